What follows belongs to an exercise in optimizing a design on an open flow for small area; a production flow would make more cautious choices.
Where RTL was checked, it was by simulation tests only, not by an equivalence proof against the original.
The runs stand in the order in which they began. Some may have run side by side, so a run need not build on the results above it, and the first need not be the original design.
The series may have gaps, and a smaller design here may also do less where the tests do not look.
For runs 1 and 3 to 6, only the layout was checked, not whether the RTL still works. No driver is modelled on the clock port, so clocking that relies on it looks cheaper here than on a real chip.

==> flow/design.v <==
`timescale 1ns/10ps
`default_nettype none
module adc_scaler (
    input  logic        clk,
    input  logic        rst_n,
    input  logic [11:0] adc,
    input  logic        adc_dv,
    output logic [12:0] scaled
);
    localparam logic [11:0] CONV_GAIN = 12'h9B2;     
    logic [11:0] adc_q;                              
    logic [23:0] prod_q;                             
    logic [11:0] data_q;                             
    logic [2:0]  dv_sr;                              
    always_ff @(posedge clk) begin
        if (!rst_n) begin
            dv_sr <= '0;
        end else begin
            dv_sr <= {dv_sr[1:0], adc_dv};
        end
    end
    always_ff @(posedge clk) begin
        adc_q  <= adc;
        prod_q <= 24'(adc_q) * 24'(CONV_GAIN);       
        data_q <= prod_q[23:12];                     
    end
    assign scaled = {dv_sr[2], data_q};
endmodule
`default_nettype wire
`timescale 1ns/10ps
`default_nettype none
module boxcar_filter #(
    parameter int AVG_LOG2 = 4
) (
    input  logic        clk,
    input  logic        rst_n,
    input  logic [12:0] scaled,
    output logic [12:0] filtered
);
    localparam int DEPTH = 2 ** AVG_LOG2;
    localparam int ACC_W = 12 + AVG_LOG2;            
    logic [11:0]      taps [DEPTH];                  
    logic [ACC_W-1:0] acc;                           
    logic [ACC_W-1:0] sum_next;
    logic             filt_valid;
    logic [11:0]      filt_data;
    always_comb begin
        sum_next = acc + {{AVG_LOG2{1'b0}}, scaled[11:0]}
                       - {{AVG_LOG2{1'b0}}, taps[DEPTH-1]};
    end
    always_ff @(posedge clk) begin
        if (!rst_n) begin
            acc        <= '0;
            filt_valid <= 1'b0;
            for (int i = 0; i < DEPTH; i++) begin
                taps[i] <= '0;                       
            end
        end else begin
            filt_valid <= 1'b0;
            if (scaled[12]) begin
                acc     <= sum_next;
                taps[0] <= scaled[11:0];
                for (int i = 1; i < DEPTH; i++) begin
                    taps[i] <= taps[i-1];
                end
                filt_valid <= 1'b1;
            end
        end
    end
    always_ff @(posedge clk) begin
        if (rst_n && scaled[12]) begin
            filt_data <= sum_next[ACC_W-1:AVG_LOG2];     
        end
    end
    assign filtered = {filt_valid, filt_data};
endmodule
`default_nettype wire
`timescale 1ns/10ps
`default_nettype none
module run_sequencer #(
    parameter int TICKS_PER_SEC = 1000
) (
    input  logic        clk,
    input  logic        rst_n,
    input  logic        run_en,
    input  logic [31:0] run_cfg,
    input  logic        run_start,
    input  logic        run_stop,
    input  logic [12:0] filtered,
    output logic [12:0] seq_dac0,
    output logic [12:0] seq_dac1,
    output logic        seq_pv,
    output logic [2:0]  seq_status
);
    localparam int CNT_W = 8 + $clog2(TICKS_PER_SEC + 1);     
    localparam logic [CNT_W-1:0] ONE_SEC = CNT_W'(TICKS_PER_SEC);
    localparam logic [11:0] TWO_VOLT = 12'h9B2;      
    localparam logic [11:0] ONE_VOLT = 12'h505;      
    localparam logic [2:0] SEQ_INIT  = 3'd0;
    localparam logic [2:0] SEQ_WAIT  = 3'd1;
    localparam logic [2:0] SEQ_PRE   = 3'd2;
    localparam logic [2:0] SEQ_PULSE = 3'd3;
    localparam logic [2:0] SEQ_POST  = 3'd4;
    localparam logic [2:0] ST_OFF   = 3'd0;
    localparam logic [2:0] ST_WAIT  = 3'd1;          
    localparam logic [2:0] ST_PRE   = 3'd2;
    localparam logic [2:0] ST_PULSE = 3'd3;
    localparam logic [2:0] ST_POST  = 3'd4;
    logic [2:0]       state;
    logic [CNT_W-1:0] cnt;                           
    logic [CNT_W-1:0] pre_lim;
    logic [CNT_W-1:0] pulse_lim;
    logic [CNT_W-1:0] post_lim;
    logic [7:0]       loops_q;                       
    always_ff @(posedge clk) begin
        if (!rst_n) begin
            state        <= SEQ_INIT;
            cnt          <= '0;
            seq_dac0[12] <= 1'b0;
            seq_dac1[12] <= 1'b0;
            seq_pv       <= 1'b0;
            seq_status   <= ST_OFF;
        end else begin
            seq_dac0[12] <= 1'b0;                    
            seq_dac1[12] <= 1'b0;
            seq_pv       <= 1'b0;                    
            seq_status   <= ST_OFF;
            if (!run_en) begin
                state <= SEQ_INIT;
            end else begin
                case (state)
                    SEQ_INIT: begin
                        seq_dac0   <= {1'b1, 12'd0};             
                        seq_dac1   <= {1'b1, 12'd0};
                        seq_status <= ST_WAIT;
                        state      <= SEQ_WAIT;
                    end
                    SEQ_WAIT: begin
                        seq_status <= ST_WAIT;
                        if (run_start) begin
                            loops_q   <= run_cfg[31:24];
                            pre_lim   <= CNT_W'(run_cfg[23:16]) * ONE_SEC;
                            pulse_lim <= CNT_W'(run_cfg[15:8]) * ONE_SEC;
                            post_lim  <= CNT_W'(run_cfg[7:0]) * ONE_SEC;
                            cnt       <= '0;
                            state     <= SEQ_PRE;
                        end
                    end
                    SEQ_PRE: begin
                        seq_status <= ST_PRE;
                        if (cnt == '0) begin
                            seq_dac1 <= {1'b1, TWO_VOLT};        
                        end
                        if (cnt == ONE_SEC) begin
                            seq_dac1 <= {1'b1, 12'd0};           
                        end
                        if (cnt == pre_lim) begin
                            seq_dac1 <= {1'b1, ONE_VOLT};        
                            cnt      <= '0;
                            state    <= SEQ_PULSE;
                        end else begin
                            cnt <= cnt + 1'b1;
                        end
                    end
                    SEQ_PULSE: begin
                        seq_status <= ST_PULSE;
                        seq_pv     <= 1'b1;
                        if (cnt == pulse_lim) begin
                            seq_dac0 <= {1'b1, 12'd0};           
                            seq_dac1 <= {1'b1, 12'd0};
                            cnt      <= '0;
                            state    <= SEQ_POST;
                        end else begin
                            seq_dac0 <= filtered;                
                            cnt      <= cnt + 1'b1;
                        end
                    end
                    SEQ_POST: begin
                        seq_status <= ST_POST;
                        if (cnt == post_lim) begin
                            cnt <= '0;
                            if (loops_q > 8'd1) begin
                                loops_q <= loops_q - 8'd1;
                                state   <= SEQ_PRE;
                            end else begin
                                state <= SEQ_WAIT;
                            end
                        end else begin
                            cnt <= cnt + 1'b1;
                        end
                    end
                    default: state <= SEQ_INIT;
                endcase
                if (run_stop && (state == SEQ_PRE || state == SEQ_PULSE || state == SEQ_POST)) begin
                    seq_dac0[12] <= 1'b0;
                    seq_dac1[12] <= 1'b0;
                    seq_pv       <= 1'b0;
                    state        <= SEQ_INIT;
                end
            end
        end
    end
endmodule
`default_nettype wire
`timescale 1ns/10ps
`default_nettype none
module mode_controller (
    input  logic        clk,
    input  logic        rst_n,
    input  logic [1:0]  mode,
    input  logic        mode_update,
    input  logic [12:0] filtered,
    input  logic [12:0] dac0_test,
    input  logic [12:0] dac1_test,
    input  logic        pv_test,
    input  logic [12:0] seq_dac0,
    input  logic [12:0] seq_dac1,
    input  logic        seq_pv,
    input  logic [2:0]  seq_status,
    output logic        run_en,
    output logic [12:0] dac0,
    output logic [12:0] dac1,
    output logic        pv,
    output logic [2:0]  status
);
    localparam logic [1:0] MODE_LOOPBACK = 2'd1;
    localparam logic [1:0] MODE_DAC_TEST = 2'd2;
    localparam logic [1:0] MODE_RUN      = 2'd3;
    localparam logic [1:0] CTRL_IDLE     = 2'd0;
    localparam logic [1:0] CTRL_LOOPBACK = 2'd1;
    localparam logic [1:0] CTRL_DAC_TEST = 2'd2;
    localparam logic [1:0] CTRL_RUN      = 2'd3;
    localparam logic [2:0] ST_OFF = 3'd0;
    logic [1:0] state;
    assign run_en = (state == CTRL_RUN);             
    always_ff @(posedge clk) begin
        if (!rst_n) begin
            state    <= CTRL_IDLE;
            dac0[12] <= 1'b0;
            dac1[12] <= 1'b0;
            pv       <= 1'b0;
            status   <= ST_OFF;
        end else begin
            dac0[12] <= 1'b0;
            dac1[12] <= 1'b0;
            pv       <= 1'b0;
            status   <= ST_OFF;                      
            if (mode_update) begin
                state <= CTRL_IDLE;
            end else begin
                case (state)
                    CTRL_IDLE: begin
                        case (mode)
                            MODE_LOOPBACK: state <= CTRL_LOOPBACK;
                            MODE_DAC_TEST: state <= CTRL_DAC_TEST;
                            MODE_RUN:      state <= CTRL_RUN;
                            default:       state <= CTRL_IDLE;
                        endcase
                    end
                    CTRL_LOOPBACK: begin
                        dac0 <= filtered;            
                        dac1 <= filtered;
                        pv   <= pv_test;
                    end
                    CTRL_DAC_TEST: begin
                        dac0 <= dac0_test;
                        dac1 <= dac1_test;
                        pv   <= pv_test;
                    end
                    CTRL_RUN: begin
                        dac0   <= seq_dac0;
                        dac1   <= seq_dac1;
                        pv     <= seq_pv;
                        status <= seq_status;
                    end
                    default: state <= CTRL_IDLE;
                endcase
            end
        end
    end
endmodule
`default_nettype wire
`timescale 1ns/10ps
`default_nettype none
module ups_top #(
    parameter int TICKS_PER_SEC = 1000,
    parameter int AVG_LOG2      = 4
) (
    input  logic        clk,
    input  logic        rst_n,
    input  logic [11:0] adc,
    input  logic        adc_dv,
    input  logic [1:0]  mode,
    input  logic        mode_update,
    input  logic [12:0] dac0_test,
    input  logic [12:0] dac1_test,
    input  logic        pv_test,
    input  logic [31:0] run_cfg,
    input  logic        run_start,
    input  logic        run_stop,
    output logic [12:0] dac0,
    output logic [12:0] dac1,
    output logic        pv,
    output logic [2:0]  status
);
    logic [12:0] scaled;
    logic [12:0] filtered;
    logic [12:0] seq_dac0;
    logic [12:0] seq_dac1;
    logic        seq_pv;
    logic [2:0]  seq_status;
    logic        run_en;
    adc_scaler u_adc_scaler (
        .clk    (clk),
        .rst_n  (rst_n),
        .adc    (adc),
        .adc_dv (adc_dv),
        .scaled (scaled)
    );
    boxcar_filter #(
        .AVG_LOG2 (AVG_LOG2)
    ) u_boxcar_filter (
        .clk      (clk),
        .rst_n    (rst_n),
        .scaled   (scaled),
        .filtered (filtered)
    );
    run_sequencer #(
        .TICKS_PER_SEC (TICKS_PER_SEC)
    ) u_run_sequencer (
        .clk        (clk),
        .rst_n      (rst_n),
        .run_en     (run_en),
        .run_cfg    (run_cfg),
        .run_start  (run_start),
        .run_stop   (run_stop),
        .filtered   (filtered),
        .seq_dac0   (seq_dac0),
        .seq_dac1   (seq_dac1),
        .seq_pv     (seq_pv),
        .seq_status (seq_status)
    );
    mode_controller u_mode_controller (
        .clk         (clk),
        .rst_n       (rst_n),
        .mode        (mode),
        .mode_update (mode_update),
        .filtered    (filtered),
        .dac0_test   (dac0_test),
        .dac1_test   (dac1_test),
        .pv_test     (pv_test),
        .seq_dac0    (seq_dac0),
        .seq_dac1    (seq_dac1),
        .seq_pv      (seq_pv),
        .seq_status  (seq_status),
        .run_en      (run_en),
        .dac0        (dac0),
        .dac1        (dac1),
        .pv          (pv),
        .status      (status)
    );
endmodule
`default_nettype wire
==> flow/run.sh <==
#!/bin/bash
# synth_recipe.tcl (not shown) runs the flow's synth.tcl, then flattens the netlist and writes it again
# the make line also repeats each setting of config.mk as NAME=value (left out here)
make -C /OpenROAD-flow-scripts/flow DESIGN_CONFIG=/design/flow/config.mk WORK_HOME=/design/flow/orfs CLKGATE_MAP_FILE= SYNTH_SCRIPT=/design/flow/synth_recipe.tcl finish
==> flow/config.mk <==
export PLATFORM = sky130hd
export DESIGN_NAME = ups_top
export DESIGN_NICKNAME = ups_top
export VERILOG_FILES = /design/flow/design.v
export SDC_FILE = /design/flow/constraint.sdc
export NUM_CORES = 4
export LEC_CHECK = 0
export CAP_MARGIN = 20
export CORE_MARGIN = 2
export CORE_UTILIZATION = 40
export SLEW_MARGIN = 20
==> flow/constraint.sdc <==
create_clock -name core_clock -period 8.0 [get_ports {clk}]
set_input_delay 1.6000 -clock core_clock [delete_from_list [all_inputs] [get_ports {clk}]]
set_output_delay 1.6000 -clock core_clock [all_outputs]
set_load 0.01 [all_outputs]
==> impl_metrics.json, run 1 <==
{
  "coreArea_sq_mm": 0.0527,
  "synth_top_area_share": 0.265,
  "port_buffers": 108,
  "synthCells": 2052,
  "antenna-diode-count": 0,
  "required_ps": 8400,
  "path_clk_slew_ps": 60,
  "drive_gt1_frac": 0.0447,
  "crit_buf_inv": 3,
  "ys.flop_type": "dfxtp_1",
  "dpl_cell_area_sq_mm": 0.0231,
  "synth_area_leaders": "dfxtp_1, edfxtp_1, ha_1, fa_1, mux2i_1",
  "critical-path-top-delay-family": "adder cells",
  "synth.ff_latch_count": 387,
  "start_kind": "input pin",
  "cts_max_path_buffers": 3,
  "max-slew-margin-rel": 0.239,
  "post_cts_buffers": 0,
  "fmax_mhz": 178,
  "place.gp.congestion": 0.826,
  "start_util": 0.406,
  "post-route-period-util": 0.703,
  "first_pass_iters": 5,
  "io_pins": 109,
  "first_global_vias": 14000,
  "critical_path.max_fanout": 5,
  "yosysMostFrequentCell": "dfxtp_1",
  "htree_levels": 2,
  "cp_slowest_cell": "fa_1",
  "post-route-min-period_ps": 5620,
  "max_stage_delay_ps": 610,
  "cp-end-kind": "flop",
  "outcome": "timing/DRC/antenna clean",
  "ys_warn_count": 5,
  "die_w_microns": 235,
  "critPathKind": "input pin to flop",
  "stdcell_area_sq_mm": 0.0246,
  "worst_pin_slew_ps": 1140,
  "met2_length_microns": 18200,
  "yosys.area.top_type": "dfxtp_1",
  "drc": 0,
  "post_cts_resize_count": 0,
  "synth_comb_area_leader": "adder cells",
  "track_usage": 0.141,
  "synthArstFlopShare": 0,
  "drt_iter0_markers": 620,
  "synthAdderAreaFrac": 0.223,
  "areaGrowthSynthToFinish_pct": 15.3,
  "dp_hpwl_microns": 28400,
  "final_nets": 2529,
  "drt-total-wl_microns": 38600,
  "ant_nets": 0,
  "syn_area_sq_mm": 0.0214,
  "seq_area_frac_synth": 0.411,
  "cap_violations": 0,
  "synth_simple_gate_area_frac": 0.108,
  "cts_tree": "built",
  "wl_per_cell_microns": 13.5,
  "cts_root_buf": "clkbuf_16",
  "rsz0062_at_grt": "false",
  "slew_violations": 0,
  "hold_viol_final": 0,
  "setup_tns_ps": 0,
  "overflow": 0,
  "postSynthNetCount": 2445,
  "via_per_inst": 4.82,
  "clkSinkCount": 387,
  "clock_latency_ps": 560,
  "postCtsHoldBufs": 0,
  "hold_path_class": "flop to flop",
  "die_y_microns": 235,
  "grt_max_degree": 156,
  "path_common_cell": "fa_1",
  "ys_types": 62,
  "setup_viol": 0,
  "synth_compound_area_frac": 0.0556,
  "die_area_sq_mm": 0.0553,
  "arrival_ps": 6030,
  "fillers": 4869,
  "wl_met1_microns": 18200,
  "crit_path_cell_trace": "clkdlybuf4s50_1 > fa_1 > inv_1 > fa_1 > fa_1 > fa_1 > inv_1 > ha_1 > a21oi_1 > o21ai_0 > a21oi_1 > o21a_1 > or4b_2 > o2111ai_1",
  "synth_area_per_cell_sq_um": 10.4,
  "grt_pass1_wl_microns": 66400,
  "top_layer_used": "met4",
  "yosys-top-cells-count": "dfxtp_1, nor2_1, inv_1, ha_1, mux2i_1",
  "cts_buffers": 43,
  "row_count": 84,
  "synth_edf_count": 104,
  "synthMuxAreaShare": 0.0932,
  "met3WireLength_microns": 1420,
  "skew_ps": 17.1,
  "synth_xor_area_frac": 0.0492,
  "vias": 13800,
  "antenna_found_initial": 0
}
## cells by family after synthesis
group / Yosys count
AND/OR/NAND/NOR: 511
flip-flops: 387
buffers and inverters: 338
adder cells (fa/ha/maj): 314
multiplexers: 199
AO/OA/AOI/OAI: 183
XOR/XNOR: 120
## placed cells by master (no fill, tap or decap), types with 15 or more instances in the layout
cell             synthesis  layout
mux2i_1                199     199
a21oi_1                 59      59
nand2_1                 81      81
nor2b_1                 15      15
o21ai_0                 34      34
xnor2_1                 59      59
nand3_1                 18      18
inv_1                  259     259
ha_1                   204     204
edfxtp_1               104     104
dfxtp_1                283     282
nor3_1                  32      30
and2_1                  20      20
clkdlybuf4s50_1          0     108
clkbuf_16                0      47
xor2_1                  61      61
nor2_1                 264     264
fa_1                   110     110
nand4_1                 18      18
## routing by layer
| layer | vias up | global-route usage |
|---|---|---|
| met3 | 57 | 0.0237 |
| met1 | 6527 | 0.185 |
| met4 | 0 | 0.0437 |
| met2 | 186 | 0.239 |
| met5 | - | 0 |
| li1 | 7020 | - |
## worst paths after layout
check                                              from  slack (ps)                      endpoint  depth (start not counted)
worst max register to register    u_adc_scaler.adc_q[8]        3160       u_adc_scaler.prod_q[20]                         15
worst min-delay path            u_adc_scaler.prod_q[16]         330        u_adc_scaler.data_q[4]                          0
worst min register to register  u_adc_scaler.prod_q[16]         330        u_adc_scaler.data_q[4]                          0
worst max-delay path                         run_cfg[0]        2380  u_run_sequencer.post_lim[16]                         14
## stage by stage
stage / cells / hold slack [ps] / util / setup slack, ps
floorplan: 2052 / 310 / - / 2200
global placement: 2779 / 313 / 0.439 / 1900
detailed placement: 2779 / 315 / 0.439 / 1820
CTS: 2859 / 330 / 0.468 / 2430
global route: 2859 / 334 / 0.468 / 2190
finish: 2859 / 327 / 0.468 / 2380
## layout make-up
type / instances / area (sq um) / share of cell area
tap: 688 / 861 / 0.0350
multi-input combinational: 1327 / 11300 / 0.459
clock inverter: 19 / 220 / 0.00894
inverter: 261 / 985 / 0.0400
timing repair buffer: 116 / 1150 / 0.0468
sequential: 387 / 8790 / 0.357
clock buffer: 61 / 1310 / 0.0531
## sequential cells by signal, summed over array words and instances, names as in the netlist, 4 cells and up
register and cells:
u_boxcar_filter.filt_data 12, u_boxcar_filter.taps 192, u_adc_scaler.adc_q 12, u_run_sequencer.seq_dac1 4, u_adc_scaler.data_q 12, u_run_sequencer.cnt 18, u_run_sequencer.seq_dac0 13, u_run_sequencer.pre_lim 15
u_mode_controller.dac0 13, u_adc_scaler.prod_q 12, u_boxcar_filter.acc 16, u_run_sequencer.post_lim 15, u_run_sequencer.pulse_lim 15, u_run_sequencer.loops_q 8, u_mode_controller.dac1 13
Power of run 1 is not shown: the default activity estimate is doubtful for this run.
==> run 2: changes to the inputs <==
==> flow/design.v (replaced) <==
`timescale 1ns/10ps
`default_nettype none
module adc_scaler (
    input  logic        clk,
    input  logic        rst_n,
    input  logic [11:0] adc,
    input  logic        adc_dv,
    output logic [12:0] scaled
);
    localparam logic [11:0] CONV_GAIN = 12'h9B2;     
    logic [11:0] adc_q;                              
    logic [23:0] prod;
    logic [11:0] mid_q;                              
    logic [11:0] data_q;                             
    logic [2:0]  dv_sr;                              
    always_ff @(posedge clk) begin
        if (!rst_n) begin
            dv_sr <= '0;
        end else begin
            dv_sr <= {dv_sr[1:0], adc_dv};
        end
    end
    assign prod = 24'(adc_q) * 24'(CONV_GAIN);
    always_ff @(posedge clk) begin
        adc_q  <= adc;
        mid_q  <= prod[23:12];                       
        data_q <= mid_q;
    end
    assign scaled = {dv_sr[2], data_q};
endmodule
`default_nettype wire
`timescale 1ns/10ps
`default_nettype none
module boxcar_filter #(
    parameter int AVG_LOG2 = 4
) (
    input  logic        clk,
    input  logic        rst_n,
    input  logic [12:0] scaled,
    output logic [12:0] filtered
);
    localparam int DEPTH = 2 ** AVG_LOG2;
    localparam int ACC_W = 12 + AVG_LOG2;            
    logic [11:0]       taps [DEPTH];                 
    logic [ACC_W-1:0]  acc;                          
    logic [AVG_LOG2:0] fill;                         
    logic [11:0]       oldest;
    logic              filt_valid;
    assign oldest = fill[AVG_LOG2] ? taps[DEPTH-1] : 12'd0;
    always_ff @(posedge clk) begin
        if (scaled[12]) begin
            taps[0] <= scaled[11:0];
            for (int i = 1; i < DEPTH; i++) begin
                taps[i] <= taps[i-1];
            end
        end
    end
    always_ff @(posedge clk) begin
        if (!rst_n) begin
            acc        <= '0;
            fill       <= '0;
            filt_valid <= 1'b0;
        end else begin
            filt_valid <= scaled[12];
            if (scaled[12]) begin
                acc <= acc + {{AVG_LOG2{1'b0}}, scaled[11:0]} - {{AVG_LOG2{1'b0}}, oldest};
                if (!fill[AVG_LOG2]) begin
                    fill <= fill + 1'b1;
                end
            end
        end
    end
    assign filtered = {filt_valid, acc[ACC_W-1:AVG_LOG2]};    
endmodule
`default_nettype wire
`timescale 1ns/10ps
`default_nettype none
module run_sequencer #(
    parameter int TICKS_PER_SEC = 1000
) (
    input  logic        clk,
    input  logic        rst_n,
    input  logic        run_en,
    input  logic [31:0] run_cfg,
    input  logic        run_start,
    input  logic        run_stop,
    input  logic        filt_valid,
    output logic        seq_stb0,
    output logic        seq_stb1,
    output logic [1:0]  seq_kind,
    output logic        seq_pv,
    output logic [2:0]  seq_status
);
    localparam logic [9:0] TICK_LAST = 10'h2B2;      
    localparam logic [1:0] KIND_ZERO = 2'd0;
    localparam logic [1:0] KIND_TWO  = 2'd1;
    localparam logic [1:0] KIND_ONE  = 2'd2;
    localparam logic [1:0] KIND_FILT = 2'd3;
    localparam logic [2:0] SEQ_INIT  = 3'd0;
    localparam logic [2:0] SEQ_WAIT  = 3'd1;
    localparam logic [2:0] SEQ_PRE   = 3'd2;
    localparam logic [2:0] SEQ_PULSE = 3'd3;
    localparam logic [2:0] SEQ_POST  = 3'd4;
    localparam logic [2:0] ST_OFF   = 3'd0;
    localparam logic [2:0] ST_WAIT  = 3'd1;
    localparam logic [2:0] ST_PRE   = 3'd2;
    localparam logic [2:0] ST_PULSE = 3'd3;
    localparam logic [2:0] ST_POST  = 3'd4;
    logic [2:0] state;
    logic [9:0] tick;                                
    logic [7:0] secs;                                
    logic [7:0] pre_s, pulse_s, post_s;
    logic [7:0] loops_q;                             
    logic       active;
    logic       tick0;
    logic       tick_wrap;
    logic [7:0] lim;
    logic       phase_end;
    assign active    = (state == SEQ_PRE) || (state == SEQ_PULSE) || (state == SEQ_POST);
    assign tick0     = (tick == 10'd0);
    assign tick_wrap = (tick == TICK_LAST);
    assign lim       = (state == SEQ_PRE) ? pre_s : (state == SEQ_PULSE) ? pulse_s : post_s;
    assign phase_end = tick0 && (secs == lim);
    always_ff @(posedge clk) begin
        if (!active || phase_end) begin
            tick <= '0;
            secs <= '0;
        end else if (tick_wrap) begin
            tick <= '0;
            secs <= secs + 1'b1;
        end else begin
            tick <= {tick[8:0], ~(tick[9] ^ tick[6])};
        end
    end
    always_ff @(posedge clk) begin
        if (run_en && state == SEQ_WAIT && run_start) begin
            loops_q <= run_cfg[31:24];
            pre_s   <= run_cfg[23:16];
            pulse_s <= run_cfg[15:8];
            post_s  <= run_cfg[7:0];
        end else if (run_en && state == SEQ_POST && phase_end && loops_q > 8'd1) begin
            loops_q <= loops_q - 8'd1;
        end
    end
    always_ff @(posedge clk) begin
        if (state == SEQ_PULSE && !phase_end) begin
            seq_kind <= KIND_FILT;
        end else if (state == SEQ_PRE && phase_end) begin
            seq_kind <= KIND_ONE;
        end else if (state == SEQ_PRE && secs == 8'd0) begin
            seq_kind <= KIND_TWO;
        end else begin
            seq_kind <= KIND_ZERO;
        end
    end
    always_ff @(posedge clk) begin
        if (!rst_n) begin
            state      <= SEQ_INIT;
            seq_stb0   <= 1'b0;
            seq_stb1   <= 1'b0;
            seq_pv     <= 1'b0;
            seq_status <= ST_OFF;
        end else begin
            seq_stb0   <= 1'b0;
            seq_stb1   <= 1'b0;
            seq_pv     <= 1'b0;
            seq_status <= ST_OFF;
            if (!run_en) begin
                state <= SEQ_INIT;
            end else begin
                case (state)
                    SEQ_INIT: begin
                        seq_stb0   <= 1'b1;              
                        seq_stb1   <= 1'b1;
                        seq_status <= ST_WAIT;
                        state      <= SEQ_WAIT;
                    end
                    SEQ_WAIT: begin
                        seq_status <= ST_WAIT;
                        if (run_start) begin
                            state <= SEQ_PRE;
                        end
                    end
                    SEQ_PRE: begin
                        seq_status <= ST_PRE;
                        if (tick0 && (secs == 8'd0 || secs == 8'd1 || phase_end)) begin
                            seq_stb1 <= 1'b1;
                        end
                        if (phase_end) begin
                            state <= SEQ_PULSE;
                        end
                    end
                    SEQ_PULSE: begin
                        seq_status <= ST_PULSE;
                        seq_pv     <= 1'b1;
                        if (phase_end) begin
                            seq_stb0 <= 1'b1;            
                            seq_stb1 <= 1'b1;
                            state    <= SEQ_POST;
                        end else begin
                            seq_stb0 <= filt_valid;      
                        end
                    end
                    SEQ_POST: begin
                        seq_status <= ST_POST;
                        if (phase_end) begin
                            state <= (loops_q > 8'd1) ? SEQ_PRE : SEQ_WAIT;
                        end
                    end
                    default: state <= SEQ_INIT;
                endcase
                if (run_stop && active) begin
                    seq_stb0 <= 1'b0;
                    seq_stb1 <= 1'b0;
                    seq_pv   <= 1'b0;
                    state    <= SEQ_INIT;
                end
            end
        end
    end
endmodule
`default_nettype wire
`timescale 1ns/10ps
`default_nettype none
module mode_controller (
    input  logic        clk,
    input  logic        rst_n,
    input  logic [1:0]  mode,
    input  logic        mode_update,
    input  logic [12:0] filtered,
    input  logic [12:0] dac0_test,
    input  logic [12:0] dac1_test,
    input  logic        pv_test,
    input  logic        seq_stb0,
    input  logic        seq_stb1,
    input  logic [1:0]  seq_kind,
    input  logic        seq_pv,
    input  logic [2:0]  seq_status,
    output logic        run_en,
    output logic [12:0] dac0,
    output logic [12:0] dac1,
    output logic        pv,
    output logic [2:0]  status
);
    localparam logic [1:0] MODE_LOOPBACK = 2'd1;
    localparam logic [1:0] MODE_DAC_TEST = 2'd2;
    localparam logic [1:0] MODE_RUN      = 2'd3;
    localparam logic [1:0] CTRL_IDLE     = 2'd0;
    localparam logic [1:0] CTRL_LOOPBACK = 2'd1;
    localparam logic [1:0] CTRL_DAC_TEST = 2'd2;
    localparam logic [1:0] CTRL_RUN      = 2'd3;
    localparam logic [11:0] TWO_VOLT = 12'h9B2;
    localparam logic [11:0] ONE_VOLT = 12'h505;
    localparam logic [2:0] ST_OFF = 3'd0;
    logic [1:0]  state;
    logic [11:0] dac0_q;
    logic [11:0] dac1_q;
    logic        stb0_q;
    logic        stb1_q;
    logic [11:0] seq_level;
    assign run_en = (state == CTRL_RUN);             
    always_comb begin
        case (seq_kind)
            2'd0:    seq_level = 12'd0;
            2'd1:    seq_level = TWO_VOLT;
            2'd2:    seq_level = ONE_VOLT;
            default: seq_level = dac1_q;             
        endcase
    end
    always_ff @(posedge clk) begin
        dac1_q <= (state == CTRL_DAC_TEST) ? dac1_test[11:0] : filtered[11:0];
        case (state)
            CTRL_DAC_TEST: dac0_q <= dac0_test[11:0];
            CTRL_RUN:      dac0_q <= seq_level;
            default:       dac0_q <= filtered[11:0];
        endcase
    end
    always_ff @(posedge clk) begin
        if (!rst_n) begin
            state  <= CTRL_IDLE;
            stb0_q <= 1'b0;
            stb1_q <= 1'b0;
            pv     <= 1'b0;
            status <= ST_OFF;
        end else begin
            stb0_q <= 1'b0;
            stb1_q <= 1'b0;
            pv     <= 1'b0;
            status <= ST_OFF;                        
            if (mode_update) begin
                state <= CTRL_IDLE;
            end else begin
                case (state)
                    CTRL_IDLE: begin
                        case (mode)
                            MODE_LOOPBACK: state <= CTRL_LOOPBACK;
                            MODE_DAC_TEST: state <= CTRL_DAC_TEST;
                            MODE_RUN:      state <= CTRL_RUN;
                            default:       state <= CTRL_IDLE;
                        endcase
                    end
                    CTRL_LOOPBACK: begin
                        stb0_q <= filtered[12];      
                        stb1_q <= filtered[12];
                        pv     <= pv_test;
                    end
                    CTRL_DAC_TEST: begin
                        stb0_q <= dac0_test[12];
                        stb1_q <= dac1_test[12];
                        pv     <= pv_test;
                    end
                    CTRL_RUN: begin
                        stb0_q <= seq_stb0;
                        stb1_q <= seq_stb1;
                        pv     <= seq_pv;
                        status <= seq_status;
                    end
                    default: state <= CTRL_IDLE;
                endcase
            end
        end
    end
    assign dac0 = {stb0_q, dac0_q};
    assign dac1 = {stb1_q, (state == CTRL_RUN) ? dac0_q : dac1_q};
endmodule
`default_nettype wire
`timescale 1ns/10ps
`default_nettype none
module ups_top #(
    parameter int TICKS_PER_SEC = 1000,
    parameter int AVG_LOG2      = 4
) (
    input  logic        clk,
    input  logic        rst_n,
    input  logic [11:0] adc,
    input  logic        adc_dv,
    input  logic [1:0]  mode,
    input  logic        mode_update,
    input  logic [12:0] dac0_test,
    input  logic [12:0] dac1_test,
    input  logic        pv_test,
    input  logic [31:0] run_cfg,
    input  logic        run_start,
    input  logic        run_stop,
    output logic [12:0] dac0,
    output logic [12:0] dac1,
    output logic        pv,
    output logic [2:0]  status
);
    logic [12:0] scaled;
    logic [12:0] filtered;
    logic        seq_stb0;
    logic        seq_stb1;
    logic [1:0]  seq_kind;
    logic        seq_pv;
    logic [2:0]  seq_status;
    logic        run_en;
    adc_scaler u_adc_scaler (
        .clk    (clk),
        .rst_n  (rst_n),
        .adc    (adc),
        .adc_dv (adc_dv),
        .scaled (scaled)
    );
    boxcar_filter #(
        .AVG_LOG2 (AVG_LOG2)
    ) u_boxcar_filter (
        .clk      (clk),
        .rst_n    (rst_n),
        .scaled   (scaled),
        .filtered (filtered)
    );
    run_sequencer #(
        .TICKS_PER_SEC (TICKS_PER_SEC)
    ) u_run_sequencer (
        .clk        (clk),
        .rst_n      (rst_n),
        .run_en     (run_en),
        .run_cfg    (run_cfg),
        .run_start  (run_start),
        .run_stop   (run_stop),
        .filt_valid (filtered[12]),
        .seq_stb0   (seq_stb0),
        .seq_stb1   (seq_stb1),
        .seq_kind   (seq_kind),
        .seq_pv     (seq_pv),
        .seq_status (seq_status)
    );
    mode_controller u_mode_controller (
        .clk         (clk),
        .rst_n       (rst_n),
        .mode        (mode),
        .mode_update (mode_update),
        .filtered    (filtered),
        .dac0_test   (dac0_test),
        .dac1_test   (dac1_test),
        .pv_test     (pv_test),
        .seq_stb0    (seq_stb0),
        .seq_stb1    (seq_stb1),
        .seq_kind    (seq_kind),
        .seq_pv      (seq_pv),
        .seq_status  (seq_status),
        .run_en      (run_en),
        .dac0        (dac0),
        .dac1        (dac1),
        .pv          (pv),
        .status      (status)
    );
endmodule
`default_nettype wire
==> impl_metrics.json, run 2 <==
{
  "clkSinkCount": 346,
  "ys.flop_type": "edfxtp_1",
  "io_pins": 109,
  "start_kind": "flop",
  "cp-end-kind": "flop",
  "coreArea_sq_mm": 0.0364,
  "syn_area_sq_mm": 0.0148,
  "dp_hpwl_microns": 17900,
  "setup_viol": 0,
  "final_nets": 1411,
  "cts_max_path_buffers": 3,
  "synthCells": 1067,
  "antenna_found_initial": 0,
  "yosys-top-cells-count": "edfxtp_1, dfxtp_1, inv_1, ha_1, nor2_1",
  "vias": 8040,
  "via_per_inst": 4.77,
  "critPathKind": "flop to flop",
  "first_global_vias": 8103,
  "seq_area_frac_synth": 0.621,
  "arrival_ps": 5340,
  "die_area_sq_mm": 0.0384,
  "path_clk_slew_ps": 60,
  "synthArstFlopShare": 0,
  "htree_levels": 2,
  "die_w_microns": 196,
  "skew_ps": 18.1,
  "fillers": 3238,
  "postCtsHoldBufs": 0,
  "met3WireLength_microns": 1100,
  "critical_path.max_fanout": 4,
  "wl_met1_microns": 12700,
  "drt_iter0_markers": 431,
  "layout_common_cells": "edfxtp_1, dfxtp_1, inv_1, clkdlybuf4s50_1, ha_1",
  "place.gp.congestion": 0.866,
  "cts_buffers": 37,
  "setup_tns_ps": 0,
  "top_layer_used": "met4",
  "yosys.area.top_type": "edfxtp_1",
  "cap_violations": 0,
  "postSynthNetCount": 1288,
  "max-slew-margin-rel": 0.370,
  "rsz0062_at_grt": "false",
  "wl_per_cell_microns": 15.4,
  "slew_violations": 0,
  "antenna-diode-count": 0,
  "drt-total-wl_microns": 26000,
  "post_cts_resize_count": 0,
  "synth_edf_count": 224,
  "reg_top3": "u_boxcar_filter.taps x192, u_boxcar_filter.acc x16",
  "start_util": 0.405,
  "ant_nets": 0,
  "die_y_microns": 196,
  "met2_length_microns": 11600,
  "synth_area_leaders": "edfxtp_1, dfxtp_1, ha_1, fa_1, inv_1",
  "hold_path_class": "flop to flop",
  "grt_pass1_wl_microns": 42100,
  "required_ps": 8450,
  "ys_types": 71,
  "post-route-min-period_ps": 4880,
  "post_cts_buffers": 0,
  "port_buffers": 108,
  "synth_area_per_cell_sq_um": 13.8,
  "largest_reg_flops": 192,
  "yosysMostFrequentCell": "edfxtp_1",
  "regMostFlops": "u_boxcar_filter.taps",
  "worst_pin_slew_ps": 944,
  "areaGrowthSynthToFinish_pct": 18.8,
  "track_usage": 0.137,
  "synth.ff_latch_count": 346,
  "outcome": "timing/DRC/antenna clean",
  "post-route-period-util": 0.610,
  "cts_root_buf": "clkbuf_16",
  "cts_tree": "built",
  "drc": 0,
  "drive_gt1_frac": 0.0755,
  "hold_viol_final": 0,
  "clock_latency_ps": 530,
  "final_common_cell": "edfxtp_1",
  "first_pass_iters": 4,
  "row_count": 70,
  "ys_warn_count": 5,
  "overflow": 0,
  "fmax_mhz": 205,
  "synth_top_area_share": 0.456,
  "grt_max_degree": 159
}
==> run 2: cell types whose count changed after synthesis, moves of 66 or more <==
cell / previous run / this run
dfxtp_1: 283 / 122
edfxtp_1: 104 / 224
mux2i_1: 199 / 19
nor2_1: 264 / 57
ha_1: 204 / 98
fa_1: 110 / 44
inv_1: 259 / 111
==> run 2: layout make-up <==
class | instances | area [sq um] | area share
clock inverters | 20 | 163 | 0.00928
flip-flops and latches | 346 | 9170 | 0.523
multi-input cells | 581 | 5020 | 0.286
repair buffers | 113 | 1130 | 0.0645
clock buffers | 48 | 1040 | 0.0596
well taps | 468 | 586 | 0.0334
inverters | 111 | 417 | 0.0238
==> run 2: per-stage QoR <==
stage                     std cells   util  worst slack [ps]  hold slack (ps)  area, sq um
after floorplan                1067      -              2280              310        14800
after global placement         1619  0.448              3220              310        16300
after detailed placement       1619  0.448              3100              312        16300
after CTS                      1687  0.481              3080              326        17500
after global routing           1687  0.481              2870              332        17500
final                          1687  0.481              3120              326        17500
==> run 2: worst max-delay path: stages (launching register included) <==
cell and delay, ps:
dfxtp_1 360, ha_1 320, inv_1 60, fa_1 530
inv_1 50, fa_1 460, fa_1 550, inv_1 50
fa_1 530, inv_1 50, ha_1 230, or2_1 260
o221ai_2 200, a31oi_1 190, a41o_1 320, o41a_1 370
a21oi_2 160, xnor2_1 110
==> run 2: path summary, 6_finish.rpt <==
check             slack, ps             startpoint                     end  cells after the start
setup reg to reg       3120  u_adc_scaler.adc_q[9]  u_adc_scaler.mid_q[11]                     17
hold reg to reg         330  u_adc_scaler.mid_q[3]  u_adc_scaler.data_q[3]                      0
hold / removal          330  u_adc_scaler.mid_q[3]  u_adc_scaler.data_q[3]                      0
setup / recovery       3120  u_adc_scaler.adc_q[9]  u_adc_scaler.mid_q[11]                     17
==> run 2: cell families (layout without fill, tap and decap cells) <==
logic type | count (synthesis) | after routing | share of synthesized area
AOI/OAI and AO/OA | 117 | 117 | 0.0576
xor gates and xnor gates | 47 | 47 | 0.0279
adders and majority gates | 142 | 142 | 0.143
buffers and inverters | 140 | 292 | 0.0384
DFF | 346 | 346 | 0.621
muxes | 35 | 35 | 0.0261
and+or+nand+nor | 240 | 240 | 0.0857
==> run 2: per-layer routing <==
layer,track usage,vias up
li1,-,4003
met1,0.196,3837
met2,0.211,149
met3,0.0263,51
met4,0.0449,0
met5,0,-
Power of run 2 is not shown: the default activity estimate is doubtful for this run.
==> run 3: changes to the inputs <==
--- a/flow/design.v
+++ b/flow/design.v
@@ -9,3 +9,2 @@
 );
-    localparam logic [11:0] CONV_GAIN = 12'h9B2;     
     logic [11:0] adc_q;                              
@@ -22,3 +21,25 @@
     end
-    assign prod = 24'(adc_q) * 24'(CONV_GAIN);
+    function automatic logic [23:0] rca(input logic [23:0] x, input logic [23:0] y);
+        logic c;
+        c = 1'b0;
+        for (int i = 0; i < 24; i++) begin
+            rca[i] = x[i] ^ y[i] ^ c;
+            c      = (x[i] & y[i]) | (x[i] & c) | (y[i] & c);
+        end
+    endfunction
+    logic [23:0] m17;                                
+    logic [23:0] csa_s;
+    logic [23:0] csa_c;
+    logic [23:0] m1241;                              
+    assign m17 = rca({8'd0, adc_q, 4'd0}, 24'(adc_q));
+    always_comb begin
+        logic [23:0] x, y, z;
+        x = m17;
+        y = m17 << 3;
+        z = m17 << 6;
+        csa_s = x ^ y ^ z;
+        csa_c = ((x & y) | (x & z) | (y & z)) << 1;
+    end
+    assign m1241 = rca(csa_s, csa_c);
+    assign prod  = m1241 << 1;
     always_ff @(posedge clk) begin
@@ -48,2 +69,21 @@
     logic              filt_valid;
+    function automatic logic [ACC_W-1:0] rca(input logic [ACC_W-1:0] x, input logic [ACC_W-1:0] y,
+                                             input logic ci);
+        logic c;
+        c = ci;
+        for (int i = 0; i < ACC_W; i++) begin
+            rca[i] = x[i] ^ y[i] ^ c;
+            c      = (x[i] & y[i]) | (x[i] & c) | (y[i] & c);
+        end
+    endfunction
+    logic [ACC_W-1:0] sum_next;
+    always_comb begin
+        logic [ACC_W-1:0] x, y, z, s, c;
+        x = acc;
+        y = {{AVG_LOG2{1'b0}}, scaled[11:0]};
+        z = ~{{AVG_LOG2{1'b0}}, oldest};
+        s = x ^ y ^ z;
+        c = ((x & y) | (x & z) | (y & z)) << 1;
+        sum_next = rca(s, c, 1'b1);
+    end
     assign oldest = fill[AVG_LOG2] ? taps[DEPTH-1] : 12'd0;
@@ -65,5 +105,5 @@
             if (scaled[12]) begin
-                acc <= acc + {{AVG_LOG2{1'b0}}, scaled[11:0]} - {{AVG_LOG2{1'b0}}, oldest};
+                acc <= sum_next;
                 if (!fill[AVG_LOG2]) begin
-                    fill <= fill + 1'b1;
+                    fill <= rca(ACC_W'(fill), '0, 1'b1);
                 end
@@ -118,2 +158,10 @@
     logic       phase_end;
+    function automatic logic [7:0] rca8(input logic [7:0] x, input logic [7:0] y, input logic ci);
+        logic c;
+        c = ci;
+        for (int i = 0; i < 8; i++) begin
+            rca8[i] = x[i] ^ y[i] ^ c;
+            c       = (x[i] & y[i]) | (x[i] & c) | (y[i] & c);
+        end
+    endfunction
     assign active    = (state == SEQ_PRE) || (state == SEQ_PULSE) || (state == SEQ_POST);
@@ -129,3 +177,3 @@
             tick <= '0;
-            secs <= secs + 1'b1;
+            secs <= rca8(secs, 8'd0, 1'b1);
         end else begin
@@ -140,4 +188,4 @@
             post_s  <= run_cfg[7:0];
-        end else if (run_en && state == SEQ_POST && phase_end && loops_q > 8'd1) begin
-            loops_q <= loops_q - 8'd1;
+        end else if (run_en && state == SEQ_POST && phase_end && (|loops_q[7:1])) begin
+            loops_q <= rca8(loops_q, 8'hFF, 1'b0);
         end
@@ -206,3 +254,3 @@
                         if (phase_end) begin
-                            state <= (loops_q > 8'd1) ? SEQ_PRE : SEQ_WAIT;
+                            state <= ((|loops_q[7:1])) ? SEQ_PRE : SEQ_WAIT;
                         end
--- a/flow/config.mk
+++ b/flow/config.mk
@@ -10,2 +10,3 @@
 export CORE_UTILIZATION = 40
+export CTS_BUF_LIST = sky130_fd_sc_hd__clkbuf_4 sky130_fd_sc_hd__clkbuf_8
 export SLEW_MARGIN = 20
==> impl_metrics.json, run 3 <==
{
  "outcome": "timing/DRC/antenna clean",
  "arrival_ps": 8130,
  "met3_usage": 0.0289,
  "max-slew-margin-rel": 0.327,
  "path_common_cell": "fa_1",
  "final_common_cell": "edfxtp_1",
  "ys_warn_count": 5,
  "row_count": 66,
  "post-route-min-period_ps": 7660,
  "grt-busiest-layer": "met2",
  "cts_buffers": 56,
  "first_global_vias": 7123,
  "clkSinkCount": 346,
  "postCtsHoldBufs": 0,
  "layout_common_cells": "edfxtp_1, dfxtp_1, inv_1, clkdlybuf4s50_1, clkbuf_8",
  "worst_pin_slew_ps": 1010,
  "wl_per_cell_microns": 15.4,
  "synthCells": 880,
  "cap_violations": 0,
  "place.gp.congestion": 0.773,
  "skew_ps": 12.5,
  "drt_iter0_markers": 299,
  "cp-end-kind": "flop",
  "setup_viol": 0,
  "setup_tns_ps": 0,
  "critPathKind": "flop to flop",
  "coreArea_sq_mm": 0.0327,
  "ys_types": 59,
  "slew_violations": 0,
  "critical_path.max_fanout": 3,
  "ys.flop_type": "edfxtp_1",
  "gr-usage-met1": 0.190,
  "syn_area_sq_mm": 0.0134,
  "path_clk_slew_ps": 60,
  "dpl_cell_area_sq_mm": 0.0149,
  "ff2ff_setup_slack_ps": 340,
  "grt_max_degree": 144,
  "hold_depth": 0,
  "areaGrowthSynthToFinish_pct": 20.8,
  "start_kind": "flop",
  "post_cts_buffers": 0,
  "synth_comb_area_leader": "adder cells",
  "cp_slowest_cell": "fa_1",
  "die_y_microns": 187,
  "clock_latency_ps": 580,
  "track_usage": 0.135,
  "dp_hpwl_microns": 15500,
  "yosysMostFrequentCell": "edfxtp_1",
  "synthAdderAreaFrac": 0.117,
  "synth_xor_area_frac": 0.0111,
  "grt_pass1_wl_microns": 37800,
  "die_w_microns": 187,
  "die_area_sq_mm": 0.0349,
  "hold-path-endpoint": "u_adc_scaler.data_q[5]",
  "rsz0062_at_grt": "false",
  "post_cts_resize_count": 0,
  "seq_area_frac_synth": 0.686,
  "use_met2": 0.208,
  "crit_buf_inv": 6,
  "rr_endpoint": "u_adc_scaler.mid_q[10]",
  "yosys.area.top_type": "edfxtp_1",
  "synth_edf_count": 224,
  "synth_compound_area_frac": 0.0460,
  "ant_nets": 0,
  "synthArstFlopShare": 0,
  "stdcell_area_sq_mm": 0.0162,
  "synth_simple_gate_area_frac": 0.0606,
  "io_pins": 109,
  "fmax_mhz": 131,
  "via_per_inst": 4.53,
  "yosys-top-cells-count": "edfxtp_1, dfxtp_1, inv_1, fa_1, nand2_1",
  "synth.ff_latch_count": 346,
  "synth_top_area_share": 0.503,
  "cts_tree": "built",
  "max_stage_delay_ps": 540,
  "drive_gt1_frac": 0.113,
  "drt-total-wl_microns": 23400,
  "first_pass_iters": 5,
  "largest_reg_flops": 192,
  "critical-path-top-delay-family": "adder cells",
  "final_nets": 1196,
  "drc": 0,
  "hold_path_class": "flop to flop",
  "hold_viol_final": 0,
  "cts_root_buf": "clkbuf_8",
  "start_util": 0.409,
  "r2r_start": "u_adc_scaler.adc_q[0]",
  "required_ps": 8470,
  "cts_max_path_buffers": 3,
  "vias": 6871,
  "antenna_found_initial": 1,
  "synth_area_per_cell_sq_um": 15.2,
  "synth_area_leaders": "edfxtp_1, dfxtp_1, fa_1, ha_1, inv_1",
  "post-route-period-util": 0.957,
  "reg_top3": "u_boxcar_filter.taps x192, u_boxcar_filter.acc x16",
  "overflow": 0,
  "min-delay-start": "u_adc_scaler.mid_q[5]",
  "htree_levels": 2,
  "postSynthNetCount": 1049,
  "regMostFlops": "u_boxcar_filter.taps",
  "synthMuxAreaShare": 0.0381,
  "reg2regPathDepth": 26,
  "port_buffers": 108
}
==> run 3: changes by cell type after synthesis, moves of 11 or more <==
cell | previous run | this run
xnor2_1 | 30 | 8
ha_1 | 98 | 35
fa_1 | 44 | 55
mux2i_1 | 19 | 34
nand2_1 | 53 | 36
nor2_1 | 57 | 30
==> run 3: cell families after synthesis <==
logic type,count (synthesis)
AOI/OAI and AO/OA,82
DFF,346
muxes,49
xor gates and xnor gates,17
buffers and inverters,140
adders and majority gates,93
and+or+nand+nor,153
==> run 3: routing by layer <==
layer | vias to the layer above | share of wire
met5 | - | 0
met4 | 0 | 0.022
met3 | 41 | 0.049
met2 | 159 | 0.44
met1 | 3319 | 0.49
li1 | 3352 | -
==> run 3: layout make-up <==
type | count | area (sq um)
timing repair buffer | 114 | 1140
clock inverter | 30 | 246
tap | 442 | 553
sequential | 346 | 9170
clock buffer | 76 | 952
fill | 2867 | 16600
antenna | 1 | 2.50
inverter | 115 | 432
multi-input combinational | 394 | 3650
==> run 3: how the worst max path moves through the flow <==
stage                     startpoint                endpoint  slack, ps  cells after the start
6_report       u_adc_scaler.adc_q[0]  u_adc_scaler.mid_q[10]        340                     26
5_1_grt        u_adc_scaler.adc_q[0]  u_adc_scaler.mid_q[10]         40                     26
4_1_cts        u_adc_scaler.adc_q[0]  u_adc_scaler.mid_q[10]        320                     26
3_5_place_dp   u_adc_scaler.adc_q[0]  u_adc_scaler.mid_q[10]        340                     26
3_3_place_gp   u_adc_scaler.adc_q[0]  u_adc_scaler.mid_q[10]        460                     26
2_1_floorplan  u_adc_scaler.adc_q[0]  u_adc_scaler.mid_q[10]        650                     26
==> run 3: through the flow <==
step,hold slack [ps],instances,util,setup slack (ps)
global placement,312,1411,0.457,457
global route,330,1518,0.494,40.5
detailed placement,312,1411,0.457,343
CTS,326,1517,0.494,324
floorplan,310,880,-,653
finish,325,1518,0.494,340
Power of run 3 is not shown: the default activity estimate is doubtful for this run.
==> run 4: changes to the inputs <==
--- a/flow/config.mk
+++ b/flow/config.mk
@@ -10,3 +10,2 @@
 export CORE_UTILIZATION = 40
-export CTS_BUF_LIST = sky130_fd_sc_hd__clkbuf_4 sky130_fd_sc_hd__clkbuf_8
 export SLEW_MARGIN = 20
==> impl_metrics.json, run 4 <==
{
  "crit_buf_inv": 6,
  "synthArstFlopShare": 0,
  "synth_edf_count": 224,
  "ys.flop_type": "edfxtp_1",
  "syn_area_sq_mm": 0.0134,
  "die_w_microns": 187,
  "whs_ps": 324,
  "yosys-top-cells-count": "edfxtp_1, dfxtp_1, inv_1, fa_1, nand2_1",
  "post_cts_buffers": 0,
  "final_common_cell": "edfxtp_1",
  "cts_tree": "built",
  "skew_ps": 11.5,
  "cts_root_buf": "clkbuf_16",
  "clock_latency_ps": 510,
  "port_buffers": 108,
  "drt_iter0_markers": 380,
  "rr_endpoint": "u_adc_scaler.mid_q[10]",
  "path_common_cell": "fa_1",
  "fmax_mhz": 131,
  "ys_types": 59,
  "start_kind": "flop",
  "track_usage": 0.133,
  "min-delay-start": "u_adc_scaler.mid_q[5]",
  "synthCells": 880,
  "vias": 6755,
  "yosys.area.top_type": "edfxtp_1",
  "ys_warn_count": 5,
  "path_clk_slew_ps": 60,
  "max-slew-margin-rel": 0.320,
  "max_stage_delay_ps": 540,
  "yosysMostFrequentCell": "edfxtp_1",
  "place.gp.congestion": 0.773,
  "post-route-period-util": 0.956,
  "setup_tns_ps": 0,
  "coreArea_sq_mm": 0.0327,
  "drive_gt1_frac": 0.0849,
  "die_area_sq_mm": 0.0349,
  "cp_slowest_cell": "fa_1",
  "synth_area_per_cell_sq_um": 15.2,
  "critical-path-top-delay-family": "adder cells",
  "first_global_vias": 6955,
  "synth_top_area_share": 0.503,
  "final_core_util": 0.492,
  "worst_pin_slew_ps": 1020,
  "grt_pass1_wl_microns": 37200,
  "hold_viol_final": 0,
  "critPathKind": "flop to flop",
  "row_count": 66,
  "rsz0062_at_grt": "false",
  "cp-end-kind": "flop",
  "startpoint": "u_adc_scaler.adc_q[0]",
  "postSynthNetCount": 1049,
  "wl_per_cell_microns": 15.6,
  "clkSinkCount": 346,
  "outcome": "timing/DRC/antenna clean",
  "regMostFlops": "u_boxcar_filter.taps",
  "setup_viol": 0,
  "ant_nets": 0,
  "dp_hpwl_microns": 15500,
  "die_y_microns": 187,
  "hold_depth": 0,
  "antenna_found_initial": 1,
  "r2r_start": "u_adc_scaler.adc_q[0]",
  "critical_path.max_fanout": 3,
  "htree_levels": 2,
  "hold-path-endpoint": "u_adc_scaler.data_q[5]",
  "postCtsHoldBufs": 0,
  "start_util": 0.409,
  "areaGrowthSynthToFinish_pct": 20.4,
  "post_cts_resize_count": 0,
  "grt_max_degree": 144,
  "seq_area_frac_synth": 0.686,
  "cts_buffers": 37,
  "io_pins": 109,
  "reg_top3": "u_boxcar_filter.taps x192, u_boxcar_filter.acc x16",
  "cap_violations": 0,
  "overflow": 0,
  "hold_path_class": "flop to flop",
  "via_per_inst": 4.57,
  "required_ps": 8410,
  "post-route-min-period_ps": 7650,
  "synth_area_leaders": "edfxtp_1, dfxtp_1, fa_1, ha_1, inv_1",
  "final_nets": 1177,
  "reg2regPathDepth": 26,
  "arrival_ps": 8060,
  "drt-total-wl_microns": 23100,
  "first_pass_iters": 5,
  "ff2ff_setup_slack_ps": 350,
  "cts_max_path_buffers": 3,
  "largest_reg_flops": 192,
  "slew_violations": 0,
  "synth.ff_latch_count": 346,
  "drc": 0,
  "layout_common_cells": "edfxtp_1, dfxtp_1, inv_1, clkdlybuf4s50_1, fa_1"
}
## run 4: cell count changes in the layout (fill, tap and decap cells not counted), sizes merged
| cell | delta |
|---|---|
| bufinv | -3 |
| inv | +2 |
| clkbuf | -27 |
| clkinvlp | +3 |
| clkinv | -14 |
## run 4: worst max path at each step
stage / endpoint / cells past startpoint
after detailed placement: u_adc_scaler.mid_q[10] / 26
final: u_adc_scaler.mid_q[10] / 26
after global routing: u_adc_scaler.mid_q[10] / 26
after global placement: u_adc_scaler.mid_q[10] / 26
after floorplan: u_adc_scaler.mid_q[10] / 26
after CTS: u_adc_scaler.mid_q[10] / 26
## run 4: kinds of logic (layout without fill, tap and decap cells)
logic type,after synthesis,in the layout,synth area share
multiplexers,49,49,0.0381
flip-flops,346,346,0.686
XOR/XNOR,17,17,0.0111
buffers and inverters,140,296,0.0409
AND/OR/NAND/NOR,153,153,0.0606
other,0,1,0
adder cells (fa/ha/maj),93,93,0.117
AO/OA/AOI/OAI,82,82,0.0460
## run 4: final cells by class
class                      instances  area (sq um)
antenna                            1          2.50
clock buffer                      49          1010
clock inverter                    18           136
fill                            2835         16600
inverter                         115           432
multi-input combinational        394          3650
sequential                       346          9170
tap                              442           553
timing repair buffer             114          1140
## run 4: per-stage QoR
stage          cells  worst slack (ps)  cell area (sq um)
6_report        1479               352              16100
5_1_grt         1479              55.6              16100
4_1_cts         1478               339              16100
3_5_place_dp    1411               343              14900
3_3_place_gp    1411               457              14900
2_1_floorplan    880               653              13400
## run 4: metal layers
metal  routed length [microns]  track usage
met1                     11200        0.190
met2                     10100        0.204
met3                      1120       0.0266
met4                       593       0.0458
met5                         0            0
Power of run 4 is not shown: the default activity estimate is doubtful for this run.
==> run 5: changes to the inputs <==
--- a/flow/design.v
+++ b/flow/design.v
@@ -45,3 +45,3 @@
     always_ff @(posedge clk) begin
-        adc_q  <= adc;
+        adc_q  <= adc_dv ? adc : 12'd0;             
         mid_q  <= prod[23:12];                       
@@ -88,3 +88,3 @@
     end
-    assign oldest = fill[AVG_LOG2] ? taps[DEPTH-1] : 12'd0;
+    assign oldest = (fill[AVG_LOG2] && scaled[12]) ? taps[DEPTH-1] : 12'd0;
     always_ff @(posedge clk) begin
@@ -104,4 +104,4 @@
             filt_valid <= scaled[12];
+            acc        <= sum_next;
             if (scaled[12]) begin
-                acc <= sum_next;
                 if (!fill[AVG_LOG2]) begin
@@ -140,5 +140,5 @@
     localparam logic [2:0] SEQ_WAIT  = 3'd1;
-    localparam logic [2:0] SEQ_PRE   = 3'd2;
-    localparam logic [2:0] SEQ_PULSE = 3'd3;
-    localparam logic [2:0] SEQ_POST  = 3'd4;
+    localparam logic [2:0] SEQ_PRE   = 3'd4;         
+    localparam logic [2:0] SEQ_PULSE = 3'd5;
+    localparam logic [2:0] SEQ_POST  = 3'd6;
     localparam logic [2:0] ST_OFF   = 3'd0;
@@ -166,3 +166,3 @@
     endfunction
-    assign active    = (state == SEQ_PRE) || (state == SEQ_PULSE) || (state == SEQ_POST);
+    assign active    = state[2];
     assign tick0     = (tick == 10'd0);
@@ -183,3 +183,3 @@
     always_ff @(posedge clk) begin
-        if (run_en && state == SEQ_WAIT && run_start) begin
+        if (state == SEQ_WAIT) begin                 
             loops_q <= run_cfg[31:24];
@@ -188,3 +188,3 @@
             post_s  <= run_cfg[7:0];
-        end else if (run_en && state == SEQ_POST && phase_end && (|loops_q[7:1])) begin
+        end else if (state == SEQ_POST && phase_end && (|loops_q[7:1])) begin
             loops_q <= rca8(loops_q, 8'hFF, 1'b0);
==> flow/flow/run.sh (new file) <==
#!/bin/bash
# The standard layout, with each port buffered by the smallest buffer cell
set -euo pipefail
bash standard.sh "BUFFER_PORTS_ARGS=-buffer_cell sky130_fd_sc_hd__buf_1" finish > standard.log 2>&1
==> flow/standard.sh (new file) <==
#!/bin/bash
# synth_recipe.tcl (not shown) runs the flow's synth.tcl, then flattens the netlist and writes it again
# the make line also repeats each setting of config.mk as NAME=value (left out here)
make -C /OpenROAD-flow-scripts/flow DESIGN_CONFIG=/design/flow/config.mk WORK_HOME=/design/flow/orfs CLKGATE_MAP_FILE= SYNTH_SCRIPT=/design/flow/synth_recipe.tcl "${@:-finish}"
removed: flow/run.sh
==> impl_metrics.json, run 5 <==
{
  "outcome": "timing/DRC/antenna clean",
  "antenna-diode-count": 0,
  "cts_root_buf": "clkbuf_16",
  "htree_levels": 2,
  "cts_buffers": 35,
  "synth_area_leaders": "edfxtp_1, dfxtp_1, fa_1, inv_1, ha_1",
  "max_stage_delay_ps": 570,
  "final_nets": 1170,
  "yosys-top-cells-count": "edfxtp_1, dfxtp_1, inv_1, fa_1, nand2_1",
  "dp_cells": 1406,
  "synth.ff_latch_count": 346,
  "ys_warn_count": 5,
  "ys.flop_type": "edfxtp_1",
  "drt-total-wl_microns": 20800,
  "start_kind": "flop",
  "regArea_sq_mm": 0.00918,
  "clock_latency_ps": 500,
  "multi_input_area_sq_mm": 0.00352,
  "antenna_found_initial": 0,
  "path_common_cell": "fa_1",
  "worst_pin_slew_ps": 906,
  "postSynthNetCount": 1043,
  "required_ps": 8400,
  "yosys.area.top_type": "edfxtp_1",
  "ant_nets": 0,
  "post-route-period-util": 0.951,
  "drc": 0,
  "path_clk_slew_ps": 60,
  "clkSinkCount": 346,
  "max-slew-margin-rel": 0.391,
  "seq_area_frac_synth": 0.693,
  "layout_common_cells": "edfxtp_1, inv_1, dfxtp_1, buf_1, fa_1",
  "regMostFlops": "u_boxcar_filter.taps",
  "die_w_microns": 186,
  "track_usage": 0.122,
  "place.gp.congestion": 0.769,
  "first_pass_iters": 4,
  "cts_tree": "built",
  "fillers": 2855,
  "synthCells": 874,
  "synth_area_per_cell_sq_um": 15.1,
  "critical_path.max_fanout": 2,
  "grt_max_degree": 77,
  "drive_gt1_frac": 0.0818,
  "wl_per_cell_microns": 14.1,
  "synth_top_area_share": 0.508,
  "die_area_sq_mm": 0.0345,
  "die_y_microns": 186,
  "cts_max_path_buffers": 3,
  "cp_slowest_cell": "fa_1",
  "setup_viol": 0,
  "port_buffers": 108,
  "cp-end-kind": "flop",
  "row_count": 66,
  "rsz0062_at_grt": "false",
  "coreArea_sq_mm": 0.0325,
  "reg_top3": "u_boxcar_filter.taps x192, u_boxcar_filter.acc x16",
  "areaGrowthSynthToFinish_pct": 15.6,
  "yosysMostFrequentCell": "edfxtp_1",
  "dp_hpwl_microns": 14100,
  "drt_iter0_markers": 410,
  "synth_edf_count": 224,
  "io_pins": 109,
  "via_per_inst": 4.48,
  "grt_pass1_wl_microns": 33200,
  "fmax_mhz": 132,
  "first_global_vias": 6593,
  "critPathKind": "flop to flop",
  "final_common_cell": "edfxtp_1",
  "setup_tns_ps": 0,
  "overflow": 0,
  "vias": 6579,
  "final_cells": 1469,
  "ys_types": 53,
  "slew_violations": 0,
  "skew_ps": 5.66,
  "hold_viol_final": 0,
  "syn_area_sq_mm": 0.0132,
  "arrival_ps": 8000,
  "synthArstFlopShare": 0,
  "hold_path_class": "flop to flop",
  "post-route-min-period_ps": 7600,
  "start_util": 0.407,
  "largest_reg_flops": 192,
  "cap_violations": 0
}
## run 5: cell count changes in the layout (fill, tap and decap cells not counted), moves of 9 or more
cell             delta
buf_1             +108
mux2i_1            -12
nor2b_1            -10
and2_1             +13
and3_1             +17
clkdlybuf4s50_1   -108
a21oi_1            -10
nand2_1             +9
## run 5: metal layers
layer / vias up / part of all wire / global-route usage / routed length, microns
met1: 3172 / 0.50 / 0.180 / 10400
met2: 132 / 0.44 / 0.181 / 9050
met3: 35 / 0.042 / 0.0245 / 871
met5: - / 0 / 0 / 0
li1: 3240 / - / - / -
met4: 0 / 0.019 / 0.0359 / 400
## run 5: worst paths after layout
check / cells after the start / startpoint / end / slack (ps)
max: 28 / u_adc_scaler.adc_q[4] / u_adc_scaler.mid_q[10] / 400
max reg2reg: 28 / u_adc_scaler.adc_q[4] / u_adc_scaler.mid_q[10] / 400
min: 0 / u_adc_scaler.mid_q[6] / u_adc_scaler.data_q[6] / 330
min reg2reg: 0 / u_adc_scaler.mid_q[6] / u_adc_scaler.data_q[6] / 330
## run 5: cell type report
type | count | share of cell area
clock buffers | 51 | 0.0653
clock inverters | 12 | 0.00933
inverters | 119 | 0.0292
multi-input cells | 384 | 0.230
flip-flops and latches | 346 | 0.600
well taps | 442 | 0.0362
repair buffers | 115 | 0.0299
## run 5: cells by family after synthesis
group | count (synthesis) | synth area share
xor gates and xnor gates | 19 | 0.0126
adders and majority gates | 92 | 0.118
DFF | 346 | 0.693
buffers and inverters | 144 | 0.0423
and+or+nand+nor | 167 | 0.0678
AOI/OAI and AO/OA | 68 | 0.0363
muxes | 38 | 0.0303
## run 5: worst max-delay path, delay by kind of cell, from the launching register on
family | cells | cell delay [ps]
AO/OA/AOI/OAI | 3 | 320
adder cells (fa/ha/maj) | 19 | 6480
buffers and inverters | 6 | 340
flip-flops | 1 | 340
## run 5: per-stage QoR
stage          setup slack, ps  hold slack [ps]  instance area (sq um)  utilization
2_1_floorplan              279              310                  13200            -
3_3_place_gp               451              310                  14100        0.435
3_5_place_dp               222              312                  14100        0.435
4_1_cts                    212              326                  15300        0.470
5_1_grt                   40.9              330                  15300        0.470
6_report                   396              326                  15300        0.470
## run 5: repair_timing
action / 4_1_cts / 5_1_grt
endpoints found under the setup margin: 0 / 2
hold buffers: 0 / 0
resized for setup: 0 / 6
setup buffers: 0 / 0
Power of run 5 is not shown: the default activity estimate is doubtful for this run.
==> run 6: changes to the inputs <==
==> flow/run.sh (new file) <==
#!/bin/bash
# synth_recipe.tcl (not shown) runs the flow's synth.tcl, then flattens the netlist and writes it again
# the make line also repeats each setting of config.mk as NAME=value (left out here)
make -C /OpenROAD-flow-scripts/flow DESIGN_CONFIG=/design/flow/config.mk WORK_HOME=/design/flow/orfs CLKGATE_MAP_FILE= SYNTH_SCRIPT=/design/flow/synth_recipe.tcl finish
--- a/flow/config.mk
+++ b/flow/config.mk
@@ -10,2 +10,4 @@
 export CORE_UTILIZATION = 40
+export CTS_CLUSTER_DIAMETER = 100
+export CTS_CLUSTER_SIZE = 30
 export SLEW_MARGIN = 20
removed: flow/flow/run.sh
removed: flow/standard.sh
==> impl_metrics.json, run 6 <==
{
  "layout_common_cells": "edfxtp_1, dfxtp_1, inv_1, clkdlybuf4s50_1, fa_1",
  "wl_per_cell_microns": 14.3,
  "synth_compound_area_frac": 0.0363,
  "skew_ps": 12.7,
  "htree_levels": 1,
  "hold_viol_final": 0,
  "cp-end-kind": "flop",
  "ff2ff_setup_slack_ps": 270,
  "required_ps": 8410,
  "start_util": 0.407,
  "synth_edf_count": 224,
  "clkSinkCount": 346,
  "postSynthNetCount": 1043,
  "place.gp.congestion": 0.801,
  "via_per_inst": 4.54,
  "hold_path_class": "flop to flop",
  "die_area_sq_mm": 0.0345,
  "yosys.area.top_type": "edfxtp_1",
  "first_global_vias": 6534,
  "synth_xor_area_frac": 0.0126,
  "start_kind": "flop",
  "regMostFlops": "u_boxcar_filter.taps",
  "antenna-diode-count": 0,
  "ys_warn_count": 5,
  "setup_tns_ps": 0,
  "synth_area_per_cell_sq_um": 15.1,
  "vias": 6497,
  "synth.ff_latch_count": 346,
  "synth_area_leaders": "edfxtp_1, dfxtp_1, fa_1, inv_1, ha_1",
  "regArea_sq_mm": 0.00917,
  "max_stage_delay_ps": 570,
  "synth_top_area_share": 0.508,
  "outcome": "timing/DRC/antenna clean",
  "ys.flop_type": "edfxtp_1",
  "row_count": 66,
  "clock_latency_ps": 500,
  "grt_max_degree": 90,
  "first_pass_iters": 5,
  "max-slew-margin-rel": 0.337,
  "cts_max_path_buffers": 3,
  "post-route-min-period_ps": 7730,
  "critical_path.max_fanout": 3,
  "drc": 0,
  "die_w_microns": 186,
  "final_common_cell": "edfxtp_1",
  "fmax_mhz": 129,
  "synthCells": 874,
  "synth_simple_gate_area_frac": 0.0678,
  "synthMuxAreaShare": 0.0303,
  "place_ws_ps": 281,
  "cp_slowest_cell": "fa_1",
  "reg_top3": "u_boxcar_filter.taps x192, u_boxcar_filter.acc x16",
  "track_usage": 0.120,
  "reg2regPathDepth": 28,
  "path_clk_slew_ps": 110,
  "seq_area_frac_synth": 0.693,
  "antenna_found_initial": 0,
  "rr_endpoint": "u_adc_scaler.mid_q[10]",
  "cts_tree": "built",
  "ant_nets": 0,
  "cts_root_buf": "clkbuf_16",
  "worst_pin_slew_ps": 991,
  "startpoint": "u_adc_scaler.adc_q[0]",
  "overflow": 0,
  "slew_violations": 0,
  "drive_gt1_frac": 0.0475,
  "arrival_ps": 8140,
  "final_nets": 1150,
  "fillers": 2946,
  "fin_ws_ps": 270,
  "multi_input_area_sq_mm": 0.00351,
  "post-route-period-util": 0.966,
  "post_cts_resize_count": 0,
  "largest_reg_flops": 192,
  "grt_pass1_wl_microns": 33200,
  "drt-total-wl_microns": 20500,
  "path_common_cell": "fa_1",
  "yosys-top-cells-count": "edfxtp_1, dfxtp_1, inv_1, fa_1, nand2_1",
  "yosysMostFrequentCell": "edfxtp_1",
  "io_pins": 109,
  "cap_violations": 0,
  "die_y_microns": 186,
  "port_buffers": 108,
  "cts_buffers": 15,
  "rsz0062_at_grt": "false",
  "postCtsHoldBufs": 0,
  "drt_iter0_markers": 511,
  "r2r_start": "u_adc_scaler.adc_q[0]",
  "syn_area_sq_mm": 0.0132,
  "setup_viol": 0,
  "critPathKind": "flop to flop",
  "endpoint": "u_adc_scaler.mid_q[10]",
  "areaGrowthSynthToFinish_pct": 15.3,
  "dp_hpwl_microns": 14000,
  "synth_comb_area_leader": "adder cells",
  "ys_types": 53,
  "synthAdderAreaFrac": 0.118,
  "coreArea_sq_mm": 0.0325,
  "post_cts_buffers": 0,
  "synthArstFlopShare": 0
}
run 6: cell counts after synthesis:
No cell type changed its count.
run 6: cell type report:
class | count | area share
repair buffers | 115 | 0.0756
well taps | 442 | 0.0362
multi-input cells | 384 | 0.230
clock buffers | 23 | 0.0266
flip-flops and latches | 346 | 0.601
clock inverters | 2 | 0.00115
inverters | 119 | 0.0293
run 6: worst min-delay path by stage:
stage                          startpoint                      to  slack (ps)  cells past startpoint
floorplan           u_adc_scaler.mid_q[0]  u_adc_scaler.data_q[0]         310                      0
global placement    u_adc_scaler.mid_q[8]  u_adc_scaler.data_q[8]         310                      0
detailed placement  u_adc_scaler.mid_q[8]  u_adc_scaler.data_q[8]         310                      0
CTS                 u_adc_scaler.mid_q[1]  u_adc_scaler.data_q[1]         330                      0
global route        u_adc_scaler.mid_q[1]  u_adc_scaler.data_q[1]         340                      0
finish              u_adc_scaler.mid_q[1]  u_adc_scaler.data_q[1]         320                      0
run 6: cells by family (layout without fill, tap and decap cells):
logic type,count (synthesis),in the layout
xor+xnor,19,19
flops,346,346
simple gates,167,167
compound gates,68,68
mux,38,38
buf+inv,144,259
fa+ha+maj,92,92
run 6: routing by layer:
metal	track usage	wire length (microns)	share of wire
met1	0.181	10600	0.51
met2	0.187	8940	0.44
met3	0.0166	701	0.034
met5	0	0	0
met4	0.0239	320	0.016
run 6: critical path: cells and delay by family, from the launching register on:
family,cells,cell delay [ps]
DFF,1,370
buffers and inverters,6,340
AOI/OAI and AO/OA,3,360
adders and majority gates,19,6590
run 6: metrics by stage:
step | cells | instance area, sq um | hold WS (ps) | util
after global routing | 1431 | 15300 | 337 | 0.469
after global placement | 1405 | 14800 | 310 | 0.455
after CTS | 1430 | 15200 | 330 | 0.468
after detailed placement | 1405 | 14800 | 312 | 0.455
after floorplan | 874 | 13200 | 310 | -
final | 1431 | 15300 | 323 | 0.469
Power of run 6 is not shown: the default activity estimate is doubtful for this run.
==> run 7: changes to the inputs <==
--- a/flow/design.v
+++ b/flow/design.v
@@ -30,18 +30,10 @@
     logic [23:0] m17;                                
-    logic [23:0] csa_s;
-    logic [23:0] csa_c;
+    logic [23:0] m576;                               
     logic [23:0] m1241;                              
-    assign m17 = rca({8'd0, adc_q, 4'd0}, 24'(adc_q));
-    always_comb begin
-        logic [23:0] x, y, z;
-        x = m17;
-        y = m17 << 3;
-        z = m17 << 6;
-        csa_s = x ^ y ^ z;
-        csa_c = ((x & y) | (x & z) | (y & z)) << 1;
-    end
-    assign m1241 = rca(csa_s, csa_c);
+    assign m17   = rca({8'd0, adc_q, 4'd0}, 24'(adc_q));
+    assign m576  = rca(m17 << 6, m17 << 3);
+    assign m1241 = rca(m576, m17);
     assign prod  = m1241 << 1;
     always_ff @(posedge clk) begin
-        adc_q  <= adc_dv ? adc : 12'd0;             
+        adc_q  <= adc;
         mid_q  <= prod[23:12];                       
@@ -67,2 +59,3 @@
     logic [AVG_LOG2:0] fill;                         
+    logic [11:0]       newest;
     logic [11:0]       oldest;
@@ -78,12 +71,7 @@
     endfunction
+    logic [ACC_W-1:0] delta;
     logic [ACC_W-1:0] sum_next;
-    always_comb begin
-        logic [ACC_W-1:0] x, y, z, s, c;
-        x = acc;
-        y = {{AVG_LOG2{1'b0}}, scaled[11:0]};
-        z = ~{{AVG_LOG2{1'b0}}, oldest};
-        s = x ^ y ^ z;
-        c = ((x & y) | (x & z) | (y & z)) << 1;
-        sum_next = rca(s, c, 1'b1);
-    end
+    assign newest   = scaled[12] ? scaled[11:0] : 12'd0;
+    assign delta    = rca({{AVG_LOG2{1'b0}}, newest}, ~{{AVG_LOG2{1'b0}}, oldest}, 1'b1);
+    assign sum_next = rca(acc, {{(AVG_LOG2-1){delta[12]}}, delta[12:0]}, 1'b0);
     assign oldest = (fill[AVG_LOG2] && scaled[12]) ? taps[DEPTH-1] : 12'd0;
==> flow/flow/run.sh (new file) <==
#!/bin/bash
# The standard layout, with each port buffered by the smallest buffer cell
set -euo pipefail
bash standard.sh "BUFFER_PORTS_ARGS=-buffer_cell sky130_fd_sc_hd__buf_1" finish > standard.log 2>&1
==> flow/standard.sh (new file) <==
#!/bin/bash
# synth_recipe.tcl (not shown) runs the flow's synth.tcl, then flattens the netlist and writes it again
# the make line also repeats each setting of config.mk as NAME=value (left out here)
make -C /OpenROAD-flow-scripts/flow DESIGN_CONFIG=/design/flow/config.mk WORK_HOME=/design/flow/orfs CLKGATE_MAP_FILE= SYNTH_SCRIPT=/design/flow/synth_recipe.tcl "${@:-finish}"
removed: flow/run.sh
==> impl_metrics.json, run 7 <==
{
  "outcome": "timing/DRC/antenna clean",
  "synth_simple_gate_area_frac": 0.0776,
  "dp_hpwl_microns": 13900,
  "ant_nets": 0,
  "postCtsHoldBufs": 0,
  "drt_iter0_markers": 407,
  "synth_compound_area_frac": 0.0332,
  "cap_violations": 0,
  "grt_max_degree": 91,
  "synth_top_area_share": 0.512,
  "ys_types": 53,
  "yosysMostFrequentCell": "edfxtp_1",
  "regMostFlops": "u_boxcar_filter.taps",
  "hold_viol_final": 0,
  "row_count": 66,
  "cts_max_path_buffers": 3,
  "stdcell_area_sq_mm": 0.0146,
  "post_cts_resize_count": 0,
  "setup_tns_ps": 0,
  "post-route-min-period_ps": 7000,
  "critPathKind": "flop to flop",
  "yosys.area.top_type": "edfxtp_1",
  "slew_violations": 0,
  "wl_per_cell_microns": 14.3,
  "rsz0062_at_grt": "false",
  "port_buffers": 108,
  "reg2regPathDepth": 22,
  "first_global_vias": 6283,
  "fmax_mhz": 143,
  "overflow": 0,
  "cts_tree": "built",
  "fillers": 2906,
  "die_w_microns": 185,
  "ff2ff_setup_slack_ps": 1000,
  "coreArea_sq_mm": 0.0325,
  "areaGrowthSynthToFinish_pct": 10.8,
  "start_util": 0.405,
  "drc": 0,
  "largest_reg_flops": 192,
  "first_pass_iters": 4,
  "path_clk_slew_ps": 100,
  "postSynthNetCount": 1035,
  "cts_root_buf": "clkbuf_16",
  "clkSinkCount": 346,
  "min-delay-start": "u_adc_scaler.mid_q[6]",
  "vias": 6489,
  "synthMuxAreaShare": 0.0297,
  "layout_common_cells": "edfxtp_1, dfxtp_1, buf_1, inv_1, nand2_1",
  "synth.ff_latch_count": 346,
  "via_per_inst": 4.57,
  "r2r_start": "u_adc_scaler.adc_q[0]",
  "die_area_sq_mm": 0.0343,
  "synth_edf_count": 224,
  "die_y_microns": 185,
  "rr_endpoint": "u_adc_scaler.mid_q[11]",
  "antenna_found_initial": 0,
  "ys_warn_count": 5,
  "synthArstFlopShare": 0,
  "final_core_util": 0.449,
  "reg_top3": "u_boxcar_filter.taps x192, u_boxcar_filter.acc x16",
  "post-route-period-util": 0.875,
  "place.gp.congestion": 0.772,
  "cts_buffers": 16,
  "htree_levels": 1,
  "synth_area_leaders": "edfxtp_1, dfxtp_1, fa_1, ha_1, inv_1",
  "syn_area_sq_mm": 0.0131,
  "post_cts_buffers": 0,
  "drt-total-wl_microns": 20200,
  "max-slew-margin-rel": 0.374,
  "final_nets": 1137,
  "synth_comb_area_leader": "adder cells",
  "cp-end-kind": "flop",
  "synthCells": 865,
  "yosys-top-cells-count": "edfxtp_1, dfxtp_1, inv_1, nand2_1, fa_1",
  "synth_area_per_cell_sq_um": 15.2,
  "ys.flop_type": "edfxtp_1",
  "skew_ps": 17.8,
  "final_common_cell": "edfxtp_1",
  "dpl_cell_area_sq_mm": 0.0141,
  "synth_xor_area_frac": 0.0107,
  "io_pins": 109,
  "arrival_ps": 7410,
  "critical_path.max_fanout": 3,
  "start_kind": "flop",
  "hold-path-endpoint": "u_adc_scaler.data_q[6]",
  "required_ps": 8410,
  "hold_path_class": "flop to flop",
  "drive_gt1_frac": 0.0706,
  "clock_latency_ps": 500,
  "setup_viol": 0,
  "synthAdderAreaFrac": 0.118,
  "seq_area_frac_synth": 0.697,
  "hold_depth": 0,
  "track_usage": 0.117,
  "antenna-diode-count": 0,
  "grt_pass1_wl_microns": 32200,
  "worst_pin_slew_ps": 937
}
## run 7: worst max-delay path, stage by stage, from the launching register on
cell and delay, ps:
dfxtp_1 350, ha_1 150, inv_1 50, fa_1 390, fa_1 390, fa_1 390, fa_1 530, fa_1 440
fa_1 410, fa_1 410, fa_1 390, fa_1 390, fa_1 400, fa_1 460, fa_1 420, inv_1 100
fa_1 180, ha_1 140, inv_1 50, fa_1 490, inv_1 50, ha_1 200, xnor2_1 120
## run 7: cells by family (layout without fill, tap and decap cells)
| family | after synthesis | count (layout) |
|---|---|---|
| buffers and inverters | 108 | 220 |
| adders and majority gates | 93 | 93 |
| xor gates and xnor gates | 16 | 16 |
| muxes | 37 | 37 |
| AOI/OAI and AO/OA | 60 | 60 |
| and+or+nand+nor | 205 | 205 |
| DFF | 346 | 346 |
## run 7: final cells by class
class	count	area (sq um)	share of cell area
flip-flops and latches	346	9170	0.630
clock inverters	5	55.1	0.00378
well taps	442	553	0.0380
clock buffers	23	448	0.0308
inverters	78	293	0.0201
repair buffers	114	455	0.0313
multi-input cells	411	3580	0.246
## run 7: stage by stage
step	setup WS [ps]	instances	hold slack, ps
after global routing	654	1419	339
after global placement	1120	1391	311
after floorplan	3.55	865	310
after detailed placement	992	1391	312
after CTS	965	1419	338
final	997	1419	336
## run 7: per-layer routing
metal | up-vias | share of wire | global-route usage
li1 | 3180 | - | -
met1 | 3183 | 0.50 | 0.175
met2 | 103 | 0.44 | 0.179
met3 | 23 | 0.040 | 0.0189
met4 | 0 | 0.018 | 0.0292
met5 | - | 0 | 0
## run 7: worst max-delay path by stage
stage                                          to  slack [ps]                  start  depth (start not counted)
after global routing       u_adc_scaler.mid_q[11]         650  u_adc_scaler.adc_q[0]                         22
after CTS                  u_adc_scaler.mid_q[11]         970  u_adc_scaler.adc_q[0]                         22
after global placement     u_adc_scaler.mid_q[11]        1120  u_adc_scaler.adc_q[0]                         22
final                      u_adc_scaler.mid_q[11]        1000  u_adc_scaler.adc_q[0]                         22
after floorplan           u_boxcar_filter.acc[15]           4  u_adc_scaler.dv_sr[2]                         24
after detailed placement   u_adc_scaler.mid_q[11]         990  u_adc_scaler.adc_q[0]                         22
Power of run 7 is not shown: the default activity estimate is doubtful for this run.
==> run 8: changes to the inputs <==
==> flow/run.sh (new file) <==
#!/bin/bash
# synth_recipe.tcl (not shown) runs the flow's synth.tcl, then flattens the netlist and writes it again
# the make line also repeats each setting of config.mk as NAME=value (left out here)
make -C /OpenROAD-flow-scripts/flow DESIGN_CONFIG=/design/flow/config.mk WORK_HOME=/design/flow/orfs CLKGATE_MAP_FILE= SYNTH_SCRIPT=/design/flow/synth_recipe.tcl finish
--- a/flow/config.mk
+++ b/flow/config.mk
@@ -10,4 +10,5 @@
 export CORE_UTILIZATION = 40
-export CTS_CLUSTER_DIAMETER = 100
-export CTS_CLUSTER_SIZE = 30
+export CTS_BUF_LIST = sky130_fd_sc_hd__clkbuf_8
+export CTS_CLUSTER_DIAMETER = 80
+export CTS_CLUSTER_SIZE = 20
 export SLEW_MARGIN = 20
removed: flow/flow/run.sh
removed: flow/standard.sh
==> impl_metrics.json, run 8 <==
{
  "grt_pass1_wl_microns": 31800,
  "post_cts_resize_count": 0,
  "critPathKind": "flop to flop",
  "grt_max_degree": 73,
  "reg2regPathDepth": 22,
  "seq_area_frac_synth": 0.697,
  "postCtsHoldBufs": 0,
  "ant_nets": 0,
  "stdcell_area_sq_mm": 0.0151,
  "port_buffers": 108,
  "clkSinkCount": 346,
  "slew_violations": 0,
  "synth_area_leaders": "edfxtp_1, dfxtp_1, fa_1, ha_1, inv_1",
  "htree_levels": 1,
  "path_common_cell": "fa_1",
  "outcome": "timing/DRC/antenna clean",
  "synthCells": 865,
  "overflow": 0,
  "hold_depth": 0,
  "place.gp.congestion": 0.748,
  "io_pins": 109,
  "vias": 6494,
  "cts_max_path_buffers": 3,
  "synth_edf_count": 224,
  "start_util": 0.405,
  "cts_root_buf": "clkbuf_8",
  "clock_latency_ps": 560,
  "cp_slowest_cell": "fa_1",
  "hold_viol_final": 0,
  "yosys.area.top_type": "edfxtp_1",
  "largest_reg_flops": 192,
  "path_clk_slew_ps": 110,
  "critical-path-top-delay-family": "adder cells",
  "synth.ff_latch_count": 346,
  "regMostFlops": "u_boxcar_filter.taps",
  "skew_ps": 12.9,
  "yosys-top-cells-count": "edfxtp_1, dfxtp_1, inv_1, nand2_1, fa_1",
  "via_per_inst": 4.54,
  "crit_buf_inv": 4,
  "track_usage": 0.116,
  "max_stage_delay_ps": 530,
  "ff2ff_setup_slack_ps": 1080,
  "yosysMostFrequentCell": "edfxtp_1",
  "coreArea_sq_mm": 0.0325,
  "antenna_found_initial": 0,
  "dp_hpwl_microns": 13800,
  "dpl_cell_area_sq_mm": 0.0147,
  "first_global_vias": 6224,
  "drive_gt1_frac": 0.0740,
  "required_ps": 8440,
  "post_cts_buffers": 0,
  "worst-path-stages": 22,
  "drt_iter0_markers": 419,
  "first_pass_iters": 4,
  "post-route-period-util": 0.866,
  "synth_area_per_cell_sq_um": 15.2,
  "drt-total-wl_microns": 20400,
  "arrival_ps": 7370,
  "setup_viol": 0,
  "fmax_mhz": 144,
  "antenna-diode-count": 0,
  "cap_violations": 0,
  "critical_path.max_fanout": 3,
  "final_nets": 1142,
  "die_y_microns": 185,
  "post-route-min-period_ps": 6920,
  "setup_tns_ps": 0,
  "max-slew-margin-rel": 0.382,
  "reg_top3": "u_boxcar_filter.taps x192, u_boxcar_filter.acc x16",
  "die_area_sq_mm": 0.0343,
  "ys.flop_type": "edfxtp_1",
  "cts_tree": "built",
  "start_kind": "flop",
  "row_count": 66,
  "layout_common_cells": "edfxtp_1, dfxtp_1, clkdlybuf4s50_1, inv_1, nand2_1",
  "crit_path_cell_trace": "ha_1 > inv_1 > fa_1 > fa_1 > fa_1 > fa_1 > fa_1 > fa_1 > fa_1 > fa_1 > fa_1 > fa_1 > fa_1 > fa_1 > inv_1 > fa_1 > ha_1 > inv_1 > fa_1 > inv_1 > ha_1 > xnor2_1",
  "die_w_microns": 185,
  "ys_types": 53,
  "ys_warn_count": 5,
  "postSynthNetCount": 1035,
  "wl_per_cell_microns": 14.2,
  "worst_pin_slew_ps": 925,
  "synthArstFlopShare": 0,
  "synth_top_area_share": 0.512,
  "cp-end-kind": "flop",
  "hold_path_class": "flop to flop",
  "final_common_cell": "edfxtp_1",
  "drc": 0,
  "rsz0062_at_grt": "false",
  "cts_buffers": 21,
  "areaGrowthSynthToFinish_pct": 15.0,
  "syn_area_sq_mm": 0.0131
}
[run 8: cell counts after synthesis]
Identical to the previous run, type by type.
[run 8: per-layer routing]
metal,global-route usage,wire [microns],vias to the layer above
met1,0.178,10500,3154
met4,0.0286,425,0
met3,0.0203,888,29
li1,-,-,3194
met2,0.171,8520,117
met5,0,0,-
[run 8: per-stage QoR]
stage,setup WS [ps],cells,hold WS [ps],util
after floorplan,3.55,865,310,-
after global placement,1130,1391,311,0.454
after detailed placement,1070,1391,314,0.454
after CTS,1060,1429,339,0.466
after global routing,764,1429,342,0.466
final,1080,1429,331,0.466
[run 8: worst paths after layout]
path                                            start                      to
worst max-delay path            u_adc_scaler.adc_q[0]  u_adc_scaler.mid_q[11]
worst min-delay path            u_adc_scaler.mid_q[8]  u_adc_scaler.data_q[8]
worst max register to register  u_adc_scaler.adc_q[0]  u_adc_scaler.mid_q[11]
worst min register to register  u_adc_scaler.mid_q[8]  u_adc_scaler.data_q[8]
[run 8: worst register-to-register path: cells and delay by family (launching register included)]
kind / cells / cell delay, ps
xor gates and xnor gates: 1 / 120
adders and majority gates: 17 / 6140
buffers and inverters: 4 / 220
DFF: 1 / 350
[run 8: final cells by class]
| class | count | area, sq um |
|---|---|---|
| Clock inverter | 17 | 98.8 |
| Timing Repair Buffer | 114 | 1130 |
| Clock buffer | 21 | 289 |
| Sequential cell | 346 | 9170 |
| Inverter | 78 | 293 |
| Multi-Input combinational cell | 411 | 3590 |
| Tap cell | 442 | 553 |
| Fill cell | 2832 | 17300 |
[run 8: cell families (layout without fill, tap and decap cells)]
kind of cell	after synthesis	count (layout)	synth area share
multiplexers	37	37	0.0297
adder cells (fa/ha/maj)	93	93	0.118
buffers and inverters	108	230	0.0336
AND/OR/NAND/NOR	205	205	0.0776
XOR/XNOR	16	16	0.0107
AO/OA/AOI/OAI	60	60	0.0332
flip-flops	346	346	0.697
Power of run 8 is not shown: the default activity estimate is doubtful for this run.
==> run 9: changes to the inputs <==
--- a/flow/design.v
+++ b/flow/design.v
@@ -127,6 +127,6 @@
     localparam logic [2:0] SEQ_INIT  = 3'd0;
-    localparam logic [2:0] SEQ_WAIT  = 3'd1;
-    localparam logic [2:0] SEQ_PRE   = 3'd4;         
-    localparam logic [2:0] SEQ_PULSE = 3'd5;
-    localparam logic [2:0] SEQ_POST  = 3'd6;
+    localparam logic [2:0] SEQ_WAIT  = 3'd3;
+    localparam logic [2:0] SEQ_PRE   = 3'd5;         
+    localparam logic [2:0] SEQ_PULSE = 3'd4;
+    localparam logic [2:0] SEQ_POST  = 3'd7;
     localparam logic [2:0] ST_OFF   = 3'd0;
==> flow/flow/run.sh (new file) <==
#!/bin/bash
# The standard layout, with each port buffered by the smallest buffer cell
# and a clock tree without dummy loads
set -euo pipefail
bash standard.sh \
  "BUFFER_PORTS_ARGS=-buffer_cell sky130_fd_sc_hd__buf_1" \
  "CTS_ARGS=-sink_clustering_enable -repair_clock_nets -sink_clustering_size 30 -sink_clustering_max_diameter 100 -dont_use_dummy_load" \
  finish > standard.log 2>&1
==> flow/standard.sh (new file) <==
#!/bin/bash
# synth_recipe.tcl (not shown) runs the flow's synth.tcl, then flattens the netlist and writes it again
# the make line also repeats each setting of config.mk as NAME=value (left out here)
make -C /OpenROAD-flow-scripts/flow DESIGN_CONFIG=/design/flow/config.mk WORK_HOME=/design/flow/orfs CLKGATE_MAP_FILE= SYNTH_SCRIPT=/design/flow/synth_recipe.tcl "${@:-finish}"
--- a/flow/config.mk
+++ b/flow/config.mk
@@ -10,5 +10,4 @@
 export CORE_UTILIZATION = 40
-export CTS_BUF_LIST = sky130_fd_sc_hd__clkbuf_8
-export CTS_CLUSTER_DIAMETER = 80
-export CTS_CLUSTER_SIZE = 20
+export CTS_CLUSTER_DIAMETER = 100
+export CTS_CLUSTER_SIZE = 30
 export SLEW_MARGIN = 20
removed: flow/run.sh
==> impl_metrics.json, run 9 <==
{
  "critPathKind": "flop to flop",
  "max_stage_delay_ps": 540,
  "skew_ps": 34.0,
  "path_clk_slew_ps": 100,
  "wl_per_cell_microns": 14.5,
  "clock_latency_ps": 500,
  "post_cts_buffers": 0,
  "first_pass_iters": 5,
  "areaGrowthSynthToFinish_pct": 10.3,
  "reg_top3": "u_boxcar_filter.taps x192, u_boxcar_filter.acc x16",
  "dp_cells": 1345,
  "drt_iter0_markers": 509,
  "setup_viol": 0,
  "cts_root_buf": "clkbuf_16",
  "cts_max_path_buffers": 3,
  "vias": 6198,
  "synth.ff_latch_count": 346,
  "ant_nets": 0,
  "overflow": 0,
  "hold_path_class": "flop to flop",
  "cap_violations": 0,
  "post-route-min-period_ps": 7020,
  "coreArea_sq_mm": 0.0323,
  "postSynthNetCount": 988,
  "io_pins": 109,
  "worst_pin_slew_ps": 952,
  "clkSinkCount": 346,
  "track_usage": 0.115,
  "drt-total-wl_microns": 19700,
  "final_cells": 1361,
  "yosysMostFrequentCell": "edfxtp_1",
  "setup_tns_ps": 0,
  "cts_tree": "built",
  "startpoint": "u_adc_scaler.adc_q[0]",
  "largest_reg_flops": 192,
  "antenna_found_initial": 0,
  "path_common_cell": "fa_1",
  "endpoint": "u_adc_scaler.mid_q[11]",
  "ys_types": 43,
  "yosys-top-cells-count": "edfxtp_1, dfxtp_1, inv_1, fa_1, ha_1",
  "synth_edf_count": 224,
  "fmax_mhz": 143,
  "place.gp.congestion": 0.745,
  "port_buffers": 108,
  "start_kind": "flop",
  "final_core_util": 0.445,
  "fillers": 2900,
  "synth_area_per_cell_sq_um": 16.0,
  "critical_path.max_fanout": 3,
  "regMostFlops": "u_boxcar_filter.taps",
  "layout_common_cells": "edfxtp_1, dfxtp_1, buf_1, inv_1, ha_1",
  "yosys.area.top_type": "edfxtp_1",
  "synthCells": 815,
  "crit_path_cell_trace": "ha_1 > inv_1 > fa_1 > fa_1 > fa_1 > fa_1 > fa_1 > fa_1 > fa_1 > fa_1 > fa_1 > fa_1 > fa_1 > fa_1 > inv_1 > fa_1 > ha_1 > inv_1 > fa_1 > inv_1 > ha_1 > xnor2_1",
  "arrival_ps": 7380,
  "htree_levels": 1,
  "synthArstFlopShare": 0,
  "required_ps": 8360,
  "grt_pass1_wl_microns": 31300,
  "rsz0062_at_grt": "false",
  "ff2ff_setup_slack_ps": 980,
  "final_common_cell": "edfxtp_1",
  "dp_hpwl_microns": 13500,
  "drive_gt1_frac": 0.0773,
  "max-slew-margin-rel": 0.365,
  "final_nets": 1094,
  "die_w_microns": 184,
  "cp_slowest_cell": "fa_1",
  "rr_endpoint": "u_adc_scaler.mid_q[11]",
  "cp-end-kind": "flop",
  "antenna-diode-count": 0,
  "slew_violations": 0,
  "ys_warn_count": 5,
  "start_util": 0.403,
  "ys.flop_type": "edfxtp_1",
  "post_cts_resize_count": 0,
  "row_count": 66,
  "drc": 0,
  "seq_area_frac_synth": 0.704,
  "reg2regPathDepth": 22,
  "postCtsHoldBufs": 0,
  "post-route-period-util": 0.877,
  "outcome": "timing/DRC/antenna clean",
  "place_ws_ps": 1030,
  "syn_area_sq_mm": 0.0130,
  "die_area_sq_mm": 0.0340,
  "r2r_start": "u_adc_scaler.adc_q[0]",
  "synth_top_area_share": 0.517,
  "synth_area_leaders": "edfxtp_1, dfxtp_1, fa_1, ha_1, inv_1",
  "hold_viol_final": 0,
  "grt_max_degree": 78,
  "first_global_vias": 6150,
  "die_y_microns": 184,
  "fin_ws_ps": 985,
  "via_per_inst": 4.55,
  "cts_buffers": 16
}
-- run 9: kinds of logic (layout without fill, tap and decap cells) --
family | Yosys count | in the layout | synth area share
mux | 38 | 38 | 0.0315
compound gates | 60 | 60 | 0.0381
flops | 346 | 346 | 0.704
xor+xnor | 16 | 16 | 0.0108
simple gates | 155 | 155 | 0.0616
fa+ha+maj | 98 | 98 | 0.123
buf+inv | 102 | 206 | 0.0303
-- run 9: how the worst min path moves through the flow --
| stage | start | cells past startpoint | endpoint | slack, ps |
|---|---|---|---|---|
| 6_report | u_adc_scaler.mid_q[9] | 0 | u_adc_scaler.data_q[9] | 310 |
| 5_1_grt | u_adc_scaler.mid_q[9] | 0 | u_adc_scaler.data_q[9] | 310 |
| 3_3_place_gp | u_adc_scaler.mid_q[1] | 0 | u_adc_scaler.data_q[1] | 310 |
| 4_1_cts | u_adc_scaler.mid_q[9] | 0 | u_adc_scaler.data_q[9] | 300 |
| 3_5_place_dp | u_adc_scaler.mid_q[0] | 0 | u_adc_scaler.data_q[0] | 310 |
| 2_1_floorplan | u_adc_scaler.mid_q[0] | 0 | u_adc_scaler.data_q[0] | 310 |
-- run 9: layer usage --
| layer | track usage | vias up | part of all wire |
|---|---|---|---|
| met1 | 0.173 | 3029 | 0.52 |
| met4 | 0.0246 | 0 | 0.012 |
| met3 | 0.0209 | 20 | 0.046 |
| met2 | 0.175 | 109 | 0.43 |
| met5 | 0 | - | 0 |
| li1 | - | 3040 | - |
-- run 9: final cells by class --
cell class / instances / area [sq um] / share of cell area
Multi-Input combinational cell: 367 / 3500 / 0.243
Sequential cell: 346 / 9170 / 0.639
Tap cell: 442 / 553 / 0.0385
Timing Repair Buffer: 115 / 458 / 0.0319
Inverter: 75 / 282 / 0.0196
Clock buffer: 16 / 400 / 0.0279
-- run 9: per-stage QoR --
stage | hold WS (ps) | cell area [sq um]
2_1_floorplan | 310 | 13100
3_3_place_gp | 311 | 14000
3_5_place_dp | 313 | 14000
4_1_cts | 304 | 14400
5_1_grt | 307 | 14400
6_report | 310 | 14400
-- run 9: worst max-delay path: cells and delay by family (launching register included) --
family                     cells  cell delay [ps]
DFF                            1              340
buffers and inverters          4              230
xor gates and xnor gates       1              120
adders and majority gates     17             6190
Power of run 9 is not shown: the default activity estimate is doubtful for this run.
==> run 10: changes to the inputs <==
--- a/flow/design.v
+++ b/flow/design.v
@@ -89,5 +89,3 @@
             fill       <= '0;
-            filt_valid <= 1'b0;
         end else begin
-            filt_valid <= scaled[12];
             acc        <= sum_next;
@@ -100,2 +98,5 @@
     end
+    always_ff @(posedge clk) begin
+        filt_valid <= scaled[12];
+    end
     assign filtered = {filt_valid, acc[ACC_W-1:AVG_LOG2]};    
@@ -117,3 +118,4 @@
     output logic        seq_stb1,
-    output logic [1:0]  seq_kind,
+    output logic        lvl_load,
+    output logic [1:0]  lvl_code,
     output logic        seq_pv,
@@ -122,6 +124,5 @@
     localparam logic [9:0] TICK_LAST = 10'h2B2;      
-    localparam logic [1:0] KIND_ZERO = 2'd0;
-    localparam logic [1:0] KIND_TWO  = 2'd1;
-    localparam logic [1:0] KIND_ONE  = 2'd2;
-    localparam logic [1:0] KIND_FILT = 2'd3;
+    localparam logic [1:0] LVL_ZERO = 2'd0;
+    localparam logic [1:0] LVL_TWO  = 2'd1;
+    localparam logic [1:0] LVL_ONE  = 2'd2;
     localparam logic [2:0] SEQ_INIT  = 3'd0;
@@ -180,11 +181,10 @@
     end
-    always_ff @(posedge clk) begin
-        if (state == SEQ_PULSE && !phase_end) begin
-            seq_kind <= KIND_FILT;
-        end else if (state == SEQ_PRE && phase_end) begin
-            seq_kind <= KIND_ONE;
+    assign lvl_load = (state == SEQ_INIT) || (state == SEQ_PRE) || (state == SEQ_PULSE && phase_end);
+    always_comb begin
+        if (state == SEQ_PRE && phase_end) begin
+            lvl_code = LVL_ONE;
         end else if (state == SEQ_PRE && secs == 8'd0) begin
-            seq_kind <= KIND_TWO;
+            lvl_code = LVL_TWO;
         end else begin
-            seq_kind <= KIND_ZERO;
+            lvl_code = LVL_ZERO;
         end
@@ -192,9 +192,3 @@
     always_ff @(posedge clk) begin
-        if (!rst_n) begin
-            state      <= SEQ_INIT;
-            seq_stb0   <= 1'b0;
-            seq_stb1   <= 1'b0;
-            seq_pv     <= 1'b0;
-            seq_status <= ST_OFF;
-        end else begin
+        begin
             seq_stb0   <= 1'b0;
@@ -271,3 +265,4 @@
     input  logic        seq_stb1,
-    input  logic [1:0]  seq_kind,
+    input  logic        lvl_load,
+    input  logic [1:0]  lvl_code,
     input  logic        seq_pv,
@@ -298,7 +293,6 @@
     always_comb begin
-        case (seq_kind)
-            2'd0:    seq_level = 12'd0;
+        case (lvl_code)
             2'd1:    seq_level = TWO_VOLT;
             2'd2:    seq_level = ONE_VOLT;
-            default: seq_level = dac1_q;             
+            default: seq_level = 12'd0;
         endcase
@@ -306,6 +300,12 @@
     always_ff @(posedge clk) begin
-        dac1_q <= (state == CTRL_DAC_TEST) ? dac1_test[11:0] : filtered[11:0];
+        if (state == CTRL_DAC_TEST) begin
+            dac1_q <= dac1_test[11:0];
+        end else if (lvl_load) begin
+            dac1_q <= seq_level;
+        end else begin
+            dac1_q <= filtered[11:0];
+        end
         case (state)
             CTRL_DAC_TEST: dac0_q <= dac0_test[11:0];
-            CTRL_RUN:      dac0_q <= seq_level;
+            CTRL_RUN:      dac0_q <= dac1_q;
             default:       dac0_q <= filtered[11:0];
@@ -359,3 +359,3 @@
     assign dac0 = {stb0_q, dac0_q};
-    assign dac1 = {stb1_q, (state == CTRL_RUN) ? dac0_q : dac1_q};
+    assign dac1 = {stb1_q, (state == CTRL_DAC_TEST) ? dac1_q : dac0_q};
 endmodule
@@ -389,3 +389,4 @@
     logic        seq_stb1;
-    logic [1:0]  seq_kind;
+    logic        lvl_load;
+    logic [1:0]  lvl_code;
     logic        seq_pv;
@@ -420,3 +421,4 @@
         .seq_stb1   (seq_stb1),
-        .seq_kind   (seq_kind),
+        .lvl_load   (lvl_load),
+        .lvl_code   (lvl_code),
         .seq_pv     (seq_pv),
@@ -435,3 +437,4 @@
         .seq_stb1    (seq_stb1),
-        .seq_kind    (seq_kind),
+        .lvl_load    (lvl_load),
+        .lvl_code    (lvl_code),
         .seq_pv      (seq_pv),
==> impl_metrics.json, run 10 <==
{
  "synth_compound_area_frac": 0.0395,
  "place_ws_ps": 1020,
  "yosys-top-cells-count": "edfxtp_1, dfxtp_1, inv_1, fa_1, nand2_1",
  "row_count": 65,
  "syn_area_sq_mm": 0.0129,
  "ys.flop_type": "edfxtp_1",
  "synth_area_leaders": "edfxtp_1, dfxtp_1, fa_1, ha_1, inv_1",
  "final_nets": 1092,
  "path_clk_slew_ps": 110,
  "cts_root_buf": "clkbuf_16",
  "synth_comb_area_leader": "adder cells",
  "postCtsHoldBufs": 0,
  "setup_tns_ps": 0,
  "required_ps": 8400,
  "post-route-min-period_ps": 6940,
  "place.gp.congestion": 0.758,
  "hold_path_class": "flop to flop",
  "coreArea_sq_mm": 0.0317,
  "synthMuxAreaShare": 0.0261,
  "clock_latency_ps": 500,
  "drt-total-wl_microns": 18900,
  "port_buffers": 108,
  "ys_types": 50,
  "met3_usage": 0.0194,
  "synth_top_area_share": 0.520,
  "post_cts_buffers": 0,
  "rsz0062_at_grt": "false",
  "clkSinkCount": 344,
  "yosys.area.top_type": "edfxtp_1",
  "antenna-diode-count": 0,
  "overflow": 0,
  "outcome": "timing/DRC/antenna clean",
  "synth_edf_count": 224,
  "start_kind": "flop",
  "ant_nets": 0,
  "synthCells": 819,
  "cts_tree": "built",
  "synthAdderAreaFrac": 0.117,
  "io_pins": 109,
  "cap_violations": 0,
  "wl_per_cell_microns": 14.3,
  "gr-usage-met1": 0.172,
  "cts_buffers": 16,
  "seq_area_frac_synth": 0.706,
  "grt-busiest-layer": "met1",
  "htree_levels": 1,
  "postSynthNetCount": 986,
  "areaGrowthSynthToFinish_pct": 9.74,
  "first_global_vias": 6031,
  "ys_warn_count": 5,
  "skew_ps": 63.4,
  "start_util": 0.408,
  "critPathKind": "flop to flop",
  "synth.ff_latch_count": 344,
  "synth_simple_gate_area_frac": 0.0658,
  "whs_ps": 248,
  "fin_ws_ps": 1060,
  "grt_pass1_wl_microns": 30700,
  "post_cts_resize_count": 0,
  "regMostFlops": "u_boxcar_filter.taps",
  "die_y_microns": 184,
  "arrival_ps": 7350,
  "die_w_microns": 184,
  "antenna_found_initial": 0,
  "synth_area_per_cell_sq_um": 15.8,
  "hold_viol_final": 0,
  "fmax_mhz": 144,
  "grt_max_degree": 138,
  "dp_hpwl_microns": 12700,
  "synthArstFlopShare": 0,
  "first_pass_iters": 4,
  "drc": 0,
  "largest_reg_flops": 192,
  "yosysMostFrequentCell": "edfxtp_1",
  "setup_viol": 0,
  "worst_pin_slew_ps": 908,
  "critical_path.max_fanout": 41,
  "cts_max_path_buffers": 3,
  "synth_xor_area_frac": 0.0129,
  "final_common_cell": "edfxtp_1",
  "drive_gt1_frac": 0.0509,
  "slew_violations": 0,
  "drt_iter0_markers": 487,
  "track_usage": 0.112,
  "vias": 6230,
  "dpl_cell_area_sq_mm": 0.0138,
  "via_per_inst": 4.70,
  "max-slew-margin-rel": 0.391,
  "layout_common_cells": "edfxtp_1, dfxtp_1, buf_1, inv_1, fa_1",
  "post-route-period-util": 0.868,
  "reg_top3": "u_boxcar_filter.taps x192, u_boxcar_filter.acc x16",
  "die_area_sq_mm": 0.0338,
  "stdcell_area_sq_mm": 0.0142,
  "cp-end-kind": "flop",
  "use_met2": 0.167
}
==> run 10: changes by cell type after synthesis, moves of 8 or more <==
cell,delta
a22oi_1,+10
and2_1,-8
a222oi_1,-8
nor3_1,+12
a21boi_0,-8
mux2_2,-10
==> run 10: worst max-delay path, cell delays in order, from the launching register on <==
cell,delay (ps)
dfxtp_4,690
and3_1,240
ha_1,140
inv_1,40
fa_1,380
fa_1,490
fa_2,350
fa_1,410
fa_2,350
fa_2,340
fa_1,360
inv_1,70
fa_1,150
inv_1,50
fa_1,370
fa_1,370
inv_1,80
fa_1,150
inv_1,50
fa_1,380
fa_2,350
fa_1,380
fa_1,380
xnor2_1,130
and2_1,140
==> run 10: logic make-up (layout without fill, tap and decap cells) <==
logic type,Yosys count,after routing
xor+xnor,19,19
compound gates,66,66
flops,344,344
simple gates,162,162
fa+ha+maj,90,90
mux,32,32
buf+inv,106,210
==> run 10: final cells by class <==
cell class              count  area [sq um]
clock buffers              16           400
fillers                  2854         17500
inverters                  81           304
multi-input cells         369          3390
flip-flops and latches    344          9130
well taps                 402           503
repair buffers            113           455
==> run 10: layer usage <==
| layer | vias up | wire (microns) |
|---|---|---|
| li1 | 3062 | - |
| met1 | 3021 | 9840 |
| met2 | 127 | 7820 |
| met3 | 20 | 896 |
| met4 | 0 | 345 |
| met5 | - | 0 |
==> run 10: metrics by stage <==
| stage | util | std cells |
|---|---|---|
| after floorplan | - | 819 |
| after global placement | 0.435 | 1309 |
| after detailed placement | 0.435 | 1309 |
| after CTS | 0.447 | 1325 |
| after global routing | 0.447 | 1325 |
| final | 0.447 | 1325 |
==> run 10: final timing paths <==
kind | startpoint | end | slack [ps] | depth (start not counted)
hold / removal | u_adc_scaler.mid_q[10] | u_adc_scaler.data_q[10] | 250 | 0
setup / recovery | u_adc_scaler.dv_sr[2] | u_boxcar_filter.acc[15] | 1060 | 24
setup reg to reg | u_adc_scaler.dv_sr[2] | u_boxcar_filter.acc[15] | 1060 | 24
hold reg to reg | u_adc_scaler.mid_q[10] | u_adc_scaler.data_q[10] | 250 | 0
Power of run 10 is not shown: the default activity estimate is doubtful for this run.
==> run 11: changes to the inputs <==
==> flow/flow/run.sh (replaced) <==
#!/bin/bash
# The standard layout, with each port buffered by the smallest buffer cell
# and a clock tree without dummy loads, small buffers above the leaf level;
# cells off the critical paths are sized down after global routing
set -euo pipefail
bash standard.sh \
  "BUFFER_PORTS_ARGS=-buffer_cell sky130_fd_sc_hd__buf_1" \
  "CTS_ARGS=-sink_clustering_enable -repair_clock_nets -sink_clustering_size 30 -sink_clustering_max_diameter 100 -dont_use_dummy_load -root_buf sky130_fd_sc_hd__clkbuf_4 -tree_buf sky130_fd_sc_hd__clkbuf_4 -sink_clustering_buffer sky130_fd_sc_hd__clkbuf_16" \
  "RECOVER_POWER=100" \
  finish > standard.log 2>&1
==> impl_metrics.json, run 11 <==
{
  "place.gp.congestion": 0.758,
  "track_usage": 0.112,
  "arrival_ps": 7690,
  "cp-end-kind": "flop",
  "post_cts_buffers": 0,
  "hold_viol_final": 0,
  "post-route-period-util": 0.889,
  "worst_pin_slew_ps": 2220,
  "final_core_util": 0.444,
  "cts_tree": "built",
  "whs_ps": 252,
  "synth.ff_latch_count": 344,
  "via_per_inst": 4.70,
  "cts_root_buf": "clkbuf_4",
  "die_area_sq_mm": 0.0338,
  "syn_area_sq_mm": 0.0129,
  "seq_area_frac_synth": 0.706,
  "cts_buffers": 16,
  "regArea_sq_mm": 0.00913,
  "rsz0062_at_grt": "false",
  "required_ps": 8570,
  "crit_path_cell_trace": "and3_1 > ha_1 > inv_1 > fa_1 > fa_1 > fa_1 > fa_1 > fa_1 > fa_1 > fa_1 > inv_1 > fa_1 > inv_1 > fa_1 > fa_1 > inv_1 > fa_1 > inv_1 > fa_1 > fa_1 > fa_1 > fa_1 > xnor2_1 > and2_0",
  "fmax_mhz": 141,
  "r2r_start": "u_adc_scaler.dv_sr[2]",
  "hold_path_class": "flop to flop",
  "drc": 0,
  "setup_viol": 0,
  "yosys.area.top_type": "edfxtp_1",
  "vias": 6230,
  "port_buffers": 108,
  "first_global_vias": 6036,
  "fillers": 2871,
  "drt_iter0_markers": 532,
  "postCtsHoldBufs": 0,
  "dp_hpwl_microns": 12700,
  "reg2regPathDepth": 24,
  "path_clk_slew_ps": 110,
  "clock_latency_ps": 690,
  "drive_gt1_frac": 0.0412,
  "largest_reg_flops": 192,
  "synthArstFlopShare": 0,
  "cp_slowest_cell": "dfxtp_4",
  "cts_max_path_buffers": 3,
  "synth_top_area_share": 0.520,
  "ys.flop_type": "edfxtp_1",
  "outcome": "finished with violations",
  "die_w_microns": 184,
  "htree_levels": 1,
  "max_stage_delay_ps": 690,
  "start_util": 0.408,
  "slew_violations": 99,
  "die_y_microns": 184,
  "antenna_found_initial": 1,
  "synthCells": 819,
  "multi_input_area_sq_mm": 0.00336,
  "row_count": 65,
  "synth_area_per_cell_sq_um": 15.8,
  "wl_per_cell_microns": 14.2,
  "start_kind": "flop",
  "overflow": 0,
  "final_common_cell": "edfxtp_1",
  "setup_tns_ps": 0,
  "skew_ps": 64.7,
  "yosysMostFrequentCell": "edfxtp_1",
  "place_ws_ps": 1020,
  "reg_top3": "u_boxcar_filter.taps x192, u_boxcar_filter.acc x16",
  "hold_depth": 0,
  "post_cts_resize_count": 0,
  "critPathKind": "flop to flop",
  "grt_max_degree": 138,
  "clkSinkCount": 344,
  "coreArea_sq_mm": 0.0317,
  "path_common_cell": "fa_1",
  "areaGrowthSynthToFinish_pct": 9.03,
  "synth_area_leaders": "edfxtp_1, dfxtp_1, fa_1, ha_1, inv_1",
  "regMostFlops": "u_boxcar_filter.taps",
  "first_pass_iters": 4,
  "io_pins": 109,
  "yosys-top-cells-count": "edfxtp_1, dfxtp_1, inv_1, fa_1, nand2_1",
  "post-route-min-period_ps": 7120,
  "min-delay-start": "u_adc_scaler.mid_q[10]",
  "cap_violations": 3,
  "ff2ff_setup_slack_ps": 880,
  "ant_nets": 0,
  "layout_common_cells": "edfxtp_1, dfxtp_1, buf_1, inv_1, fa_1",
  "postSynthNetCount": 986,
  "max-slew-margin-rel": -0.481,
  "violations": "max-capacitance violations, max-slew violations",
  "fin_ws_ps": 884,
  "final_nets": 1092,
  "drt-total-wl_microns": 18800,
  "grt_pass1_wl_microns": 30700,
  "rr_endpoint": "u_boxcar_filter.acc[15]",
  "hold-path-endpoint": "u_adc_scaler.data_q[10]",
  "ys_warn_count": 5,
  "critical_path.max_fanout": 41,
  "ys_types": 50,
  "synth_edf_count": 224
}
run 11: cell counts after synthesis:
No cell type changed its count.
run 11: logic make-up after synthesis:
logic type                 count (synthesis)  synth area share
and+or+nand+nor                          162            0.0658
AOI/OAI and AO/OA                         66            0.0395
DFF                                      344             0.706
xor gates and xnor gates                  19            0.0129
adders and majority gates                 90             0.117
buffers and inverters                    106            0.0325
muxes                                     32            0.0261
run 11: how the worst max path moves through the flow:
stage,depth (start not counted),from,end
5_1_grt,24,u_adc_scaler.dv_sr[2],u_boxcar_filter.acc[15]
3_3_place_gp,24,u_adc_scaler.dv_sr[2],u_boxcar_filter.acc[15]
6_report,24,u_adc_scaler.dv_sr[2],u_boxcar_filter.acc[15]
3_5_place_dp,24,u_adc_scaler.dv_sr[2],u_boxcar_filter.acc[15]
4_1_cts,24,u_adc_scaler.dv_sr[2],u_boxcar_filter.acc[15]
2_1_floorplan,25,u_adc_scaler.dv_sr[2],u_boxcar_filter.acc[15]
run 11: per-stage QoR:
stage | instance area [sq um] | cells
finish | 14100 | 1326
global route | 14100 | 1326
CTS | 14100 | 1325
detailed placement | 13800 | 1309
global placement | 13800 | 1309
floorplan | 12900 | 819
run 11: worst max-delay path: cells and delay by family (launching register included):
| kind | cells | cell delay [ps] |
|---|---|---|
| adders and majority gates | 16 | 5530 |
| DFF | 1 | 690 |
| and+or+nand+nor | 2 | 390 |
| buffers and inverters | 5 | 300 |
| xor gates and xnor gates | 1 | 130 |
run 11: per-layer routing:
metal | up-vias | part of all wire | global-route usage
met5 | - | 0 | 0
met4 | 0 | 0.019 | 0.0256
met3 | 19 | 0.048 | 0.0186
li1 | 3065 | - | -
met1 | 3026 | 0.52 | 0.172
met2 | 120 | 0.41 | 0.167
run 11: area by class of cell:
class                   count  area share
diodes                      1    0.000178
clock buffers              16      0.0247
inverters                  81      0.0216
multi-input cells         369       0.238
flip-flops and latches    344       0.648
well taps                 402      0.0357
repair buffers            113      0.0318
Power of run 11 is not shown: the default activity estimate is doubtful for this run.
==> run 12: changes to the inputs <==
==> flow/flow/run.sh (replaced) <==
#!/bin/bash
# The standard layout, with each port buffered by the smallest buffer cell
# and a clock tree without dummy loads, small buffers above the leaf level
set -euo pipefail
bash standard.sh \
  "BUFFER_PORTS_ARGS=-buffer_cell sky130_fd_sc_hd__buf_1" \
  "CTS_ARGS=-sink_clustering_enable -repair_clock_nets -sink_clustering_size 30 -sink_clustering_max_diameter 100 -dont_use_dummy_load -root_buf sky130_fd_sc_hd__clkbuf_4 -tree_buf sky130_fd_sc_hd__clkbuf_4 -sink_clustering_buffer sky130_fd_sc_hd__clkbuf_16" \
  finish > standard.log 2>&1
==> impl_metrics.json, run 12 <==
{
  "use_met2": 0.167,
  "yosys-top-cells-count": "edfxtp_1, dfxtp_1, inv_1, fa_1, nand2_1",
  "cts_root_buf": "clkbuf_4",
  "reg_top3": "u_boxcar_filter.taps x192, u_boxcar_filter.acc x16",
  "synth_area_per_cell_sq_um": 15.8,
  "ys.flop_type": "edfxtp_1",
  "outcome": "timing/DRC/antenna clean",
  "synthArstFlopShare": 0,
  "port_buffers": 108,
  "critPathKind": "flop to flop",
  "ant_nets": 0,
  "path_clk_slew_ps": 110,
  "clock_latency_ps": 690,
  "yosysMostFrequentCell": "edfxtp_1",
  "clkSinkCount": 344,
  "worst_pin_slew_ps": 930,
  "gr-usage-met1": 0.172,
  "postCtsHoldBufs": 0,
  "cts_buffers": 16,
  "yosys.area.top_type": "edfxtp_1",
  "hold_path_class": "flop to flop",
  "synth_area_leaders": "edfxtp_1, dfxtp_1, fa_1, ha_1, inv_1",
  "crit_path_cell_trace": "and3_1 > ha_1 > inv_1 > fa_1 > fa_1 > fa_2 > fa_1 > fa_2 > fa_2 > fa_1 > inv_1 > fa_1 > inv_1 > fa_1 > fa_1 > inv_1 > fa_1 > inv_1 > fa_1 > fa_2 > fa_1 > fa_1 > xnor2_1 > and2_1",
  "drc": 0,
  "cp_slowest_cell": "dfxtp_4",
  "rsz0062_at_grt": "false",
  "post_cts_buffers": 0,
  "max-slew-margin-rel": 0.376,
  "cap_violations": 0,
  "r2r_start": "u_adc_scaler.dv_sr[2]",
  "postSynthNetCount": 986,
  "synthCells": 819,
  "start_kind": "flop",
  "ys_warn_count": 5,
  "cp-end-kind": "flop",
  "grt_pass1_wl_microns": 30700,
  "wl_per_cell_microns": 14.2,
  "synth.ff_latch_count": 344,
  "place.gp.congestion": 0.758,
  "post-route-period-util": 0.867,
  "coreArea_sq_mm": 0.0317,
  "seq_area_frac_synth": 0.706,
  "slew_violations": 0,
  "ys_types": 50,
  "drt-total-wl_microns": 18900,
  "io_pins": 109,
  "arrival_ps": 7520,
  "via_per_inst": 4.72,
  "setup_viol": 0,
  "synth_edf_count": 224,
  "cts_tree": "built",
  "critical_path.max_fanout": 41,
  "row_count": 65,
  "syn_area_sq_mm": 0.0129,
  "skew_ps": 64.8,
  "final_nets": 1092,
  "dp_hpwl_microns": 12700,
  "largest_reg_flops": 192,
  "areaGrowthSynthToFinish_pct": 9.35,
  "max_stage_delay_ps": 680,
  "start_util": 0.408,
  "die_y_microns": 184,
  "layout_common_cells": "edfxtp_1, dfxtp_1, buf_1, inv_1, fa_1",
  "ff2ff_setup_slack_ps": 1060,
  "startpoint": "u_adc_scaler.dv_sr[2]",
  "min-delay-start": "u_adc_scaler.mid_q[10]",
  "cts_max_path_buffers": 3,
  "setup_tns_ps": 0,
  "track_usage": 0.112,
  "final_common_cell": "edfxtp_1",
  "vias": 6255,
  "first_pass_iters": 4,
  "hold_viol_final": 0,
  "drive_gt1_frac": 0.0509,
  "overflow": 0,
  "grt_max_degree": 138,
  "grt-busiest-layer": "met1",
  "path_common_cell": "fa_1",
  "antenna_found_initial": 1,
  "drt_iter0_markers": 465,
  "synth_top_area_share": 0.520,
  "htree_levels": 1,
  "met3_usage": 0.0186,
  "die_w_microns": 184,
  "first_global_vias": 6036,
  "regMostFlops": "u_boxcar_filter.taps",
  "fillers": 2858,
  "required_ps": 8580,
  "post-route-min-period_ps": 6940,
  "fmax_mhz": 144,
  "post_cts_resize_count": 0,
  "die_area_sq_mm": 0.0338
}
## run 12: kinds of logic after synthesis
| group | synth area share |
|---|---|
| AND/OR/NAND/NOR | 0.0658 |
| flip-flops | 0.706 |
| XOR/XNOR | 0.0129 |
| buffers and inverters | 0.0325 |
| adder cells (fa/ha/maj) | 0.117 |
| AO/OA/AOI/OAI | 0.0395 |
| multiplexers | 0.0261 |
## run 12: worst paths after layout
kind / endpoint / cells after the start
min: u_adc_scaler.data_q[10] / 0
max reg2reg: u_boxcar_filter.acc[15] / 24
min reg2reg: u_adc_scaler.data_q[10] / 0
max: u_boxcar_filter.acc[15] / 24
## run 12: per-layer routing
layer / vias up / routed length [microns]
met1: 3028 / 9790
met5: - / 0
met3: 20 / 929
met2: 138 / 7790
met4: 0 / 356
li1: 3069 / -
## run 12: per-stage QoR
| step | instances | util | cell area (sq um) | hold WS [ps] | worst slack, ps |
|---|---|---|---|---|---|
| after floorplan | 819 | - | 12900 | 310 | 38.1 |
| after global placement | 1309 | 0.435 | 13800 | 312 | 1060 |
| after detailed placement | 1309 | 0.435 | 13800 | 312 | 1020 |
| after CTS | 1325 | 0.446 | 14100 | 248 | 1000 |
| after global routing | 1326 | 0.446 | 14100 | 256 | 750 |
| final | 1326 | 0.446 | 14100 | 250 | 1060 |
## run 12: worst max-delay path: cells and delay by family (launching register included)
family / cells / cell delay, ps
fa+ha+maj: 16 / 5350
xor+xnor: 1 / 130
buf+inv: 5 / 290
flops: 1 / 680
simple gates: 2 / 380
## run 12: layout make-up
cell class | instances | area [sq um] | share of cell area
Inverter | 81 | 304 | 0.0215
Tap cell | 402 | 503 | 0.0356
Antenna cell | 1 | 2.50 | 0.000177
Multi-Input combinational cell | 369 | 3390 | 0.240
Clock buffer | 16 | 348 | 0.0246
Sequential cell | 344 | 9130 | 0.646
Timing Repair Buffer | 113 | 455 | 0.0322
Power of run 12 is not shown: the default activity estimate is doubtful for this run.
==> run 13: changes to the inputs <==
==> flow/flow/run.sh (replaced) <==
#!/bin/bash
# The standard layout, with each port buffered by the smallest buffer cell
# and a clock tree without dummy loads, small buffers above the leaf level
set -euo pipefail
bash standard.sh \
  "BUFFER_PORTS_ARGS=-buffer_cell sky130_fd_sc_hd__buf_1" \
  "CTS_ARGS=-sink_clustering_enable -repair_clock_nets -sink_clustering_size 36 -sink_clustering_max_diameter 100 -dont_use_dummy_load -root_buf sky130_fd_sc_hd__clkbuf_4 -tree_buf sky130_fd_sc_hd__clkbuf_4 -sink_clustering_buffer sky130_fd_sc_hd__clkbuf_16" \
  finish > standard.log 2>&1
==> impl_metrics.json, run 13 <==
{
  "outcome": "timing/DRC/antenna clean",
  "grt_max_degree": 138,
  "areaGrowthSynthToFinish_pct": 8.96,
  "hold_depth": 0,
  "reg_top3": "u_boxcar_filter.taps x192, u_boxcar_filter.acc x16",
  "regMostFlops": "u_boxcar_filter.taps",
  "whs_ps": 334,
  "ys_warn_count": 5,
  "yosys-top-cells-count": "edfxtp_1, dfxtp_1, inv_1, fa_1, nand2_1",
  "cp-end-kind": "flop",
  "drt-total-wl_microns": 18900,
  "yosys.area.top_type": "edfxtp_1",
  "track_usage": 0.111,
  "multi_input_area_sq_mm": 0.00339,
  "port_buffers": 108,
  "synth_comb_area_leader": "adder cells",
  "ys_types": 50,
  "cap_violations": 0,
  "cts_max_path_buffers": 3,
  "stdcell_area_sq_mm": 0.0141,
  "via_per_inst": 4.71,
  "wl_per_cell_microns": 14.2,
  "fillers": 2871,
  "place_ws_ps": 1020,
  "r2r_start": "u_adc_scaler.dv_sr[2]",
  "hold_path_class": "flop to flop",
  "critPathKind": "flop to flop",
  "post-route-period-util": 0.875,
  "yosysMostFrequentCell": "edfxtp_1",
  "synth_compound_area_frac": 0.0395,
  "ff2ff_setup_slack_ps": 1000,
  "first_pass_iters": 5,
  "synthAdderAreaFrac": 0.117,
  "setup_tns_ps": 0,
  "required_ps": 8540,
  "ys.flop_type": "edfxtp_1",
  "final_common_cell": "edfxtp_1",
  "clock_latency_ps": 660,
  "final_nets": 1090,
  "seq_area_frac_synth": 0.706,
  "hold-path-endpoint": "u_adc_scaler.data_q[3]",
  "post_cts_buffers": 0,
  "start_kind": "flop",
  "dp_hpwl_microns": 12700,
  "overflow": 0,
  "io_pins": 109,
  "synth_xor_area_frac": 0.0129,
  "synth_top_area_share": 0.520,
  "grt_pass1_wl_microns": 30500,
  "slew_violations": 0,
  "setup_viol": 0,
  "post-route-min-period_ps": 7000,
  "fmax_mhz": 143,
  "clkSinkCount": 344,
  "synth_edf_count": 224,
  "synthMuxAreaShare": 0.0261,
  "postSynthNetCount": 986,
  "min-delay-start": "u_adc_scaler.mid_q[3]",
  "cts_tree": "built",
  "synthCells": 819,
  "start_util": 0.408,
  "critical_path.max_fanout": 41,
  "synth_area_per_cell_sq_um": 15.8,
  "rsz0062_at_grt": "false",
  "drt_iter0_markers": 428,
  "coreArea_sq_mm": 0.0317,
  "die_area_sq_mm": 0.0338,
  "synth_area_leaders": "edfxtp_1, dfxtp_1, fa_1, ha_1, inv_1",
  "htree_levels": 1,
  "rr_endpoint": "u_boxcar_filter.acc[15]",
  "cts_root_buf": "clkbuf_4",
  "drive_gt1_frac": 0.0489,
  "die_w_microns": 184,
  "first_global_vias": 6014,
  "row_count": 65,
  "path_clk_slew_ps": 120,
  "dpl_cell_area_sq_mm": 0.0138,
  "hold_viol_final": 0,
  "reg2regPathDepth": 24,
  "synth.ff_latch_count": 344,
  "antenna_found_initial": 1,
  "synth_simple_gate_area_frac": 0.0658,
  "cts_buffers": 14,
  "syn_area_sq_mm": 0.0129,
  "arrival_ps": 7530,
  "max-slew-margin-rel": 0.379,
  "postCtsHoldBufs": 0,
  "vias": 6230,
  "ant_nets": 0,
  "place.gp.congestion": 0.758,
  "largest_reg_flops": 192,
  "drc": 0,
  "fin_ws_ps": 1000,
  "worst_pin_slew_ps": 926,
  "layout_common_cells": "edfxtp_1, dfxtp_1, buf_1, inv_1, fa_1",
  "skew_ps": 74.5,
  "post_cts_resize_count": 0,
  "regArea_sq_mm": 0.00913,
  "die_y_microns": 184,
  "synthArstFlopShare": 0
}
[run 13: final cells by class]
class / instances / area share
Antenna cell: 1 / 0.000178
Clock buffer: 14 / 0.0211
Inverter: 81 / 0.0216
Multi-Input combinational cell: 369 / 0.241
Sequential cell: 344 / 0.648
Tap cell: 402 / 0.0357
Timing Repair Buffer: 113 / 0.0323
[run 13: worst max-delay path by stage]
stage               cells past startpoint             startpoint  slack, ps                       to
floorplan                              25  u_adc_scaler.dv_sr[2]         40  u_boxcar_filter.acc[15]
global placement                       24  u_adc_scaler.dv_sr[2]       1060  u_boxcar_filter.acc[15]
detailed placement                     24  u_adc_scaler.dv_sr[2]       1020  u_boxcar_filter.acc[15]
CTS                                    24  u_adc_scaler.dv_sr[2]        950  u_boxcar_filter.acc[15]
global route                           24  u_adc_scaler.dv_sr[2]        710  u_boxcar_filter.acc[15]
finish                                 24  u_adc_scaler.dv_sr[2]       1000  u_boxcar_filter.acc[15]
[run 13: cell families after synthesis]
| group | after synthesis |
|---|---|
| DFF | 344 |
| and+or+nand+nor | 162 |
| buffers and inverters | 106 |
| adders and majority gates | 90 |
| AOI/OAI and AO/OA | 66 |
| muxes | 32 |
| xor gates and xnor gates | 19 |
[run 13: per-layer routing]
layer	wire, microns	up-vias	GRT usage
met5	0	-	0
met4	238	0	0.0243
met3	943	12	0.0188
met2	7810	124	0.166
met1	9860	3031	0.171
li1	-	3063	-
[run 13: worst max-delay path, cell delays in order (launching register included)]
cell and delay, ps:
dfxtp_4 690, and3_1 250, ha_1 140, inv_1 50
fa_1 380, fa_1 490, fa_2 350, fa_1 410
fa_2 350, fa_2 340, fa_1 360, inv_1 70
fa_1 150, inv_1 50, fa_1 370, fa_1 370
inv_1 70, fa_1 150, inv_1 50, fa_1 380
fa_2 350, fa_1 380, fa_1 380, xnor2_1 130
and2_1 150
[run 13: stage by stage]
step	utilization	instances
6_report	0.444	1324
4_1_cts	0.444	1323
3_3_place_gp	0.435	1309
3_5_place_dp	0.435	1309
2_1_floorplan	-	819
5_1_grt	0.444	1324
Power of run 13 is not shown: the default activity estimate is doubtful for this run.
==> run 14: changes to the inputs <==
==> flow/flow/run.sh (replaced) <==
#!/bin/bash
# The standard layout, with each port buffered by the smallest buffer cell
# and a clock tree without dummy loads, small buffers above the leaf level
set -euo pipefail
bash standard.sh \
  "BUFFER_PORTS_ARGS=-buffer_cell sky130_fd_sc_hd__buf_1" \
  "CTS_ARGS=-sink_clustering_enable -repair_clock_nets -sink_clustering_size 30 -sink_clustering_max_diameter 100 -dont_use_dummy_load -root_buf sky130_fd_sc_hd__clkbuf_4 -tree_buf sky130_fd_sc_hd__clkbuf_4 -sink_clustering_buffer sky130_fd_sc_hd__clkbuf_16" \
  finish > standard.log 2>&1
--- a/flow/config.mk
+++ b/flow/config.mk
@@ -7,2 +7,3 @@
 export LEC_CHECK = 0
+export ABC_AREA = 1
 export CAP_MARGIN = 20
@@ -10,4 +11,2 @@
 export CORE_UTILIZATION = 40
-export CTS_CLUSTER_DIAMETER = 100
-export CTS_CLUSTER_SIZE = 30
 export SLEW_MARGIN = 20
==> impl_metrics.json, run 14 <==
{
  "hold_path_class": "flop to flop",
  "critPathKind": "flop to flop",
  "postCtsHoldBufs": 0,
  "r2r_start": "u_adc_scaler.adc_q[0]",
  "track_usage": 0.128,
  "ys.flop_type": "edfxtp_1",
  "wl_per_cell_microns": 13.9,
  "path_common_cell": "fa_1",
  "first_pass_iters": 5,
  "die_area_sq_mm": 0.0341,
  "required_ps": 8550,
  "final_common_cell": "edfxtp_1",
  "io_pins": 109,
  "syn_area_sq_mm": 0.0131,
  "cap_violations": 0,
  "via_per_inst": 4.54,
  "max-slew-margin-rel": 0.341,
  "cp-end-kind": "flop",
  "endpoint": "u_adc_scaler.mid_q[11]",
  "clock_latency_ps": 660,
  "ys_types": 35,
  "yosys-top-cells-count": "edfxtp_1, nand2_1, inv_1, dfxtp_1, nor2_1",
  "vias": 7024,
  "yosys.area.top_type": "edfxtp_1",
  "clkSinkCount": 344,
  "cts_max_path_buffers": 3,
  "die_y_microns": 185,
  "start_util": 0.403,
  "htree_levels": 1,
  "post-route-period-util": 0.861,
  "synth_top_area_share": 0.515,
  "use_met2": 0.198,
  "dp_hpwl_microns": 15600,
  "met3_usage": 0.0194,
  "first_global_vias": 6893,
  "areaGrowthSynthToFinish_pct": 9.63,
  "regMostFlops": "u_boxcar_filter.taps",
  "cts_tree": "built",
  "whs_ps": 335,
  "arrival_ps": 7440,
  "grt_max_degree": 84,
  "yosysMostFrequentCell": "edfxtp_1",
  "crit_path_cell_trace": "ha_1 > inv_1 > fa_1 > fa_1 > fa_1 > fa_1 > fa_1 > fa_1 > fa_1 > inv_1 > fa_1 > fa_1 > fa_1 > fa_1 > fa_1 > inv_1 > fa_1 > inv_1 > ha_1 > ha_1 > ha_1 > ha_1 > ha_1 > xnor2_1",
  "max_stage_delay_ps": 580,
  "place.gp.congestion": 0.821,
  "synth_edf_count": 224,
  "outcome": "timing/DRC/antenna clean",
  "port_buffers": 108,
  "fmax_mhz": 145,
  "post_cts_resize_count": 0,
  "gr-usage-met1": 0.190,
  "cts_buffers": 15,
  "hold_viol_final": 0,
  "grt-busiest-layer": "met2",
  "final_nets": 1271,
  "post-route-min-period_ps": 6890,
  "drive_gt1_frac": 0.0445,
  "grt_pass1_wl_microns": 34600,
  "ant_nets": 0,
  "cts_root_buf": "clkbuf_4",
  "multi_input_area_sq_mm": 0.00323,
  "antenna_found_initial": 1,
  "slew_violations": 0,
  "reg2regPathDepth": 24,
  "reg_top3": "u_boxcar_filter.taps x192, u_boxcar_filter.acc x16",
  "coreArea_sq_mm": 0.0324,
  "synth_area_per_cell_sq_um": 13.1,
  "seq_area_frac_synth": 0.699,
  "cp_slowest_cell": "fa_1",
  "start_kind": "flop",
  "synth.ff_latch_count": 344,
  "synthArstFlopShare": 0,
  "regArea_sq_mm": 0.00913,
  "worst_pin_slew_ps": 988,
  "largest_reg_flops": 192,
  "setup_tns_ps": 0,
  "fillers": 3009,
  "layout_common_cells": "edfxtp_1, nand2_1, inv_1, dfxtp_1, buf_1",
  "synthCells": 993,
  "final_core_util": 0.442,
  "critical_path.max_fanout": 3,
  "drt-total-wl_microns": 21500,
  "overflow": 0,
  "synth_area_leaders": "edfxtp_1, dfxtp_1, fa_1, nand2_1, inv_1",
  "skew_ps": 27.9,
  "rsz0062_at_grt": "false",
  "drt_iter0_markers": 563,
  "postSynthNetCount": 1160,
  "post_cts_buffers": 0,
  "ff2ff_setup_slack_ps": 1110,
  "row_count": 66,
  "ys_warn_count": 5,
  "die_w_microns": 185,
  "startpoint": "u_adc_scaler.adc_q[0]",
  "path_clk_slew_ps": 100,
  "drc": 0,
  "rr_endpoint": "u_adc_scaler.mid_q[11]",
  "setup_viol": 0
}
run 14: cell types whose count changed in the layout (fill, tap and decap cells not counted), moves of 18 or more:
cell / previous run / this run
and2_1: 31 / 0
nand3_1: 9 / 38
o21ai_0: 5 / 27
nor2_1: 22 / 60
inv_1: 80 / 159
nand2_1: 45 / 165
mux2i_1: 18 / 0
run 14: metal layers:
metal / part of all wire / routed length, microns
met1: 0.51 / 10900
met2: 0.43 / 9300
met3: 0.038 / 825
met4: 0.020 / 437
met5: 0 / 0
run 14: cells by family (layout without fill, tap and decap cells):
| logic type | Yosys count | in the layout | share of synthesized area |
|---|---|---|---|
| compound gates | 76 | 76 | 0.0322 |
| buf+inv | 184 | 293 | 0.0552 |
| flops | 344 | 344 | 0.699 |
| fa+ha+maj | 88 | 88 | 0.114 |
| xor+xnor | 5 | 5 | 0.00335 |
| other cells | 0 | 2 | 0 |
| simple gates | 296 | 296 | 0.0958 |
run 14: worst min-delay path by stage:
stage	startpoint	end	slack [ps]	cells after the start
after floorplan	u_adc_scaler.mid_q[0]	u_adc_scaler.data_q[0]	310	0
after global placement	u_adc_scaler.mid_q[2]	u_adc_scaler.data_q[2]	310	0
after detailed placement	u_adc_scaler.mid_q[2]	u_adc_scaler.data_q[2]	310	0
after CTS	u_adc_scaler.mid_q[2]	u_adc_scaler.data_q[2]	340	0
after global routing	u_adc_scaler.mid_q[1]	u_adc_scaler.data_q[1]	350	0
final	u_adc_scaler.mid_q[5]	u_adc_scaler.data_q[5]	340	0
run 14: final cells by class:
cell class                      count  share of cell area
Timing Repair Buffer              114              0.0315
Sequential cell                   344               0.638
Inverter                          164              0.0432
Multi-Input combinational cell    465               0.226
Antenna cell                        2            0.000350
Tap cell                          442              0.0386
Clock buffer                       15              0.0226
run 14: worst max-delay path: cells and delay by family (launching register included):
| kind | cells | cell delay (ps) |
|---|---|---|
| XOR/XNOR | 1 | 120 |
| adder cells (fa/ha/maj) | 19 | 6070 |
| flip-flops | 1 | 350 |
| buffers and inverters | 4 | 250 |
run 14: through the flow:
step / cell area (sq um) / setup WS (ps) / cells
floorplan: 13100 / 42.1 / 993
global placement: 14000 / 1190 / 1529
detailed placement: 14000 / 1120 / 1529
CTS: 14300 / 1090 / 1544
global route: 14300 / 699 / 1546
finish: 14300 / 1110 / 1546
Power of run 14 is not shown: the default activity estimate is doubtful for this run.
==> run 15: changes to the inputs <==
--- a/flow/design.v
+++ b/flow/design.v
@@ -128,3 +128,3 @@
     localparam logic [2:0] SEQ_INIT  = 3'd0;
-    localparam logic [2:0] SEQ_WAIT  = 3'd3;
+    localparam logic [2:0] SEQ_WAIT  = 3'd2;
     localparam logic [2:0] SEQ_PRE   = 3'd5;         
--- a/flow/config.mk
+++ b/flow/config.mk
@@ -7,3 +7,2 @@
 export LEC_CHECK = 0
-export ABC_AREA = 1
 export CAP_MARGIN = 20
@@ -11,2 +10,4 @@
 export CORE_UTILIZATION = 40
+export CTS_CLUSTER_DIAMETER = 100
+export CTS_CLUSTER_SIZE = 30
 export SLEW_MARGIN = 20
==> impl_metrics.json, run 15 <==
{
  "postCtsHoldBufs": 0,
  "row_count": 65,
  "port_buffers": 108,
  "max-slew-margin-rel": 0.365,
  "synthArstFlopShare": 0,
  "regArea_sq_mm": 0.00913,
  "die_y_microns": 183,
  "regMostFlops": "u_boxcar_filter.taps",
  "clkSinkCount": 344,
  "reg_top3": "u_boxcar_filter.taps x192, u_boxcar_filter.acc x16",
  "drt-total-wl_microns": 19000,
  "seq_area_frac_synth": 0.709,
  "yosys.area.top_type": "edfxtp_1",
  "antenna_found_initial": 1,
  "synth_area_leaders": "edfxtp_1, dfxtp_1, fa_1, ha_1, inv_1",
  "overflow": 0,
  "place_ws_ps": 1070,
  "htree_levels": 1,
  "start_kind": "flop",
  "stdcell_area_sq_mm": 0.0141,
  "yosysMostFrequentCell": "edfxtp_1",
  "worst_pin_slew_ps": 953,
  "post_cts_buffers": 0,
  "wl_per_cell_microns": 14.4,
  "rsz0062_at_grt": "false",
  "grt_pass1_wl_microns": 30800,
  "areaGrowthSynthToFinish_pct": 9.23,
  "dp_hpwl_microns": 12900,
  "yosys-top-cells-count": "edfxtp_1, dfxtp_1, inv_1, fa_1, nand2_1",
  "cts_max_path_buffers": 3,
  "skew_ps": 41.5,
  "first_pass_iters": 6,
  "die_w_microns": 183,
  "cts_tree": "built",
  "io_pins": 109,
  "path_clk_slew_ps": 100,
  "dpl_cell_area_sq_mm": 0.0137,
  "drt_iter0_markers": 425,
  "layout_common_cells": "edfxtp_1, dfxtp_1, buf_1, inv_1, nand2_1",
  "fmax_mhz": 145,
  "synthCells": 819,
  "arrival_ps": 7450,
  "clock_latency_ps": 680,
  "required_ps": 8560,
  "critPathKind": "flop to flop",
  "final_cells": 1325,
  "postSynthNetCount": 986,
  "start_util": 0.407,
  "hold_viol_final": 0,
  "coreArea_sq_mm": 0.0316,
  "track_usage": 0.113,
  "hold_path_class": "flop to flop",
  "post_cts_resize_count": 0,
  "critical_path.max_fanout": 3,
  "cap_violations": 0,
  "synth_edf_count": 224,
  "fin_ws_ps": 1110,
  "cp-end-kind": "flop",
  "cts_buffers": 15,
  "synth_area_per_cell_sq_um": 15.7,
  "setup_tns_ps": 0,
  "syn_area_sq_mm": 0.0129,
  "outcome": "timing/DRC/antenna clean",
  "slew_violations": 0,
  "fillers": 2817,
  "setup_viol": 0,
  "grt_max_degree": 81,
  "largest_reg_flops": 192,
  "die_area_sq_mm": 0.0336,
  "cts_root_buf": "clkbuf_4",
  "ys_types": 47,
  "final_nets": 1091,
  "vias": 6163,
  "ys_warn_count": 5,
  "final_common_cell": "edfxtp_1",
  "ant_nets": 0,
  "post-route-period-util": 0.861,
  "multi_input_area_sq_mm": 0.00335,
  "synth.ff_latch_count": 344,
  "drive_gt1_frac": 0.0445,
  "dp_cells": 1309,
  "synth_top_area_share": 0.523,
  "via_per_inst": 4.65,
  "place.gp.congestion": 0.784,
  "post-route-min-period_ps": 6890,
  "ys.flop_type": "edfxtp_1",
  "first_global_vias": 5924,
  "drc": 0
}
[run 15: changes by cell type in the layout (fill, tap and decap cells not counted), moves of 10 or more]
cell,before,now
and3_1,0,17
nand3_1,38,5
mux2i_1,0,19
o21ai_0,27,12
nor2_1,60,21
inv_1,159,81
nand2_1,165,52
and2_1,0,23
nand4_1,14,3
a21oi_1,29,7
mux2_2,0,12
xnor2_1,2,12
nor2b_1,0,11
[run 15: layout make-up]
class / instances / area share
clock buffers: 15 / 0.0230
flip-flops and latches: 344 / 0.649
repair buffers: 114 / 0.0320
multi-input cells: 368 / 0.238
well taps: 402 / 0.0358
inverters: 81 / 0.0216
diodes: 1 / 0.000178
[run 15: logic make-up after synthesis]
| logic type | Yosys count | synth area share |
|---|---|---|
| flip-flops | 344 | 0.709 |
| AO/OA/AOI/OAI | 68 | 0.0393 |
| AND/OR/NAND/NOR | 161 | 0.0643 |
| adder cells (fa/ha/maj) | 90 | 0.117 |
| XOR/XNOR | 18 | 0.0122 |
| buffers and inverters | 107 | 0.0323 |
| multiplexers | 31 | 0.0253 |
[run 15: final timing paths]
path	start	endpoint	slack, ps	cells after the start
max	u_adc_scaler.adc_q[0]	u_adc_scaler.mid_q[11]	1110	24
min	u_adc_scaler.mid_q[4]	u_adc_scaler.data_q[4]	330	0
min reg2reg	u_adc_scaler.mid_q[4]	u_adc_scaler.data_q[4]	330	0
max reg2reg	u_adc_scaler.adc_q[0]	u_adc_scaler.mid_q[11]	1110	24
[run 15: through the flow]
| step | hold WS (ps) | utilization |
|---|---|---|
| global route | 336 | 0.444 |
| finish | 330 | 0.444 |
| global placement | 310 | 0.434 |
| CTS | 331 | 0.444 |
| detailed placement | 312 | 0.434 |
| floorplan | 310 | - |
[run 15: critical path, cell delays in order (launching register included)]
cell,delay [ps]
dfxtp_1,350
ha_1,150
inv_1,50
fa_1,370
fa_1,390
fa_1,400
fa_1,400
fa_1,390
fa_1,400
fa_1,610
inv_1,90
fa_1,400
fa_1,390
fa_1,390
fa_1,390
fa_1,360
inv_1,70
fa_1,150
inv_1,40
ha_1,170
ha_1,180
ha_1,180
ha_1,170
ha_1,200
xnor2_1,110
[run 15: layer usage]
metal | up-vias | GRT usage | share of wire
li1 | 3059 | - | -
met1 | 2981 | 0.174 | 0.53
met2 | 104 | 0.167 | 0.41
met3 | 19 | 0.0191 | 0.038
met4 | 0 | 0.0227 | 0.017
met5 | - | 0 | 0
Power of run 15 is not shown: the default activity estimate is doubtful for this run.
==> run 16: changes to the inputs <==
--- a/flow/config.mk
+++ b/flow/config.mk
@@ -9,5 +9,3 @@
 export CORE_MARGIN = 2
-export CORE_UTILIZATION = 40
-export CTS_CLUSTER_DIAMETER = 100
-export CTS_CLUSTER_SIZE = 30
+export CORE_UTILIZATION = 65
 export SLEW_MARGIN = 20
==> impl_metrics.json, run 16 <==
{
  "seq_area_frac_synth": 0.709,
  "synth.ff_latch_count": 344,
  "setup_viol": 0,
  "largest_reg_flops": 192,
  "max-slew-margin-rel": 0.364,
  "dp_hpwl_microns": 14200,
  "synth_xor_area_frac": 0.0122,
  "layout_common_cells": "edfxtp_1, dfxtp_1, buf_1, inv_1, nand2_1",
  "synthMuxAreaShare": 0.0253,
  "rsz0062_at_grt": "false",
  "htree_levels": 1,
  "start_kind": "flop",
  "grt_pass1_wl_microns": 32200,
  "die_area_sq_mm": 0.0209,
  "wl_per_cell_microns": 17.1,
  "drive_gt1_frac": 0.0445,
  "final_cells": 1188,
  "yosys-top-cells-count": "edfxtp_1, dfxtp_1, inv_1, fa_1, nand2_1",
  "die_w_microns": 145,
  "synth_comb_area_leader": "adder cells",
  "clkSinkCount": 344,
  "die_y_microns": 145,
  "final_core_util": 0.714,
  "post_cts_buffers": 0,
  "areaGrowthSynthToFinish_pct": 7.90,
  "place.gp.congestion": 0.839,
  "synth_simple_gate_area_frac": 0.0643,
  "final_common_cell": "edfxtp_1",
  "hold_viol_final": 0,
  "crit_path_cell_trace": "ha_1 > inv_1 > fa_1 > fa_1 > fa_1 > fa_1 > fa_1 > fa_1 > fa_1 > inv_1 > fa_1 > fa_1 > fa_1 > fa_1 > fa_1 > inv_1 > fa_1 > inv_1 > ha_1 > ha_1 > ha_1 > ha_1 > ha_1 > xnor2_1",
  "drc": 0,
  "fillers": 1300,
  "dp_cells": 1172,
  "synth_area_leaders": "edfxtp_1, dfxtp_1, fa_1, ha_1, inv_1",
  "synth_area_per_cell_sq_um": 15.7,
  "regMostFlops": "u_boxcar_filter.taps",
  "synth_edf_count": 224,
  "reg_top3": "u_boxcar_filter.taps x192, u_boxcar_filter.acc x16",
  "critical_path.max_fanout": 3,
  "synthArstFlopShare": 0,
  "ys_types": 47,
  "ys_warn_count": 5,
  "overflow": 0,
  "multi_input_area_sq_mm": 0.00335,
  "cap_violations": 0,
  "cts_tree": "built",
  "synthCells": 819,
  "regArea_sq_mm": 0.00913,
  "crit_buf_inv": 4,
  "post-route-min-period_ps": 7010,
  "critPathKind": "flop to flop",
  "final_nets": 1091,
  "antenna_found_initial": 1,
  "hold_path_class": "flop to flop",
  "skew_ps": 74.9,
  "row_count": 51,
  "required_ps": 8590,
  "setup_tns_ps": 0,
  "first_pass_iters": 5,
  "ys.flop_type": "edfxtp_1",
  "coreArea_sq_mm": 0.0195,
  "cp_slowest_cell": "fa_1",
  "ant_nets": 0,
  "path_clk_slew_ps": 100,
  "path_common_cell": "fa_1",
  "clock_latency_ps": 690,
  "vias": 6448,
  "drt_iter0_markers": 493,
  "synthAdderAreaFrac": 0.117,
  "outcome": "timing/DRC/antenna clean",
  "cts_root_buf": "clkbuf_4",
  "post-route-period-util": 0.876,
  "fmax_mhz": 143,
  "ff2ff_setup_slack_ps": 990,
  "slew_violations": 0,
  "cts_max_path_buffers": 3,
  "syn_area_sq_mm": 0.0129,
  "post_cts_resize_count": 0,
  "yosysMostFrequentCell": "edfxtp_1",
  "yosys.area.top_type": "edfxtp_1",
  "start_util": 0.661,
  "whs_ps": 333,
  "grt_max_degree": 83,
  "track_usage": 0.198,
  "io_pins": 109,
  "postCtsHoldBufs": 0,
  "max_stage_delay_ps": 600,
  "synth_compound_area_frac": 0.0393,
  "drt-total-wl_microns": 20400,
  "worst_pin_slew_ps": 955,
  "arrival_ps": 7600,
  "critical-path-top-delay-family": "adder cells",
  "port_buffers": 108,
  "synth_top_area_share": 0.523,
  "postSynthNetCount": 986,
  "first_global_vias": 6382,
  "cp-end-kind": "flop",
  "via_per_inst": 5.43,
  "cts_buffers": 15
}
==> run 16: cell counts after synthesis <==
Identical to the previous run, type by type.
==> run 16: worst paths after layout <==
check / startpoint / endpoint / cells past startpoint
setup / recovery: u_adc_scaler.adc_q[0] / u_adc_scaler.mid_q[11] / 24
hold / removal: u_adc_scaler.mid_q[5] / u_adc_scaler.data_q[5] / 0
setup reg to reg: u_adc_scaler.adc_q[0] / u_adc_scaler.mid_q[11] / 24
hold reg to reg: u_adc_scaler.mid_q[5] / u_adc_scaler.data_q[5] / 0
==> run 16: cell families (layout without fill, tap and decap cells) <==
group	count (synthesis)	in the layout
flops	344	344
simple gates	161	161
buf+inv	107	210
fa+ha+maj	90	90
compound gates	68	68
mux	31	31
xor+xnor	18	18
other cells	0	1
==> run 16: through the flow <==
stage / worst slack (ps) / cell area, sq um
2_1_floorplan: 38.1 / 12900
3_3_place_gp: 1200 / 13600
3_5_place_dp: 997 / 13600
4_1_cts: 988 / 13900
5_1_grt: 634 / 13900
6_report: 991 / 13900
==> run 16: metal layers <==
layer | GRT usage | routed length [microns] | vias up
met5 | 0 | 0 | -
met4 | 0.0501 | 445 | 0
met3 | 0.0273 | 790 | 28
met2 | 0.328 | 9690 | 151
met1 | 0.285 | 9420 | 3208
li1 | - | - | 3061
==> run 16: final cells by class <==
cell class              instances  share of cell area
diodes                          1            0.000180
clock buffers                  15              0.0232
inverters                      81              0.0219
multi-input cells             368               0.241
flip-flops and latches        344               0.658
well taps                     265              0.0239
repair buffers                114              0.0324
Power of run 16 is not shown: the default activity estimate is doubtful for this run.
==> run 17: changes to the inputs <==
==> flow/flow/run.sh (replaced) <==
#!/bin/bash
# The standard layout, with each port buffered by the smallest buffer cell
# and a clock tree without dummy loads, small buffers above the leaf level
set -euo pipefail
bash standard.sh \
  "BUFFER_PORTS_ARGS=-buffer_cell sky130_fd_sc_hd__buf_1" \
  "CTS_ARGS=-sink_clustering_enable -repair_clock_nets -sink_clustering_size 36 -sink_clustering_max_diameter 100 -dont_use_dummy_load -root_buf sky130_fd_sc_hd__clkbuf_4 -tree_buf sky130_fd_sc_hd__clkbuf_4 -sink_clustering_buffer sky130_fd_sc_hd__clkbuf_16" \
  finish > standard.log 2>&1
==> impl_metrics.json, run 17 <==
{
  "outcome": "timing/DRC/antenna clean",
  "ys_warn_count": 5,
  "largest_reg_flops": 192,
  "post_cts_buffers": 0,
  "vias": 6437,
  "post-route-min-period_ps": 7020,
  "clock_latency_ps": 630,
  "gr-usage-met1": 0.281,
  "synth_area_leaders": "edfxtp_1, dfxtp_1, fa_1, ha_1, inv_1",
  "arrival_ps": 7550,
  "io_pins": 109,
  "post-route-period-util": 0.877,
  "first_global_vias": 6396,
  "r2r_start": "u_adc_scaler.adc_q[0]",
  "wl_per_cell_microns": 17.0,
  "rr_endpoint": "u_adc_scaler.mid_q[11]",
  "regMostFlops": "u_boxcar_filter.taps",
  "skew_ps": 35.6,
  "synth_area_per_cell_sq_um": 15.7,
  "synth.ff_latch_count": 344,
  "worst_pin_slew_ps": 957,
  "cts_tree": "built",
  "crit_buf_inv": 4,
  "final_core_util": 0.711,
  "grt-busiest-layer": "met2",
  "path_common_cell": "fa_1",
  "drive_gt1_frac": 0.0424,
  "grt_pass1_wl_microns": 31900,
  "cap_violations": 0,
  "drt_iter0_markers": 412,
  "htree_levels": 1,
  "cts_root_buf": "clkbuf_4",
  "hold_path_class": "flop to flop",
  "crit_path_cell_trace": "ha_1 > inv_1 > fa_1 > fa_1 > fa_1 > fa_1 > fa_1 > fa_1 > fa_1 > inv_1 > fa_1 > fa_1 > fa_1 > fa_1 > fa_1 > inv_1 > fa_1 > inv_1 > ha_1 > ha_1 > ha_1 > ha_1 > ha_1 > xnor2_1",
  "drt-total-wl_microns": 20100,
  "layout_common_cells": "edfxtp_1, dfxtp_1, buf_1, inv_1, nand2_1",
  "cp-end-kind": "flop",
  "setup_tns_ps": 0,
  "drc": 0,
  "synthCells": 819,
  "first_pass_iters": 5,
  "track_usage": 0.196,
  "start_util": 0.661,
  "overflow": 0,
  "die_y_microns": 145,
  "max_stage_delay_ps": 600,
  "final_common_cell": "edfxtp_1",
  "cts_buffers": 13,
  "min-delay-start": "u_adc_scaler.mid_q[2]",
  "synth_edf_count": 224,
  "hold-path-endpoint": "u_adc_scaler.data_q[2]",
  "rsz0062_at_grt": "false",
  "die_area_sq_mm": 0.0209,
  "reg2regPathDepth": 24,
  "die_w_microns": 145,
  "dp_hpwl_microns": 14200,
  "cts_max_path_buffers": 3,
  "critical_path.max_fanout": 3,
  "port_buffers": 108,
  "row_count": 51,
  "synth_top_area_share": 0.523,
  "yosys.area.top_type": "edfxtp_1",
  "ys_types": 47,
  "clkSinkCount": 344,
  "hold_depth": 0,
  "reg_top3": "u_boxcar_filter.taps x192, u_boxcar_filter.acc x16",
  "post_cts_resize_count": 0,
  "yosysMostFrequentCell": "edfxtp_1",
  "grt_max_degree": 83,
  "cp_slowest_cell": "fa_1",
  "via_per_inst": 5.43,
  "final_nets": 1089,
  "ff2ff_setup_slack_ps": 980,
  "syn_area_sq_mm": 0.0129,
  "ys.flop_type": "edfxtp_1",
  "postSynthNetCount": 986,
  "path_clk_slew_ps": 120,
  "required_ps": 8540,
  "use_met2": 0.331,
  "coreArea_sq_mm": 0.0195,
  "ant_nets": 0,
  "critical-path-top-delay-family": "adder cells",
  "seq_area_frac_synth": 0.709,
  "postCtsHoldBufs": 0,
  "setup_viol": 0,
  "critPathKind": "flop to flop",
  "hold_viol_final": 0,
  "start_kind": "flop",
  "areaGrowthSynthToFinish_pct": 7.51,
  "antenna_found_initial": 1,
  "yosys-top-cells-count": "edfxtp_1, dfxtp_1, inv_1, fa_1, nand2_1",
  "place.gp.congestion": 0.839,
  "fmax_mhz": 142,
  "slew_violations": 0,
  "max-slew-margin-rel": 0.362,
  "met3_usage": 0.0267,
  "synthArstFlopShare": 0
}
## run 17: layout make-up
cell class	instances	area, sq um
inverters	81	304
flip-flops and latches	344	9130
repair buffers	114	450
fillers	1298	5620
clock buffers	13	273
well taps	265	332
multi-input cells	368	3350
diodes	1	2.50
## run 17: worst max path at each step
stage	from	endpoint	slack, ps	cells past startpoint
final	u_adc_scaler.adc_q[0]	u_adc_scaler.mid_q[11]	980	24
after global routing	u_adc_scaler.adc_q[0]	u_adc_scaler.mid_q[10]	630	23
after CTS	u_adc_scaler.adc_q[0]	u_adc_scaler.mid_q[11]	970	24
after detailed placement	u_adc_scaler.adc_q[0]	u_adc_scaler.mid_q[11]	1000	24
after global placement	u_adc_scaler.adc_q[0]	u_adc_scaler.mid_q[11]	1200	24
after floorplan	u_adc_scaler.dv_sr[2]	u_boxcar_filter.acc[15]	40	25
## run 17: cell families after synthesis
| family | Yosys count | share of synthesized area |
|---|---|---|
| DFF | 344 | 0.709 |
| and+or+nand+nor | 161 | 0.0643 |
| buffers and inverters | 107 | 0.0323 |
| adders and majority gates | 90 | 0.117 |
| AOI/OAI and AO/OA | 68 | 0.0393 |
| muxes | 31 | 0.0253 |
| xor gates and xnor gates | 18 | 0.0122 |
## run 17: per-stage QoR
stage | setup WS (ps) | cells | hold WS [ps] | instance area [sq um]
2_1_floorplan | 38.1 | 819 | 310 | 12900
3_5_place_dp | 997 | 1172 | 314 | 13600
6_report | 980 | 1186 | 335 | 13800
5_1_grt | 630 | 1186 | 346 | 13800
4_1_cts | 966 | 1185 | 338 | 13800
3_3_place_gp | 1200 | 1172 | 311 | 13600
## run 17: layer usage
layer  vias to the layer above  share of wire  wire length (microns)
met5                         -              0                      0
met2                       151           0.49                   9830
met3                        21          0.041                    820
met4                         0          0.012                    248
met1                      3216           0.46                   9240
li1                       3049              -                      -
## run 17: worst register-to-register path, stage by stage, from the launching register on
cell and delay (ps):
dfxtp_1 360, ha_1 140, inv_1 50, fa_1 370, fa_1 390, fa_1 410
fa_1 410, fa_1 400, fa_1 400, fa_1 600, inv_1 90, fa_1 410
fa_1 390, fa_1 410, fa_1 390, fa_1 370, inv_1 80, fa_1 160
inv_1 40, ha_1 170, ha_1 180, ha_1 180, ha_1 180, ha_1 200
xnor2_1 120
Power of run 17 is not shown: the default activity estimate is doubtful for this run.

what the ideal ports hide:
Ports are ideal in the flow. The routed layouts listed here were re-timed in OpenROAD.
Step 1 sets driving cells, clkbuf_16 on the clock port and buf_2 on the other inputs (assumed; they add their load-dependent delay and slew).
Step 2 times the ports against the registers' clock, not the clock port: input delays grow and output delays shrink by t, the midpoint of the rising clock arrivals with the driver on.
Three values: no drivers, after step 1, after step 2; two values: the first two.
| run | t (ns) | slack for setup (ns) | worst setup path after step 2 | worst register clock-pin slew, ns | pins driven straight from the clock port |
|---|---|---|---|---|---|
| run 1 | 0.608 | 2.377 / 2.410 / 1.802 | input to register | 0.06 / 0.06 | 1 |
| run 2 | 0.565 | 3.118 / 3.118 / 3.118 | register to register | 0.06 / 0.06 | 1 |
| run 3 | 0.615 | 0.340 / 0.340 / 0.340 | register to register | 0.07 / 0.07 | 1 |
| run 4 | 0.553 | 0.352 / 0.352 / 0.352 | register to register | 0.06 / 0.06 | 1 |
| run 5 | 0.540 | 0.396 / 0.396 / 0.396 | register to register | 0.06 / 0.06 | 1 |
| run 6 | 0.536 | 0.270 / 0.270 / 0.270 | register to register | 0.11 / 0.11 | 1 |
| run 7 | 0.547 | 0.997 / 0.997 / 0.997 | register to register | 0.11 / 0.11 | 1 |
| run 8 | 0.594 | 1.076 / 1.076 / 1.076 | register to register | 0.12 / 0.12 | 1 |
| run 9 | 0.534 | 0.985 / 0.985 / 0.985 | register to register | 0.11 / 0.11 | 1 |
| run 10 | 0.520 | 1.056 / 1.056 / 1.056 | register to register | 0.11 / 0.11 | 1 |
| run 11 | 0.697 | 0.884 / 0.884 / 0.884 | register to register | 0.11 / 0.11 | 1 |
| run 12 | 0.698 | 1.061 / 1.061 / 1.061 | register to register | 0.11 / 0.11 | 1 |
| run 13 | 0.670 | 1.002 / 1.002 / 1.002 | register to register | 0.13 / 0.13 | 1 |
| run 14 | 0.692 | 1.114 / 1.114 / 1.114 | register to register | 0.11 / 0.11 | 1 |
| run 15 | 0.698 | 1.111 / 1.111 / 1.111 | register to register | 0.11 / 0.11 | 1 |
| run 16 | 0.692 | 0.991 / 0.991 / 0.991 | register to register | 0.11 / 0.11 | 1 |
| run 17 | 0.653 | 0.980 / 0.980 / 0.980 | register to register | 0.12 / 0.12 | 1 |
The setup slack of run 1, which loses most, moves by +0.033 ns with the drivers and by -0.575 ns with both steps.
